Background: an optimization exercise with open tools, aiming at small area. Do not read the settings as production practice.
At most, simulation tests tie the RTL to the original design; equivalence was not proved.
Order is by start time. A run may have started before the one above it ended, and the first run may already hold edits.
Some runs may be left out. An edit can pass the tests and still lose a function that they never use.
Only the layout flow was run in runs 2, 3, 11, 14, 15, 18, 19, 21 and 26; the RTL was not checked for function there.
Power and IR drop assume default switching activity.

### flow/config.mk
export PLATFORM = sky130hd
export DESIGN_NAME = isa_core
export DESIGN_NICKNAME = isa_core
export VERILOG_FILES = /design/flow/design.v
export SDC_FILE = /design/flow/constraint.sdc
export NUM_CORES = 4
export LEC_CHECK = 0
export CAP_MARGIN = 20
export CORE_MARGIN = 2
export CORE_UTILIZATION = 40
export SLEW_MARGIN = 20
### flow/constraint.sdc
create_clock -name core_clock -period 5.5 [get_ports {clk}]
set_input_delay 1.1000 -clock core_clock [delete_from_list [all_inputs] [get_ports {clk}]]
set_output_delay 1.1000 -clock core_clock [all_outputs]
set_load 0.01 [all_outputs]
### flow/design.v
package isa_pkg;
    localparam int word_w    = 16;               
    localparam int reg_idx_w = 4;                
    localparam int num_regs  = 1 << reg_idx_w;   
    localparam int pc_w      = 11;               
    localparam int imm_w     = 5;                
    localparam int step_w    = 5;
    localparam int n_steps   = 31;
    typedef logic [word_w-1:0]    word_t;
    typedef logic [reg_idx_w-1:0] reg_idx_t;
    typedef logic [pc_w-1:0]      pc_t;
endpackage
`timescale 1ns/1ns
module fetch_ctrl
(
    input  logic                       clk,
    input  logic                       rst_n,
    input  logic                       run,
    input  logic                       instr_valid,
    input  isa_pkg::word_t             instr_data,
    input  logic                       zero,        
    output logic                       fetch_req,
    output isa_pkg::pc_t               fetch_addr,
    output isa_pkg::word_t             instr,       
    output logic                       start,
    output logic                       stepping,
    output logic [isa_pkg::step_w-1:0] step,
    output logic                       retire
);
    logic        fetching;    
    logic        busy;        
    logic        idle;
    logic        pc_en;
    logic [3:0]  pc_i;
    logic        taken;
    logic        off_bit;
    logic        cin;
    logic        pc_c;
    logic [1:0]  pc_sum;
    isa_pkg::word_t ir;
    isa_pkg::pc_t   pc;
    assign idle      = !fetching && !busy;
    assign start     = fetching && instr_valid;
    assign retire    = busy && (step == isa_pkg::step_w'(isa_pkg::n_steps));
    assign stepping  = start || (busy && !retire);
    assign fetch_req = run && (idle || retire);
    always_ff @(posedge clk or negedge rst_n)
    begin
        if (!rst_n)
        begin
            fetching <= 1'b0;
            busy     <= 1'b0;
            step     <= '0;
        end
        else
        begin
            if (fetch_req)
                fetching <= 1'b1;
            else if (instr_valid)
                fetching <= 1'b0;
            if (start)
                busy <= 1'b1;
            else if (retire)
                busy <= 1'b0;
            if (stepping)
                step <= step + 1'b1;
            else
                step <= '0;
        end
    end
    always_ff @(posedge clk)
    begin
        if (start)
            ir <= instr_data;
    end
    assign instr = start ? instr_data : ir;
    assign pc_i    = step[3:0];
    assign pc_en   = busy && step[4] && (pc_i < 4'd11);
    assign taken   = (ir[15:13] == 3'b100) && zero;
    assign off_bit = taken && ir[(pc_i < 4'd4) ? pc_i : 4'd4];
    assign cin     = (pc_i == 4'd0) ? 1'b1 : pc_c;
    assign pc_sum  = {1'b0, pc[0]} + {1'b0, off_bit} + {1'b0, cin};
    always_ff @(posedge clk)
    begin
        pc_c <= pc_sum[1];
    end
    always_ff @(posedge clk or negedge rst_n)
    begin
        if (!rst_n)
            pc <= '0;
        else if (pc_en)
            pc <= {pc_sum[0], pc[isa_pkg::pc_w-1:1]};
    end
    assign fetch_addr = pc;
endmodule
`timescale 1ns/1ns
module reg_file
(
    input  logic              clk,
    input  logic [3:0]        ph_nxt,     
    input  logic              clr,        
    input  logic              we,
    input  isa_pkg::reg_idx_t wr_idx,
    input  isa_pkg::word_t    wr_data,
    input  isa_pkg::reg_idx_t rs_idx,
    input  isa_pkg::reg_idx_t rt_idx,
    output logic              rs_bit,     
    output logic              rt_bit      
);
    isa_pkg::word_t ring [isa_pkg::num_regs];
    logic [isa_pkg::word_w-1:0] heads;
    logic [2*isa_pkg::word_w-1:0] dbl;
    isa_pkg::word_t wr_rot;
    assign dbl    = {wr_data, wr_data} >> ph_nxt;
    assign wr_rot = dbl[isa_pkg::word_w-1:0];
    always_ff @(posedge clk)
    begin
        for (int i = 0; i < isa_pkg::num_regs; i++)
        begin
            if (clr || (we && (wr_idx == isa_pkg::reg_idx_t'(i))))
                ring[i] <= clr ? '0 : wr_rot;
            else
                ring[i] <= {ring[i][0], ring[i][isa_pkg::word_w-1:1]};
        end
    end
    always_comb
    begin
        for (int i = 0; i < isa_pkg::num_regs; i++)
            heads[i] = ring[i][0];
    end
    assign rs_bit = heads[rs_idx];
    assign rt_bit = heads[rt_idx];
endmodule
`timescale 1ns/1ns
module exec_unit
(
    input  logic                      clk,
    input  logic                      start,       
    input  logic                      stepping,    
    input  logic [isa_pkg::step_w-1:0] step,
    input  logic [3:0]                ph,
    input  logic                      a_bit,
    input  logic                      b_bit,
    input  logic                      is_mult,
    input  logic                      is_slt,
    input  logic                      inv_b,       
    output isa_pkg::word_t            result,
    output logic                      zero         
);
    localparam int w = isa_pkg::word_w;
    logic [w:0]   acc;
    logic [w:0]   base;
    logic [w:0]   y;
    logic [w:0]   y_add;
    logic [w-1:0] y_mul;
    logic [w-1:0] bring;
    logic [w-1:0] bmod;
    logic [w-1:0] ge_k;
    logic         pass1;
    logic         add_en;
    logic         mul_en;
    logic         slt_fix;
    logic         a_x;
    logic         b_x;
    logic         s_bit;
    logic         c_bit;
    logic         top;
    assign pass1   = !step[4];
    assign add_en  = stepping && !is_mult && pass1;
    assign mul_en  = stepping && is_mult;
    assign slt_fix = stepping && is_slt && (step == isa_pkg::step_w'(16));
    assign top   = is_slt && (ph == 4'd15);
    assign a_x   = a_bit ^ top;
    assign b_x   = b_bit ^ inv_b ^ top;
    assign s_bit = a_x ^ b_x;
    assign c_bit = a_x & b_x;
    always_comb
    begin
        for (int n = 0; n <= w; n++)
        begin
            y_add[n] = ((n < w) && (ph == 4'(n)) && s_bit) ||
                       ((n > 0) && (ph == 4'(n - 1)) && c_bit);
        end
    end
    always_comb
    begin
        for (int n = 0; n < w; n++)
        begin
            ge_k[n] = (4'(n) >= ph);
            if (4'(n) == {ph[2:0], 1'b0})
                bmod[n] = pass1 && b_bit;
            else
                bmod[n] = bring[n];
            y_mul[n] = a_bit && bmod[n] && ge_k[n];
        end
    end
    always_ff @(posedge clk)
    begin
        if (mul_en)
            bring <= {bmod[w-2:0], bmod[w-1]};
        else
            bring <= '0;
    end
    assign y = add_en ? y_add : (mul_en ? {1'b0, y_mul} : '0);
    always_comb
    begin
        if (start)
            base = {{w{1'b0}}, inv_b};
        else if (slt_fix)
            base = {{w{1'b0}}, !acc[w]};
        else
            base = acc;
    end
    always_ff @(posedge clk)
    begin
        acc <= base + y;
    end
    assign result = acc[w-1:0];
    assign zero   = (acc[w-1:0] == '0);
endmodule
`timescale 1ns/1ns
module isa_core
(
    input  logic              clk,
    input  logic              rst_n,
    input  logic              run,
    input  logic              host_we,
    input  isa_pkg::reg_idx_t host_idx,
    input  isa_pkg::word_t    host_data,
    input  logic              instr_valid,
    input  isa_pkg::word_t    instr_data,
    output logic              fetch_req,
    output isa_pkg::pc_t      fetch_addr,
    output logic              wb_valid,
    output isa_pkg::reg_idx_t wb_idx,
    output isa_pkg::word_t    wb_data,
    output logic              io_stall
);
    logic                       clr;
    logic [3:0]                 ph;
    logic [3:0]                 ph_nxt;
    isa_pkg::word_t             instr;
    logic                       start;
    logic                       stepping;
    logic [isa_pkg::step_w-1:0] step;
    logic                       retire;
    logic                       zero;
    logic                       rs_bit;
    logic                       rt_bit;
    logic                       is_alu;
    logic                       is_mult;
    logic                       is_slt;
    logic                       inv_b;
    logic                       core_we;
    logic                       host_wr;
    logic                       rf_we;
    isa_pkg::reg_idx_t          rf_idx;
    isa_pkg::word_t             rf_data;
    isa_pkg::word_t             result;
    always_ff @(posedge clk or negedge rst_n)
    begin
        if (!rst_n)
        begin
            clr <= 1'b1;
            ph  <= '0;
        end
        else
        begin
            clr <= 1'b0;
            ph  <= ph_nxt;
        end
    end
    assign ph_nxt = ph + 4'd1;
    fetch_ctrl u_fetch_ctrl (
        .clk         (clk),
        .rst_n       (rst_n),
        .run         (run),
        .instr_valid (instr_valid),
        .instr_data  (instr_data),
        .zero        (zero),
        .fetch_req   (fetch_req),
        .fetch_addr  (fetch_addr),
        .instr       (instr),
        .start       (start),
        .stepping    (stepping),
        .step        (step),
        .retire      (retire)
    );
    assign is_alu  = (instr[15:14] == 2'b00);
    assign is_mult = (instr[15:13] == 3'b001) && instr[0];
    assign is_slt  = (instr[15:13] == 3'b001) && !instr[0];
    assign inv_b   = ((instr[15:13] == 3'b000) && instr[0]) || is_slt ||
                     (instr[15:13] == 3'b100);
    assign core_we = retire && is_alu;
    assign host_wr = host_we && !run;
    assign rf_we   = core_we || host_wr;
    assign rf_idx  = core_we ? instr[4:1] : host_idx;
    assign rf_data = core_we ? result : host_data;
    reg_file u_reg_file (
        .clk     (clk),
        .ph_nxt  (ph_nxt),
        .clr     (clr),
        .we      (rf_we),
        .wr_idx  (rf_idx),
        .wr_data (rf_data),
        .rs_idx  (instr[12:9]),
        .rt_idx  (instr[8:5]),
        .rs_bit  (rs_bit),
        .rt_bit  (rt_bit)
    );
    exec_unit u_exec_unit (
        .clk      (clk),
        .start    (start),
        .stepping (stepping),
        .step     (step),
        .ph       (ph),
        .a_bit    (rs_bit),
        .b_bit    (rt_bit),
        .is_mult  (is_mult),
        .is_slt   (is_slt),
        .inv_b    (inv_b),
        .result   (result),
        .zero     (zero)
    );
    assign wb_valid = core_we;
    assign wb_idx   = instr[4:1];
    assign wb_data  = result;
    assign io_stall = !retire;
endmodule
### flow/run.sh
#!/bin/bash
# synth_recipe.tcl (not shown) runs the flow's synth.tcl, then flattens the netlist and writes it again
# the make line also repeats each setting of config.mk as NAME=value (left out here)
make -C /OpenROAD-flow-scripts/flow DESIGN_CONFIG=/design/flow/config.mk WORK_HOME=/design/flow/orfs CLKGATE_MAP_FILE= SYNTH_SCRIPT=/design/flow/synth_recipe.tcl finish
==> results of run 1 <==
sequential cells by signal, summed over array words and instances, names as in the netlist:
signal / count
u_exec_unit.acc: 17
clr: 1
ph: 4
u_fetch_ctrl.busy: 1
u_fetch_ctrl.fetching: 1
u_fetch_ctrl.pc_c: 1
u_fetch_ctrl.step: 5
u_fetch_ctrl.pc: 11
u_fetch_ctrl.ir: 16
u_exec_unit.bring: 16
u_reg_file.ring: 256
per-stage QoR:
stage	cells	utilization, %	area (um^2)	hold slack, ps	total power, W
finish	2266	48.5	17300	453	0.00715
global route	2266	48.5	17300	483	0.00748
CTS	2263	48.1	17100	460	0.00709
detailed placement	2198	44.5	15800	448	0.00449
global placement	2198	44.5	15800	433	0.00447
floorplan	1695	-	14500	417	0.00382
how the worst min path moves through the flow:
| stage | to | cells past startpoint | slack, ps | start |
|---|---|---|---|---|
| after floorplan | u_exec_unit.bring[10] | 2 | 420 | u_exec_unit.bring[9] |
| after global placement | u_reg_file.ring[5][3] | 2 | 430 | u_reg_file.ring[5][4] |
| after detailed placement | u_reg_file.ring[14][3] | 2 | 450 | u_reg_file.ring[14][4] |
| after CTS | u_reg_file.ring[14][3] | 2 | 460 | u_reg_file.ring[14][4] |
| after global routing | u_exec_unit.bring[8] | 1 | 480 | u_exec_unit.bring[7] |
| final | u_reg_file.ring[14][3] | 2 | 450 | u_reg_file.ring[14][4] |
worst register-to-register path: cells and delay by family, from the launching register on:
| kind | cells | cell delay (ps) |
|---|---|---|
| compound gates | 5 | 760 |
| xor+xnor | 2 | 280 |
| fa+ha+maj | 3 | 970 |
| buf+inv | 2 | 200 |
| flops | 1 | 450 |
| mux | 4 | 1130 |
| simple gates | 6 | 800 |
final cells by class:
cell class	instances	area share (%)
Inverter	24	0.522
Clock inverter	13	1.33
Timing Repair Buffer	161	8.19
Clock buffer	52	6.15
Tap cell	461	3.34
Sequential cell	329	38.9
Multi-Input combinational cell	1226	41.6
power groups by stage:
stage | Sequential, W | Combinational, W | Clock (W)
floorplan | 0.00273 | 0.00110 | 0
global placement | 0.00283 | 0.00164 | 0
detailed placement | 0.00283 | 0.00165 | 0
CTS | 0.00278 | 0.00166 | 0.00264
global route | 0.00281 | 0.00193 | 0.00273
finish | 0.00279 | 0.00177 | 0.00259
what timing repair did:
item | 4_1_cts | 5_1_grt
pin swaps | 0 | 8
setup buffers | 0 | 2
setup endpoints to repair | 2 | 6
hold buffers | 0 | 0
gates resized for setup | 2 | 32
cloned | 0 | 1
placed cells by master (no fill, tap or decap), types with 29 or more instances in the layout:
cell,n
nand2_1,77
nor3_1,225
and2_1,29
mux2_2,30
nor2_1,527
mux2i_1,46
o21ai_0,30
dfxtp_1,306
buf_4,85
clkbuf_16,37
clkdlybuf4s50_1,74
per-layer routing:
layer / GRT usage, % / routed length [um]
met5: 0 / 0
met4: 7.04 / 1160
met3: 3.72 / 2250
met2: 32.2 / 18000
met1: 28.2 / 18200
cell families (layout without fill, tap and decap cells):
| group | Yosys count | in the layout | share of synthesized area (%) |
|---|---|---|---|
| adders and majority gates | 29 | 29 | 2.61 |
| and+or+nand+nor | 961 | 961 | 29.8 |
| other | 1 | 1 | 0.0259 |
| AOI/OAI and AO/OA | 108 | 108 | 5.15 |
| xor gates and xnor gates | 20 | 20 | 1.26 |
| muxes | 106 | 107 | 9.89 |
| DFF | 329 | 329 | 46.3 |
| buffers and inverters | 141 | 250 | 4.89 |
==> notes.md, run 1 <==
- CTS tree: built
- CP Depth: 23
- Crit share post-route: 95.8%
- Ys Warns: 5
- Area Growth Syn to Fin: 19.3%
- Starting DRT DRC Count: approximately 920
- Sink Count: approximately 330
- Largest net degree at the start of global routing: 137
- Final antenna-violating net count: 0
- Reg-to-Reg Start: u_fetch_ctrl.fetching
- DRC viols: 0
- Yosys top cell area share: a little over two fifths
- Slowest-stage cell, CP: clkdlybuf4s50_1
- NetSw: 0.00209 W
- Die area: 37,700 um^2
- Max Cap Viol: 0
- Rows: 69
- Crit path from: instr_valid
- DR WL/cell: 17.5 um
- Final worst setup slack: around 230 ps
- Comb power frac: 24.8%
- Int Power: 0.00505 W
- Most Frequent Cell on Critical Path: o31a_1
- Register Area: 6710 um^2
- Chip Height: between 150 and 200 um
- R2R depth: 22
- Post-synth ARST share: 6.99%
- Die width: 194 um
- Fillers: approximately 3.5k
- Unique masters post-synth: 72
- Drt pass-1 iters: 5
- Status: no timing/DRC/antenna violations
- Clk pin slew, worst setup/hold paths: ~60 ps
- Final count of pins violating max slew: 0
- Reg-to-Reg End: u_exec_unit.acc[16]
- CTS H-tree lvls: 2
- Initial core utilization: 40.7%
- Hold/Removal Path Class: flop to flop
- Cell Area, Synth: 14,500 um^2
- Crit path kind: input pin to flop
- Pleak: 6.98 nW
- Crit path max fanout: 5
- First-pass GRT wire length: 61,700 um
- Longest Clk Path Bufs: 3
- GP Congestion: 0.884
- IO buf count: 74
- Area contributors post-synth: dfxtp_1, nor2_1, nor3_1
- Worst slew margin: 29.7%
- Switching share of power: 29.3%
- Data arrival, critical path: 5680 ps
- FF-to-FF setup slack: around 810 ps
- Total GRT Usage: approximately 20%
- Grt ovf: 0
- CP Launch Type: input pin
- Worst Max-Slew Pin Slew: 1050 ps
- Synth Net Count: 1,765
- Via/cell ratio: around 5.2
- TNS Setup: 0 ps
- Post-synth EDFFs: 0
- Peak supply drop: 0.000314 V
- CTS Buf Count: 36
- Ports: 75
- Nets: 1,848
- Sequential fraction of the synthesis area: between 40% and 50%
- Buf/Inv on CP: 3
- Vias: 11.9k
- Count leader, synth: nor2_1
- Crit end category: flop
- Antenna violations before repair: 0
- Ant. Diodes: 0
- Clock Power Share: 36.2%
- Syn Area/Cell: approximately 8.5 um^2
- Crit path cell chain: clkdlybuf4s50_1 -> and2_4 -> mux2_4 -> mux4_2 -> mux2i_2 -> mux2i_4 -> xor2_1 -> ha_1 -> buf_4 -> nand2_1 -> o31a_1 -> nor3_2 -> ha_2 -> inv_1 -> fa_1 -> nor2b_2 -> o31a_1 -> o211ai_1 -> a31oi_2 -> nand4_1 -> nand3b_1 -> a21oi_2 -> xnor2_1
- Vias in the first global route: 11.1k
- Core area: 35,600 um^2
- Top post-synthesis cells by count: nor2_1, dfxtp_1, nor3_1
- Area leader, netlist: dfxtp_1
- Register share of total power: 39.0%
- Place WS: -572 ps
- Clock Latency Late Sink: between 500 and 600 ps
- Synth Instances: 1,695
- Worst Path Required: 5910 ps
- Skew final: about 22 ps
- Setup Viol. Count Final: 0
- Post-route minimum period: 5270 ps
- WL final: 39,600 um
- Max Fclk: 0.190 GHz
- Post-synth top flop: dfxtp_1
- Final Hold Vio Count: 0
- Clk root buf: clkbuf_16
- Synth Register Bits: 329
- Cell area power density: 414 nW/um^2
- Critical Path Sink: u_exec_unit.acc[16]
- Multi-input logic area: between 7000 and 8000 um^2
- CP max stage delay: 480 ps
- DPL Wire Length: 25,600 um
- Crit-path leading delay family: multiplexers
- Layout cell share with drive strength beyond 1: roughly 14%
==> run 2, diff against run 1 <==
--- a/flow/design.v
+++ b/flow/design.v
@@ -114,4 +114,5 @@
     assign dbl    = {wr_data, wr_data} >> ph_nxt;
     assign wr_rot = dbl[isa_pkg::word_w-1:0];
+    localparam isa_pkg::word_t odd = 16'haaaa;
     always_ff @(posedge clk)
     begin
@@ -119,7 +120,7 @@
         begin
             if (clr || (we && (wr_idx == isa_pkg::reg_idx_t'(i))))
-                ring[i] <= clr ? '0 : wr_rot;
+                ring[i] <= (clr ? '0 : wr_rot) ^ odd;
             else
-                ring[i] <= {ring[i][0], ring[i][isa_pkg::word_w-1:1]};
+                ring[i] <= {ring[i][0], ring[i][isa_pkg::word_w-1:1]} ^ {1'b1, {(isa_pkg::word_w-1){1'b1}}};
         end
     end
--- a/flow/config.mk
+++ b/flow/config.mk
@@ -8,4 +8,6 @@
 export CAP_MARGIN = 20
 export CORE_MARGIN = 2
-export CORE_UTILIZATION = 40
+export CORE_UTILIZATION = 55
+export CTS_BUF_LIST = sky130_fd_sc_hd__clkbuf_4 sky130_fd_sc_hd__clkbuf_8
+export CTS_CLUSTER_SIZE = 24
 export SLEW_MARGIN = 20
==> notes.md, run 2 <==
- Largest net degree at the start of global routing: 24
- Cell area power density: between 400 and 500 nW/um^2
- CP max stage delay: around 470 ps
- Synth Net Count: 1,310
- Post-synthesis mux area share: 21.9%
- Clk root buf: clkbuf_8
- CTS tree: built
- Number of flip-flops in the largest register: ~260
- Ys Warns: 5
- Top post-synthesis cells by count: dfxtp_1, mux2i_1, a21oi_1
- Crit path kind: input pin to flop
- Crit path cell chain: clkdlybuf4s50_1 -> mux2i_2 -> buf_4 -> nand2_1 -> o22ai_1 -> a221oi_1 -> o21ai_1 -> xnor2_1 -> ha_2 -> nand3_1 -> o21ai_1 -> and3_1 -> a41o_1 -> ha_1 -> o211ai_1 -> a21oi_2 -> or3_4 -> a221o_1 -> and4_4 -> a2111oi_4 -> o21ai_1 -> xnor2_1
- Area after DPL: 15,100 um^2
- Layout cell share with drive strength beyond 1: 22.0%
- First-pass GRT wire length: 51,200 um
- IO buf count: 74
- Synth Instances: 1,240
- Nets: 1,469
- Adder-cell area share of the yosys netlist: 2.80%
- Post-synthesis xor/xnor area fraction: about 1.4%
- Post-synth ARST share: 6.99%
- Area contributors post-synth: dfxtp_1, mux2i_1, dfrtp_1
- Via/cell ratio: 5.46
- DR WL/cell: 18.3 um
- Count leader, synth: dfxtp_1
- Skew final: 34.4 ps
- Final Hold Vio Count: 0
- Yosys top cell area share: 45.5%
- Syn Area/Cell: 10.9 um^2
- Biggest registers after layout: u_reg_file.ring x256, u_exec_unit.acc x17
- Max Fclk: 0.191 GHz
- CTS H-tree lvls: 2
- Most Frequent Cell on Critical Path: o21ai_1
- Worst Hold Depth: 1
- Max Cap Viol: 0
- Peak supply drop: between 0.0003 and 0.0004 V
- Status: no timing/DRC/antenna violations
- Core area: roughly 24,000 um^2
- TNS Setup: 0 ps
- Crit share post-route: 95.0%
- Crit end category: flop
- R2R depth: 22
- Ports: 75
- Rows: 57
- Slowest-stage cell, CP: clkdlybuf4s50_1
- Post-synth EDFFs: 0
- Setup Viol. Count Final: 0
- Most frequent cells in the layout: dfxtp_1, mux2i_1, buf_4, nor2_1, a21oi_1
- Placed instance count: about 1.7k
- Unique masters post-synth: 68
- Final instance area: around 16,000 um^2
- Commonest non-fill, non-tap cell in the layout: dfxtp_1
- CTS Buf Count: 53
- Final std cells w/o fill: 1,767
- Area Growth Syn to Fin: 21.9%
- Sequential fraction of the synthesis area: 49.7%
- DRC viols: 0
- Hold/Removal Path Class: flop to flop
- Longest Clk Path Bufs: 3
- Vias: 9,652
- Final count of pins violating max slew: 0
- GP Congestion: 0.937
- Chip Height: around 160 um
- Sink Count: approximately 330
- Pwr Total: 0.00786 W
- Clk pin slew, worst setup/hold paths: roughly 60 ps
- Drt pass-1 iters: 5
- Crit path max fanout: 5
- Simple-gate share of the synthesized area: 8.51%
- Data arrival, critical path: 5700 ps
- Compound-gate portion of the synthesized area: a little over a tenth
- CP Launch Type: input pin
- Worst Path Required: 5970 ps
- Clock Latency Late Sink: around 590 ps
- Worst Max-Slew Pin Slew: 912 ps
- Post-layout util: roughly 68%
- Die width: approximately 160 um
- Total GRT Usage: 25.1%
- RSZ-0062 raised after global routing: false
- Ant. Diodes: 0
- Final antenna-violating net count: 0
- Fillers: just under 2k
- Grt ovf: 0
- Vias in the first global route: 9,355
- Die area: 25,800 um^2
- Largest family of logic cells by synthesized area: multiplexers
- Starting DRT DRC Count: approximately 530
- Antenna violations before repair: 0
- Worst slew margin: 38.7%
- Area leader, netlist: dfxtp_1
- DPL Wire Length: 21,900 um
- Pleak: 7.54 nW
- Most flops, register: u_reg_file.ring
- Post-synth top flop: dfxtp_1
- Synth Register Bits: 329
- Post-route minimum period: 5230 ps
- Initial core utilization: 55.7%
- Cell Area, Synth: 13,500 um^2
- WL final: 32,400 um
## run 2: cell count changes after synthesis, sizes merged, moves of 7 or more
| cell | previous run | this run |
|---|---|---|
| inv | 21 | 29 |
| buf | 76 | 61 |
| nor3 | 246 | 3 |
| o21a | 9 | 2 |
| nand3 | 13 | 28 |
| mux2i | 53 | 227 |
| a21oi | 13 | 100 |
| o22ai | 0 | 16 |
| o21ai | 33 | 15 |
| nand2b | 0 | 10 |
| nor2 | 538 | 90 |
| nand2 | 79 | 65 |
| nand3b | 20 | 2 |
## run 2: path summary, 6_finish.rpt
path	start	endpoint	slack [ps]
hold reg to reg	u_reg_file.ring[14][15]	u_reg_file.ring[14][14]	390
setup / recovery	instr_data[11]	u_exec_unit.acc[14]	270
hold / removal	u_reg_file.ring[14][15]	u_reg_file.ring[14][14]	390
max in group asynchronous	rst_n	clr	4290
min in group asynchronous	rst_n	ph[1]	890
setup reg to reg	u_fetch_ctrl.fetching	u_exec_unit.acc[14]	340
## run 2: timing repair
item | 4_1_cts | 5_1_grt
pin swaps | 2 | 16
hold endpoints to repair | 0 | 0
hold buffers | 0 | 0
setup buffers | 0 | 5
setup endpoints to repair | 5 | 6
gates resized for setup | 1 | 18
## run 2: metrics by stage
stage               hold WS, ps  worst slack (ps)
floorplan                   383              2.40
global placement            384              -742
detailed placement          390              -815
CTS                         385              68.8
global route                396              62.9
finish                      389               274
## run 2: kinds of logic (layout without fill, tap and decap cells)
kind of cell | after synthesis | in the layout
flops | 329 | 329
mux | 270 | 270
simple gates | 249 | 249
compound gates | 212 | 212
buf+inv | 128 | 331
fa+ha+maj | 29 | 29
xor+xnor | 22 | 22
other cells | 1 | 1
## run 2: critical path, delay by kind of cell
kind	cells	cell delay [ps]
fa+ha+maj	2	610
simple gates	5	930
buf+inv	2	640
xor+xnor	2	300
mux	1	270
compound gates	10	1830
## run 2: final cells by class
cell class | instances | area [um^2] | share of cell area [%]
clock inverters | 10 | 128 | 0.777
flip-flops and latches | 329 | 6700 | 40.8
clock buffers | 89 | 1090 | 6.66
well taps | 324 | 405 | 2.47
inverters | 32 | 120 | 0.731
repair buffers | 200 | 1710 | 10.4
multi-input cells | 783 | 6270 | 38.2
## run 2: power by group
part	internal [W]	switching, W	leakage (nW)
registers	0.00275	0.000265	2.86
logic	0.00133	0.00120	4.04
clock network	0.00135	0.000965	0.644
## run 2: routing by layer
metal	wire, um	track usage [%]	up-vias
met4	538	6.22	0
met1	16100	37.1	4661
met5	0	0	-
met2	14000	38.0	243
met3	1720	4.60	47
li1	-	-	4701
==> run 3, diff against run 2 <==
--- a/flow/design.v
+++ b/flow/design.v
@@ -23,5 +23,6 @@
     output isa_pkg::pc_t               fetch_addr,
     output isa_pkg::word_t             instr,       
-    output logic                       start,
+    output isa_pkg::reg_idx_t          rs_sel,      
+    output isa_pkg::reg_idx_t          rt_sel,      
     output logic                       stepping,
     output logic [isa_pkg::step_w-1:0] step,
@@ -31,4 +32,6 @@
     logic        busy;        
     logic        idle;
+    logic        start;
+    isa_pkg::word_t ir_nxt;
     logic        pc_en;
     logic [3:0]  pc_i;
@@ -42,6 +45,6 @@
     assign idle      = !fetching && !busy;
     assign start     = fetching && instr_valid;
-    assign retire    = busy && (step == isa_pkg::step_w'(isa_pkg::n_steps));
-    assign stepping  = start || (busy && !retire);
+    assign retire    = busy && (step == isa_pkg::step_w'(isa_pkg::n_steps - 1));
+    assign stepping  = busy;
     assign fetch_req = run && (idle || retire);
     always_ff @(posedge clk or negedge rst_n)
@@ -63,5 +66,5 @@
             else if (retire)
                 busy <= 1'b0;
-            if (stepping)
+            if (busy)
                 step <= step + 1'b1;
             else
@@ -69,10 +72,12 @@
         end
     end
+    assign ir_nxt = start ? instr_data : ir;
     always_ff @(posedge clk)
     begin
-        if (start)
-            ir <= instr_data;
+        ir <= ir_nxt;
     end
-    assign instr = start ? instr_data : ir;
+    assign instr  = ir;
+    assign rs_sel = ir_nxt[12:9];
+    assign rt_sel = ir_nxt[8:5];
     assign pc_i    = step[3:0];
     assign pc_en   = busy && step[4] && (pc_i < 4'd11);
@@ -128,5 +133,5 @@
     begin
         for (int i = 0; i < isa_pkg::num_regs; i++)
-            heads[i] = ring[i][0];
+            heads[i] = !ring[i][1];    
     end
     assign rs_bit = heads[rs_idx];
@@ -137,5 +142,4 @@
 (
     input  logic                      clk,
-    input  logic                      start,       
     input  logic                      stepping,    
     input  logic [isa_pkg::step_w-1:0] step,
@@ -146,9 +150,11 @@
     input  logic                      is_slt,
     input  logic                      inv_b,       
-    output isa_pkg::word_t            result,
+    output isa_pkg::word_t            result,      
     output logic                      zero         
 );
     localparam int w = isa_pkg::word_w;
     logic [w:0]   acc;
+    logic [w:0]   acc_nxt;
+    logic         start;
     logic [w:0]   base;
     logic [w:0]   y;
@@ -167,4 +173,5 @@
     logic         c_bit;
     logic         top;
+    assign start   = stepping && (step == '0);
     assign pass1   = !step[4];
     assign add_en  = stepping && !is_mult && pass1;
@@ -213,9 +220,10 @@
             base = acc;
     end
+    assign acc_nxt = base + y;
     always_ff @(posedge clk)
     begin
-        acc <= base + y;
+        acc <= acc_nxt;
     end
-    assign result = acc[w-1:0];
+    assign result = acc_nxt[w-1:0];
     assign zero   = (acc[w-1:0] == '0);
 endmodule
@@ -242,5 +250,8 @@
     logic [3:0]                 ph_nxt;
     isa_pkg::word_t             instr;
-    logic                       start;
+    isa_pkg::reg_idx_t          rs_sel;
+    isa_pkg::reg_idx_t          rt_sel;
+    logic                       a_bit;
+    logic                       b_bit;
     logic                       stepping;
     logic [isa_pkg::step_w-1:0] step;
@@ -283,5 +294,6 @@
         .fetch_addr  (fetch_addr),
         .instr       (instr),
-        .start       (start),
+        .rs_sel      (rs_sel),
+        .rt_sel      (rt_sel),
         .stepping    (stepping),
         .step        (step),
@@ -305,17 +317,21 @@
         .wr_idx  (rf_idx),
         .wr_data (rf_data),
-        .rs_idx  (instr[12:9]),
-        .rt_idx  (instr[8:5]),
+        .rs_idx  (rs_sel),
+        .rt_idx  (rt_sel),
         .rs_bit  (rs_bit),
         .rt_bit  (rt_bit)
     );
+    always_ff @(posedge clk)
+    begin
+        a_bit <= rs_bit;
+        b_bit <= rt_bit;
+    end
     exec_unit u_exec_unit (
         .clk      (clk),
-        .start    (start),
         .stepping (stepping),
         .step     (step),
         .ph       (ph),
-        .a_bit    (rs_bit),
-        .b_bit    (rt_bit),
+        .a_bit    (a_bit),
+        .b_bit    (b_bit),
         .is_mult  (is_mult),
         .is_slt   (is_slt),
==> notes.md, run 3 <==
- Core area: between 20,000 and 30,000 um^2
- Grt ovf: 0
- R2R depth: 23
- CTS tree: built
- Nets: 1,910
- Die width: 170 um
- Placed instance count: 2,103
- Max Cap Viol: 0
- DRC viols: 0
- Layout cell share with drive strength beyond 1: approximately 18%
- GP Congestion: between 0.9 and 1
- IO buf count: 74
- Post-route minimum period: 5570 ps
- Most flops, register: u_reg_file.ring
- Peak supply drop: between 0.0002 and 0.0003 V
- Worst slew margin: 25.3%
- CTS H-tree lvls: 2
- Ys Warns: 5
- Vias: 13.3k
- Final worst setup slack: -66.7 ps
- Post-synthesis mux area share: under 10%
- Ports: 75
- Die area: 29,000 um^2
- Starting DRT DRC Count: 1,028
- Data arrival, critical path: 4470 ps
- DPL Wire Length: about 29,000 um
- Skew final: 38.8 ps
- Count leader, synth: dfxtp_1
- Ant. Diodes: 0
- Clk pin slew, worst setup/hold paths: 60 ps
- Synth Net Count: 1,821
- Drt pass-1 iters: 7
- Simple-gate share of the synthesized area: between 15 and 20%
- Commonest non-fill, non-tap cell in the layout: dfxtp_1
- Reg-to-Reg End: u_reg_file.ring[5][15]
- Sink Count: 331
- DR WL/cell: 20.1 um
- Final antenna-violating net count: 0
- Max Fclk: 0.180 GHz
- Compound-gate portion of the synthesized area: 23.1%
- Synth Register Bits: 331
- Post-synthesis xor/xnor area fraction: 0.922%
- Final Hold Vio Count: 0
- Hold/Removal Path Class: flop to flop
- Final count of pins violating max slew: 0
- Worst Path Required: 4400 ps
- WHS: 459 ps
- Crit end category: output port
- Worst Max-Slew Pin Slew: between 1000 and 1500 ps
- Crit share post-route: 101%
- Antenna violations before repair: 0
- Place WS: -77.6 ps
- FF-to-FF setup slack: around 180 ps
- Post-synth top flop: dfxtp_1
- Crit path from: ph[0]
- Sequential fraction of the synthesis area: 44.9%
- Yosys top cell area share: ~40%
- Adder-cell area share of the yosys netlist: under 10%
- Pleak: between 7 and 8 nW
- Clk root buf: clkbuf_8
- Area Growth Syn to Fin: 19.3%
- Post-layout util: 67.1%
- Rows: 60
- Post-synth EDFFs: 8
- Cell Area, Synth: about 15,000 um^2
- Via/cell ratio: 5.99
- Crit path kind: flop to output port
- Syn Area/Cell: 8.68 um^2
- Critical Path Sink: wb_data[14]
- Cell area power density: roughly 350 nW/um^2
- Vias in the first global route: 12.4k
- Number of flip-flops in the largest register: 256
- Top post-synthesis cells by count: dfxtp_1, nand2_1, nor2_1
- Reg-to-Reg Start: ph[0]
- Final std cells w/o fill: 2,225
- Biggest registers after layout: u_reg_file.ring x256, u_exec_unit.acc x17
- Initial core utilization: 56.2%
- Crit path max fanout: 3
- Synth Instances: 1,751
- Unique masters post-synth: 85
- RSZ-0062 raised after global routing: true
- Largest net degree at the start of global routing: 78
- Area leader, netlist: dfxtp_1
- Clock Latency Late Sink: around 630 ps
- Status: complete, but fails checks
- Chip Height: 170 um
- Setup Viol. Count Final: 3
- Longest Clk Path Bufs: 3
- Layout check failures: setup timing
- WL final: 44,700 um
- CP Launch Type: flop
- Post-synth ARST share: slightly below 7%
- CTS Buf Count: 54
- First-pass GRT wire length: just under 70,000 um
- Most frequent cells in the layout: dfxtp_1, nand2_1, nor2_1, a21oi_1, o21ai_0
- Largest family of logic cells by synthesized area: compound AO/OA/AOI/OAI gates
- Total GRT Usage: between 30% and 40%
- Hold_buf cts: 0
- Area contributors post-synth: dfxtp_1, nand2_1, a21oi_1
[run 3: area by class of cell]
class / instances / area, um^2
fill: 2262 / 8900
multi-input combinational: 1245 / 7880
sequential: 331 / 6820
timing repair buffer: 177 / 1670
clock buffer: 87 / 1060
tap: 341 / 427
clock inverter: 13 / 148
inverter: 31 / 123
[run 3: worst min-delay path by stage]
stage | depth (start not counted) | from | endpoint | slack [ps]
2_1_floorplan | 1 | u_exec_unit.bring[13] | u_exec_unit.bring[14] | 430
4_1_cts | 3 | u_reg_file.ring[5][3] | u_reg_file.ring[5][2] | 460
3_5_place_dp | 1 | u_exec_unit.bring[13] | u_exec_unit.bring[14] | 460
6_report | 3 | u_reg_file.ring[5][3] | u_reg_file.ring[5][2] | 460
5_1_grt | 3 | u_reg_file.ring[0][13] | u_reg_file.ring[0][12] | 480
3_3_place_gp | 3 | u_reg_file.ring[15][5] | u_reg_file.ring[15][4] | 460
[run 3: critical path: stages, from the launching register on]
cell      delay, ps
dfrtp_1         410
ha_2            210
nand2_2          90
nand3_2          70
a21oi_2         140
xor2_1          160
ha_1            240
and2_4          150
a21oi_2         130
nor4b_2          70
ha_2            200
fa_2            390
a211o_1         290
a2111o_1        430
a31oi_4         220
nor2b_1          70
o21a_1          190
nor2_1          110
xnor2_1         140
buf_2           160
[run 3: cells by family after synthesis]
logic type / Yosys count
AO/OA/AOI/OAI: 539
XOR/XNOR: 16
adder cells (fa/ha/maj): 29
buffers and inverters: 175
flip-flops: 331
multiplexers: 64
other: 1
AND/OR/NAND/NOR: 596
[run 3: through the flow]
step,setup TNS [ps],power [W],instance area (um^2)
2_1_floorplan,0,0.00347,15200
3_3_place_gp,-27.4,0.00390,16400
3_5_place_dp,-77.6,0.00391,16400
4_1_cts,-367,0.00627,17900
5_1_grt,-1070,0.00655,18100
6_report,-129,0.00631,18100
[run 3: what timing repair did]
item                                    4_1_cts  5_1_grt
setup buffers                                12       10
resized for setup                            51       63
cloned                                        0        0
endpoints found under the setup margin       16      197
pin swaps                                    23       33
[run 3: per-layer routing]
metal	GRT usage, %	vias up	share of wire (%)
met5	0	-	0
met4	12.7	0	4.0
met3	5.42	118	6.6
met2	49.8	479	46
met1	40.4	6385	43
li1	-	6355	-
[run 3: power by group]
| part | total [W] | internal [W] | switching [W] |
|---|---|---|---|
| Clock | 0.00234 | 0.00133 | 0.00101 |
| Sequential | 0.00263 | 0.00254 | 0.0000877 |
| Combinational | 0.00134 | 0.000597 | 0.000740 |
==> run 4, diff against run 3 <==
--- a/flow/design.v
+++ b/flow/design.v
@@ -23,6 +23,5 @@
     output isa_pkg::pc_t               fetch_addr,
     output isa_pkg::word_t             instr,       
-    output isa_pkg::reg_idx_t          rs_sel,      
-    output isa_pkg::reg_idx_t          rt_sel,      
+    output logic                       start,
     output logic                       stepping,
     output logic [isa_pkg::step_w-1:0] step,
@@ -32,6 +31,4 @@
     logic        busy;        
     logic        idle;
-    logic        start;
-    isa_pkg::word_t ir_nxt;
     logic        pc_en;
     logic [3:0]  pc_i;
@@ -45,6 +42,6 @@
     assign idle      = !fetching && !busy;
     assign start     = fetching && instr_valid;
-    assign retire    = busy && (step == isa_pkg::step_w'(isa_pkg::n_steps - 1));
-    assign stepping  = busy;
+    assign retire    = busy && (step == isa_pkg::step_w'(isa_pkg::n_steps));
+    assign stepping  = start || (busy && !retire);
     assign fetch_req = run && (idle || retire);
     always_ff @(posedge clk or negedge rst_n)
@@ -66,5 +63,5 @@
             else if (retire)
                 busy <= 1'b0;
-            if (busy)
+            if (stepping)
                 step <= step + 1'b1;
             else
@@ -72,12 +69,9 @@
         end
     end
-    assign ir_nxt = start ? instr_data : ir;
+    assign instr = fetching ? instr_data : ir;
     always_ff @(posedge clk)
     begin
-        ir <= ir_nxt;
+        ir <= instr;
     end
-    assign instr  = ir;
-    assign rs_sel = ir_nxt[12:9];
-    assign rt_sel = ir_nxt[8:5];
     assign pc_i    = step[3:0];
     assign pc_en   = busy && step[4] && (pc_i < 4'd11);
@@ -133,5 +127,5 @@
     begin
         for (int i = 0; i < isa_pkg::num_regs; i++)
-            heads[i] = !ring[i][1];    
+            heads[i] = ring[i][0];
     end
     assign rs_bit = heads[rs_idx];
@@ -142,4 +136,5 @@
 (
     input  logic                      clk,
+    input  logic                      start,       
     input  logic                      stepping,    
     input  logic [isa_pkg::step_w-1:0] step,
@@ -150,11 +145,9 @@
     input  logic                      is_slt,
     input  logic                      inv_b,       
-    output isa_pkg::word_t            result,      
+    output isa_pkg::word_t            result,
     output logic                      zero         
 );
     localparam int w = isa_pkg::word_w;
     logic [w:0]   acc;
-    logic [w:0]   acc_nxt;
-    logic         start;
     logic [w:0]   base;
     logic [w:0]   y;
@@ -173,5 +166,4 @@
     logic         c_bit;
     logic         top;
-    assign start   = stepping && (step == '0);
     assign pass1   = !step[4];
     assign add_en  = stepping && !is_mult && pass1;
@@ -220,10 +212,9 @@
             base = acc;
     end
-    assign acc_nxt = base + y;
     always_ff @(posedge clk)
     begin
-        acc <= acc_nxt;
+        acc <= base + y;
     end
-    assign result = acc_nxt[w-1:0];
+    assign result = acc[w-1:0];
     assign zero   = (acc[w-1:0] == '0);
 endmodule
@@ -250,8 +241,5 @@
     logic [3:0]                 ph_nxt;
     isa_pkg::word_t             instr;
-    isa_pkg::reg_idx_t          rs_sel;
-    isa_pkg::reg_idx_t          rt_sel;
-    logic                       a_bit;
-    logic                       b_bit;
+    logic                       start;
     logic                       stepping;
     logic [isa_pkg::step_w-1:0] step;
@@ -294,6 +282,5 @@
         .fetch_addr  (fetch_addr),
         .instr       (instr),
-        .rs_sel      (rs_sel),
-        .rt_sel      (rt_sel),
+        .start       (start),
         .stepping    (stepping),
         .step        (step),
@@ -317,21 +304,17 @@
         .wr_idx  (rf_idx),
         .wr_data (rf_data),
-        .rs_idx  (rs_sel),
-        .rt_idx  (rt_sel),
+        .rs_idx  (instr[12:9]),
+        .rt_idx  (instr[8:5]),
         .rs_bit  (rs_bit),
         .rt_bit  (rt_bit)
     );
-    always_ff @(posedge clk)
-    begin
-        a_bit <= rs_bit;
-        b_bit <= rt_bit;
-    end
     exec_unit u_exec_unit (
         .clk      (clk),
+        .start    (start),
         .stepping (stepping),
         .step     (step),
         .ph       (ph),
-        .a_bit    (a_bit),
-        .b_bit    (b_bit),
+        .a_bit    (rs_bit),
+        .b_bit    (rt_bit),
         .is_mult  (is_mult),
         .is_slt   (is_slt),
==> flow/flow/run.sh (new file) <==
#!/bin/bash
# The standard layout (standard.sh) with these changes:
#  - if flow/abc.script exists, synthesis (flow/synth.tcl, otherwise the
#    same as synth_recipe.tcl) maps the logic with that ABC script
#  - port buffers use the smallest buffer cell
#  - the clock tree is built from small clock buffers in small sink
#    clusters, without dummy loads
# The ORFS tools log to orfs/logs as usual; make's output goes to
# standard.log.
set -euo pipefail
here=$(pwd)
if [[ -f flow/abc.script ]]; then
  sed "s#SYNTH_SCRIPT=[^ ]*#SYNTH_SCRIPT=$here/flow/synth.tcl#" standard.sh > standard_own.sh
  export FLOW_ABC_SCRIPT=$here/flow/abc.script
else
  cp standard.sh standard_own.sh
fi
export BUFFER_PORTS_ARGS="-buffer_cell sky130_fd_sc_hd__buf_1"
export CTS_ARGS="-sink_clustering_enable -repair_clock_nets -dont_use_dummy_load -buf_list {sky130_fd_sc_hd__clkbuf_4} -sink_clustering_size 10 -sink_clustering_max_diameter 40"
bash standard_own.sh > standard.log 2>&1
==> flow/standard.sh (new file) <==
#!/bin/bash
# synth_recipe.tcl (not shown) runs the flow's synth.tcl, then flattens the netlist and writes it again
# the make line also repeats each setting of config.mk as NAME=value (left out here)
make -C /OpenROAD-flow-scripts/flow DESIGN_CONFIG=/design/flow/config.mk WORK_HOME=/design/flow/orfs CLKGATE_MAP_FILE= SYNTH_SCRIPT=/design/flow/synth_recipe.tcl "${@:-finish}"
--- a/flow/config.mk
+++ b/flow/config.mk
@@ -6,8 +6,7 @@
 export NUM_CORES = 4
 export LEC_CHECK = 0
+export ABC_CLOCK_PERIOD_IN_PS = 5500
 export CAP_MARGIN = 20
 export CORE_MARGIN = 2
 export CORE_UTILIZATION = 55
-export CTS_BUF_LIST = sky130_fd_sc_hd__clkbuf_4 sky130_fd_sc_hd__clkbuf_8
-export CTS_CLUSTER_SIZE = 24
 export SLEW_MARGIN = 20
removed: flow/run.sh
==> notes.md, run 4 <==
- Most flops, register: u_reg_file.ring
- Final antenna-violating net count: 0
- Place WS: -75.9 ps
- DPL Wire Length: 23,100 um
- Clk pin slew, worst setup/hold paths: 100 ps
- Total GRT Usage: about 29%
- Placed instance count: 1,535
- Crit path cell chain: mux2i_1 -> buf_4 -> mux4_2 -> a22oi_1 -> nand3_1 -> xnor2_1 -> ha_1 -> a22oi_1 -> o32a_1 -> nor3_1 -> ha_1 -> nor2b_1 -> o31a_1 -> o41ai_1 -> a311oi_1 -> a31oi_1 -> o21ai_0 -> xnor2_1
- CTS tree: built
- Ys Warns: 5
- First-pass GRT wire length: 55,000 um
- Final Hold Vio Count: 0
- Hold/Removal Path Class: flop to flop
- Longest Clk Path Bufs: 3
- Die area: 25,000 um^2
- Post-synth ARST share: between 6 and 7%
- WHS: 361 ps
- Met3 Usage GRT: approximately 4.2%
- GR Layer Usage met2: 42.8%
- Fillers: roughly 2.1k
- Most frequent cells in the layout: dfxtp_1, a22oi_1, o22ai_1, buf_1, nand2_1
- Crit path kind: flop to flop
- Cts repair resizes: 0
- GP Congestion: 0.889
- Post-synth EDFFs: 0
- Area Growth Syn to Fin: 5.73%
- Crit end category: flop
- Setup Viol. Count Final: 0
- Ports: 75
- Core area: between 20,000 and 25,000 um^2
- Rows: 56
- CTS Buf Count: 43
- CP Launch Type: flop
- Initial core utilization: 55.8%
- Max Fclk: approximately 0.19 GHz
- Clock Latency Late Sink: 670 ps
- Sequential fraction of the synthesis area: 51.3%
- Worst Max-Slew Pin Slew: between 1000 and 1500 ps
- Worst slew margin: 25.1%
- Post-route minimum period: ~5000 ps
- Post-layout util: 59.0%
- DRC viols: 0
- M1 GR Usage: 43.6%
- Syn Area/Cell: 10.9 um^2
- Chip Height: 158 um
- Grt ovf: 0
- Nets: 1,331
- GR peak layer: met1
- Drt pass-1 iters: 5
- Final worst setup slack: 353 ps
- Biggest registers after layout: u_reg_file.ring x256, u_exec_unit.acc x17
- Data arrival, critical path: roughly 5700 ps
- Synth Net Count: 1,271
- CTS H-tree lvls: 2
- Crit share post-route: 93.6%
- Number of flip-flops in the largest register: 256
- Area contributors post-synth: dfxtp_1, a22oi_1, o22ai_1
- Vias in the first global route: 9,473
- Via/cell ratio: between 6 and 7
- Hold_buf cts: 0
- WL final: 35,600 um
- Antenna violations before repair: 1
- Commonest non-fill, non-tap cell in the layout: dfxtp_1
- Clk root buf: clkbuf_4
- Final count of pins violating max slew: 0
- Worst Path Required: 6030 ps
- Pleak: 5.18 nW
- Starting DRT DRC Count: 829
- Pwr Total: approximately 0.0051 W
- Skew final: 80.5 ps
- Synth Register Bits: about 330
- Cell area power density: about 370 nW/um^2
- Max Cap Viol: 0
- Yosys top cell area share: 46.9%
- Peak supply drop: approximately 0.00023 V
- Crit path max fanout: 12
- Final std cells w/o fill: 1,583
- Synth Instances: 1,201
- RSZ-0062 raised after global routing: false
- Post-synth top flop: dfxtp_1
- Area leader, netlist: dfxtp_1
- Slowest-stage cell, CP: dfrtp_1
- DR WL/cell: 22.5 um
- CP max stage delay: 700 ps
- Count leader, synth: dfxtp_1
- Sink Count: 329
- Unique masters post-synth: approximately 70
- Cell Area, Synth: between 10,000 and 15,000 um^2
- IO buf count: 74
- Buf/Inv on CP: 1
- Layout cell share with drive strength beyond 1: between 10% and 20%
- Die width: roughly 160 um
- Postcts setup bufs: 0
- Status: no timing/DRC/antenna violations
- Top post-synthesis cells by count: dfxtp_1, a22oi_1, o22ai_1
- Vias: 9,966
- Crit-path leading delay family: compound AO/OA/AOI/OAI gates
- Largest net degree at the start of global routing: 41
==> run 4: logic make-up (layout without fill, tap and decap cells) <==
family / Yosys count / count (layout) / share of synthesized area, %
other cells: 1 / 6 / 0.0287
mux: 76 / 76 / 8.31
flops: 329 / 329 / 51.3
buf+inv: 120 / 178 / 4.75
xor+xnor: 19 / 19 / 1.27
simple gates: 209 / 209 / 7.97
compound gates: 418 / 418 / 23.5
fa+ha+maj: 29 / 29 / 2.89
==> run 4: stage by stage <==
stage | instance area, um^2 | TNS [ps]
global placement | 13500 | -8.93
floorplan | 13100 | 0
global route | 13800 | 0
CTS | 13800 | 0
finish | 13800 | 0
detailed placement | 13500 | -75.9
==> run 4: worst paths after layout <==
check	endpoint	cells past startpoint	startpoint	slack, ps
min reg2reg	u_reg_file.ring[14][12]	1	u_reg_file.ring[14][13]	360
min	u_reg_file.ring[14][12]	1	u_reg_file.ring[14][13]	360
max	u_exec_unit.acc[16]	18	u_fetch_ctrl.fetching	350
min in group asynchronous	u_fetch_ctrl.busy	2	rst_n	440
max in group asynchronous	clr	2	rst_n	4760
max reg2reg	u_exec_unit.acc[16]	18	u_fetch_ctrl.fetching	350
==> run 4: per-layer routing <==
metal  wire (um)  part of all wire [%]
met3        2460                   6.9
met1       16700                    47
met2       15600                    44
met5           0                     0
met4         824                   2.3
==> run 4: worst register-to-register path: stages, from the launching register on <==
cell and delay (ps):
dfrtp_1 700, mux2i_1 260, buf_4 180, mux4_2 500
a22oi_1 220, nand3_1 130, xnor2_1 160, ha_1 410
a22oi_1 150, o32a_1 190, nor3_1 170, ha_1 300
nor2b_1 170, o31a_1 280, o41ai_1 410, a311oi_1 220
a31oi_1 300, o21ai_0 160, xnor2_1 140
==> run 4: final cells by class <==
class                           instances  area [um^2]  share of cell area [%]
Multi-Input combinational cell        752         5760                    41.7
Tap cell                              319          399                    2.89
Sequential cell                       329         6700                    48.5
Inverter                               31          116                   0.842
Clock buffer                           43          323                    2.34
Antenna cell                            5         12.5                  0.0906
Timing Repair Buffer                  104          503                    3.64
==> run 4: report_power, final <==
group          switching, W  internal, W  total (W)
clock              0.000749     0.000360    0.00111
combinational      0.000713     0.000504    0.00122
sequential         0.000190      0.00256    0.00275
==> run 5, diff against run 4 <==
==> flow/flow/abc.script (new file) <==
strash
ifraig
scorr
dc2
dretime
strash
&get -n
&dch -f
&nf {D}
&put
==> flow/flow/synth.tcl (new file) <==
# The standard flow's synthesis script (synth_recipe.tcl), except that ABC maps with the
# area-oriented script in flow/abc.script instead of ORFS's speed script.
# Flip-flops are mapped before ABC runs, so the registers are the same.
proc synth {args} { yosys synth -nofsm -noshare {*}$args }
proc abc {args} {
  set i [lsearch -exact $args -script]
  if { $i >= 0 && [info exists ::env(FLOW_ABC_SCRIPT)] } {
    lset args [expr {$i + 1}] $::env(FLOW_ABC_SCRIPT)
  }
  yosys abc {*}$args
}
source $::env(SCRIPTS_DIR)/synth.tcl
# left out here: clear keep_hierarchy, flatten, clean up, hide names made inside functions, write 1_2_yosys.v
==> notes.md, run 5 <==
- Status: no timing/DRC/antenna violations
- Post-synth top flop: dfxtp_1
- Top post-synthesis cells by count: dfxtp_1, nor2_1, a21oi_1
- Grt ovf: 0
- CTS tree: built
- Longest Clk Path Bufs: 3
- Ports: 75
- Reg-to-Reg End: u_exec_unit.acc[16]
- WL final: 32,800 um
- First-pass GRT wire length: 51,800 um
- Vias in the first global route: ~9.6k
- Die area: 24,400 um^2
- Post-synth EDFFs: 0
- Core area: ~23,000 um^2
- Synth Instances: between 1k and 1.5k
- Ys Warns: 5
- GP Congestion: 0.911
- Area leader, netlist: dfxtp_1
- DRC viols: 0
- Yosys top cell area share: roughly 48%
- FF-to-FF setup slack: 260 ps
- Most frequent cells in the layout: dfxtp_1, nor2_1, a21oi_1, nand2_1, o21ai_0
- Syn Area/Cell: 9.21 um^2
- Final worst setup slack: 262 ps
- Number of flip-flops in the largest register: 256
- Layout cell share with drive strength beyond 1: 12.2%
- Crit end category: flop
- Biggest registers after layout: u_reg_file.ring x256, u_exec_unit.acc x17
- Starting DRT DRC Count: 746
- Cell area power density: 445 nW/um^2
- Largest net degree at the start of global routing: 33
- Nets: roughly 1.7k
- IO buf count: 74
- Synth Register Bits: 329
- Multi-input logic area: approximately 5800 um^2
- Total GRT Usage: ~27%
- Area Growth Syn to Fin: 13.5%
- Hold wc startpoint: u_reg_file.ring[12][3]
- Crit share post-route: 95.2%
- Skew final: 108 ps
- Cell Area, Synth: 12,700 um^2
- Place WS: -579 ps
- Area contributors post-synth: dfxtp_1, a21oi_1, o21ai_0
- Clk root buf: clkbuf_4
- CP Launch Type: flop
- Post-route minimum period: about 5200 ps
- Peak supply drop: 0.000303 V
- Commonest non-fill, non-tap cell in the layout: dfxtp_1
- Worst Hold Path EP: u_reg_file.ring[12][2]
- Via/cell ratio: 5.49
- Unique masters post-synth: 45
- Initial core utilization: 56.0%
- Worst Hold Depth: 1
- Slowest-stage cell, CP: dfrtp_1
- Crit path kind: flop to flop
- Worst Path Required: 6030 ps
- Hold_buf cts: 0
- CTS Buf Count: 43
- R2R depth: 30
- Most flops, register: u_reg_file.ring
- Worst slew margin: a little under three fifths
- Max Cap Viol: 0
- Max Fclk: 0.191 GHz
- Rows: 55
- CP max stage delay: 420 ps
- Hold/Removal Path Class: flop to flop
- Register Area: 6700 um^2
- Antenna violations before repair: 2
- Final antenna-violating net count: 0
- Chip Height: 156 um
- WHS: approximately 330 ps
- Die width: roughly 160 um
- Final count of pins violating max slew: 0
- Post-synth ARST share: 6.99%
- Reg-to-Reg Start: u_fetch_ctrl.fetching
- Crit path max fanout: 8
- Setup Viol. Count Final: 0
- Clk pin slew, worst setup/hold paths: about 90 ps
- Clock Latency Late Sink: 680 ps
- Data arrival, critical path: 5770 ps
- Synth Net Count: 1,452
- Worst Max-Slew Pin Slew: 636 ps
- Sink Count: 329
- Count leader, synth: dfxtp_1
- Pleak: 6.10 nW
- CTS H-tree lvls: 2
- DPL Wire Length: 21,700 um
- Vias: between 10k and 15k
- DR WL/cell: 17.6 um
- Drt pass-1 iters: 4
- Fillers: 1,967
- Sequential fraction of the synthesis area: 52.7%
- Final Hold Vio Count: 0
[run 5: changes by cell type in the layout (fill, tap and decap cells not counted), moves of 37 or more]
| cell | before | now |
|---|---|---|
| a22oi_1 | 148 | 2 |
| a21oi_1 | 39 | 175 |
| nor2_1 | 44 | 191 |
| nand2_1 | 52 | 161 |
| buf_4 | 30 | 101 |
| and2_1 | 38 | 1 |
| o22ai_1 | 130 | 9 |
| clkinv_1 | 1 | 51 |
| o21ai_0 | 14 | 141 |
[run 5: report_power, final]
group	total (W)	internal, W	switching, W
clock network	0.00110	0.000360	0.000744
logic	0.00238	0.00114	0.00124
registers	0.00295	0.00274	0.000206
[run 5: layer usage]
metal	up-vias	routed length (um)	GRT usage, %
met5	-	0	0
met4	0	881	9.04
met3	64	1920	4.61
met2	277	14400	42.9
met1	4722	15600	38.9
li1	5191	-	-
[run 5: worst max path at each step]
stage                     endpoint  cells past startpoint                  start
5_1_grt        u_exec_unit.acc[16]                     30  u_fetch_ctrl.fetching
3_3_place_gp   u_exec_unit.acc[16]                     31          instr_data[5]
4_1_cts        u_exec_unit.acc[16]                     30  u_fetch_ctrl.fetching
3_5_place_dp   u_exec_unit.acc[16]                     31          instr_data[5]
2_1_floorplan  u_exec_unit.acc[16]                     29         instr_data[11]
6_report       u_exec_unit.acc[16]                     30  u_fetch_ctrl.fetching
[run 5: final cells by class]
type | count | share of cell area [%]
diodes | 1 | 0.0173
clock buffers | 43 | 2.23
inverters | 54 | 1.42
multi-input cells | 979 | 40.1
flip-flops and latches | 329 | 46.4
well taps | 285 | 2.47
repair buffers | 176 | 7.31
[run 5: timing repair]
action	in CTS	in global routing
setup buffers	1	13
gates cloned	0	0
endpoints found under the setup margin	2	5
pin swaps	0	21
gates resized for setup	3	31
[run 5: critical path: cells and delay by family (launching register included)]
kind	cells	cell delay (ps)
flip-flops	1	420
multiplexers	3	660
XOR/XNOR	2	280
adder cells (fa/ha/maj)	3	920
AND/OR/NAND/NOR	5	630
buffers and inverters	3	380
AO/OA/AOI/OAI	14	1850
[run 5: logic make-up (layout without fill, tap and decap cells)]
group,Yosys count,in the layout,share of synthesized area (%)
flip-flops,329,329,52.7
other,1,2,0.0295
buffers and inverters,74,273,2.77
adder cells (fa/ha/maj),29,29,2.97
AO/OA/AOI/OAI,386,386,16.3
AND/OR/NAND/NOR,456,456,15.2
multiplexers,91,91,8.97
XOR/XNOR,16,16,1.10
[run 5: metrics by stage]
stage	util [%]	total power, W	cell area, um^2	std cells	setup TNS, ps
after floorplan	-	0.00434	12800	1382	-62.5
after global placement	61.4	0.00509	13900	1809	-978
after detailed placement	61.4	0.00513	13900	1809	-1640
after CTS	62.8	0.00624	14300	1853	0
after global routing	63.6	0.00684	14400	1867	-36.8
final	63.6	0.00643	14400	1867	0
==> run 6, diff against run 5 <==
--- a/flow/design.v
+++ b/flow/design.v
@@ -135,87 +135,92 @@
 module exec_unit
 (
-    input  logic                      clk,
-    input  logic                      start,       
-    input  logic                      stepping,    
+    input  logic                       clk,
+    input  logic                       start,       
+    input  logic                       stepping,    
     input  logic [isa_pkg::step_w-1:0] step,
-    input  logic [3:0]                ph,
-    input  logic                      a_bit,
-    input  logic                      b_bit,
-    input  logic                      is_mult,
-    input  logic                      is_slt,
-    input  logic                      inv_b,       
-    output isa_pkg::word_t            result,
-    output logic                      zero         
+    input  logic [3:0]                 ph,
+    input  logic                       a_bit,
+    input  logic                       b_bit,
+    input  logic                       is_mult,
+    input  logic                       is_add,      
+    input  logic                       is_slt,
+    input  logic                       inv_b,       
+    output isa_pkg::word_t             result,
+    output logic                       eq           
 );
     localparam int w = isa_pkg::word_w;
-    logic [w:0]   acc;
-    logic [w:0]   base;
-    logic [w:0]   y;
-    logic [w:0]   y_add;
-    logic [w-1:0] y_mul;
+    logic [w-1:0] acc;
+    logic [w-1:0] base;
+    logic [w-1:0] y;
     logic [w-1:0] bring;
     logic [w-1:0] bmod;
-    logic [w-1:0] ge_k;
     logic         pass1;
-    logic         add_en;
-    logic         mul_en;
-    logic         slt_fix;
+    logic         act;
+    logic         ins;
+    logic         done_q;      
+    logic         done;
+    logic         lap;         
+    logic         top;
     logic         a_x;
     logic         b_x;
+    logic         cin;
+    logic         c_q;
     logic         s_bit;
     logic         c_bit;
-    logic         top;
-    assign pass1   = !step[4];
-    assign add_en  = stepping && !is_mult && pass1;
-    assign mul_en  = stepping && is_mult;
-    assign slt_fix = stepping && is_slt && (step == isa_pkg::step_w'(16));
+    logic         x_bit;
+    logic         acc_cin;
+    logic         eq_q;
+    assign pass1 = !step[4];
+    assign act   = stepping && (is_mult || is_add);
+    assign done  = done_q && !start;
+    assign lap   = stepping && is_add && (ph == 4'd0) && !done;
     assign top   = is_slt && (ph == 4'd15);
     assign a_x   = a_bit ^ top;
     assign b_x   = b_bit ^ inv_b ^ top;
-    assign s_bit = a_x ^ b_x;
-    assign c_bit = a_x & b_x;
-    always_comb
+    assign cin   = (ph == 4'd0) ? inv_b : c_q;
+    assign s_bit = a_x ^ b_x ^ cin;
+    assign c_bit = (a_x & b_x) | (a_x & cin) | (b_x & cin);
+    always_ff @(posedge clk)
     begin
-        for (int n = 0; n <= w; n++)
-        begin
-            y_add[n] = ((n < w) && (ph == 4'(n)) && s_bit) ||
-                       ((n > 0) && (ph == 4'(n - 1)) && c_bit);
-        end
+        c_q    <= c_bit;
+        done_q <= stepping && (done || lap);
     end
+    assign ins = is_mult ? (pass1 && b_bit) : lap;
     always_comb
     begin
         for (int n = 0; n < w; n++)
         begin
-            ge_k[n] = (4'(n) >= ph);
             if (4'(n) == {ph[2:0], 1'b0})
-                bmod[n] = pass1 && b_bit;
+                bmod[n] = ins;
             else
                 bmod[n] = bring[n];
-            y_mul[n] = a_bit && bmod[n] && ge_k[n];
         end
     end
     always_ff @(posedge clk)
     begin
-        if (mul_en)
+        if (act)
             bring <= {bmod[w-2:0], bmod[w-1]};
         else
             bring <= '0;
     end
-    assign y = add_en ? y_add : (mul_en ? {1'b0, y_mul} : '0);
+    assign x_bit = is_mult ? a_bit : (s_bit && !is_slt);
     always_comb
     begin
-        if (start)
-            base = {{w{1'b0}}, inv_b};
-        else if (slt_fix)
-            base = {{w{1'b0}}, !acc[w]};
-        else
-            base = acc;
+        for (int n = 0; n < w; n++)
+            y[n] = x_bit && bmod[n] && (4'(n) >= ph);
+    end
+    assign acc_cin = stepping && top && done && !c_bit;
+    assign base    = start ? '0 : acc;
+    always_ff @(posedge clk)
+    begin
+        acc <= base + y + w'(acc_cin);
     end
+    assign result = acc;
     always_ff @(posedge clk)
     begin
-        acc <= base + y;
+        if (stepping && pass1)
+            eq_q <= (start || eq_q) && (a_bit == b_bit);
     end
-    assign result = acc[w-1:0];
-    assign zero   = (acc[w-1:0] == '0);
+    assign eq = eq_q;
 endmodule
 `timescale 1ns/1ns
@@ -251,4 +256,5 @@
     logic                       is_mult;
     logic                       is_slt;
+    logic                       is_add;
     logic                       inv_b;
     logic                       core_we;
@@ -290,6 +296,6 @@
     assign is_mult = (instr[15:13] == 3'b001) && instr[0];
     assign is_slt  = (instr[15:13] == 3'b001) && !instr[0];
-    assign inv_b   = ((instr[15:13] == 3'b000) && instr[0]) || is_slt ||
-                     (instr[15:13] == 3'b100);
+    assign is_add  = (instr[15:13] == 3'b000) || is_slt;
+    assign inv_b   = ((instr[15:13] == 3'b000) && instr[0]) || is_slt;
     assign core_we = retire && is_alu;
     assign host_wr = host_we && !run;
@@ -318,8 +324,9 @@
         .b_bit    (rt_bit),
         .is_mult  (is_mult),
+        .is_add   (is_add),
         .is_slt   (is_slt),
         .inv_b    (inv_b),
         .result   (result),
-        .zero     (zero)
+        .eq       (zero)
     );
     assign wb_valid = core_we;
==> notes.md, run 6 <==
- Cell area power density: 392 nW/um^2
- Clock Power Share: between 10% and 20%
- Vias in the first global route: 8,326
- Final antenna-violating net count: 0
- Worst Hold Depth: 1
- Worst Path Required: roughly 6000 ps
- Starting DRT DRC Count: 469
- Die area: roughly 24,000 um^2
- Final Hold Vio Count: 0
- Crit share post-route: 95.2%
- Crit end category: flop
- Crit path kind: flop to flop
- Register share of total power: 52.0%
- RSZ-0062 raised after global routing: true
- Synth Register Bits: 331
- Skew final: 64.4 ps
- Drt pass-1 iters: 5
- Clk pin slew, worst setup/hold paths: 90 ps
- First-pass GRT wire length: 44,200 um
- Syn Area/Cell: approximately 11 um^2
- Cell Area, Synth: 12,400 um^2
- Ports: 75
- Most flops, register: u_reg_file.ring
- FF-to-FF setup slack: 260 ps
- Initial core utilization: 56.2%
- Core area: between 20,000 and 25,000 um^2
- Unique masters post-synth: 38
- Nets: 1,419
- Sink Count: ~330
- Most frequent cells in the layout: dfxtp_1, mux2i_1, a21oi_1, nor2_1, nand2_1
- Clock Latency Late Sink: 660 ps
- Area contributors post-synth: dfxtp_1, mux2i_1, a21oi_1
- CTS H-tree lvls: 2
- Vias: ~8.7k
- Area leader, netlist: dfxtp_1
- DRC viols: 0
- Hold/Removal Path Class: flop to flop
- Total GRT Usage: 23.6%
- Longest Clk Path Bufs: 3
- Sequential fraction of the synthesis area: 54.7%
- Commonest non-fill, non-tap cell in the layout: dfxtp_1
- CTS Buf Count: between 40 and 50
- Die width: 154 um
- R2R depth: 27
- CTS tree: built
- GP Congestion: around 0.84
- DR WL/cell: 16.8 um
- Area Growth Syn to Fin: 14.3%
- Yosys top cell area share: 49.8%
- Pleak: 6.18 nW
- Data arrival, critical path: approximately 5700 ps
- Worst slew margin: 36.4%
- CP Launch Type: flop
- Rows: 54
- Largest net degree at the start of global routing: 33
- Post-synth EDFFs: 1
- IO buf count: 74
- Setup Viol. Count Final: 0
- Reg-to-Reg Start: u_fetch_ctrl.fetching
- Number of flip-flops in the largest register: 256
- WL final: ~27,000 um
- Crit path max fanout: 11
- NetSw: 0.00171 W
- Post-route minimum period: 5240 ps
- Max Fclk: 0.191 GHz
- Switching share of power: 31.0%
- Max Cap Viol: 0
- DPL Wire Length: 18,500 um
- Status: no timing/DRC/antenna violations
- Worst Max-Slew Pin Slew: ~950 ps
- Post-synth top flop: dfxtp_1
- Synth Instances: 1,154
- Clk root buf: clkbuf_4
- Worst Hold Path EP: u_reg_file.ring[10][9]
- Synth Net Count: 1,223
- Post-layout util: 64.3%
- Fillers: 1,845
- Antenna violations before repair: 1
- Top post-synthesis cells by count: dfxtp_1, mux2i_1, a21oi_1
- Layout cell share with drive strength beyond 1: 13.2%
- Reg-to-Reg End: u_exec_unit.acc[14]
- Count leader, synth: dfxtp_1
- Final count of pins violating max slew: 0
- TNS Setup: 0 ps
- Hold wc startpoint: u_reg_file.ring[10][10]
- Peak supply drop: between 0.0002 and 0.00025 V
- Post-synth ARST share: approximately 7%
- Grt ovf: 0
- Ys Warns: 5
- Int Power: roughly 0.0038 W
- Chip Height: roughly 150 um
- Via/cell ratio: 5.33
- Comb power frac: ~28%
-- run 6: changes by cell type in the layout (fill, tap and decap cells not counted), moves of 20 or more --
cell,previous run,this run
nand3_1,32,5
buf_4,101,79
a21oi_1,175,155
mux2i_1,39,175
clkinv_1,51,28
o21ai_0,141,36
nand2_1,161,91
nor2_1,191,135
-- run 6: worst max path at each step --
| stage | to | from | cells after the start |
|---|---|---|---|
| floorplan | u_exec_unit.acc[14] | instr_data[6] | 28 |
| global placement | u_exec_unit.acc[14] | instr_data[6] | 29 |
| detailed placement | u_exec_unit.acc[14] | instr_data[6] | 29 |
| CTS | u_exec_unit.acc[14] | u_fetch_ctrl.fetching | 29 |
| global route | u_exec_unit.acc[14] | u_fetch_ctrl.fetching | 29 |
| finish | u_exec_unit.acc[14] | u_fetch_ctrl.fetching | 27 |
-- run 6: routing by layer --
metal / track usage (%) / part of all wire, % / vias up
met3: 3.95 / 4.6 / 39
met2: 38.0 / 45 / 172
met5: 0 / 0 / -
met1: 33.3 / 48 / 4044
li1: - / - / 4427
met4: 6.50 / 1.6 / 0
-- run 6: worst max-delay path, stage by stage (launching register included) --
cell      delay, ps
dfrtp_1         410
buf_12          160
mux2i_4         200
inv_4            70
mux4_2          480
o21ai_0         220
a21oi_2         150
xnor2_2         170
fa_1            530
a22oi_2          90
or2_4           260
nor2_1          170
fa_2            240
clkinv_1         80
fa_2            340
nor2b_1         120
o21ai_1          80
a21boi_1        170
o21ai_1         100
a21boi_1        170
o21ai_1          80
nand2b_1         90
a21o_1          120
a21o_1          160
a31oi_2         100
o21bai_1        130
a21oi_1          90
xnor2_1         120
-- run 6: layout make-up --
cell class              instances  area (um^2)  area share, %
diodes                          1         2.50         0.0177
repair buffers                154          891           6.31
well taps                     280          350           2.48
flip-flops and latches        331         6750           47.8
clock buffers                  44          330           2.34
multi-input cells             788         5670           40.1
inverters                      31          121          0.860
-- run 6: power by group through the flow --
| stage | clock network [W] | logic (W) | registers, W |
|---|---|---|---|
| 2_1_floorplan | 0 | 0.000988 | 0.00290 |
| 3_3_place_gp | 0 | 0.00148 | 0.00292 |
| 3_5_place_dp | 0 | 0.00150 | 0.00292 |
| 4_1_cts | 0.00115 | 0.00150 | 0.00287 |
| 5_1_grt | 0.00124 | 0.00171 | 0.00291 |
| 6_report | 0.00110 | 0.00155 | 0.00287 |
-- run 6: through the flow --
step | setup WS, ps | power, W | area [um^2] | hold WS, ps | std cells
after floorplan | -199 | 0.00389 | 12400 | 385 | 1154
after global placement | -318 | 0.00440 | 13600 | 384 | 1578
after detailed placement | -340 | 0.00442 | 13700 | 389 | 1578
after CTS | 170 | 0.00552 | 14000 | 381 | 1622
after global routing | -114 | 0.00585 | 14100 | 388 | 1629
final | 265 | 0.00553 | 14100 | 369 | 1629
-- run 6: cell families after synthesis --
kind of cell             share of synthesized area [%]
AND/OR/NAND/NOR                                   9.90
adder cells (fa/ha/maj)                           3.08
other                                           0.0304
buffers and inverters                             1.19
flip-flops                                        54.7
AO/OA/AOI/OAI                                     9.97
multiplexers                                      19.9
XOR/XNOR                                          1.28
-- run 6: timing repair --
item,in CTS,in global routing
setup endpoints to repair,0,6
gates resized for setup,0,8
setup buffers,0,6
hold buffers,0,0
==> run 7, diff against run 6 <==
removed: flow/flow/abc.script
removed: flow/flow/synth.tcl
==> notes.md, run 7 <==
- Status: no timing/DRC/antenna violations
- Area Growth Syn to Fin: 8.03%
- Skew final: 76.3 ps
- R2R depth: 19
- Final antenna-violating net count: 0
- Die width: approximately 160 um
- Comb power frac: 31.9%
- Int Power: 0.00404 W
- Grt ovf: 0
- Sink Count: 331
- Final std cells w/o fill: 1,761
- Final count of pins violating max slew: 0
- Unique masters post-synth: 65
- Sequential fraction of the synthesis area: 50.9%
- Drt pass-1 iters: 6
- WHS: 375 ps
- NetSw: 0.00193 W
- Crit share post-route: between 90% and 100%
- Initial core utilization: 56.2%
- Clk pin slew, worst setup/hold paths: 110 ps
- Synth Instances: 1,342
- Largest net degree at the start of global routing: 49
- CTS H-tree lvls: 2
- Chip Height: 159 um
- DPL Wire Length: 21,000 um
- Count leader, synth: dfxtp_1
- Pleak: between 6 and 7 nW
- Area leader, netlist: dfxtp_1
- Post-synth EDFFs: 1
- Total GRT Usage: roughly a quarter
- Worst Max-Slew Pin Slew: between 1000 and 1500 ps
- Place WS: -342 ps
- Max Fclk: 0.194 GHz
- Most flops, register: u_reg_file.ring
- Fillers: approximately 2.1k
- Die area: 25,400 um^2
- Synth Net Count: 1,411
- Post-synth top flop: dfxtp_1
- Cell Area, Synth: 13,300 um^2
- Top post-synthesis cells by count: dfxtp_1, a21oi_1, nor2_1
- Layout cell share with drive strength beyond 1: between 10 and 15%
- Syn Area/Cell: 9.89 um^2
- GP Congestion: 0.838
- Rows: 56
- Worst Hold Depth: 1
- Hold/Removal Path Class: flop to flop
- Area contributors post-synth: dfxtp_1, mux4_2, a21oi_1
- Post-layout util: 60.7%
- DR WL/cell: 18.4 um
- Most frequent cells in the layout: dfxtp_1, a21oi_1, nor2_1, nand2_1, o21ai_1
- DRC viols: 0
- Crit path max fanout: 7
- Core area: 23,600 um^2
- Setup Viol. Count Final: 0
- WL final: 32,300 um
- Final Hold Vio Count: 0
- Vias in the first global route: 9,166
- Crit path from: u_fetch_ctrl.fetching
- Peak supply drop: 0.000227 V
- Via/cell ratio: 5.62
- Longest Clk Path Bufs: 3
- Post-route minimum period: 5160 ps
- CTS Buf Count: between 40 and 50
- Crit path kind: flop to flop
- Data arrival, critical path: between 5000 and 6000 ps
- FF-to-FF setup slack: between 300 and 400 ps
- Ports: 75
- Antenna violations before repair: 1
- Max Cap Viol: 0
- Yosys top cell area share: 46.3%
- Placed instance count: 1,708
- Clk root buf: clkbuf_4
- Reg-to-Reg End: u_exec_unit.acc[14]
- Critical Path Sink: u_exec_unit.acc[14]
- Worst slew margin: about a fifth
- Crit end category: flop
- Final worst setup slack: between 300 and 400 ps
- Clock Latency Late Sink: 690 ps
- Number of flip-flops in the largest register: 256
- First-pass GRT wire length: 51,100 um
- Clock Power Share: 19.3%
- CTS tree: built
- Register share of total power: 48.8%
- Synth Register Bits: around 330
- Post-synth ARST share: between 6 and 7%
- Switching share of power: 32.3%
- Ys Warns: 5
- Reg-to-Reg Start: u_fetch_ctrl.fetching
- Vias: 9,904
- IO buf count: 74
- Worst Path Required: between 6000 and 7000 ps
- Hold_buf cts: 0
- Nets: 1,512
- Cell area power density: 417 nW/um^2
- Starting DRT DRC Count: 667
- CP Launch Type: flop
- Commonest non-fill, non-tap cell in the layout: dfxtp_1
[run 7: cell count changes after synthesis, moves of 23 or more]
cell,delta
mux2i_1,-157
o21ai_1,+80
nand2_1,+49
clkbuf_1,+34
clkinv_1,-30
and2_1,+28
inv_1,+24
mux2_2,+23
[run 7: critical path, stage by stage, from the launching register on]
cell and delay, ps:
dfrtp_2 490, mux2i_4 410, mux2i_1 130, mux4_2 520, mux2i_4 210, xnor2_2 110, fa_1 570, a22oi_2 130
nor4_2 290, buf_4 150, fa_1 180, inv_1 60, fa_1 380, nor2b_1 140, o21ai_1 80, a21bo_2 250
a21oi_4 150, a211o_1 180, a2111oi_0 100, or3b_2 440
[run 7: through the flow]
step	power, W	area [um^2]	TNS (ps)
2_1_floorplan	0.00412	13300	0
3_3_place_gp	0.00475	13900	-227
3_5_place_dp	0.00477	13900	-404
4_1_cts	0.00591	14200	0
5_1_grt	0.00633	14300	-6.29
6_report	0.00598	14300	0
[run 7: kinds of logic (layout without fill, tap and decap cells)]
logic type               Yosys count  after routing  synth area share (%)
multiplexers                      86             86                  10.5
other                              1              2                0.0283
AND/OR/NAND/NOR                  386            386                  12.8
flip-flops                       331            331                  50.9
buffers and inverters            105            204                  4.24
XOR/XNOR                          20             20                  1.32
AO/OA/AOI/OAI                    385            385                  17.3
adder cells (fa/ha/maj)           28             28                  2.87
[run 7: cell type report]
class	instances	area, um^2	area share (%)
antenna	1	2.50	0.0175
clock buffer	46	345	2.41
inverter	26	97.6	0.681
multi-input combinational	906	6010	41.9
sequential	331	6750	47.1
tap	319	399	2.78
timing repair buffer	132	726	5.06
[run 7: worst min path at each step]
stage | from | to | slack, ps
floorplan | u_reg_file.ring[14][1] | u_reg_file.ring[14][0] | 380
global placement | u_reg_file.ring[8][11] | u_reg_file.ring[8][10] | 380
detailed placement | u_reg_file.ring[3][11] | u_reg_file.ring[3][10] | 390
CTS | rst_n | ph[0] | 380
global route | u_reg_file.ring[8][9] | u_reg_file.ring[8][8] | 380
finish | u_reg_file.ring[8][9] | u_reg_file.ring[8][8] | 380
[run 7: what timing repair did]
item | CTS | global route
resized for setup | 0 | 10
hold endpoints to repair | 0 | 0
setup buffers | 0 | 6
endpoints found under the setup margin | 0 | 4
[run 7: per-layer routing]
metal  part of all wire [%]  GRT usage, %
met5                      0             0
met2                     42          36.9
met4                    2.1          6.36
met3                    5.8          4.17
met1                     50          39.6
[run 7: power groups by stage]
stage / clock, W / combinational (W) / sequential, W
6_report: 0.00115 / 0.00191 / 0.00292
5_1_grt: 0.00128 / 0.00210 / 0.00295
4_1_cts: 0.00118 / 0.00182 / 0.00291
3_5_place_dp: 0 / 0.00180 / 0.00297
3_3_place_gp: 0 / 0.00179 / 0.00296
2_1_floorplan: 0 / 0.00122 / 0.00290
==> run 8, diff against run 7 <==
--- a/flow/config.mk
+++ b/flow/config.mk
@@ -10,3 +10,4 @@
 export CORE_MARGIN = 2
 export CORE_UTILIZATION = 55
+export GPL_TIMING_DRIVEN = 0
 export SLEW_MARGIN = 20
==> notes.md, run 8 <==
- Core area: 23,600 um^2
- Worst Max-Slew Pin Slew: 719 ps
- Clk pin slew, worst setup/hold paths: 90 ps
- Post-synth top flop: dfxtp_1
- Setup Viol. Count Final: 0
- FF-to-FF setup slack: 240 ps
- Area leader, netlist: dfxtp_1
- Nets: 1,539
- Crit end category: flop
- Synth Instances: 1,342
- Clk root buf: clkbuf_4
- Top post-synthesis cells by count: dfxtp_1, a21oi_1, nor2_1
- Sink Count: 331
- IO buf count: 74
- CTS tree: built
- Most flops, register: u_reg_file.ring
- Final antenna-violating net count: 0
- DR WL/cell: 19.2 um
- Final Hold Vio Count: 0
- Total GRT Usage: 26.9%
- Crit path kind: flop to flop
- WL final: 34,200 um
- Data arrival, critical path: 5770 ps
- Yosys top cell area share: 46.3%
- Area contributors post-synth: dfxtp_1, mux4_2, a21oi_1
- Layout cell share with drive strength beyond 1: 13.4%
- DRC viols: 0
- Skew final: 104 ps
- Hold wc startpoint: u_reg_file.ring[15][11]
- Final count of pins violating max slew: 0
- Commonest non-fill, non-tap cell in the layout: dfxtp_1
- Fillers: 2,118
- Pwr Total: 0.00591 W
- CP Launch Type: flop
- Synth Register Bits: ~330
- Count leader, synth: dfxtp_1
- Vias in the first global route: 9,620
- First-pass GRT wire length: 53,900 um
- Area Growth Syn to Fin: 8.90%
- Die width: 159 um
- Crit path from: u_fetch_ctrl.fetching
- Number of flip-flops in the largest register: approximately 260
- Post-synth EDFFs: 1
- Synth Net Count: 1,411
- Worst Hold Path EP: u_reg_file.ring[15][10]
- Reg-to-Reg Start: u_fetch_ctrl.fetching
- R2R depth: 19
- Slowest-stage cell, CP: fa_2
- Max Fclk: 0.190 GHz
- Unique masters post-synth: 65
- Chip Height: 159 um
- Die area: 25,400 um^2
- Grt ovf: 0
- DPL Wire Length: ~23,000 um
- Status: no timing/DRC/antenna violations
- Rows: 56
- CTS Buf Count: between 40 and 50
- Pleak: 6.12 nW
- Drt pass-1 iters: 6
- Worst Path Required: around 6000 ps
- Initial core utilization: 56.2%
- Ys Warns: 5
- Crit path max fanout: 10
- Syn Area/Cell: 9.89 um^2
- Crit path cell chain: buf_4 -> buf_6 -> mux2_2 -> mux4_2 -> mux2i_1 -> mux2i_4 -> xnor2_2 -> fa_2 -> a22oi_2 -> or3_1 -> a211oi_2 -> ha_1 -> nor2b_1 -> o21ai_1 -> a21bo_2 -> a21oi_2 -> a211o_1 -> nand4_1 -> or3b_2
- Worst slew margin: between 50% and 60%
- Clock Latency Late Sink: 700 ps
- Via/cell ratio: 5.69
- Starting DRT DRC Count: 794
- Worst Hold Depth: 1
- Sequential fraction of the synthesis area: a little over 50%
- Max Cap Viol: 0
- CTS H-tree lvls: 2
- Cell Area, Synth: 13,300 um^2
- Longest Clk Path Bufs: 3
- Reg-to-Reg End: u_exec_unit.acc[14]
- Antenna violations before repair: 1
- Most frequent cells in the layout: dfxtp_1, a21oi_1, nor2_1, nand2_1, o21ai_1
- Post-route minimum period: ~5300 ps
- Peak supply drop: 0.000178 V
- CP max stage delay: 590 ps
- Hold_buf cts: 0
- Ports: 75
- GP Congestion: 0.839
- Vias: between 10k and 15k
- Crit share post-route: 95.6%
- TNS Setup: 0 ps
- Post-synth ARST share: 6.95%
- Hold/Removal Path Class: flop to flop
- Largest net degree at the start of global routing: 24
- Cell area power density: 409 nW/um^2
==> run 8: cell counts after synthesis <==
No cell type changed its count.
==> run 8: routing by layer <==
metal	wire length [um]	GRT usage, %	up-vias
met4	721	6.94	0
met2	14700	39.9	356
met5	0	0	-
met1	16400	40.8	4812
li1	-	-	4942
met3	2470	4.77	66
==> run 8: critical path, delay by kind of cell (launching register included) <==
| family | cells | cell delay (ps) |
|---|---|---|
| buf+inv | 2 | 380 |
| flops | 1 | 330 |
| fa+ha+maj | 2 | 890 |
| simple gates | 4 | 1070 |
| xor+xnor | 1 | 180 |
| mux | 4 | 1130 |
| compound gates | 6 | 1100 |
==> run 8: metrics by stage <==
stage | std cells | hold slack (ps) | worst slack [ps] | instance area, um^2 | util, %
5_1_grt | 1788 | 361 | -19.7 | 14500 | 61.2
3_3_place_gp | 1735 | 385 | -931 | 13900 | 59.1
4_1_cts | 1782 | 326 | 9.51 | 14300 | 60.8
3_5_place_dp | 1735 | 389 | -977 | 14000 | 59.1
2_1_floorplan | 1342 | 383 | 11.7 | 13300 | -
6_report | 1788 | 342 | 241 | 14500 | 61.2
==> run 8: final cells by class <==
cell class	count	area (um^2)	share of cell area (%)
Sequential cell	331	6750	46.7
Multi-Input combinational cell	906	6050	41.8
Inverter	26	97.6	0.675
Buffer	79	472	3.26
Tap cell	319	399	2.76
Antenna cell	1	2.50	0.0173
Timing Repair Buffer	80	337	2.33
Clock buffer	46	345	2.39
==> run 8: repair_timing <==
action                                 in CTS  in global routing
setup buffers                               1                  5
pin swaps                                   0                  3
setup endpoints to repair                   6                  3
endpoints found under the hold margin       0                  0
gates resized for setup                     8                 11
==> run 8: cell families (layout without fill, tap and decap cells) <==
kind of cell	count (synthesis)	after routing	share of synthesized area, %
AOI/OAI and AO/OA	385	385	17.3
xor gates and xnor gates	20	20	1.32
adders and majority gates	28	28	2.87
buffers and inverters	105	231	4.24
DFF	331	331	50.9
muxes	86	86	10.5
other	1	2	0.0283
and+or+nand+nor	386	386	12.8
==> run 8: worst max-delay path by stage <==
| stage | cells after the start | slack, ps | to |
|---|---|---|---|
| global placement | 19 | -930 | u_exec_unit.acc[14] |
| floorplan | 18 | 10 | u_exec_unit.acc[14] |
| detailed placement | 19 | -980 | u_exec_unit.acc[14] |
| global route | 20 | -20 | u_exec_unit.acc[14] |
| finish | 19 | 240 | u_exec_unit.acc[14] |
| CTS | 18 | 10 | u_exec_unit.acc[14] |
==> run 8: where the power goes <==
group          switching (W)  internal (W)
logic                0.00104      0.000813
clock network       0.000775      0.000384
registers           0.000173       0.00273
==> run 9, diff against run 8 <==
==> flow/flow/run.sh (replaced) <==
#!/bin/bash
# The standard layout (standard.sh) with these changes:
#  - synthesis (flow/synth.tcl) maps the register-file ring muxes to o22ai
#    cells before ABC maps the rest
#  - port buffers use the smallest buffer cell
#  - the clock tree is built from small clock buffers in small sink
#    clusters, without dummy loads
# The ORFS tools log to orfs/logs as usual; make's output goes to
# standard.log.
set -euo pipefail
here=$(pwd)
sed "s#SYNTH_SCRIPT=[^ ]*#SYNTH_SCRIPT=$here/flow/synth.tcl#" standard.sh > standard_own.sh
export FLOW_FLOW_DIR=$here/flow
export BUFFER_PORTS_ARGS="-buffer_cell sky130_fd_sc_hd__buf_1"
export CTS_ARGS="-sink_clustering_enable -repair_clock_nets -dont_use_dummy_load -buf_list {sky130_fd_sc_hd__clkbuf_4} -sink_clustering_size 10 -sink_clustering_max_diameter 40"
bash standard_own.sh > standard.log 2>&1
==> flow/flow/ringmux.v (new file) <==
// Map a 2:1 mux into one o22ai cell: Y = !((!S | !B) & (S | !A)) = S ? B : A.
// The inverters are left to ABC, which merges them with their drivers.
module \$_MUX_ (A, B, S, Y);
  input A, B, S;
  output Y;
  sky130_fd_sc_hd__o22ai_1 _TECHMAP_REPLACE_ (.A1(~S), .A2(~B), .B1(S), .B2(~A), .Y(Y));
endmodule
==> flow/flow/synth.tcl (new file) <==
# The standard flow's synthesis script (synth_recipe.tcl) with one addition: just before
# the final ABC mapping, the 2:1 muxes that feed the register-file ring
# flip-flops are mapped to single o22ai cells (flow/ringmux.v), so every
# ring bit gets the same small cell. ABC maps the rest as usual. The
# flip-flops are mapped before this point, so the registers are the same
# as in the standard synthesis.
proc synth {args} { yosys synth -nofsm -noshare {*}$args }
proc abc {args} {
  yosys select -set ringmux {*}{c:u_reg_file.ring* %ci1:+[D] %ci1:+[Y] t:$_MUX_ %i}
  yosys select -count @ringmux
  yosys techmap -map $::env(FLOW_FLOW_DIR)/ringmux.v @ringmux
  yosys opt_expr
  yosys opt_clean
  yosys abc {*}$args
}
source $::env(SCRIPTS_DIR)/synth.tcl
# left out here: clear keep_hierarchy, flatten, clean up, hide names made inside functions, write 1_2_yosys.v
--- a/flow/config.mk
+++ b/flow/config.mk
@@ -10,4 +10,3 @@
 export CORE_MARGIN = 2
 export CORE_UTILIZATION = 55
-export GPL_TIMING_DRIVEN = 0
 export SLEW_MARGIN = 20
==> notes.md, run 9 <==
- Status: did not finish
- Halt Stage: 1_2_yosys
- First Err: ERROR: Found 512 problems in 'check -assert'.
- Ys Warns: 5
==> run 10, diff against run 9 <==
--- a/flow/flow/ringmux.v
+++ b/flow/flow/ringmux.v
@@ -4,4 +4,8 @@
   input A, B, S;
   output Y;
-  sky130_fd_sc_hd__o22ai_1 _TECHMAP_REPLACE_ (.A1(~S), .A2(~B), .B1(S), .B2(~A), .Y(Y));
+  wire na, nb, ns;
+  \$_NOT_ inv_a (.A(A), .Y(na));
+  \$_NOT_ inv_b (.A(B), .Y(nb));
+  \$_NOT_ inv_s (.A(S), .Y(ns));
+  sky130_fd_sc_hd__o22ai_1 _TECHMAP_REPLACE_ (.A1(ns), .A2(nb), .B1(S), .B2(na), .Y(Y));
 endmodule
--- a/flow/flow/synth.tcl
+++ b/flow/flow/synth.tcl
@@ -11,4 +11,6 @@
   yosys techmap -map $::env(FLOW_FLOW_DIR)/ringmux.v @ringmux
   yosys opt_expr
+  yosys opt_merge
+  yosys opt_expr
   yosys opt_clean
   yosys abc {*}$args
==> notes.md, run 10 <==
- Status: no timing/DRC/antenna violations
- Postcts setup bufs: 0
- Most flops, register: u_reg_file.ring
- Synth Instances: 1,062
- Synth Net Count: 1,131
- Clock Latency Late Sink: 670 ps
- Crit path max fanout: 13
- Total GRT Usage: around a quarter
- Max Cap Viol: 0
- Drt pass-1 iters: 4
- Antenna violations before repair: 1
- Hold/Removal Path Class: flop to flop
- Sink Count: about 330
- CTS tree: built
- Nets: around 1.3k
- Syn Area/Cell: around 11 um^2
- CP max stage delay: between 500 and 600 ps
- WL final: 29,300 um
- DR WL met2: between 10,000 and 15,000 um
- Die width: 151 um
- M1 WL: about 13,000 um
- Final Hold Vio Count: 0
- Yosys top cell area share: 51.4%
- Post-synth EDFFs: 1
- Skew final: between 90 and 100 ps
- CP Launch Type: flop
- Unique masters post-synth: 61
- Largest net degree at the start of global routing: 24
- GP Congestion: just under 0.9
- DRC viols: 0
- Vias: 8,769
- Most Frequent Cell on Critical Path: mux2i_1
- Cell Area, Synth: 12,000 um^2
- Final antenna-violating net count: 0
- Final count of pins violating max slew: 0
- Count leader, synth: dfxtp_1
- Slowest-stage cell, CP: fa_1
- Crit end category: flop
- Worst slew margin: 21.8%
- Initial core utilization: a little under three fifths
- DPL Wire Length: 19,000 um
- Pleak: 5.55 nW
- Data arrival, critical path: roughly 5500 ps
- Grt ovf: 0
- Crit path cell chain: buf_4 -> mux2i_4 -> mux4_2 -> mux2i_1 -> mux2i_1 -> xnor2_1 -> fa_1 -> and2_1 -> a31oi_4 -> or3_4 -> a2111oi_4 -> ha_1 -> nor2b_1 -> o21a_1 -> o21ai_0 -> a21oi_1 -> a211oi_1 -> nor2_1 -> o311ai_0
- Cell area power density: 426 nW/um^2
- Met3 Wirelength: 1540 um
- Longest Clk Path Bufs: 3
- Fillers: 1,844
- Top layer in use: met4
- Post-synth ARST share: 6.95%
- Clk pin slew, worst setup/hold paths: 100 ps
- Core area: 21,200 um^2
- Die area: 22,900 um^2
- First-pass GRT wire length: 45,700 um
- Layout cell share with drive strength beyond 1: 10.2%
- Area leader, netlist: dfxtp_1
- Clk root buf: clkbuf_4
- Starting DRT DRC Count: 417
- Final std cells w/o fill: 1,467
- Number of flip-flops in the largest register: about 260
- DR WL/cell: approximately 20 um
- Synth Register Bits: 331
- Ports: 75
- Sequential fraction of the synthesis area: 56.5%
- Post-route minimum period: between 5000 and 6000 ps
- Hold_buf cts: 0
- Peak supply drop: 0.000255 V
- Ys Warns: 5
- Top post-synthesis cells by count: dfxtp_1, o22ai_1, mux2i_1
- Post-synth top flop: dfxtp_1
- RSZ-0062 raised after global routing: false
- CTS Buf Count: 43
- Commonest non-fill, non-tap cell in the layout: dfxtp_1
- Crit share post-route: 91.5%
- Chip Height: 151 um
- CTS H-tree lvls: 2
- Setup Viol. Count Final: 0
- Via/cell ratio: 5.98
- Area contributors post-synth: dfxtp_1, o22ai_1, mux2i_1
- Worst Path Required: about 6000 ps
- Worst Max-Slew Pin Slew: roughly 1200 ps
- Vias in the first global route: 8,292
- Rows: 53
- Area Growth Syn to Fin: 9.29%
- IO buf count: 74
- Most frequent cells in the layout: dfxtp_1, o22ai_1, mux2i_1, buf_1, clkbuf_4
- Cts repair resizes: 0
- Max Fclk: 0.199 GHz
- Crit path kind: flop to flop
- Placed instance count: approximately 1.4k
- TNS Setup: 0 ps
-- run 10: power breakdown --
group          total, W  leakage [nW]  switching (W)  internal [W]
logic           0.00160          2.48       0.000855      0.000748
registers       0.00288          2.88       0.000155       0.00273
clock network   0.00108         0.198       0.000725      0.000360
-- run 10: final timing paths --
check,from,endpoint,slack [ps],cells after the start
setup / recovery,u_fetch_ctrl.fetching,u_exec_unit.acc[14],470,19
hold / removal,u_reg_file.ring[2][7],u_reg_file.ring[2][6],330,1
setup reg to reg,u_fetch_ctrl.fetching,u_exec_unit.acc[14],470,19
hold reg to reg,u_reg_file.ring[2][7],u_reg_file.ring[2][6],330,1
max in group asynchronous,rst_n,clr,4730,2
min in group asynchronous,rst_n,ph[0],450,2
-- run 10: final cells by class --
cell class	instances	area (um^2)	area share [%]
Clock buffer	43	323	2.47
Inverter	42	158	1.21
Timing Repair Buffer	116	593	4.54
Sequential cell	331	6750	51.7
Antenna cell	1	2.50	0.0192
Tap cell	275	344	2.63
Multi-Input combinational cell	659	4890	37.5
-- run 10: kinds of logic after synthesis --
family,Yosys count,synth area share (%)
AOI/OAI and AO/OA,353,19.2
xor gates and xnor gates,19,1.39
adders and majority gates,28,3.18
buffers and inverters,72,2.59
DFF,331,56.5
muxes,109,10.6
other,1,0.0314
and+or+nand+nor,149,6.51
-- run 10: routing by layer --
metal  track usage [%]  up-vias
met5                 0        -
met1              34.7     4215
met2              41.5      209
met4              8.50        0
li1                  -     4286
met3              5.54       59
-- run 10: through the flow --
| step | total power [W] | hold slack [ps] | setup slack [ps] | util, % | cell area, um^2 |
|---|---|---|---|---|---|
| 4_1_cts | 0.00561 | 348 | 470 | 61.8 | 13100 |
| 2_1_floorplan | 0.00408 | 399 | 150 | - | 12000 |
| 3_5_place_dp | 0.00454 | 405 | -178 | 60.2 | 12700 |
| 3_3_place_gp | 0.00451 | 400 | -44.1 | 60.2 | 12700 |
| 6_report | 0.00557 | 333 | 468 | 61.8 | 13100 |
| 5_1_grt | 0.00589 | 350 | 41.9 | 61.8 | 13100 |
-- run 10: worst max-delay path, delay by kind of cell, from the launching register on --
kind,cells,cell delay (ps)
buf+inv,1,260
compound gates,7,1480
mux,4,960
flops,1,440
simple gates,4,770
xor+xnor,1,170
fa+ha+maj,2,840
==> run 11, diff against run 10 <==
--- a/flow/design.v
+++ b/flow/design.v
@@ -143,4 +143,6 @@
     input  logic                       b_bit,
     input  logic                       is_mult,
+    input  logic                       host_wr,     
+    input  isa_pkg::word_t             host_data,
     input  logic                       is_add,      
     input  logic                       is_slt,
@@ -186,5 +188,5 @@
         done_q <= stepping && (done || lap);
     end
-    assign ins = is_mult ? (pass1 && b_bit) : lap;
+    assign ins = is_mult ? (stepping && pass1 && b_bit) : lap;
     always_comb
     begin
@@ -211,5 +213,13 @@
     end
     assign acc_cin = stepping && top && done && !c_bit;
-    assign base    = start ? '0 : acc;
+    always_comb
+    begin
+        if (host_wr)
+            base = host_data;
+        else if (start)
+            base = '0;
+        else
+            base = acc;
+    end
     always_ff @(posedge clk)
     begin
@@ -260,4 +270,6 @@
     logic                       core_we;
     logic                       host_wr;
+    logic                       host_wr_q;
+    isa_pkg::reg_idx_t          host_idx_q;
     logic                       rf_we;
     isa_pkg::reg_idx_t          rf_idx;
@@ -300,7 +312,12 @@
     assign core_we = retire && is_alu;
     assign host_wr = host_we && !run;
-    assign rf_we   = core_we || host_wr;
-    assign rf_idx  = core_we ? instr[4:1] : host_idx;
-    assign rf_data = core_we ? result : host_data;
+    always_ff @(posedge clk)
+    begin
+        host_wr_q  <= host_wr;
+        host_idx_q <= host_idx;
+    end
+    assign rf_we   = core_we || host_wr_q;
+    assign rf_idx  = core_we ? instr[4:1] : host_idx_q;
+    assign rf_data = result;
     reg_file u_reg_file (
         .clk     (clk),
@@ -324,4 +341,6 @@
         .b_bit    (rt_bit),
         .is_mult  (is_mult),
+        .host_wr  (host_wr),
+        .host_data(host_data),
         .is_add   (is_add),
         .is_slt   (is_slt),
==> notes.md, run 11 <==
- Setup Viol. Count Final: 0
- Pleak: 5.56 nW
- Post-layout util: 62.2%
- Antenna violations before repair: 1
- Crit share post-route: 94.3%
- Largest net degree at the start of global routing: 33
- Hold/Removal Path Class: flop to flop
- Layout cell share with drive strength beyond 1: 15.8%
- Area leader, netlist: dfxtp_1
- Multi-input logic area: approximately 5100 um^2
- Final worst setup slack: ~320 ps
- DR WL/cell: slightly above 20 um
- Grt ovf: 0
- Chip Height: 153 um
- GP Congestion: 0.888
- Worst Max-Slew Pin Slew: 1180 ps
- Final antenna-violating net count: 0
- Commonest non-fill, non-tap cell in the layout: dfxtp_1
- Clk root buf: clkbuf_4
- Max Fclk: 0.193 GHz
- Post-synth EDFFs: 1
- Core area: between 20,000 and 25,000 um^2
- Unique masters post-synth: 58
- Fillers: about 1.8k
- Vias: 9,001
- RSZ-0062 raised after global routing: false
- Postcts setup bufs: 0
- Initial core utilization: between 50% and 60%
- Skew final: 87.8 ps
- TNS Setup: 0 ps
- Starting DRT DRC Count: 549
- Via/cell ratio: 6.07
- Final instance area: between 10,000 and 15,000 um^2
- Status: no timing/DRC/antenna violations
- Area contributors post-synth: dfxtp_1, o22ai_1, mux4_2
- Top layer in use: met4
- Data arrival, critical path: roughly 5700 ps
- Number of flip-flops in the largest register: 256
- Final Hold Vio Count: 0
- CTS Buf Count: between 40 and 50
- DR WL met2: between 10,000 and 15,000 um
- DPL Wire Length: roughly 20,000 um
- Syn Area/Cell: 11.7 um^2
- Ys Warns: 5
- Longest Clk Path Bufs: 3
- Total GRT Usage: 26.2%
- Area after DPL: 13,200 um^2
- Ports: 75
- Clk pin slew, worst setup/hold paths: 100 ps
- Crit end category: flop
- Post-synth ARST share: 6.85%
- Cell Area, Synth: 12,200 um^2
- Synth Register Bits: 336
- M1 WL: between 10,000 and 15,000 um
- CP Launch Type: flop
- Die width: 153 um
- Synth Net Count: roughly 1.1k
- Final count of pins violating max slew: 0
- Drt pass-1 iters: 4
- Crit path kind: flop to flop
- Sink Count: 336
- CTS tree: built
- CTS H-tree lvls: 2
- Sequential fraction of the synthesis area: 56.2%
- Clock Latency Late Sink: 700 ps
- Crit path max fanout: 5
- Count leader, synth: dfxtp_1
- Most frequent cells in the layout: dfxtp_1, o22ai_1, buf_1, buf_4, clkbuf_4
- Hold_buf cts: 0
- Most flops, register: u_reg_file.ring
- IO buf count: 74
- Worst Path Required: 6020 ps
- Max Cap Viol: 0
- Top post-synthesis cells by count: dfxtp_1, o22ai_1, inv_1
- Peak supply drop: 0.000204 V
- WL final: 30,700 um
- Post-route minimum period: 5180 ps
- Die area: 23,400 um^2
- Vias in the first global route: 8,661
- Nets: 1,274
- WHS: 336 ps
- Rows: between 50 and 60
- Post-synth top flop: dfxtp_1
- Cell area power density: 457 nW/um^2
- Area Growth Syn to Fin: 11.2%
- Place WS: -260 ps
- Synth Instances: 1,046
- Register Area: 6850 um^2
- Worst slew margin: a little over a fifth
- Cts repair resizes: 0
- Met3 Wirelength: approximately 1500 um
- DRC viols: 0
- First-pass GRT wire length: 48,600 um
- Yosys top cell area share: 51.2%
[run 11: changes by cell type in the layout (fill, tap and decap cells not counted), sizes merged, moves of 7 or more]
cell   before  now
mux2i      79   22
mux4        9   39
buf       116  139
and2       23    8
a22o        8   15
nor3       12    5
[run 11: logic make-up after synthesis]
family	after synthesis	synth area share, %
buffers and inverters	72	2.59
muxes	83	11.1
AOI/OAI and AO/OA	368	19.7
adders and majority gates	28	3.12
DFF	336	56.2
other	1	0.0307
and+or+nand+nor	139	5.91
xor gates and xnor gates	19	1.36
[run 11: layout make-up]
class | instances | area share, %
Timing Repair Buffer | 139 | 5.64
Clock buffer | 45 | 2.49
Tap cell | 280 | 2.58
Sequential cell | 336 | 50.5
Multi-Input combinational cell | 638 | 37.5
Antenna cell | 1 | 0.0184
Inverter | 45 | 1.25
[run 11: where the power goes]
group,internal (W),total (W),switching [W]
Sequential,0.00286,0.00309,0.000234
Clock,0.000376,0.00114,0.000764
Combinational,0.000926,0.00197,0.00104
[run 11: routing by layer]
layer,up-vias,global-route usage (%)
met5,-,0
met4,0,8.38
met3,57,3.74
met2,236,39.4
met1,4369,39.2
li1,4339,-
[run 11: final timing paths]
| path | start | end | slack [ps] | cells after the start |
|---|---|---|---|---|
| max in group asynchronous | rst_n | clr | 4770 | 2 |
| min in group asynchronous | rst_n | u_fetch_ctrl.busy | 420 | 2 |
| worst max register to register | u_fetch_ctrl.fetching | u_exec_unit.acc[12] | 320 | 18 |
| worst min-delay path | u_reg_file.ring[4][8] | u_reg_file.ring[4][7] | 340 | 1 |
| worst min register to register | u_reg_file.ring[4][8] | u_reg_file.ring[4][7] | 340 | 1 |
| worst max-delay path | u_fetch_ctrl.fetching | u_exec_unit.acc[12] | 320 | 18 |
[run 11: critical path, stage by stage (launching register included)]
cell and delay [ps]:
dfrtp_2 460, buf_4 190, mux2_4 350, mux4_2 420, mux2i_1 210, mux2i_1 180, xnor2_1 180, fa_1 580
a22o_1 170, or3b_1 390, fa_2 430, fa_2 350, nor2b_1 130, o21ai_0 120, a21boi_1 180, o21ai_1 130
a31oi_1 310, o22ai_1 130, xnor2_1 140
[run 11: metrics by stage]
stage	total power, W	cells
4_1_cts	0.00623	1483
6_report	0.00620	1484
2_1_floorplan	0.00442	1046
5_1_grt	0.00656	1484
3_3_place_gp	0.00507	1438
3_5_place_dp	0.00510	1438
==> run 12, diff against run 11 <==
--- a/flow/design.v
+++ b/flow/design.v
@@ -143,6 +143,4 @@
     input  logic                       b_bit,
     input  logic                       is_mult,
-    input  logic                       host_wr,     
-    input  isa_pkg::word_t             host_data,
     input  logic                       is_add,      
     input  logic                       is_slt,
@@ -188,5 +186,5 @@
         done_q <= stepping && (done || lap);
     end
-    assign ins = is_mult ? (stepping && pass1 && b_bit) : lap;
+    assign ins = is_mult ? (pass1 && b_bit) : lap;
     always_comb
     begin
@@ -213,13 +211,5 @@
     end
     assign acc_cin = stepping && top && done && !c_bit;
-    always_comb
-    begin
-        if (host_wr)
-            base = host_data;
-        else if (start)
-            base = '0;
-        else
-            base = acc;
-    end
+    assign base    = start ? '0 : acc;
     always_ff @(posedge clk)
     begin
@@ -270,6 +260,4 @@
     logic                       core_we;
     logic                       host_wr;
-    logic                       host_wr_q;
-    isa_pkg::reg_idx_t          host_idx_q;
     logic                       rf_we;
     isa_pkg::reg_idx_t          rf_idx;
@@ -312,12 +300,7 @@
     assign core_we = retire && is_alu;
     assign host_wr = host_we && !run;
-    always_ff @(posedge clk)
-    begin
-        host_wr_q  <= host_wr;
-        host_idx_q <= host_idx;
-    end
-    assign rf_we   = core_we || host_wr_q;
-    assign rf_idx  = core_we ? instr[4:1] : host_idx_q;
-    assign rf_data = result;
+    assign rf_we   = core_we || host_wr;
+    assign rf_idx  = core_we ? instr[4:1] : host_idx;
+    assign rf_data = core_we ? result : host_data;
     reg_file u_reg_file (
         .clk     (clk),
@@ -341,6 +324,4 @@
         .b_bit    (rt_bit),
         .is_mult  (is_mult),
-        .host_wr  (host_wr),
-        .host_data(host_data),
         .is_add   (is_add),
         .is_slt   (is_slt),
--- a/flow/config.mk
+++ b/flow/config.mk
@@ -9,4 +9,5 @@
 export CAP_MARGIN = 20
 export CORE_MARGIN = 2
-export CORE_UTILIZATION = 55
+export CORE_UTILIZATION = 70
+export PLACE_DENSITY = 0.78
 export SLEW_MARGIN = 20
==> notes.md, run 12 <==
- CP Launch Type: flop
- Rows: 47
- WL final: around 29,000 um
- Synth Register Bits: 331
- Total GRT Usage: 31.5%
- Clock Latency Late Sink: 670 ps
- GP Congestion: 0.895
- Layout cell share with drive strength beyond 1: 9.88%
- CTS Buf Count: 41
- Sink Count: about 330
- Crit share post-route: 94.0%
- Clk root buf: clkbuf_4
- Worst Max-Slew Pin Slew: around 1100 ps
- Longest Clk Path Bufs: 3
- DRC viols: 0
- DPL Wire Length: 18,500 um
- TNS Setup: 0 ps
- Post-synth EDFFs: 1
- Core area: 16,600 um^2
- Final std cells w/o fill: 1,405
- Chip Height: 135 um
- Yosys top cell area share: 51.4%
- Vias in the first global route: 8,612
- CTS tree: built
- Die area: 18,100 um^2
- Commonest non-fill, non-tap cell in the layout: dfxtp_1
- Most Frequent Cell on Critical Path: mux2i_1
- Grt ovf: 0
- Number of flip-flops in the largest register: 256
- Vias: 8,988
- Antenna violations before repair: 1
- Cell area power density: 428 nW/um^2
- Area leader, netlist: dfxtp_1
- Hold_buf cts: 0
- IO buf count: 74
- Placed instance count: 1,361
- Crit path max fanout: 5
- Clk pin slew, worst setup/hold paths: roughly 100 ps
- Most flops, register: u_reg_file.ring
- Data arrival, critical path: 5670 ps
- Ports: between 70 and 80
- Peak supply drop: 0.000268 V
- Slowest-stage cell, CP: fa_1
- Drt pass-1 iters: 7
- Nets: 1,255
- CP max stage delay: 540 ps
- Crit end category: flop
- Cell Area, Synth: 12,000 um^2
- CTS H-tree lvls: 2
- Max Fclk: 0.194 GHz
- Final Hold Vio Count: 0
- Post-route minimum period: 5170 ps
- RSZ-0062 raised after global routing: false
- Area Growth Syn to Fin: 8.35%
- Count leader, synth: dfxtp_1
- Post-synth top flop: dfxtp_1
- Post-layout util: between 70% and 80%
- Worst Path Required: 6010 ps
- Final count of pins violating max slew: 0
- Syn Area/Cell: 11.3 um^2
- Hold/Removal Path Class: flop to flop
- Setup Viol. Count Final: 0
- Worst slew margin: 29.1%
- Largest net degree at the start of global routing: 24
- Die width: 135 um
- DR WL/cell: 20.4 um
- Top post-synthesis cells by count: dfxtp_1, o22ai_1, mux2i_1
- Unique masters post-synth: 61
- Crit path kind: flop to flop
- Synth Instances: 1,062
- Crit path cell chain: mux2_2 -> mux4_2 -> mux2i_1 -> mux2i_1 -> xnor2_1 -> fa_1 -> and2_1 -> a31oi_4 -> or3_4 -> a2111oi_4 -> ha_1 -> nor2b_1 -> o21a_1 -> o21ai_0 -> a21oi_1 -> a211oi_1 -> nor2_1 -> o311ai_0
- Synth Net Count: roughly 1.1k
- Ys Warns: 5
- First-pass GRT wire length: 44,900 um
- Pleak: 5.53 nW
- Status: no timing/DRC/antenna violations
- Post-synth ARST share: 6.95%
- Most frequent cells in the layout: dfxtp_1, o22ai_1, mux2i_1, buf_1
- Final antenna-violating net count: 0
- Initial core utilization: 71.8%
- Starting DRT DRC Count: between 500 and 600
- Skew final: about 110 ps
- Sequential fraction of the synthesis area: about 56%
- Max Cap Viol: 0
- Via/cell ratio: 6.40
- Area contributors post-synth: dfxtp_1, o22ai_1, mux2i_1
run 12: cell types whose count changed in the layout (fill, tap and decap cells not counted), moves of 7 or more:
cell     previous run  this run
a22o_1             15         8
and2_1              7        23
nor3_1              5        12
mux2i_1            20        77
mux4_2             39         5
buf_4              65        37
run 12: metrics by stage:
step / total power, W / worst slack, ps / hold slack [ps] / cell area [um^2]
after floorplan: 0.00408 / 150 / 399 / 12000
after global placement: 0.00444 / -72.7 / 399 / 12600
after detailed placement: 0.00449 / -271 / 405 / 12600
after CTS: 0.00553 / 84.8 / 294 / 12900
after global routing: 0.00581 / 71.3 / 312 / 13000
final: 0.00555 / 332 / 310 / 13000
run 12: power by group:
part | total, W | internal, W | switching, W | leakage (nW)
Clock | 0.00107 | 0.000344 | 0.000729 | 0.189
Combinational | 0.00158 | 0.000727 | 0.000856 | 2.47
Sequential | 0.00289 | 0.00273 | 0.000163 | 2.88
run 12: area by class of cell:
cell class / instances / area (um^2)
multi-input combinational: 659 / 4900
antenna: 1 / 2.50
timing repair buffer: 111 / 556
tap: 220 / 275
sequential: 331 / 6750
inverter: 42 / 158
fill: 1142 / 3690
clock buffer: 41 / 308
run 12: timing repair:
item	CTS	global route
resized for setup	0	2
setup buffers	0	2
endpoints found under the hold margin	0	0
endpoints found under the setup margin	0	5
run 12: cell families after synthesis:
family	Yosys count	share of synthesized area, %
flip-flops	331	56.5
AO/OA/AOI/OAI	353	19.2
XOR/XNOR	19	1.39
buffers and inverters	72	2.59
multiplexers	109	10.6
other	1	0.0314
AND/OR/NAND/NOR	149	6.51
adder cells (fa/ha/maj)	28	3.18
run 12: worst max-delay path, delay by kind of cell (launching register included):
family | cells | cell delay, ps
DFF | 1 | 460
AOI/OAI and AO/OA | 7 | 1520
and+or+nand+nor | 4 | 790
muxes | 4 | 1190
xor gates and xnor gates | 1 | 180
adders and majority gates | 2 | 870
run 12: worst paths after layout:
| kind | startpoint | endpoint | slack (ps) | depth (start not counted) |
|---|---|---|---|---|
| worst max-delay path | u_fetch_ctrl.fetching | u_exec_unit.acc[14] | 330 | 18 |
| worst min-delay path | u_reg_file.ring[6][7] | u_reg_file.ring[6][6] | 310 | 1 |
| worst max register to register | u_fetch_ctrl.fetching | u_exec_unit.acc[14] | 330 | 18 |
| worst min register to register | u_reg_file.ring[6][7] | u_reg_file.ring[6][6] | 310 | 1 |
| max in group asynchronous | rst_n | ph[1] | 4800 | 2 |
| min in group asynchronous | rst_n | u_fetch_ctrl.pc[10] | 400 | 2 |
run 12: layer usage:
layer  up-vias  track usage [%]  wire length (um)
met5         -                0                 0
met4         0             14.1              1150
met3        90             6.31              1710
met2       303             51.7             13500
met1      4312             40.8             12300
li1       4283                -                 -
==> run 13, diff against run 12 <==
--- a/flow/config.mk
+++ b/flow/config.mk
@@ -9,5 +9,4 @@
 export CAP_MARGIN = 20
 export CORE_MARGIN = 2
-export CORE_UTILIZATION = 70
-export PLACE_DENSITY = 0.78
+export CORE_UTILIZATION = 65
 export SLEW_MARGIN = 20
==> notes.md, run 13 <==
- Data arrival, critical path: 5610 ps
- Post-synth EDFFs: 1
- Post-synth top flop: dfxtp_1
- Final instance area: 13,000 um^2
- R2R depth: 19
- Setup Viol. Count Final: 0
- Syn Area/Cell: 11.3 um^2
- CP max stage delay: 550 ps
- First-pass GRT wire length: 45,300 um
- Post-synth ARST share: just under 7%
- Most frequent cells in the layout: dfxtp_1, o22ai_1, mux2i_1, buf_1, clkbuf_4
- Reg-to-Reg End: u_exec_unit.acc[14]
- Worst slew margin: 27.7%
- FF-to-FF setup slack: 400 ps
- Met3 Usage GRT: 5.13%
- Most Frequent Cell on Critical Path: mux2i_1
- Grt ovf: 0
- Cell area power density: 429 nW/um^2
- Rows: 49
- Sequential fraction of the synthesis area: 56.5%
- Reg-to-Reg Start: u_fetch_ctrl.fetching
- Area Growth Syn to Fin: 8.61%
- Sink Count: 331
- Placed instance count: 1,373
- Largest net degree at the start of global routing: 24
- Skew final: 90.4 ps
- Crit share post-route: about 93%
- Final count of pins violating max slew: 0
- GR peak layer: met2
- Max Cap Viol: 0
- Core area: 18,000 um^2
- Cell Area, Synth: 12,000 um^2
- Crit path cell chain: buf_4 -> mux2i_4 -> mux4_2 -> mux2i_1 -> mux2i_1 -> xnor2_1 -> fa_1 -> and2_1 -> a31oi_4 -> or3_4 -> a2111oi_4 -> ha_1 -> nor2b_1 -> o21a_1 -> o21ai_0 -> a21oi_1 -> a211oi_2 -> nor2_1 -> o311ai_0
- Final Hold Vio Count: 0
- Unique masters post-synth: 61
- Total GRT Usage: 29.3%
- Synth Net Count: 1,131
- Max Fclk: 0.196 GHz
- Die area: 19,500 um^2
- Postcts setup bufs: 0
- Crit end category: flop
- Worst Max-Slew Pin Slew: 1080 ps
- Final antenna-violating net count: 0
- Post-route minimum period: 5100 ps
- GR Layer Usage met2: 49.4%
- Crit path max fanout: 9
- Ys Warns: 5
- Longest Clk Path Bufs: 3
- DR WL/cell: ~20 um
- Hold/Removal Path Class: flop to flop
- Number of flip-flops in the largest register: about 260
- Most flops, register: u_reg_file.ring
- GP Congestion: 0.869
- Chip Height: 140 um
- Yosys top cell area share: 51.4%
- TNS Setup: 0 ps
- Drt pass-1 iters: 8
- Worst Path Required: 6020 ps
- Clock Latency Late Sink: between 600 and 700 ps
- Worst Hold Depth: 1
- Ports: 75
- RSZ-0062 raised after global routing: false
- Count leader, synth: dfxtp_1
- Area contributors post-synth: dfxtp_1, o22ai_1, mux2i_1
- Via/cell ratio: 6.15
- DPL Wire Length: 18,600 um
- Vias in the first global route: approximately 8.6k
- Layout cell share with drive strength beyond 1: between 10% and 20%
- Hold wc startpoint: u_reg_file.ring[10][12]
- CTS H-tree lvls: 2
- Antenna violations before repair: 1
- WHS: roughly 360 ps
- CP Launch Type: flop
- Final std cells w/o fill: 1,417
- Clk pin slew, worst setup/hold paths: ~100 ps
- DRC viols: 0
- Slowest-stage cell, CP: fa_1
- CTS Buf Count: 43
- Synth Instances: 1,062
- WL final: approximately 28,000 um
- Top post-synthesis cells by count: dfxtp_1, o22ai_1, mux2i_1
- Peak supply drop: 0.000326 V
- Initial core utilization: between 60% and 70%
- Clk root buf: clkbuf_4
- M1 GR Usage: 38.2%
- Commonest non-fill, non-tap cell in the layout: dfxtp_1
- Area leader, netlist: dfxtp_1
- Post-layout util: 72.0%
- Pleak: 5.53 nW
- Die width: roughly 140 um
- Crit path kind: flop to flop
- Buf/Inv on CP: 1
- Worst Hold Path EP: u_reg_file.ring[10][11]
- CTS tree: built
- Synth Register Bits: 331
- Crit-path leading delay family: compound AO/OA/AOI/OAI gates
- Status: no timing/DRC/antenna violations
- Nets: roughly 1.3k
- Vias: 8,720
- Starting DRT DRC Count: 388
- Area after DPL: 12,700 um^2
- IO buf count: 74
## run 13: cell counts after synthesis
No cell type changed its count.
## run 13: cell type report
cell class                      count  area [um^2]
Antenna cell                        1         2.50
Fill cell                        1419         5040
Sequential cell                   331         6750
Multi-Input combinational cell    659         4900
Tap cell                          229          287
Clock buffer                       43          323
Inverter                           42          158
Timing Repair Buffer              112          563
## run 13: what timing repair did
action	in CTS	in global routing
resized for setup	0	2
endpoints found under the setup margin	0	4
hold buffers	0	0
## run 13: cells by family after synthesis
group | synth area share [%]
AOI/OAI and AO/OA | 19.2
and+or+nand+nor | 6.51
adders and majority gates | 3.18
xor gates and xnor gates | 1.39
DFF | 56.5
other | 0.0314
muxes | 10.6
buffers and inverters | 2.59
## run 13: per-layer routing
layer	vias to the layer above	wire (um)
met5	-	0
met4	0	819
met3	56	1490
met2	224	13600
met1	4158	12400
li1	4282	-
## run 13: through the flow
step | worst slack (ps) | total power (W)
2_1_floorplan | 150 | 0.00408
3_3_place_gp | -58.2 | 0.00448
3_5_place_dp | -234 | 0.00454
4_1_cts | 232 | 0.00560
5_1_grt | 63.7 | 0.00587
6_report | 403 | 0.00557
## run 13: worst max-delay path by stage
stage | cells past startpoint | start | end | slack, ps
finish | 19 | u_fetch_ctrl.fetching | u_exec_unit.acc[14] | 400
global route | 19 | u_fetch_ctrl.fetching | u_exec_unit.acc[14] | 60
CTS | 19 | u_fetch_ctrl.fetching | u_exec_unit.acc[14] | 230
detailed placement | 19 | instr_data[5] | u_exec_unit.acc[14] | -230
global placement | 19 | instr_data[9] | u_exec_unit.acc[14] | -60
floorplan | 18 | instr_data[9] | u_exec_unit.acc[14] | 150
## run 13: power by group
group          internal [W]  switching, W  leakage [nW]
clock network      0.000361      0.000723         0.198
registers           0.00273      0.000165          2.88
logic              0.000744      0.000854          2.46
==> run 14, diff against run 13 <==
--- a/flow/design.v
+++ b/flow/design.v
@@ -20,7 +20,10 @@
     input  isa_pkg::word_t             instr_data,
     input  logic                       zero,        
+    input  logic                       host_wr,
+    input  isa_pkg::reg_idx_t          host_idx,
     output logic                       fetch_req,
     output isa_pkg::pc_t               fetch_addr,
     output isa_pkg::word_t             instr,       
+    output isa_pkg::reg_idx_t          wr_idx,      
     output logic                       start,
     output logic                       stepping,
@@ -51,5 +54,4 @@
             fetching <= 1'b0;
             busy     <= 1'b0;
-            step     <= '0;
         end
         else
@@ -63,15 +65,21 @@
             else if (retire)
                 busy <= 1'b0;
-            if (stepping)
-                step <= step + 1'b1;
-            else
-                step <= '0;
         end
     end
+    always_ff @(posedge clk)
+    begin
+        if (stepping)
+            step <= step + 1'b1;
+        else
+            step <= '0;
+    end
     assign instr = fetching ? instr_data : ir;
     always_ff @(posedge clk)
     begin
         ir <= instr;
+        if (!fetching && host_wr)
+            ir[4:1] <= host_idx;
     end
+    assign wr_idx = ir[4:1];
     assign pc_i    = step[3:0];
     assign pc_en   = busy && step[4] && (pc_i < 4'd11);
@@ -143,4 +151,6 @@
     input  logic                       b_bit,
     input  logic                       is_mult,
+    input  logic                       host_wr,     
+    input  isa_pkg::word_t             host_data,
     input  logic                       is_add,      
     input  logic                       is_slt,
@@ -186,5 +196,5 @@
         done_q <= stepping && (done || lap);
     end
-    assign ins = is_mult ? (pass1 && b_bit) : lap;
+    assign ins = is_mult ? (stepping && pass1 && b_bit) : lap;
     always_comb
     begin
@@ -211,5 +221,13 @@
     end
     assign acc_cin = stepping && top && done && !c_bit;
-    assign base    = start ? '0 : acc;
+    always_comb
+    begin
+        if (host_wr)
+            base = host_data;
+        else if (start)
+            base = '0;
+        else
+            base = acc;
+    end
     always_ff @(posedge clk)
     begin
@@ -260,4 +278,6 @@
     logic                       core_we;
     logic                       host_wr;
+    logic                       host_wr_q;
+    isa_pkg::reg_idx_t          wr_idx;
     logic                       rf_we;
     isa_pkg::reg_idx_t          rf_idx;
@@ -285,7 +305,10 @@
         .instr_data  (instr_data),
         .zero        (zero),
+        .host_wr     (host_wr),
+        .host_idx    (host_idx),
         .fetch_req   (fetch_req),
         .fetch_addr  (fetch_addr),
         .instr       (instr),
+        .wr_idx      (wr_idx),
         .start       (start),
         .stepping    (stepping),
@@ -300,7 +323,11 @@
     assign core_we = retire && is_alu;
     assign host_wr = host_we && !run;
-    assign rf_we   = core_we || host_wr;
-    assign rf_idx  = core_we ? instr[4:1] : host_idx;
-    assign rf_data = core_we ? result : host_data;
+    always_ff @(posedge clk)
+    begin
+        host_wr_q  <= host_wr;
+    end
+    assign rf_we   = core_we || host_wr_q;
+    assign rf_idx  = wr_idx;
+    assign rf_data = result;
     reg_file u_reg_file (
         .clk     (clk),
@@ -324,4 +351,6 @@
         .b_bit    (rt_bit),
         .is_mult  (is_mult),
+        .host_wr  (host_wr),
+        .host_data(host_data),
         .is_add   (is_add),
         .is_slt   (is_slt),
--- a/flow/config.mk
+++ b/flow/config.mk
@@ -9,4 +9,4 @@
 export CAP_MARGIN = 20
 export CORE_MARGIN = 2
-export CORE_UTILIZATION = 65
+export CORE_UTILIZATION = 55
 export SLEW_MARGIN = 20
==> notes.md, run 14 <==
- Status: no timing/DRC/antenna violations
- Crit path kind: flop to flop
- Syn Area/Cell: roughly 11 um^2
- DR WL/cell: 20.6 um
- Final antenna-violating net count: 0
- WHS: ~350 ps
- Place WS: -376 ps
- Post-synth top flop: dfxtp_1
- CTS H-tree lvls: 2
- Peak supply drop: 0.000224 V
- Worst Max-Slew Pin Slew: between 1000 and 1500 ps
- Skew final: 87.4 ps
- Max Fclk: 0.193 GHz
- Final Hold Vio Count: 0
- Grt ovf: 0
- Cell area power density: 477 nW/um^2
- Synth Register Bits: 332
- Top post-synthesis cells by count: dfxtp_1, o22ai_1, mux4_2
- WL final: just over 30,000 um
- Crit path cell chain: mux2i_4 -> buf_4 -> mux2i_1 -> o22ai_1 -> or4_4 -> xnor2_2 -> fa_1 -> and2_4 -> nor2_4 -> or3_4 -> fa_2 -> fa_2 -> nand2b_4 -> a21oi_2 -> o21ai_2 -> a211o_1 -> a21boi_2 -> o21ai_0 -> o311ai_1
- Starting DRT DRC Count: 552
- Most frequent cells in the layout: dfxtp_1, o22ai_1, buf_1, clkbuf_4, buf_4
- CP Launch Type: flop
- Area leader, netlist: dfxtp_1
- Area contributors post-synth: dfxtp_1, o22ai_1, mux4_2
- Unique masters post-synth: 60
- Reg-to-Reg Start: u_fetch_ctrl.fetching
- Nets: approximately 1.3k
- Data arrival, critical path: 5670 ps
- Clk root buf: clkbuf_4
- Longest Clk Path Bufs: 3
- Max Cap Viol: 0
- Area Growth Syn to Fin: 11.0%
- Ys Warns: 5
- Synth Net Count: 1,129
- Clock Latency Late Sink: 670 ps
- Ports: 75
- Crit path max fanout: 7
- Hold_buf cts: 0
- Sequential fraction of the synthesis area: 55.6%
- Post-synth ARST share: 5.42%
- Pwr Total: 0.00642 W
- CP max stage delay: 560 ps
- Final count of pins violating max slew: 0
- TNS Setup: 0 ps
- Clk pin slew, worst setup/hold paths: roughly 100 ps
- Via/cell ratio: 6.15
- Largest net degree at the start of global routing: 41
- Die area: 23,300 um^2
- Worst slew margin: 19.5%
- CTS Buf Count: 46
- Slowest-stage cell, CP: or4_4
- Post-route minimum period: 5190 ps
- Vias in the first global route: a little over 8k
- FF-to-FF setup slack: about 310 ps
- Count leader, synth: dfxtp_1
- GP Congestion: 0.868
- Crit share post-route: approximately 94%
- Final worst setup slack: 311 ps
- Chip Height: 153 um
- Synth Instances: 1,060
- Pleak: 5.37 nW
- Cell Area, Synth: between 10,000 and 15,000 um^2
- Die width: approximately 150 um
- Most flops, register: u_reg_file.ring
- Crit end category: flop
- Initial core utilization: 55.8%
- First-pass GRT wire length: 47,900 um
- Vias: 9,084
- Antenna violations before repair: 2
- Layout cell share with drive strength beyond 1: 15.8%
- DRC viols: 0
- Worst Path Required: 5980 ps
- Rows: 54
- Drt pass-1 iters: 4
- R2R depth: 19
- Yosys top cell area share: about half
- Area after DPL: around 13,000 um^2
- Core area: between 20,000 and 25,000 um^2
- Post-synth EDFFs: 1
- Total GRT Usage: 26.0%
- IO buf count: 74
- Commonest non-fill, non-tap cell in the layout: dfxtp_1
- CTS tree: built
- Setup Viol. Count Final: 0
- Hold/Removal Path Class: input pin to async pin
- Final instance area: 13,500 um^2
- DPL Wire Length: 19,400 um
- Number of flip-flops in the largest register: 256
- RSZ-0062 raised after global routing: false
- Most Frequent Cell on Critical Path: fa_2
- Reg-to-Reg End: u_exec_unit.acc[14]
- Sink Count: around 330
[run 14: layout make-up]
type                       instances  area [um^2]
clock buffer                      46          345
sequential                       332         6750
multi-input combinational        662         5220
antenna                            2         5.00
inverter                          34          128
timing repair buffer             122          664
tap                              280          350
fill                            1904         8300
[run 14: what timing repair did]
| item | in CTS | in global routing |
|---|---|---|
| setup buffers | 0 | 1 |
| endpoints found under the setup margin | 0 | 7 |
| gates resized for setup | 0 | 12 |
[run 14: kinds of logic (layout without fill, tap and decap cells)]
| kind of cell | after synthesis | after routing | synth area share (%) |
|---|---|---|---|
| compound gates | 381 | 381 | 20.2 |
| xor+xnor | 19 | 19 | 1.37 |
| fa+ha+maj | 28 | 28 | 3.14 |
| buf+inv | 66 | 202 | 2.26 |
| flops | 332 | 332 | 55.6 |
| mux | 75 | 75 | 10.5 |
| other cells | 1 | 3 | 0.0309 |
| simple gates | 158 | 158 | 6.91 |
[run 14: worst max-delay path by stage]
| stage | slack (ps) | end | startpoint | cells after the start |
|---|---|---|---|---|
| 3_3_place_gp | -290 | u_exec_unit.acc[14] | instr_data[7] | 19 |
| 5_1_grt | 40 | u_exec_unit.acc[14] | u_fetch_ctrl.fetching | 19 |
| 2_1_floorplan | -200 | u_exec_unit.acc[14] | instr_data[7] | 19 |
| 4_1_cts | 10 | u_exec_unit.acc[14] | u_fetch_ctrl.fetching | 19 |
| 6_report | 310 | u_exec_unit.acc[14] | u_fetch_ctrl.fetching | 19 |
| 3_5_place_dp | -380 | u_exec_unit.acc[14] | instr_data[7] | 20 |
[run 14: stage by stage]
stage / cells / util [%]
global placement: 1426 / 59.7
finish: 1478 / 61.9
global route: 1477 / 61.9
detailed placement: 1427 / 59.7
CTS: 1473 / 61.3
floorplan: 1060 / -
[run 14: power by group]
part	total, W	internal [W]	switching (W)
sequential	0.00322	0.00290	0.000319
clock	0.00113	0.000384	0.000748
combinational	0.00207	0.000969	0.00110
total	0.00642	0.00425	0.00217
[run 14: metal layers]
| metal | vias to the layer above | track usage (%) | part of all wire [%] |
|---|---|---|---|
| met2 | 282 | 37.5 | 43 |
| li1 | 4382 | - | - |
| met1 | 4379 | 39.7 | 48 |
| met4 | 0 | 6.35 | 1.5 |
| met3 | 41 | 6.06 | 7.4 |
| met5 | - | 0 | 0 |
[run 14: critical path, delay by kind of cell (launching register included)]
kind | cells | cell delay (ps)
fa+ha+maj | 3 | 1240
flops | 1 | 460
xor+xnor | 1 | 170
simple gates | 5 | 1290
compound gates | 7 | 1140
mux | 2 | 510
buf+inv | 1 | 200
==> run 15, diff against run 14 <==
--- a/flow/design.v
+++ b/flow/design.v
@@ -117,8 +117,17 @@
     isa_pkg::word_t ring [isa_pkg::num_regs];
     logic [isa_pkg::word_w-1:0] heads;
-    logic [2*isa_pkg::word_w-1:0] dbl;
+    isa_pkg::word_t rot [5];
     isa_pkg::word_t wr_rot;
-    assign dbl    = {wr_data, wr_data} >> ph_nxt;
-    assign wr_rot = dbl[isa_pkg::word_w-1:0];
+    always_comb
+    begin
+        rot[0] = wr_data;
+        for (int l = 0; l < 4; l++)
+        begin
+            for (int j = 0; j < isa_pkg::word_w; j++)
+                rot[l+1][j] = !(ph_nxt[l] ? rot[l][(j + (1 << l)) % isa_pkg::word_w]
+                                          : rot[l][j]);
+        end
+    end
+    assign wr_rot = rot[4];
     localparam isa_pkg::word_t odd = 16'haaaa;
     always_ff @(posedge clk)
--- a/flow/config.mk
+++ b/flow/config.mk
@@ -9,4 +9,5 @@
 export CAP_MARGIN = 20
 export CORE_MARGIN = 2
-export CORE_UTILIZATION = 55
+export CORE_UTILIZATION = 70
+export PLACE_DENSITY = 0.78
 export SLEW_MARGIN = 20
==> notes.md, run 15 <==
- Ports: 75
- Synth Net Count: 1,075
- Skew final: a little under 80 ps
- Post-synth top flop: dfxtp_1
- Crit share post-route: 94.6%
- Vias in the first global route: a little over 8k
- Area Growth Syn to Fin: 8.63%
- Chip Height: 135 um
- Unique masters post-synth: 56
- IO buf count: between 70 and 80
- Die area: about 18,000 um^2
- Crit-path leading delay family: adder cells
- Cell area power density: roughly 470 nW/um^2
- Most frequent cells in the layout: dfxtp_1, o22ai_1, buf_1, clkbuf_4, inv_1
- Die width: 135 um
- Placed instance count: between 1k and 1.5k
- Largest net degree at the start of global routing: 33
- Area after DPL: 12,600 um^2
- Antenna violations before repair: 1
- CP max stage delay: 590 ps
- DRC viols: 0
- WHS: 375 ps
- Syn Area/Cell: 11.9 um^2
- Final instance area: 13,000 um^2
- Starting DRT DRC Count: 698
- RSZ-0062 raised after global routing: false
- WL final: 28,000 um
- Crit end category: flop
- Hold/Removal Path Class: flop to flop
- Clk root buf: clkbuf_4
- Max Fclk: 0.192 GHz
- Status: no timing/DRC/antenna violations
- Slowest-stage cell, CP: mux4_1
- DR WL/cell: 20.8 um
- Max Cap Viol: 0
- Rows: 47
- Ys Warns: 6
- Most flops, register: u_reg_file.ring
- Crit path kind: input pin to flop
- TNS Setup: 0 ps
- Vias: 8,715
- Hold_buf cts: 0
- Post-synth ARST share: 5.42%
- Crit path max fanout: 5
- Fillers: 1,102
- Layout cell share with drive strength beyond 1: 14.7%
- Commonest non-fill, non-tap cell in the layout: dfxtp_1
- First-pass GRT wire length: 44,000 um
- Sequential fraction of the synthesis area: 56.5%
- Grt ovf: 0
- Worst Max-Slew Pin Slew: 1150 ps
- Worst Path Required: 6070 ps
- Count leader, synth: dfxtp_1
- CP Depth: 20
- Area contributors post-synth: dfxtp_1, o22ai_1, mux4_2
- Most Frequent Cell on Critical Path: fa_2
- Yosys top cell area share: 52.5%
- CTS Buf Count: 43
- Synth Instances: a little over 1k
- Area leader, netlist: dfxtp_1
- Initial core utilization: between 70 and 80%
- Worst Hold Depth: 1
- Via/cell ratio: 6.46
- Final Hold Vio Count: 0
- Cell Area, Synth: 11,900 um^2
- GP Congestion: between 0.8 and 0.9
- CP Launch Type: input pin
- Crit path cell chain: buf_1 -> mux2i_4 -> mux4_1 -> mux2i_1 -> mux2i_2 -> xnor2_1 -> fa_1 -> nor2b_2 -> a31oi_4 -> or4_4 -> fa_2 -> fa_2 -> nor2b_1 -> o21ai_0 -> nand2_1 -> a21o_1 -> a31o_2 -> a41o_1 -> o41a_1 -> xor2_1
- DPL Wire Length: 17,800 um
- Top post-synthesis cells by count: dfxtp_1, o22ai_1, inv_1
- Clock Latency Late Sink: 670 ps
- Nets: between 1k and 1.5k
- Final std cells w/o fill: 1,349
- R2R depth: 19
- CTS H-tree lvls: 2
- Sink Count: 332
- Clk pin slew, worst setup/hold paths: 100 ps
- Worst slew margin: 23.1%
- CTS tree: built
- Synth Register Bits: 332
- Post-route minimum period: 5200 ps
- Final antenna-violating net count: 0
- Final count of pins violating max slew: 0
- Buf/Inv on CP: 1
- Setup Viol. Count Final: 0
- Core area: 16,600 um^2
- Peak supply drop: 0.000300 V
- Total GRT Usage: 31.3%
- Number of flip-flops in the largest register: 256
- Data arrival, critical path: 5770 ps
- Pleak: 5.26 nW
- Longest Clk Path Bufs: 3
- Drt pass-1 iters: 5
- Post-synth EDFFs: 1
[run 15: changes by cell type in the layout (fill, tap and decap cells not counted), moves of 4 or more]
| cell | before | now |
|---|---|---|
| a211oi_1 | 4 | 0 |
| a21oi_1 | 20 | 25 |
| a21oi_2 | 7 | 0 |
| and2_1 | 6 | 14 |
| and3_1 | 19 | 8 |
| buf_4 | 43 | 33 |
| inv_1 | 33 | 40 |
| mux4_1 | 0 | 4 |
| nand2_1 | 29 | 21 |
| nor2_1 | 34 | 27 |
| o21ai_0 | 26 | 12 |
| o22ai_1 | 261 | 257 |
[run 15: cell type report]
cell class / count / area, um^2 / share of cell area [%]
well taps: 220 / 275 / 2.12
repair buffers: 107 / 527 / 4.06
clock buffers: 43 / 323 / 2.49
flip-flops and latches: 332 / 6750 / 52.0
inverters: 41 / 154 / 1.19
diodes: 1 / 2.50 / 0.0193
multi-input cells: 605 / 4940 / 38.1
[run 15: logic make-up (layout without fill, tap and decap cells)]
logic type	after synthesis	in the layout	share of synthesized area (%)
adders and majority gates	28	28	3.18
AOI/OAI and AO/OA	349	349	18.9
other	1	2	0.0314
buffers and inverters	69	191	2.41
muxes	79	79	11.6
DFF	332	332	56.5
and+or+nand+nor	127	127	5.86
xor gates and xnor gates	21	21	1.54
[run 15: per-layer routing]
layer  wire length, um  vias to the layer above  track usage, %
li1                  -                     4091               -
met1             12800                     4216            45.7
met2             12500                      354            47.6
met3              2140                       54            6.79
met4               518                        0            9.42
met5                 0                        -               0
[run 15: worst paths after layout]
path                       slack, ps                       to                     from
setup / recovery                 300      u_exec_unit.acc[14]           instr_data[10]
hold / removal                   370  u_reg_file.ring[12][12]  u_reg_file.ring[12][13]
setup reg to reg                 300      u_exec_unit.acc[14]    u_fetch_ctrl.fetching
hold reg to reg                  370  u_reg_file.ring[12][12]  u_reg_file.ring[12][13]
max in group asynchronous       4730    u_fetch_ctrl.fetching                    rst_n
min in group asynchronous        410                    ph[0]                    rst_n
[run 15: repair_timing]
| item | 4_1_cts | 5_1_grt |
|---|---|---|
| gates resized for setup | 0 | 6 |
| setup buffers | 0 | 1 |
| endpoints found under the setup margin | 0 | 5 |
[run 15: power by group]
group	switching [W]	internal [W]	total (W)
sequential	0.000289	0.00288	0.00317
combinational	0.000990	0.000876	0.00187
clock	0.000733	0.000360	0.00109
total	0.00201	0.00412	0.00613
[run 15: stage by stage]
step | power, W | setup WS [ps] | utilization, %
after floorplan | 0.00443 | 15.8 | -
after detailed placement | 0.00503 | -446 | 75.8
after global routing | 0.00644 | 6.40 | 78.0
after CTS | 0.00610 | 36.5 | 77.8
final | 0.00613 | 298 | 78.0
after global placement | 0.00496 | -219 | 75.8
==> run 16, diff against run 15 <==
==> flow/design.v: back to that of run 6 <==
--- a/flow/config.mk
+++ b/flow/config.mk
@@ -10,4 +10,5 @@
 export CORE_MARGIN = 2
 export CORE_UTILIZATION = 70
+export GPL_TIMING_DRIVEN = 0
 export PLACE_DENSITY = 0.78
 export SLEW_MARGIN = 20
==> notes.md, run 16 <==
- GP Congestion: roughly 0.91
- Reg-to-Reg Start: u_fetch_ctrl.fetching
- Syn Area/Cell: between 10 and 15 um^2
- WL final: 28,000 um
- Top post-synthesis cells by count: dfxtp_1, o22ai_1, mux2i_1
- Final Hold Vio Count: 0
- Clock Latency Late Sink: 650 ps
- Drt pass-1 iters: 6
- Post-synth top flop: dfxtp_1
- Vias in the first global route: about 8.5k
- Cell area power density: 426 nW/um^2
- Worst Path Required: 6030 ps
- Crit end category: flop
- Via/cell ratio: 6.34
- Core area: 16,600 um^2
- Initial core utilization: 71.8%
- Total GRT Usage: 30.7%
- Placed instance count: 1,365
- Area after DPL: about 13,000 um^2
- Post-route minimum period: 5330 ps
- FF-to-FF setup slack: 170 ps
- Crit path cell chain: buf_6 -> mux2_4 -> mux4_1 -> mux2i_1 -> mux2i_2 -> xnor2_1 -> fa_1 -> and2_1 -> a31oi_4 -> buf_6 -> nor2_1 -> and3_1 -> ha_1 -> or2_2 -> o31ai_1 -> o31ai_1 -> o41ai_2 -> o21ai_1 -> a21oi_2 -> xor2_1
- Area leader, netlist: dfxtp_1
- Clk root buf: clkbuf_4
- Worst slew margin: 30.3%
- Synth Net Count: 1,131
- Rows: 47
- Slowest-stage cell, CP: mux4_1
- Final count of pins violating max slew: 0
- R2R depth: 20
- DRC viols: 0
- Max Cap Viol: 0
- Area contributors post-synth: dfxtp_1, o22ai_1, mux2i_1
- Peak supply drop: 0.000493 V
- Final worst setup slack: 168 ps
- Pleak: 5.49 nW
- Worst Max-Slew Pin Slew: between 1000 and 1500 ps
- Unique masters post-synth: 61
- Sequential fraction of the synthesis area: 56.5%
- Antenna violations before repair: 1
- Hold wc startpoint: u_reg_file.ring[10][8]
- Vias: 8,931
- Die width: 135 um
- CP Launch Type: flop
- Setup Viol. Count Final: 0
- Most flops, register: u_reg_file.ring
- CTS Buf Count: 42
- Post-synth ARST share: 6.95%
- First-pass GRT wire length: 43,800 um
- Starting DRT DRC Count: 433
- Final antenna-violating net count: 0
- Count leader, synth: dfxtp_1
- Synth Register Bits: ~330
- Post-synth EDFFs: 1
- Most frequent cells in the layout: dfxtp_1, o22ai_1, buf_1, mux2i_1, clkbuf_4
- Worst Hold Path EP: u_reg_file.ring[10][7]
- Chip Height: approximately 130 um
- CP max stage delay: between 500 and 600 ps
- Skew final: 58.3 ps
- Grt ovf: 0
- Largest net degree at the start of global routing: 24
- IO buf count: 74
- Max Fclk: roughly 0.19 GHz
- Status: no timing/DRC/antenna violations
- Ys Warns: 5
- Hold/Removal Path Class: flop to flop
- Number of flip-flops in the largest register: approximately 260
- Commonest non-fill, non-tap cell in the layout: dfxtp_1
- Crit path kind: flop to flop
- DPL Wire Length: around 19,000 um
- Longest Clk Path Bufs: 3
- Nets: about 1.3k
- Final instance area: approximately 13,000 um^2
- Cell Area, Synth: 12,000 um^2
- Layout cell share with drive strength beyond 1: roughly a tenth
- Die area: 18,100 um^2
- DR WL/cell: between 15 and 20 um
- Ports: 75
- Reg-to-Reg End: u_exec_unit.acc[15]
- Area Growth Syn to Fin: 9.09%
- Crit path max fanout: 10
- Data arrival, critical path: roughly 5900 ps
- Sink Count: 331
- Place WS: -655 ps
- Crit share post-route: 97.0%
- CTS tree: built
- Worst Hold Depth: 1
- CTS H-tree lvls: 2
- Final std cells w/o fill: 1,409
- Clk pin slew, worst setup/hold paths: 100 ps
- Yosys top cell area share: 51.4%
- RSZ-0062 raised after global routing: false
- Synth Instances: 1,062
run 16: cell count changes in the layout (fill, tap and decap cells not counted), moves of 10 or more:
cell      before  now
buf_4         33    8
buf_6          0   10
clkbuf_1       0   13
mux2i_1       10   73
mux4_2        37    5
run 16: metal layers:
| layer | global-route usage (%) | part of all wire [%] | vias to the layer above |
|---|---|---|---|
| li1 | - | - | 4274 |
| met2 | 51.6 | 49 | 299 |
| met5 | 0 | 0 | - |
| met4 | 10.6 | 2.9 | 0 |
| met3 | 5.03 | 5.8 | 64 |
| met1 | 40.5 | 43 | 4294 |
run 16: timing repair:
action | CTS | global route
pin swaps | 0 | 3
setup endpoints to repair | 7 | 4
hold buffers | 0 | 0
gates resized for setup | 3 | 12
setup buffers | 1 | 1
gates cloned | 0 | 0
run 16: cell families (layout without fill, tap and decap cells):
logic type / count (synthesis) / count (layout) / synth area share, %
other: 1 / 2 / 0.0314
xor gates and xnor gates: 19 / 19 / 1.39
muxes: 109 / 109 / 10.6
buffers and inverters: 72 / 198 / 2.59
AOI/OAI and AO/OA: 353 / 353 / 19.2
and+or+nand+nor: 149 / 149 / 6.51
DFF: 331 / 331 / 56.5
adders and majority gates: 28 / 28 / 3.18
run 16: metrics by stage:
stage               power, W  hold WS [ps]  TNS [ps]  utilization [%]
finish               0.00556           401         0             78.4
CTS                  0.00552           393         0             78.0
detailed placement   0.00447           405     -2500             76.0
floorplan            0.00408           399         0                -
global route         0.00584           400         0             78.4
global placement     0.00441           400     -2120             75.2
run 16: worst max-delay path: cells and delay by family (launching register included):
kind                       cells  cell delay [ps]
adders and majority gates      2              850
AOI/OAI and AO/OA              6             1290
muxes                          4             1270
xor gates and xnor gates       2              330
buffers and inverters          2              310
DFF                            1              390
and+or+nand+nor                4              810
run 16: power breakdown:
group	switching [W]	total (W)	internal, W
registers	0.000149	0.00288	0.00273
clock network	0.000719	0.00107	0.000353
logic	0.000891	0.00161	0.000721
run 16: how the worst max path moves through the flow:
stage	endpoint	slack [ps]	start	depth (start not counted)
6_report	u_exec_unit.acc[15]	170	u_fetch_ctrl.fetching	20
5_1_grt	u_exec_unit.acc[15]	0.6	u_fetch_ctrl.fetching	21
4_1_cts	u_exec_unit.acc[14]	100	u_fetch_ctrl.fetching	20
3_5_place_dp	u_exec_unit.acc[15]	-650	instr_data[5]	20
3_3_place_gp	u_exec_unit.acc[15]	-590	instr_data[5]	20
2_1_floorplan	u_exec_unit.acc[14]	150	instr_data[9]	18
run 16: layout make-up:
type,instances,area [um^2]
Sequential cell,331,6750
Clock buffer,42,315
Timing Repair Buffer,85,399
Tap cell,220,275
Buffer,29,151
Antenna cell,1,2.50
Inverter,42,161
Multi-Input combinational cell,659,4980
Fill cell,1131,3600
==> run 17, diff against run 16 <==
==> flow/flow/abc.script (new file) <==
&get -n
&st
&dch
&nf
&st
&syn2
&if -g -K 6
&synch2
&nf
&st
&syn2
&if -g -K 6
&synch2
&nf
&st
&syn2
&if -g -K 6
&synch2
&nf
&st
&syn2
&if -g -K 6
&synch2
&nf
&st
&syn2
&if -g -K 6
&synch2
&nf
&put
topo
stime -c
--- a/flow/flow/synth.tcl
+++ b/flow/flow/synth.tcl
@@ -4,5 +4,6 @@
 # ring bit gets the same small cell. ABC maps the rest as usual. The
 # flip-flops are mapped before this point, so the registers are the same
-# as in the standard synthesis.
+# as in the standard synthesis. If flow/abc.script exists, ABC runs that
+# script instead of ORFS's speed script.
 proc synth {args} { yosys synth -nofsm -noshare {*}$args }
 proc abc {args} {
@@ -14,4 +15,8 @@
   yosys opt_expr
   yosys opt_clean
+  set i [lsearch -exact $args -script]
+  if { $i >= 0 && [file exists $::env(FLOW_FLOW_DIR)/abc.script] } {
+    lset args [expr {$i + 1}] $::env(FLOW_FLOW_DIR)/abc.script
+  }
   yosys abc {*}$args
 }
--- a/flow/config.mk
+++ b/flow/config.mk
@@ -10,5 +10,4 @@
 export CORE_MARGIN = 2
 export CORE_UTILIZATION = 70
-export GPL_TIMING_DRIVEN = 0
 export PLACE_DENSITY = 0.78
 export SLEW_MARGIN = 20
==> notes.md, run 17 <==
- Status: no timing/DRC/antenna violations
- Via/cell ratio: 6.42
- Post-synth top flop: dfxtp_1
- DRC viols: 0
- Crit path max fanout: 18
- Top post-synthesis cells by count: dfxtp_1, o22ai_1, mux2i_1
- Nets: 1,262
- Synth Instances: 1,036
- Commonest non-fill, non-tap cell in the layout: dfxtp_1
- Layout cell share with drive strength beyond 1: 8.40%
- Most flops, register: u_reg_file.ring
- Crit path from: u_fetch_ctrl.fetching
- Sink Count: 331
- Post-synth EDFFs: 1
- Hold/Removal Path Class: flop to flop
- Sequential fraction of the synthesis area: 57.5%
- Rows: 47
- Worst Max-Slew Pin Slew: ~1100 ps
- Ys Warns: 5
- Largest net degree at the start of global routing: 24
- Syn Area/Cell: around 11 um^2
- Area contributors post-synth: dfxtp_1, o22ai_1, mux2i_1
- R2R depth: 19
- Reg-to-Reg Start: u_fetch_ctrl.fetching
- Area Growth Syn to Fin: 10.2%
- Peak supply drop: 0.000266 V
- Drt pass-1 iters: 6
- Core area: 16,500 um^2
- Clock Latency Late Sink: 670 ps
- Post-layout util: 78.3%
- Skew final: about 73 ps
- Synth Net Count: ~1.1k
- Max Cap Viol: 0
- TNS Setup: 0 ps
- Clk root buf: clkbuf_4
- Final count of pins violating max slew: 0
- CTS H-tree lvls: 2
- Post-synth ARST share: 6.95%
- Synth Register Bits: around 330
- Cell Area, Synth: 11,800 um^2
- Final Hold Vio Count: 0
- Initial core utilization: 71.1%
- Crit end category: flop
- Vias: 9,067
- Pleak: 5.37 nW
- Yosys top cell area share: 52.3%
- DPL Wire Length: 18,600 um
- Grt ovf: 0
- Worst Path Required: between 6000 and 7000 ps
- Critical Path Sink: u_exec_unit.acc[14]
- Starting DRT DRC Count: 682
- Antenna violations before repair: 1
- GP Congestion: 0.917
- CP Launch Type: flop
- Worst Hold Depth: 1
- Die area: 17,800 um^2
- Crit path kind: flop to flop
- Most frequent cells in the layout: dfxtp_1, o22ai_1, mux2i_1, buf_1, buf_4
- Chip Height: 134 um
- Cell area power density: 417 nW/um^2
- Setup Viol. Count Final: 0
- RSZ-0062 raised after global routing: false
- DR WL/cell: 20.0 um
- Number of flip-flops in the largest register: roughly 260
- WL final: 28,300 um
- Count leader, synth: dfxtp_1
- CTS tree: built
- Data arrival, critical path: 5680 ps
- Longest Clk Path Bufs: 3
- Worst slew margin: 28.8%
- Fillers: between 1k and 1.5k
- Max Fclk: 0.195 GHz
- Die width: around 130 um
- Crit share post-route: 93.5%
- Final antenna-violating net count: 0
- FF-to-FF setup slack: 360 ps
- Reg-to-Reg End: u_exec_unit.acc[14]
- IO buf count: 74
- First-pass GRT wire length: 44,600 um
- CTS Buf Count: just over 40
- Multi-input logic area: 4830 um^2
- Clk pin slew, worst setup/hold paths: 110 ps
- Area leader, netlist: dfxtp_1
- Hold_buf cts: 0
- Unique masters post-synth: between 40 and 50
- Register Area: 6750 um^2
- Ports: 75
- Post-route minimum period: 5140 ps
- Vias in the first global route: 8,562
- Total GRT Usage: 31.9%
==> run 17: cells by family after synthesis <==
group                    after synthesis  synth area share (%)
AO/OA/AOI/OAI                        353                  19.2
flip-flops                           331                  57.5
AND/OR/NAND/NOR                      149                  6.58
multiplexers                         109                  10.5
buffers and inverters                 46                  1.60
adder cells (fa/ha/maj)               28                  3.24
XOR/XNOR                              19                  1.42
other                                  1                0.0319
==> run 17: what timing repair did <==
item,4_1_cts,5_1_grt
setup endpoints to repair,0,4
setup buffers,0,2
resized for setup,0,3
==> run 17: how the worst min path moves through the flow <==
stage	from	end	slack (ps)
2_1_floorplan	u_reg_file.ring[0][1]	u_reg_file.ring[0][0]	400
3_3_place_gp	u_reg_file.ring[4][8]	u_reg_file.ring[4][7]	400
3_5_place_dp	u_reg_file.ring[3][12]	u_reg_file.ring[3][11]	400
4_1_cts	u_reg_file.ring[3][11]	u_reg_file.ring[3][10]	360
5_1_grt	u_reg_file.ring[2][13]	u_reg_file.ring[2][12]	370
6_report	u_reg_file.ring[14][3]	u_reg_file.ring[14][2]	380
==> run 17: per-layer routing <==
metal | GRT usage, % | up-vias | share of wire, %
met5 | 0 | - | 0
met4 | 11.1 | 0 | 3.2
met3 | 5.63 | 73 | 7.0
met2 | 52.2 | 344 | 46
met1 | 43.2 | 4353 | 44
li1 | - | 4297 | -
==> run 17: area by class of cell <==
class | count | area share [%]
antenna | 1 | 0.0193
clock buffer | 41 | 2.38
inverter | 42 | 1.22
multi-input combinational | 659 | 37.3
sequential | 331 | 52.2
tap | 220 | 2.13
timing repair buffer | 118 | 4.79
==> run 17: power by group <==
part	internal [W]	total [W]	leakage (nW)	switching, W
clock	0.000344	0.00107	0.189	0.000722
combinational	0.000635	0.00144	2.31	0.000803
sequential	0.00273	0.00289	2.88	0.000161
total	0.00371	0.00539	5.37	0.00169
==> run 17: per-stage QoR <==
stage	cells	area, um^2	total power, W	setup slack, ps	hold WS (ps)
after floorplan	1036	11800	0.00389	27.8	399
after global placement	1368	12600	0.00430	-154	400
after detailed placement	1368	12600	0.00435	-356	405
after CTS	1409	12900	0.00538	142	362
after global routing	1412	12900	0.00567	23.0	371
final	1412	12900	0.00539	359	377
==> run 17: worst max-delay path, cell delays in order, from the launching register on <==
cell	delay (ps)
dfrtp_2	480
buf_4	160
buf_12	160
mux2_1	400
mux2i_1	140
mux2i_1	310
xnor2_1	160
fa_1	560
and2_0	150
a31oi_2	60
or3_1	350
a2111oi_1	430
ha_1	340
nor2b_1	150
o21a_1	170
o21ai_0	200
a21oi_1	120
a211oi_1	250
nor2_1	100
o311ai_0	340
==> run 18, diff against run 17 <==
--- a/flow/design.v
+++ b/flow/design.v
@@ -20,7 +20,10 @@
     input  isa_pkg::word_t             instr_data,
     input  logic                       zero,        
+    input  logic                       host_wr,
+    input  isa_pkg::reg_idx_t          host_idx,
     output logic                       fetch_req,
     output isa_pkg::pc_t               fetch_addr,
     output isa_pkg::word_t             instr,       
+    output isa_pkg::reg_idx_t          wr_idx,      
     output logic                       start,
     output logic                       stepping,
@@ -51,5 +54,4 @@
             fetching <= 1'b0;
             busy     <= 1'b0;
-            step     <= '0;
         end
         else
@@ -63,15 +65,21 @@
             else if (retire)
                 busy <= 1'b0;
-            if (stepping)
-                step <= step + 1'b1;
-            else
-                step <= '0;
         end
     end
+    always_ff @(posedge clk)
+    begin
+        if (stepping)
+            step <= step + 1'b1;
+        else
+            step <= '0;
+    end
     assign instr = fetching ? instr_data : ir;
     always_ff @(posedge clk)
     begin
         ir <= instr;
+        if (!fetching && host_wr)
+            ir[4:1] <= host_idx;
     end
+    assign wr_idx = ir[4:1];
     assign pc_i    = step[3:0];
     assign pc_en   = busy && step[4] && (pc_i < 4'd11);
@@ -109,8 +117,17 @@
     isa_pkg::word_t ring [isa_pkg::num_regs];
     logic [isa_pkg::word_w-1:0] heads;
-    logic [2*isa_pkg::word_w-1:0] dbl;
+    isa_pkg::word_t rot [5];
     isa_pkg::word_t wr_rot;
-    assign dbl    = {wr_data, wr_data} >> ph_nxt;
-    assign wr_rot = dbl[isa_pkg::word_w-1:0];
+    always_comb
+    begin
+        rot[0] = wr_data;
+        for (int l = 0; l < 4; l++)
+        begin
+            for (int j = 0; j < isa_pkg::word_w; j++)
+                rot[l+1][j] = !(ph_nxt[l] ? rot[l][(j + (1 << l)) % isa_pkg::word_w]
+                                          : rot[l][j]);
+        end
+    end
+    assign wr_rot = rot[4];
     localparam isa_pkg::word_t odd = 16'haaaa;
     always_ff @(posedge clk)
@@ -143,4 +160,6 @@
     input  logic                       b_bit,
     input  logic                       is_mult,
+    input  logic                       host_wr,     
+    input  isa_pkg::word_t             host_data,
     input  logic                       is_add,      
     input  logic                       is_slt,
@@ -169,4 +188,6 @@
     logic         c_bit;
     logic         x_bit;
+    logic         s_add;
+    logic [w-1:0] y_add;
     logic         acc_cin;
     logic         eq_q;
@@ -176,6 +197,6 @@
     assign lap   = stepping && is_add && (ph == 4'd0) && !done;
     assign top   = is_slt && (ph == 4'd15);
-    assign a_x   = a_bit ^ top;
-    assign b_x   = b_bit ^ inv_b ^ top;
+    assign a_x   = a_bit;
+    assign b_x   = b_bit ^ inv_b;
     assign cin   = (ph == 4'd0) ? inv_b : c_q;
     assign s_bit = a_x ^ b_x ^ cin;
@@ -186,5 +207,5 @@
         done_q <= stepping && (done || lap);
     end
-    assign ins = is_mult ? (pass1 && b_bit) : lap;
+    assign ins = is_mult ? (stepping && pass1 && b_bit) : lap;
     always_comb
     begin
@@ -204,15 +225,27 @@
             bring <= '0;
     end
-    assign x_bit = is_mult ? a_bit : (s_bit && !is_slt);
+    assign x_bit = is_mult && a_bit;
+    assign s_add = is_add && !is_slt && s_bit;
     always_comb
     begin
         for (int n = 0; n < w; n++)
-            y[n] = x_bit && bmod[n] && (4'(n) >= ph);
+        begin
+            y[n]     = x_bit && bmod[n] && (4'(n) >= ph);
+            y_add[n] = s_add && bmod[n];
+        end
+    end
+    assign acc_cin = stepping && top && done && ((a_bit ^ b_bit) ? a_bit : !c_bit);
+    always_comb
+    begin
+        if (host_wr)
+            base = host_data;
+        else if (start)
+            base = '0;
+        else
+            base = acc;
     end
-    assign acc_cin = stepping && top && done && !c_bit;
-    assign base    = start ? '0 : acc;
     always_ff @(posedge clk)
     begin
-        acc <= base + y + w'(acc_cin);
+        acc <= (base + y + w'(acc_cin)) | y_add;
     end
     assign result = acc;
@@ -260,4 +293,6 @@
     logic                       core_we;
     logic                       host_wr;
+    logic                       host_wr_q;
+    isa_pkg::reg_idx_t          wr_idx;
     logic                       rf_we;
     isa_pkg::reg_idx_t          rf_idx;
@@ -285,7 +320,10 @@
         .instr_data  (instr_data),
         .zero        (zero),
+        .host_wr     (host_wr),
+        .host_idx    (host_idx),
         .fetch_req   (fetch_req),
         .fetch_addr  (fetch_addr),
         .instr       (instr),
+        .wr_idx      (wr_idx),
         .start       (start),
         .stepping    (stepping),
@@ -300,7 +338,11 @@
     assign core_we = retire && is_alu;
     assign host_wr = host_we && !run;
-    assign rf_we   = core_we || host_wr;
-    assign rf_idx  = core_we ? instr[4:1] : host_idx;
-    assign rf_data = core_we ? result : host_data;
+    always_ff @(posedge clk)
+    begin
+        host_wr_q  <= host_wr;
+    end
+    assign rf_we   = core_we || host_wr_q;
+    assign rf_idx  = wr_idx;
+    assign rf_data = result;
     reg_file u_reg_file (
         .clk     (clk),
@@ -324,4 +366,6 @@
         .b_bit    (rt_bit),
         .is_mult  (is_mult),
+        .host_wr  (host_wr),
+        .host_data(host_data),
         .is_add   (is_add),
         .is_slt   (is_slt),
==> notes.md, run 18 <==
- Post-layout util: 78.8%
- Largest net degree at the start of global routing: around 40
- Post-synth top flop: dfxtp_1
- Worst slew margin: 22.6%
- Area Growth Syn to Fin: 9.63%
- Fillers: between 1k and 1.5k
- Worst Max-Slew Pin Slew: 1160 ps
- Placed instance count: 1,369
- Nets: 1,262
- Worst Path Required: 5940 ps
- Setup Viol. Count Final: 0
- Grt ovf: 0
- Clk pin slew, worst setup/hold paths: 100 ps
- Final std cells w/o fill: about 1.4k
- Post-route minimum period: 5170 ps
- Cell area power density: 443 nW/um^2
- Cell Area, Synth: 12,000 um^2
- Unique masters post-synth: 52
- Postcts setup bufs: 0
- Comb power frac: 26.9%
- IO buf count: 74
- Post-synth EDFFs: 1
- Sequential fraction of the synthesis area: 56.2%
- CTS Buf Count: 43
- Die width: between 100 and 150 um
- Yosys top cell area share: 52.2%
- GP Congestion: 0.930
- Crit end category: flop
- Skew final: 118 ps
- Top post-synthesis cells by count: dfxtp_1, o22ai_1, nor2_1
- Status: no timing/DRC/antenna violations
- DRC viols: 0
- DPL Wire Length: 19,400 um
- Pleak: 5.14 nW
- Die area: 18,200 um^2
- CTS H-tree lvls: 2
- Final count of pins violating max slew: 0
- Register Area: 6750 um^2
- Chip Height: 135 um
- Hold_buf cts: 0
- Vias in the first global route: ~8.6k
- Antenna violations before repair: 1
- Cts repair resizes: 0
- Peak supply drop: 0.000305 V
- CTS tree: built
- Crit path max fanout: 5
- Clk root buf: clkbuf_4
- WL final: between 20,000 and 30,000 um
- Clock Power Share: 18.9%
- Crit share post-route: 94.0%
- Max Fclk: 0.194 GHz
- Sink Count: 332
- Clock Latency Late Sink: between 600 and 700 ps
- Hold/Removal Path Class: flop to flop
- Post-synth ARST share: 5.42%
- Initial core utilization: 71.9%
- Final Hold Vio Count: 0
- Most frequent cells in the layout: dfxtp_1, o22ai_1, buf_1, nor2_1, clkbuf_4
- Starting DRT DRC Count: 890
- Max Cap Viol: 0
- NetSw: 0.00192 W
- Area contributors post-synth: dfxtp_1, o22ai_1, mux4_2
- Ports: 75
- Number of flip-flops in the largest register: 256
- Most flops, register: u_reg_file.ring
- Longest Clk Path Bufs: 3
- Vias: 9,369
- Switching share of power: 32.9%
- CP Launch Type: flop
- Area leader, netlist: dfxtp_1
- Syn Area/Cell: 11.5 um^2
- Int Power: 0.00391 W
- Via/cell ratio: around 6.6
- Pwr Total: roughly 0.0058 W
- Place WS: -201 ps
- Data arrival, critical path: 5610 ps
- Core area: between 15,000 and 20,000 um^2
- Ys Warns: 6
- Layout cell share with drive strength beyond 1: between 10% and 20%
- Register share of total power: 54.2%
- First-pass GRT wire length: around 47,000 um
- Count leader, synth: dfxtp_1
- Synth Instances: approximately 1.0k
- Commonest non-fill, non-tap cell in the layout: dfxtp_1
- Total GRT Usage: 32.8%
- Crit path kind: flop to flop
- Final worst setup slack: about 330 ps
- Multi-input logic area: 5150 um^2
- WHS: 375 ps
- RSZ-0062 raised after global routing: false
- Synth Net Count: ~1.1k
- Final antenna-violating net count: 0
- DR WL/cell: around 21 um
- Drt pass-1 iters: 5
- Synth Register Bits: ~330
- Rows: 47
- R2R depth: 17
- Worst Hold Depth: 1
==> run 18: cell count changes after synthesis, moves of 9 or more <==
cell      before  now
nand2b_1       5   14
and2_0        23    5
mux4_2         9   41
mux2i_1       79    6
nor2_1        32   44
o21ai_0       14   26
nand2_1       23   41
==> run 18: cell families after synthesis <==
| family | count (synthesis) | synth area share, % |
|---|---|---|
| muxes | 68 | 10.2 |
| AOI/OAI and AO/OA | 385 | 20.5 |
| adders and majority gates | 28 | 3.15 |
| xor gates and xnor gates | 18 | 1.31 |
| buffers and inverters | 39 | 1.34 |
| other | 1 | 0.0312 |
| and+or+nand+nor | 175 | 7.26 |
| DFF | 332 | 56.2 |
==> run 18: power by group through the flow <==
stage               clock network [W]  logic, W  registers, W
global placement                    0   0.00149       0.00318
finish                        0.00110   0.00156       0.00316
CTS                           0.00111   0.00155       0.00315
floorplan                           0   0.00107       0.00312
global route                  0.00120   0.00170       0.00320
detailed placement                  0   0.00154       0.00320
==> run 18: per-layer routing <==
layer  routed length, um  vias up  track usage, %
met5                   0        -               0
met4                 672        0            9.03
met3                2240       67            5.18
met2               13700      390            51.1
met1               13300     4530            48.3
li1                    -     4382               -
==> run 18: metrics by stage <==
stage / cell area (um^2) / TNS [ps]
2_1_floorplan: 12000 / 0
4_1_cts: 13100 / 0
3_3_place_gp: 12800 / -174
5_1_grt: 13200 / 0
3_5_place_dp: 12800 / -560
6_report: 13200 / 0
==> run 18: layout make-up <==
class	instances	share of cell area [%]
Antenna cell	1	0.0190
Clock buffer	43	2.45
Inverter	35	0.998
Multi-Input combinational cell	675	39.2
Sequential cell	332	51.3
Tap cell	220	2.09
Timing Repair Buffer	107	4.00
==> run 18: worst paths after layout <==
check | startpoint | end | slack (ps)
max reg2reg | u_fetch_ctrl.fetching | u_exec_unit.acc[15] | 330
min reg2reg | u_reg_file.ring[2][8] | u_reg_file.ring[2][7] | 380
max | u_fetch_ctrl.fetching | u_exec_unit.acc[15] | 330
max in group asynchronous | rst_n | u_fetch_ctrl.fetching | 4730
min in group asynchronous | rst_n | u_fetch_ctrl.busy | 390
min | u_reg_file.ring[2][8] | u_reg_file.ring[2][7] | 380
==> run 18: worst max-delay path, cell delays in order, from the launching register on <==
cell	delay [ps]
dfrtp_2	520
mux2i_2	230
buf_4	180
mux4_2	490
o21ai_0	90
nand4_1	210
xor2_1	230
fa_1	420
maj3_1	350
or4_1	430
fa_1	410
nand2b_1	180
a21oi_1	250
o21ai_0	190
and4_1	220
a211oi_1	320
and3_1	210
nor3_1	40
==> run 19, diff against run 18 <==
--- a/flow/design.v
+++ b/flow/design.v
@@ -188,6 +188,4 @@
     logic         c_bit;
     logic         x_bit;
-    logic         s_add;
-    logic [w-1:0] y_add;
     logic         acc_cin;
     logic         eq_q;
@@ -197,6 +195,6 @@
     assign lap   = stepping && is_add && (ph == 4'd0) && !done;
     assign top   = is_slt && (ph == 4'd15);
-    assign a_x   = a_bit;
-    assign b_x   = b_bit ^ inv_b;
+    assign a_x   = a_bit ^ top;
+    assign b_x   = b_bit ^ inv_b ^ top;
     assign cin   = (ph == 4'd0) ? inv_b : c_q;
     assign s_bit = a_x ^ b_x ^ cin;
@@ -225,15 +223,11 @@
             bring <= '0;
     end
-    assign x_bit = is_mult && a_bit;
-    assign s_add = is_add && !is_slt && s_bit;
+    assign x_bit = is_mult ? a_bit : (s_bit && !is_slt);
     always_comb
     begin
         for (int n = 0; n < w; n++)
-        begin
-            y[n]     = x_bit && bmod[n] && (4'(n) >= ph);
-            y_add[n] = s_add && bmod[n];
-        end
+            y[n] = x_bit && bmod[n] && (4'(n) >= ph);
     end
-    assign acc_cin = stepping && top && done && ((a_bit ^ b_bit) ? a_bit : !c_bit);
+    assign acc_cin = stepping && top && done && !c_bit;
     always_comb
     begin
@@ -247,5 +241,5 @@
     always_ff @(posedge clk)
     begin
-        acc <= (base + y + w'(acc_cin)) | y_add;
+        acc <= base + y + w'(acc_cin);
     end
     assign result = acc;
==> notes.md, run 19 <==
- Status: no timing/DRC/antenna violations
- Longest Clk Path Bufs: 3
- Pleak: 5.11 nW
- Final antenna-violating net count: 0
- R2R depth: 19
- Antenna violations before repair: 1
- Final std cells w/o fill: between 1k and 1.5k
- Synth Instances: 982
- Final Hold Vio Count: 0
- Skew final: 65.9 ps
- Drt pass-1 iters: 5
- Area contributors post-synth: dfxtp_1, o22ai_1, mux4_2
- Crit path cell chain: mux2i_4 -> mux4_2 -> mux2i_1 -> mux2i_1 -> xnor2_1 -> fa_1 -> nor2b_1 -> a31oi_2 -> or4_4 -> fa_2 -> fa_2 -> nor2b_1 -> o21ai_0 -> nand2_1 -> a21o_1 -> a31o_1 -> a41o_1 -> o41a_1 -> xor2_1
- Crit share post-route: ~96%
- Via/cell ratio: 6.46
- Post-synth ARST share: 5.42%
- Clock Latency Late Sink: 650 ps
- Setup Viol. Count Final: 0
- Worst slew margin: 22.9%
- Slowest-stage cell, CP: mux4_2
- TNS Setup: 0 ps
- Syn Area/Cell: 11.9 um^2
- Clock Power Share: 18.1%
- Grt ovf: 0
- Post-synth top flop: dfxtp_1
- Chip Height: around 130 um
- Nets: around 1.2k
- Clk root buf: clkbuf_4
- CTS tree: built
- Starting DRT DRC Count: 606
- Comb power frac: 29.7%
- FF-to-FF setup slack: 230 ps
- Commonest non-fill, non-tap cell in the layout: dfxtp_1
- Worst Max-Slew Pin Slew: 1160 ps
- Switching share of power: 32.6%
- Final count of pins violating max slew: 0
- Crit path kind: flop to flop
- Sink Count: 332
- Reg-to-Reg End: u_exec_unit.acc[14]
- Worst Hold Path EP: u_reg_file.ring[6][3]
- Yosys top cell area share: 53.4%
- Ports: 75
- Vias in the first global route: 8,296
- Top post-synthesis cells by count: dfxtp_1, o22ai_1, clkinv_1, mux4_2, nor2_1
- Vias: a little under 9k
- Rows: 47
- Total GRT Usage: 31.4%
- Crit path from: u_fetch_ctrl.fetching
- Worst Path Required: 6040 ps
- Ys Warns: 6
- Placed instance count: roughly 1.3k
- NetSw: ~0.0020 W
- Layout cell share with drive strength beyond 1: 12.1%
- Largest net degree at the start of global routing: 33
- Core area: 16,500 um^2
- Unique masters post-synth: 43
- Data arrival, critical path: 5810 ps
- Max Fclk: 0.190 GHz
- Peak supply drop: around 0.00027 V
- Area leader, netlist: dfxtp_1
- First-pass GRT wire length: 43,900 um
- IO buf count: 74
- RSZ-0062 raised after global routing: false
- Max Cap Viol: 0
- Synth Net Count: ~1.1k
- Most flops, register: u_reg_file.ring
- Hold/Removal Path Class: flop to flop
- Crit end category: flop
- Number of flip-flops in the largest register: 256
- DPL Wire Length: 17,600 um
- Int Power: ~0.0041 W
- Multi-input logic area: around 5000 um^2
- Die width: between 100 and 150 um
- Register share of total power: 52.2%
- CTS H-tree lvls: 2
- Area Growth Syn to Fin: 10.4%
- Reg-to-Reg Start: u_fetch_ctrl.fetching
- GP Congestion: 0.868
- Initial core utilization: 71.2%
- Register Area: 6750 um^2
- Post-synth EDFFs: 1
- Hold wc startpoint: u_reg_file.ring[6][4]
- DRC viols: 0
- Synth Register Bits: between 300 and 400
- Post-route minimum period: 5270 ps
- Clk pin slew, worst setup/hold paths: 100 ps
- Post-layout util: between 70% and 80%
- Sequential fraction of the synthesis area: 57.5%
- Fillers: between 1k and 1.5k
- Die area: 17,800 um^2
- WL final: 27,600 um
- CP Launch Type: flop
- Cell area power density: between 400 and 500 nW/um^2
- CTS Buf Count: 44
- Count leader, synth: dfxtp_1
- Crit path max fanout: 5
- Worst Hold Depth: 1
- DR WL/cell: 20.4 um
- Most frequent cells in the layout: dfxtp_1, o22ai_1, buf_1, clkbuf_4
- CP max stage delay: 550 ps
- Cell Area, Synth: 11,700 um^2
run 19: cell count changes after synthesis, sizes merged, moves of 6 or more:
| cell | before | now |
|---|---|---|
| nor2 | 44 | 27 |
| nand3 | 14 | 6 |
| and2 | 5 | 14 |
| nand2 | 41 | 21 |
| o21ai | 26 | 14 |
| clkinv | 35 | 41 |
| xnor2 | 7 | 15 |
| mux2i | 6 | 15 |
run 19: worst max path at each step:
stage                                      to  slack [ps]  cells after the start
after floorplan           u_exec_unit.acc[15]          50                     20
after global placement    u_exec_unit.acc[14]        -220                     20
after detailed placement  u_exec_unit.acc[14]        -310                     20
after CTS                 u_exec_unit.acc[15]         120                     20
after global routing      u_exec_unit.acc[15]           5                     20
final                     u_exec_unit.acc[14]         230                     19
run 19: area by class of cell:
class | count | share of cell area (%)
Sequential cell | 332 | 52.1
Tap cell | 220 | 2.12
Clock buffer | 44 | 2.55
Inverter | 41 | 1.19
Multi-Input combinational cell | 605 | 37.7
Antenna cell | 2 | 0.0386
Timing Repair Buffer | 112 | 4.36
run 19: cells by family (layout without fill, tap and decap cells):
| family | count (synthesis) | count (layout) | share of synthesized area (%) |
|---|---|---|---|
| AO/OA/AOI/OAI | 349 | 349 | 19.0 |
| XOR/XNOR | 21 | 21 | 1.57 |
| adder cells (fa/ha/maj) | 28 | 28 | 3.24 |
| buffers and inverters | 45 | 197 | 1.57 |
| flip-flops | 332 | 332 | 57.5 |
| multiplexers | 79 | 79 | 11.4 |
| other | 1 | 3 | 0.0320 |
| AND/OR/NAND/NOR | 127 | 127 | 5.70 |
run 19: layer usage:
| layer | routed length [um] | vias up | track usage, % |
|---|---|---|---|
| met5 | 0 | - | 0 |
| met4 | 638 | 0 | 11.4 |
| met3 | 2020 | 49 | 4.68 |
| met2 | 12600 | 347 | 47.7 |
| met1 | 12300 | 4239 | 46.5 |
| li1 | - | 4123 | - |
run 19: power groups by stage:
stage / sequential, W / combinational, W / clock [W]
floorplan: 0.00313 / 0.00122 / 0
detailed placement: 0.00320 / 0.00175 / 0
global placement: 0.00319 / 0.00170 / 0
global route: 0.00320 / 0.00195 / 0.00120
CTS: 0.00315 / 0.00176 / 0.00112
finish: 0.00316 / 0.00180 / 0.00109
run 19: worst max-delay path: cells and delay by family (launching register included):
kind                     cells  cell delay (ps)
adder cells (fa/ha/maj)      3             1330
AND/OR/NAND/NOR              4              890
AO/OA/AOI/OAI                6              820
XOR/XNOR                     2              340
multiplexers                 4             1280
flip-flops                   1              530
run 19: timing repair:
action	CTS	global route
endpoints found under the setup margin	0	3
gates resized for setup	0	3
hold endpoints to repair	0	0
setup buffers	0	3
hold buffers	0	0
run 19: per-stage QoR:
stage | hold WS, ps | worst slack [ps] | instance area [um^2] | total power, W
floorplan | 399 | 46.1 | 11800 | 0.00435
global placement | 399 | -223 | 12600 | 0.00489
detailed placement | 405 | -309 | 12600 | 0.00496
CTS | 334 | 119 | 12900 | 0.00603
global route | 342 | 5.25 | 13000 | 0.00635
finish | 347 | 226 | 13000 | 0.00605
==> run 20, diff against run 19 <==
==> flow/design.v: back to that of run 6 <==
--- a/flow/config.mk
+++ b/flow/config.mk
@@ -9,5 +9,5 @@
 export CAP_MARGIN = 20
 export CORE_MARGIN = 2
-export CORE_UTILIZATION = 70
-export PLACE_DENSITY = 0.78
+export CORE_UTILIZATION = 75
+export PLACE_DENSITY = 0.85
 export SLEW_MARGIN = 20
==> notes.md, run 20 <==
- Status: no timing/DRC/antenna violations
- Cell area power density: 420 nW/um^2
- Compound-gate portion of the synthesized area: around a fifth
- Drt pass-1 iters: 5
- Via/cell ratio: roughly 6.5
- CTS H-tree lvls: 2
- Final antenna-violating net count: 0
- R2R depth: 18
- Place WS: -323 ps
- Top post-synthesis cells by count: dfxtp_1, o22ai_1, mux2i_1
- Clk pin slew, worst setup/hold paths: 100 ps
- Most frequent cells in the layout: dfxtp_1, o22ai_1, mux2i_1, buf_1, clkbuf_4
- TNS Setup: 0 ps
- Longest Clk Path Bufs: 3
- Most flops, register: u_reg_file.ring
- Hold/Removal Path Class: flop to flop
- Sequential fraction of the synthesis area: 57.5%
- Setup Viol. Count Final: 0
- Unique masters post-synth: between 40 and 50
- Cell Area, Synth: 11,800 um^2
- Post-synthesis mux area share: 10.5%
- Layout cell share with drive strength beyond 1: between 8 and 9%
- Clk root buf: clkbuf_4
- Nets: 1,258
- Ys Warns: 5
- Vias: 9,073
- Worst Hold Depth: 1
- Postcts setup bufs: 0
- Worst Path Required: roughly 6000 ps
- Post-synth top flop: dfxtp_1
- Core area: 15,300 um^2
- Crit share post-route: a little over nine tenths
- Worst slew margin: between 20% and 30%
- DRC viols: 0
- Pwr Total: 0.00541 W
- Register Area: about 6800 um^2
- Adder-cell area share of the yosys netlist: under 10%
- Area contributors post-synth: dfxtp_1, o22ai_1, mux2i_1
- Ports: 75
- Sink Count: 331
- Post-synth ARST share: 6.95%
- Yosys top cell area share: between 50% and 60%
- Initial core utilization: approximately 77%
- Post-synthesis xor/xnor area fraction: 1.42%
- Chip Height: 129 um
- Max Cap Viol: 0
- Post-route minimum period: 5200 ps
- WL final: 28,300 um
- Crit end category: flop
- GP Congestion: about 0.95
- Area Growth Syn to Fin: 9.74%
- Synth Instances: 1,036
- Crit path kind: input pin to flop
- Total GRT Usage: 34.2%
- Fillers: 872
- Synth Net Count: 1,105
- Die area: 16,700 um^2
- Count leader, synth: dfxtp_1
- Final count of pins violating max slew: 0
- Starting DRT DRC Count: 792
- Peak supply drop: a little over 0.0003 V
- Grt ovf: 0
- RSZ-0062 raised after global routing: false
- Final worst setup slack: 302 ps
- Crit path max fanout: 5
- Synth Register Bits: around 330
- Data arrival, critical path: 5700 ps
- Antenna violations before repair: 1
- DR WL/cell: 20.2 um
- Max Fclk: 0.192 GHz
- First-pass GRT wire length: 44,200 um
- CTS tree: built
- Multi-input logic area: 4830 um^2
- Area leader, netlist: dfxtp_1
- Rows: 45
- Pleak: around 5.3 nW
- Vias in the first global route: ~8.6k
- Syn Area/Cell: 11.3 um^2
- CTS Buf Count: 43
- Worst Max-Slew Pin Slew: around 1100 ps
- Skew final: 79.5 ps
- CP Launch Type: input pin
- Largest family of logic cells by synthesized area: compound AO/OA/AOI/OAI gates
- Final Hold Vio Count: 0
- Die width: around 130 um
- IO buf count: 74
- Number of flip-flops in the largest register: roughly 260
- Simple-gate share of the synthesized area: 6.58%
- Post-synth EDFFs: 1
- Largest net degree at the start of global routing: 24
- DPL Wire Length: 18,600 um
- Clock Latency Late Sink: 670 ps
- Commonest non-fill, non-tap cell in the layout: dfxtp_1
-- run 20: cell types whose count changed after synthesis, sizes merged, moves of 7 or more --
cell,delta
nand2b,-8
mux2i,+64
and2,+9
nor2b,-8
and3,+7
mux4,-32
-- run 20: power breakdown --
part	internal (W)	switching, W
clock network	0.000361	0.000723
logic	0.000611	0.000825
registers	0.00273	0.000163
-- run 20: metal layers --
metal | part of all wire (%) | global-route usage (%) | vias up
met5 | 0 | 0 | -
met4 | 3.2 | 14.6 | 0
met3 | 6.4 | 6.03 | 74
met2 | 48 | 56.7 | 372
met1 | 42 | 44.6 | 4343
li1 | - | - | 4284
-- run 20: cell type report --
| class | count | share of cell area (%) |
|---|---|---|
| Antenna cell | 1 | 0.0194 |
| Clock buffer | 43 | 2.50 |
| Multi-Input combinational cell | 659 | 37.5 |
| Timing Repair Buffer | 112 | 4.37 |
| Tap cell | 211 | 2.05 |
| Sequential cell | 331 | 52.4 |
| Inverter | 42 | 1.22 |
-- run 20: timing repair --
item / in CTS / in global routing
gates resized for setup: 0 / 3
endpoints found under the setup margin: 0 / 4
hold buffers: 0 / 0
-- run 20: path summary, 6_finish.rpt --
path	end	startpoint	slack, ps
worst min-delay path	u_reg_file.ring[2][0]	u_reg_file.ring[2][1]	380
worst max register to register	u_exec_unit.acc[14]	u_fetch_ctrl.fetching	340
max in group asynchronous	u_fetch_ctrl.fetching	rst_n	4720
min in group asynchronous	ph[3]	rst_n	430
worst max-delay path	u_exec_unit.acc[14]	instr_data[5]	300
worst min register to register	u_reg_file.ring[2][0]	u_reg_file.ring[2][1]	380
-- run 20: kinds of logic after synthesis --
| family | Yosys count |
|---|---|
| compound gates | 353 |
| xor+xnor | 19 |
| fa+ha+maj | 28 |
| buf+inv | 46 |
| flops | 331 |
| mux | 109 |
| other cells | 1 |
| simple gates | 149 |
-- run 20: critical path: stages --
cell and delay (ps):
buf_1 110, mux2_2 260, mux4_2 520, mux2i_1 170, mux2i_1 170, xnor2_1 190
fa_1 530, and2_0 150, a31oi_2 70, or3_1 370, a2111oi_2 420, ha_1 330
nor2b_1 140, o21a_1 170, o21ai_0 210, a21oi_1 120, a211oi_1 250, nor2_1 100
o311ai_0 300
-- run 20: per-stage QoR --
stage,hold WS [ps],utilization [%],cells,area (um^2)
6_report,380,84.5,1399,12900
4_1_cts,380,84.4,1398,12900
2_1_floorplan,399,-,1036,11800
3_5_place_dp,406,82.3,1355,12600
3_3_place_gp,400,82.3,1355,12600
5_1_grt,368,84.5,1399,12900
==> run 21, diff against run 20 <==
--- a/flow/design.v
+++ b/flow/design.v
@@ -23,4 +23,5 @@
     output isa_pkg::pc_t               fetch_addr,
     output isa_pkg::word_t             instr,       
+    output isa_pkg::reg_idx_t          rd,          
     output logic                       start,
     output logic                       stepping,
@@ -51,5 +52,4 @@
             fetching <= 1'b0;
             busy     <= 1'b0;
-            step     <= '0;
         end
         else
@@ -63,10 +63,13 @@
             else if (retire)
                 busy <= 1'b0;
-            if (stepping)
-                step <= step + 1'b1;
-            else
-                step <= '0;
         end
     end
+    always_ff @(posedge clk)
+    begin
+        if (stepping)
+            step <= step + 1'b1;
+        else
+            step <= '0;
+    end
     assign instr = fetching ? instr_data : ir;
     always_ff @(posedge clk)
@@ -74,4 +77,5 @@
         ir <= instr;
     end
+    assign rd = ir[4:1];
     assign pc_i    = step[3:0];
     assign pc_en   = busy && step[4] && (pc_i < 4'd11);
@@ -246,4 +250,5 @@
     logic [3:0]                 ph_nxt;
     isa_pkg::word_t             instr;
+    isa_pkg::reg_idx_t          rd;
     logic                       start;
     logic                       stepping;
@@ -288,4 +293,5 @@
         .fetch_addr  (fetch_addr),
         .instr       (instr),
+        .rd          (rd),
         .start       (start),
         .stepping    (stepping),
@@ -301,5 +307,5 @@
     assign host_wr = host_we && !run;
     assign rf_we   = core_we || host_wr;
-    assign rf_idx  = core_we ? instr[4:1] : host_idx;
+    assign rf_idx  = core_we ? rd : host_idx;
     assign rf_data = core_we ? result : host_data;
     reg_file u_reg_file (
@@ -331,5 +337,5 @@
     );
     assign wb_valid = core_we;
-    assign wb_idx   = instr[4:1];
+    assign wb_idx   = rd;
     assign wb_data  = result;
     assign io_stall = !retire;
==> notes.md, run 21 <==
- Status: no timing/DRC/antenna violations
- Syn Area/Cell: 11.3 um^2
- Ys Warns: 5
- GP Congestion: 0.913
- Max Fclk: 0.186 GHz
- Clk pin slew, worst setup/hold paths: 100 ps
- Pwr Total: 0.00566 W
- DPL Wire Length: 19,300 um
- Worst Max-Slew Pin Slew: around 1100 ps
- Multi-input logic area: ~5000 um^2
- Area leader, netlist: dfxtp_1
- Number of flip-flops in the largest register: 256
- FF-to-FF setup slack: 120 ps
- Antenna violations before repair: 1
- TNS Setup: 0 ps
- Area Growth Syn to Fin: 11.3%
- Sequential fraction of the synthesis area: 57.4%
- Register Area: 6770 um^2
- DR WL/cell: 20.8 um
- Final Hold Vio Count: 0
- CTS tree: built
- R2R depth: 19
- Synth Net Count: around 1.1k
- Reg-to-Reg End: u_exec_unit.acc[15]
- Worst slew margin: 28.7%
- Chip Height: around 130 um
- Unique masters post-synth: 52
- Final worst setup slack: 124 ps
- WL final: 29,600 um
- DRC viols: 0
- First-pass GRT wire length: 45,700 um
- Yosys top cell area share: 52.3%
- Most frequent cells in the layout: dfxtp_1, o22ai_1, mux2i_1, buf_1, buf_4
- Longest Clk Path Bufs: 3
- Worst Hold Path EP: u_reg_file.ring[8][3]
- Peak supply drop: 0.000346 V
- Drt pass-1 iters: 7
- Data arrival, critical path: 5860 ps
- Area contributors post-synth: dfxtp_1, o22ai_1, mux2i_1
- Crit path max fanout: 5
- Synth Register Bits: 331
- Final antenna-violating net count: 0
- Nets: between 1k and 1.5k
- Die area: 16,700 um^2
- Most Frequent Cell on Critical Path: xnor2_1
- Final instance area: 13,100 um^2
- Largest net degree at the start of global routing: 24
- Cell area power density: approximately 430 nW/um^2
- Initial core utilization: 77.2%
- Crit-path leading delay family: compound AO/OA/AOI/OAI gates
- Cell Area, Synth: 11,800 um^2
- Clock Latency Late Sink: roughly 690 ps
- Setup Viol. Count Final: 0
- Place WS: -527 ps
- Count leader, synth: dfxtp_1
- IO buf count: 74
- Skew final: 121 ps
- Reg-to-Reg Start: u_fetch_ctrl.fetching
- Pleak: 5.42 nW
- Sink Count: 331
- Most flops, register: u_reg_file.ring
- Ports: 75
- Layout cell share with drive strength beyond 1: 10.4%
- Synth Instances: roughly 1.0k
- Clk root buf: clkbuf_4
- Core area: ~15,000 um^2
- Worst Hold Depth: 1
- Crit share post-route: 97.7%
- Die width: ~130 um
- Hold wc startpoint: u_reg_file.ring[8][4]
- Post-synth top flop: dfxtp_1
- Top post-synthesis cells by count: dfxtp_1, o22ai_1, mux2i_1
- Grt ovf: 0
- Commonest non-fill, non-tap cell in the layout: dfxtp_1
- Hold/Removal Path Class: flop to flop
- CTS H-tree lvls: 2
- Post-route minimum period: around 5400 ps
- CP Depth: 19
- Rows: 45
- Worst Path Required: about 6000 ps
- Slowest-stage cell, CP: fa_1
- Fillers: between 800 and 900
- Crit end category: flop
- CP Launch Type: flop
- Post-synth ARST share: 5.44%
- Total GRT Usage: 35.1%
- Final count of pins violating max slew: 0
- Post-synth EDFFs: 5
- Vias in the first global route: 8,950
- Crit path kind: flop to flop
- Crit path cell chain: buf_4 -> mux2_4 -> mux4_2 -> mux2i_1 -> mux2i_2 -> xnor2_1 -> fa_1 -> nor2b_4 -> a31oi_4 -> or2_4 -> nor4b_4 -> ha_1 -> a21oi_2 -> o21ai_2 -> o41a_1 -> a41o_1 -> or4_4 -> a311o_1 -> xnor2_1
- Area after DPL: 12,700 um^2
- Via/cell ratio: 6.56
- Hold_buf cts: 0
- CP max stage delay: 580 ps
- CTS Buf Count: 43
- Max Cap Viol: 0
- Vias: 9,344
- Starting DRT DRC Count: 635
- Buf/Inv on CP: 1
-- run 21: changes by cell type after synthesis, sizes merged, moves of 4 or more --
cell | previous run | this run
nor2 | 32 | 40
nand2 | 23 | 29
nor3 | 12 | 6
dfrtp | 22 | 17
a21o | 20 | 16
edfxtp | 1 | 5
nor2b | 12 | 8
or2 | 3 | 7
-- run 21: timing repair --
item	4_1_cts	5_1_grt
pin swaps	0	1
setup buffers	0	4
endpoints found under the hold margin	0	0
gates resized for setup	1	6
endpoints found under the setup margin	1	3
-- run 21: worst register-to-register path: stages (launching register included) --
cell     delay, ps
dfrtp_2        490
buf_4          190
mux2_4         340
mux4_2         440
mux2i_1        200
mux2i_2        140
xnor2_1        170
fa_1           580
nor2b_4        190
a31oi_4         60
or2_4          300
nor4b_4        210
ha_1           270
a21oi_2        160
o21ai_2         80
o41a_1         340
a41o_1         260
or4_4          430
a311o_1        290
xnor2_1        130
-- run 21: layout make-up --
class | instances | share of cell area [%]
Antenna cell | 1 | 0.0191
Clock buffer | 43 | 2.46
Inverter | 43 | 1.23
Multi-Input combinational cell | 668 | 37.5
Sequential cell | 331 | 51.6
Tap cell | 211 | 2.01
Timing Repair Buffer | 127 | 5.17
-- run 21: where the power goes --
group | internal (W) | switching, W | total [W]
Sequential | 0.00273 | 0.000167 | 0.00289
Clock | 0.000360 | 0.000733 | 0.00109
Combinational | 0.000781 | 0.000894 | 0.00168
-- run 21: logic make-up after synthesis --
| kind of cell | Yosys count | synth area share (%) |
|---|---|---|
| buf+inv | 47 | 1.62 |
| fa+ha+maj | 28 | 3.23 |
| compound gates | 353 | 19.2 |
| simple gates | 164 | 7.19 |
| other cells | 1 | 0.0318 |
| mux | 104 | 9.98 |
| xor+xnor | 18 | 1.34 |
| flops | 331 | 57.4 |
-- run 21: worst max-delay path by stage --
stage / startpoint / end / slack [ps]
after global placement: instr_data[6] / u_exec_unit.acc[15] / -290
after global routing: u_fetch_ctrl.fetching / u_exec_unit.acc[15] / -30
after floorplan: instr_data[9] / u_exec_unit.acc[15] / -60
after detailed placement: instr_data[6] / u_exec_unit.acc[15] / -530
after CTS: u_fetch_ctrl.fetching / u_exec_unit.acc[15] / 60
final: u_fetch_ctrl.fetching / u_exec_unit.acc[15] / 120
-- run 21: metrics by stage --
step                      hold WS, ps  util, %  std cells
after global placement            401     83.5       1376
after CTS                         293     85.6       1419
final                             297     86.0       1424
after global routing              317     86.0       1424
after detailed placement          406     83.5       1376
after floorplan                   399        -       1046
-- run 21: routing by layer --
layer / track usage [%] / part of all wire (%) / vias up
met5: 0 / 0 / -
met4: 19.1 / 4.4 / 0
met3: 6.07 / 7.4 / 103
met2: 57.7 / 48 / 435
met1: 44.6 / 41 / 4450
li1: - / - / 4356
==> run 22, diff against run 21 <==
--- a/flow/design.v
+++ b/flow/design.v
@@ -23,5 +23,4 @@
     output isa_pkg::pc_t               fetch_addr,
     output isa_pkg::word_t             instr,       
-    output isa_pkg::reg_idx_t          rd,          
     output logic                       start,
     output logic                       stepping,
@@ -52,4 +51,5 @@
             fetching <= 1'b0;
             busy     <= 1'b0;
+            step     <= '0;
         end
         else
@@ -63,13 +63,10 @@
             else if (retire)
                 busy <= 1'b0;
+            if (stepping)
+                step <= step + 1'b1;
+            else
+                step <= '0;
         end
     end
-    always_ff @(posedge clk)
-    begin
-        if (stepping)
-            step <= step + 1'b1;
-        else
-            step <= '0;
-    end
     assign instr = fetching ? instr_data : ir;
     always_ff @(posedge clk)
@@ -77,5 +74,4 @@
         ir <= instr;
     end
-    assign rd = ir[4:1];
     assign pc_i    = step[3:0];
     assign pc_en   = busy && step[4] && (pc_i < 4'd11);
@@ -250,5 +246,4 @@
     logic [3:0]                 ph_nxt;
     isa_pkg::word_t             instr;
-    isa_pkg::reg_idx_t          rd;
     logic                       start;
     logic                       stepping;
@@ -293,5 +288,4 @@
         .fetch_addr  (fetch_addr),
         .instr       (instr),
-        .rd          (rd),
         .start       (start),
         .stepping    (stepping),
@@ -307,5 +301,5 @@
     assign host_wr = host_we && !run;
     assign rf_we   = core_we || host_wr;
-    assign rf_idx  = core_we ? rd : host_idx;
+    assign rf_idx  = core_we ? instr[4:1] : host_idx;
     assign rf_data = core_we ? result : host_data;
     reg_file u_reg_file (
@@ -337,5 +331,5 @@
     );
     assign wb_valid = core_we;
-    assign wb_idx   = rd;
+    assign wb_idx   = instr[4:1];
     assign wb_data  = result;
     assign io_stall = !retire;
--- a/flow/config.mk
+++ b/flow/config.mk
@@ -9,5 +9,5 @@
 export CAP_MARGIN = 20
 export CORE_MARGIN = 2
-export CORE_UTILIZATION = 75
-export PLACE_DENSITY = 0.85
+export CORE_UTILIZATION = 85
+export PLACE_DENSITY = 0.93
 export SLEW_MARGIN = 20
==> notes.md, run 22 <==
- Worst ep type: register input
- Place WS: -399 ps
- Halt Stage: 5_1_grt
- First Err: [ERROR GRT-0232] Routing congestion too high. Check the congestion heatmap in the GUI.
- GP Congestion: 0.937
- Unique masters post-synth: 48
- CTS Buf Count: 40
- Total GRT Usage: 89.2%
- Hold_buf cts: 0
- Chip Height: 122 um
- Placed instance count: 1,314
- Post-synth EDFFs: 1
- Ports: 75
- Worst_ep grt: u_exec_unit.acc[15]$_DFF_P_/D
- Area leader, netlist: dfxtp_1
- Clk root buf: clkbuf_4
- Sink Count: 331
- CTS H-tree lvls: 2
- IO buf count: between 70 and 80
- Longest Clk Path Bufs: 3
- Post-synth ARST share: under 10%
- Area contributors post-synth: dfxtp_1, o22ai_1, mux2i_1
- Top post-synthesis cells by count: dfxtp_1, o22ai_1, mux2i_1
- Synth Net Count: between 1k and 1.5k
- Largest net degree at the start of global routing: 26
- Rows: 42
- Post-synth top flop: dfxtp_1
- Synth Instances: 1,036
- Grt ovf: 238
- Yosys top cell area share: around 52%
- Die width: 122 um
- Initial core utilization: 88.0%
- DPL Wire Length: about 22,000 um
- Syn Area/Cell: between 10 and 15 um^2
- Count leader, synth: dfxtp_1
- Synth Register Bits: 331
- Cell Area, Synth: roughly 12,000 um^2
- Ys Warns: 5
- Status: did not finish
- Sequential fraction of the synthesis area: 57.5%
==> run 22: how the worst max path moves through the flow <==
stage,depth (start not counted),slack (ps),end
4_1_cts,20,20,u_exec_unit.acc[15]
3_5_place_dp,20,-400,u_exec_unit.acc[15]
2_1_floorplan,18,30,u_exec_unit.acc[14]
3_3_place_gp,19,-130,u_exec_unit.acc[14]
==> run 22: metal layers <==
layer | global-route usage [%] | overflow
met3 | 78.4 | 5
met5 | 47.6 | 6
met2 | 100 | 113
met1 | 87.7 | 6
met4 | 94.5 | 108
==> run 22: stage by stage <==
step                instance area, um^2  TNS (ps)
CTS                               12800         0
global placement                  12500      -296
floorplan                         11800         0
detailed placement                12500     -1870
==> run 22: power groups by stage <==
stage	clock, W	combinational, W	sequential [W]
floorplan	0	0.000975	0.00291
CTS	0.00108	0.00160	0.00292
global placement	0	0.00132	0.00292
detailed placement	0	0.00145	0.00295
==> run 22: kinds of logic after synthesis <==
group                      share of synthesized area (%)
AOI/OAI and AO/OA                                   19.2
DFF                                                 57.5
and+or+nand+nor                                     6.58
muxes                                               10.5
buffers and inverters                               1.60
adders and majority gates                           3.24
xor gates and xnor gates                            1.42
other                                             0.0319
==> run 22: timing repair <==
action,in CTS
setup buffers,0
pin swaps,0
endpoints found under the setup margin,4
gates resized for setup,7
==> run 23, diff against run 22 <==
--- a/flow/config.mk
+++ b/flow/config.mk
@@ -9,5 +9,5 @@
 export CAP_MARGIN = 20
 export CORE_MARGIN = 2
-export CORE_UTILIZATION = 85
-export PLACE_DENSITY = 0.93
+export CORE_UTILIZATION = 80
+export PLACE_DENSITY = 0.9
 export SLEW_MARGIN = 20
==> notes.md, run 23 <==
- Hold/Removal Path Class: flop to flop
- Simple-gate share of the synthesized area: approximately 6.6%
- Post-synthesis xor/xnor area fraction: about 1.4%
- Pleak: 5.34 nW
- Total GRT Usage: 39.3%
- Postcts setup bufs: 0
- Largest net degree at the start of global routing: 26
- Skew final: 133 ps
- Post-synth ARST share: 6.95%
- CTS Buf Count: 42
- Cts repair resizes: 0
- Clock Latency Late Sink: roughly 700 ps
- Die width: around 130 um
- CP max stage delay: 570 ps
- Post-route minimum period: a little over 5000 ps
- Synth Net Count: 1,105
- Area leader, netlist: dfxtp_1
- Clk pin slew, worst setup/hold paths: approximately 100 ps
- Syn Area/Cell: 11.3 um^2
- Ports: 75
- Nets: 1,255
- Top post-synthesis cells by count: dfxtp_1, o22ai_1, mux2i_1
- IO buf count: 74
- CTS tree: built
- Slowest-stage cell, CP: fa_1
- Final Hold Vio Count: 0
- Area Growth Syn to Fin: 9.30%
- Synth Instances: 1,036
- Sink Count: 331
- Crit end category: flop
- Max Fclk: 0.192 GHz
- Crit path kind: input pin to flop
- Antenna violations before repair: 0
- WL final: around 31,000 um
- Ys Warns: 5
- Count leader, synth: dfxtp_1
- CTS H-tree lvls: 2
- CP Launch Type: input pin
- Worst Max-Slew Pin Slew: 1070 ps
- Largest family of logic cells by synthesized area: compound AO/OA/AOI/OAI gates
- Most Frequent Cell on Critical Path: mux2i_1
- Cell area power density: 426 nW/um^2
- Cell Area, Synth: 11,800 um^2
- Post-synth top flop: dfxtp_1
- Drt pass-1 iters: 8
- Post-synthesis mux area share: 10.5%
- Ant. Diodes: 0
- Area contributors post-synth: dfxtp_1, o22ai_1, mux2i_1
- Crit-path leading delay family: compound AO/OA/AOI/OAI gates
- Vias in the first global route: 9,224
- Post-synth EDFFs: 1
- Hold wc startpoint: u_reg_file.ring[2][5]
- Status: no timing/DRC/antenna violations
- Yosys top cell area share: between 50 and 60%
- Clk root buf: clkbuf_4
- Core area: approximately 14,000 um^2
- Rows: 44
- Commonest non-fill, non-tap cell in the layout: dfxtp_1
- Critical Path Sink: u_exec_unit.acc[14]
- Most frequent cells in the layout: dfxtp_1, o22ai_1, mux2i_1, buf_1
- WHS: 325 ps
- Crit path from: instr_data[9]
- Register Area: 6750 um^2
- Starting DRT DRC Count: 1,126
- Vias: between 9k and 10k
- Multi-input logic area: just under 5000 um^2
- Crit path cell chain: buf_1 -> mux2_4 -> mux4_2 -> mux2i_1 -> mux2i_1 -> xnor2_1 -> fa_1 -> and2_0 -> a31oi_2 -> or3_1 -> a2111oi_2 -> ha_1 -> nor2b_1 -> o21a_1 -> o21ai_0 -> a21oi_1 -> a211oi_1 -> nor2_1 -> o311ai_0
- Buf/Inv on CP: 1
- Chip Height: 125 um
- Via/cell ratio: approximately 6.9
- Place WS: -456 ps
- DPL Wire Length: 19,600 um
- RSZ-0062 raised after global routing: false
- Die area: 15,700 um^2
- Most flops, register: u_reg_file.ring
- Longest Clk Path Bufs: 3
- Initial core utilization: approximately four fifths
- Hold_buf cts: 0
- Adder-cell area share of the yosys netlist: 3.24%
- Max Cap Viol: 0
- Setup Viol. Count Final: 0
- Synth Register Bits: 331
- Fillers: around 700
- First-pass GRT wire length: just under 50,000 um
- Worst Path Required: 6010 ps
- Reg-to-Reg Start: u_fetch_ctrl.fetching
- Reg-to-Reg End: u_exec_unit.acc[14]
- Final worst setup slack: just over 300 ps
- Grt ovf: 0
- Unique masters post-synth: 48
- Data arrival, critical path: 5700 ps
- Sequential fraction of the synthesis area: 57.5%
- Peak supply drop: 0.000308 V
- GP Congestion: 0.928
- DRC viols: 0
- Crit share post-route: 94.5%
- Worst slew margin: between 20% and 30%
- Compound-gate portion of the synthesized area: 19.2%
- Final antenna-violating net count: 0
- FF-to-FF setup slack: 340 ps
- DR WL/cell: 22.8 um
- Layout cell share with drive strength beyond 1: 7.94%
- Final count of pins violating max slew: 0
- R2R depth: 18
- CP Depth: 19
- Crit path max fanout: 5
- Number of flip-flops in the largest register: 256
- Post-layout util: 89.0%
[run 23: cell counts after synthesis]
No cell type changed its count.
[run 23: cell type report]
class	instances	share of cell area, %
flip-flops and latches	331	52.6
multi-input cells	659	37.6
repair buffers	110	4.30
clock buffers	42	2.46
well taps	184	1.79
inverters	42	1.23
[run 23: layer usage]
layer  part of all wire, %  track usage [%]
met1                    39             50.6
met2                    48             65.3
met3                   8.4             6.12
met4                   5.2             19.3
met5                     0                0
[run 23: stage by stage]
step,TNS [ps],cells,total power [W],area (um^2)
after floorplan,0,1036,0.00389,11800
final,0,1368,0.00547,12800
after global placement,-376,1326,0.00427,12500
after global routing,0,1368,0.00569,12800
after detailed placement,-2180,1326,0.00436,12500
after CTS,0,1368,0.00542,12800
[run 23: worst min path at each step]
stage / depth (start not counted) / slack (ps) / end
after floorplan: 1 / 400 / u_reg_file.ring[0][0]
after global placement: 1 / 400 / u_reg_file.ring[9][6]
after detailed placement: 1 / 410 / u_reg_file.ring[15][4]
after CTS: 1 / 330 / u_reg_file.ring[2][4]
after global routing: 1 / 340 / u_reg_file.ring[2][4]
final: 1 / 330 / u_reg_file.ring[2][4]
[run 23: power breakdown]
| part | leakage (nW) | switching (W) | internal, W |
|---|---|---|---|
| Clock | 0.193 | 0.000739 | 0.000352 |
| Sequential | 2.88 | 0.000177 | 0.00273 |
| Combinational | 2.27 | 0.000858 | 0.000619 |
[run 23: kinds of logic (layout without fill, tap and decap cells)]
family	after synthesis	in the layout
compound gates	353	353
flops	331	331
simple gates	149	149
mux	109	109
buf+inv	46	194
fa+ha+maj	28	28
xor+xnor	19	19
other cells	1	1
==> run 24, diff against run 23 <==
--- a/flow/flow/run.sh
+++ b/flow/flow/run.sh
@@ -13,4 +13,4 @@
 export FLOW_FLOW_DIR=$here/flow
 export BUFFER_PORTS_ARGS="-buffer_cell sky130_fd_sc_hd__buf_1"
-export CTS_ARGS="-sink_clustering_enable -repair_clock_nets -dont_use_dummy_load -buf_list {sky130_fd_sc_hd__clkbuf_4} -sink_clustering_size 10 -sink_clustering_max_diameter 40"
+export CTS_ARGS="-sink_clustering_enable -repair_clock_nets -dont_use_dummy_load -buf_list {sky130_fd_sc_hd__clkbuf_4} -sink_clustering_size 10 -sink_clustering_max_diameter 50"
 bash standard_own.sh > standard.log 2>&1
==> notes.md, run 24 <==
- Nets: 1,252
- Post-layout util: 89.0%
- Unique masters post-synth: 48
- DPL Wire Length: 19,600 um
- Max Cap Viol: 0
- Core area: 14,400 um^2
- Register share of total power: between 50% and 60%
- Comb power frac: between 20% and 30%
- CP Launch Type: input pin
- Largest family of logic cells by synthesized area: compound AO/OA/AOI/OAI gates
- Count leader, synth: dfxtp_1
- Antenna violations before repair: 1
- Crit share post-route: a little over nine tenths
- Number of flip-flops in the largest register: between 200 and 300
- Synth Net Count: 1,105
- Yosys top cell area share: 52.3%
- First-pass GRT wire length: 50,500 um
- Final std cells w/o fill: 1,366
- Area leader, netlist: dfxtp_1
- Clock Power Share: 19.7%
- Ports: 75
- Layout cell share with drive strength beyond 1: 7.71%
- Skew final: 47.8 ps
- Grt ovf: 0
- Max Fclk: 0.193 GHz
- Area after DPL: 12,500 um^2
- Cell Area, Synth: 11,800 um^2
- Placed instance count: 1,326
- Longest Clk Path Bufs: 3
- Most flops, register: u_reg_file.ring
- Most frequent cells in the layout: dfxtp_1, o22ai_1, mux2i_1, buf_1, clkinv_1
- Vias: 9,688
- Cell area power density: about 430 nW/um^2
- Clk root buf: clkbuf_4
- Int Power: between 0.003 and 0.004 W
- CTS H-tree lvls: 2
- Sequential fraction of the synthesis area: 57.5%
- Die width: around 130 um
- Drt pass-1 iters: 7
- CTS Buf Count: 39
- Largest net degree at the start of global routing: 26
- Rows: 44
- TNS Setup: 0 ps
- Switching share of power: 33.1%
- Top post-synthesis cells by count: dfxtp_1, o22ai_1, mux2i_1
- Crit path kind: input pin to flop
- Simple-gate share of the synthesized area: between 6 and 7%
- Post-synthesis xor/xnor area fraction: 1.42%
- Worst Path Required: 6080 ps
- Vias in the first global route: 9,281
- Chip Height: 125 um
- Worst slew margin: 29.0%
- Hold/Removal Path Class: input pin to async pin
- IO buf count: 74
- Post-synth ARST share: roughly 6.9%
- Final Hold Vio Count: 0
- Hold_buf cts: 0
- Status: no timing/DRC/antenna violations
- GP Congestion: 0.928
- Clock Latency Late Sink: around 670 ps
- Worst Max-Slew Pin Slew: ~1100 ps
- Adder-cell area share of the yosys netlist: under 10%
- Final instance area: between 10,000 and 15,000 um^2
- Synth Register Bits: 331
- Compound-gate portion of the synthesized area: 19.2%
- Setup Viol. Count Final: 0
- Initial core utilization: 81.5%
- WL final: between 30,000 and 40,000 um
- Total GRT Usage: 40.9%
- Pleak: 5.32 nW
- Commonest non-fill, non-tap cell in the layout: dfxtp_1
- CTS tree: built
- RSZ-0062 raised after global routing: false
- Area Growth Syn to Fin: 9.20%
- Crit end category: flop
- Crit path max fanout: 5
- Synth Instances: 1,036
- Post-synthesis mux area share: 10.5%
- DRC viols: 0
- Clk pin slew, worst setup/hold paths: 120 ps
- Syn Area/Cell: 11.3 um^2
- DR WL/cell: 23.8 um
- Starting DRT DRC Count: 1,109
- NetSw: 0.00182 W
- Final count of pins violating max slew: 0
- Die area: between 15,000 and 20,000 um^2
- Peak supply drop: 0.000311 V
- Post-route minimum period: 5180 ps
- Final antenna-violating net count: 0
- Via/cell ratio: roughly 7.1
- Post-synth EDFFs: 1
- Post-synth top flop: dfxtp_1
- Data arrival, critical path: about 5800 ps
- Ys Warns: 5
- Area contributors post-synth: dfxtp_1, o22ai_1, mux2i_1
- Sink Count: around 330
==> run 24: kinds of logic after synthesis <==
logic type | count (synthesis)
AO/OA/AOI/OAI | 353
flip-flops | 331
AND/OR/NAND/NOR | 149
multiplexers | 109
buffers and inverters | 46
adder cells (fa/ha/maj) | 28
XOR/XNOR | 19
other | 1
==> run 24: critical path, cell delays in order <==
cell and delay, ps:
buf_1 160, mux2_4 250, mux4_2 520, mux2i_1 170
mux2i_1 160, xnor2_1 190, fa_1 560, and2_0 150
a31oi_2 70, or3_1 390, a2111oi_4 360, ha_1 310
nor2b_1 140, o21a_1 170, o21ai_0 220, a21oi_1 130
a211oi_1 260, nor2_1 120, o311ai_1 320
==> run 24: per-layer routing <==
metal  global-route usage, %  wire length [um]  vias to the layer above
met5                       0                 0                        -
met3                    7.92              2990                      151
li1                        -                 -                     4276
met2                    66.8             15600                      627
met4                    19.3              1530                        0
met1                    53.0             12400                     4634
==> run 24: cell type report <==
cell class	count	area, um^2
flip-flops and latches	331	6750
multi-input cells	659	4850
fillers	683	1590
repair buffers	110	548
clock buffers	39	293
well taps	184	230
inverters	42	158
diodes	1	2.50
==> run 24: repair_timing <==
| action | 4_1_cts | 5_1_grt |
|---|---|---|
| hold endpoints to repair | 0 | 0 |
| resized for setup | 1 | 5 |
| setup buffers | 0 | 0 |
| setup endpoints to repair | 1 | 5 |
| cloned | 0 | 0 |
==> run 24: power groups by stage <==
| stage | clock network (W) | registers [W] | logic, W |
|---|---|---|---|
| floorplan | 0 | 0.00291 | 0.000975 |
| global placement | 0 | 0.00292 | 0.00135 |
| detailed placement | 0 | 0.00294 | 0.00142 |
| CTS | 0.00107 | 0.00290 | 0.00145 |
| global route | 0.00116 | 0.00293 | 0.00161 |
| finish | 0.00108 | 0.00291 | 0.00151 |
==> run 24: through the flow <==
step	worst slack (ps)	power (W)	hold WS, ps
after floorplan	27.8	0.00389	399
final	316	0.00550	397
after global routing	28.0	0.00571	412
after CTS	49.0	0.00542	397
after detailed placement	-456	0.00436	405
after global placement	-145	0.00427	400
==> run 24: path summary, 6_finish.rpt <==
check	slack [ps]	end	cells past startpoint	start
worst max-delay path	320	u_exec_unit.acc[14]	19	instr_data[9]
worst min-delay path	400	ph[1]	2	rst_n
worst max register to register	350	u_exec_unit.acc[14]	18	u_fetch_ctrl.fetching
worst min register to register	400	u_reg_file.ring[9][5]	1	u_reg_file.ring[9][6]
max in group asynchronous	4790	clr	2	rst_n
min in group core_clock	400	u_reg_file.ring[9][5]	1	u_reg_file.ring[9][6]
==> run 25, diff against run 24 <==
--- a/flow/flow/run.sh
+++ b/flow/flow/run.sh
@@ -13,4 +13,4 @@
 export FLOW_FLOW_DIR=$here/flow
 export BUFFER_PORTS_ARGS="-buffer_cell sky130_fd_sc_hd__buf_1"
-export CTS_ARGS="-sink_clustering_enable -repair_clock_nets -dont_use_dummy_load -buf_list {sky130_fd_sc_hd__clkbuf_4} -sink_clustering_size 10 -sink_clustering_max_diameter 50"
+export CTS_ARGS="-sink_clustering_enable -repair_clock_nets -dont_use_dummy_load -buf_list {sky130_fd_sc_hd__clkbuf_4} -sink_clustering_size 10 -sink_clustering_max_diameter 40"
 bash standard_own.sh > standard.log 2>&1
--- a/flow/config.mk
+++ b/flow/config.mk
@@ -7,7 +7,7 @@
 export LEC_CHECK = 0
 export ABC_CLOCK_PERIOD_IN_PS = 5500
-export CAP_MARGIN = 20
+export CAP_MARGIN = 5
 export CORE_MARGIN = 2
 export CORE_UTILIZATION = 80
 export PLACE_DENSITY = 0.9
-export SLEW_MARGIN = 20
+export SLEW_MARGIN = 5
==> notes.md, run 25 <==
- Comb power frac: 27.0%
- Total GRT Usage: 39.3%
- Syn Area/Cell: 11.3 um^2
- WL final: 31,200 um
- Hold wc startpoint: u_reg_file.ring[2][5]
- CP Launch Type: input pin
- Number of flip-flops in the largest register: 256
- Commonest non-fill, non-tap cell in the layout: dfxtp_1
- Grt ovf: 0
- Pleak: 5.34 nW
- First-pass GRT wire length: 48,700 um
- RSZ-0062 raised after global routing: false
- Chip Height: 125 um
- Sequential fraction of the synthesis area: 57.5%
- Area leader, netlist: dfxtp_1
- Clk root buf: clkbuf_4
- Ports: 75
- Crit path kind: input pin to flop
- Setup Viol. Count Final: 0
- Nets: 1,255
- Ant. Diodes: 0
- Antenna violations before repair: 0
- Clock Latency Late Sink: 690 ps
- Crit path from: instr_data[9]
- Max Fclk: 0.192 GHz
- DRC viols: 0
- Hold_buf cts: 0
- Peak supply drop: a little over 0.0003 V
- CTS H-tree lvls: 2
- Data arrival, critical path: 5700 ps
- Vias in the first global route: roughly 9.2k
- Skew final: 133 ps
- Post-synth top flop: dfxtp_1
- Rows: 44
- Vias: ~9.5k
- CTS Buf Count: 42
- Worst Max-Slew Pin Slew: between 1000 and 1500 ps
- DR WL/cell: approximately 23 um
- Place WS: -456 ps
- Clock Power Share: 19.9%
- Area Growth Syn to Fin: 9.30%
- Reg-to-Reg Start: u_fetch_ctrl.fetching
- Count leader, synth: dfxtp_1
- Area contributors post-synth: dfxtp_1, o22ai_1, mux2i_1
- Final Hold Vio Count: 0
- Via/cell ratio: 6.92
- Area after DPL: 12,500 um^2
- Switching share of power: 32.4%
- Yosys top cell area share: 52.3%
- Unique masters post-synth: 48
- Post-synth ARST share: 6.95%
- Final count of pins violating max slew: 0
- Synth Register Bits: roughly 330
- IO buf count: 74
- Core area: approximately 14,000 um^2
- NetSw: ~0.0018 W
- Final instance area: 12,800 um^2
- Post-layout util: about nine tenths
- Register share of total power: between 50% and 60%
- Clk pin slew, worst setup/hold paths: 100 ps
- Drt pass-1 iters: 8
- Worst Path Required: about 6000 ps
- Crit end category: flop
- Post-route minimum period: 5200 ps
- Status: no timing/DRC/antenna violations
- Synth Instances: 1,036
- Crit path max fanout: 5
- Layout cell share with drive strength beyond 1: 7.94%
- Longest Clk Path Bufs: 3
- Ys Warns: 5
- Die width: approximately 130 um
- Initial core utilization: 81.5%
- Hold/Removal Path Class: flop to flop
- Int Power: about 0.0037 W
- Largest net degree at the start of global routing: 26
- GP Congestion: about 0.93
- Pwr Total: between 0.005 and 0.006 W
- Final antenna-violating net count: 0
- Post-synth EDFFs: 1
- Most frequent cells in the layout: dfxtp_1, o22ai_1, mux2i_1, buf_1
- Crit share post-route: 94.5%
- Die area: 15,700 um^2
- Sink Count: roughly 330
- Worst slew margin: 28.4%
- Max Cap Viol: 0
- Top post-synthesis cells by count: dfxtp_1, o22ai_1, mux2i_1
- Synth Net Count: 1,105
- Cell area power density: 426 nW/um^2
- Most flops, register: u_reg_file.ring
- DPL Wire Length: just under 20,000 um
- CTS tree: built
- Cell Area, Synth: around 12,000 um^2
- Starting DRT DRC Count: about 1.1k
- Final worst setup slack: 303 ps
-- run 25: critical path, stage by stage --
cell and delay, ps:
buf_1 150, mux2_4 230, mux4_2 500, mux2i_1 160
mux2i_1 160, xnor2_1 190, fa_1 570, and2_0 150
a31oi_2 70, or3_1 360, a2111oi_2 400, ha_1 320
nor2b_1 140, o21a_1 170, o21ai_0 220, a21oi_1 130
a211oi_1 260, nor2_1 100, o311ai_0 320
-- run 25: cell families (layout without fill, tap and decap cells) --
kind of cell	count (synthesis)	after routing	share of synthesized area, %
XOR/XNOR	19	19	1.42
other	1	1	0.0319
multiplexers	109	109	10.5
AND/OR/NAND/NOR	149	149	6.58
flip-flops	331	331	57.5
adder cells (fa/ha/maj)	28	28	3.24
AO/OA/AOI/OAI	353	353	19.2
buffers and inverters	46	194	1.60
-- run 25: path summary, 6_finish.rpt --
path | endpoint | slack [ps] | depth (start not counted)
max in group asynchronous | clr | 4740 | 2
min in group asynchronous | u_fetch_ctrl.fetching | 440 | 2
max reg2reg | u_exec_unit.acc[14] | 340 | 18
min | u_reg_file.ring[2][4] | 330 | 1
min reg2reg | u_reg_file.ring[2][4] | 330 | 1
max | u_exec_unit.acc[14] | 300 | 19
-- run 25: cell type report --
type                            instances  area [um^2]
Sequential cell                       331         6750
Inverter                               42          158
Timing Repair Buffer                  110          552
Clock buffer                           42          315
Multi-Input combinational cell        659         4830
Tap cell                              184          230
Fill cell                             684         1580
-- run 25: timing repair --
item,4_1_cts,5_1_grt
resized for setup,0,5
setup buffers,0,0
endpoints found under the setup margin,0,5
-- run 25: metrics by stage --
stage	setup TNS, ps	std cells	hold slack (ps)
after floorplan	0	1036	399
after global placement	-376	1326	400
after detailed placement	-2180	1326	405
after CTS	0	1368	332
after global routing	0	1368	342
final	0	1368	325
-- run 25: power by group through the flow --
stage          logic, W  registers (W)  clock network [W]
2_1_floorplan  0.000975        0.00291                  0
3_3_place_gp    0.00135        0.00292                  0
3_5_place_dp    0.00142        0.00294                  0
4_1_cts         0.00143        0.00290            0.00109
5_1_grt         0.00159        0.00293            0.00118
6_report        0.00148        0.00291            0.00109
-- run 25: metal layers --
metal | routed length [um] | up-vias | GRT usage [%]
li1 | - | 4286 | -
met3 | 2620 | 136 | 6.12
met4 | 1620 | 0 | 19.3
met5 | 0 | - | 0
met2 | 14800 | 546 | 65.3
met1 | 12100 | 4496 | 50.6
==> run 26, diff against run 25 <==
==> flow/design.v: back to that of run 15 <==
--- a/flow/config.mk
+++ b/flow/config.mk
@@ -7,7 +7,7 @@
 export LEC_CHECK = 0
 export ABC_CLOCK_PERIOD_IN_PS = 5500
-export CAP_MARGIN = 5
+export CAP_MARGIN = 20
 export CORE_MARGIN = 2
 export CORE_UTILIZATION = 80
 export PLACE_DENSITY = 0.9
-export SLEW_MARGIN = 5
+export SLEW_MARGIN = 20
==> notes.md, run 26 <==
- Status: no timing/DRC/antenna violations
- Clk pin slew, worst setup/hold paths: 100 ps
- Die area: 15,600 um^2
- Yosys top cell area share: 53.4%
- Crit end category: flop
- Compound-gate portion of the synthesized area: 19.0%
- First-pass GRT wire length: 47,300 um
- Post-route minimum period: 5180 ps
- Number of flip-flops in the largest register: 256
- Pleak: around 5.1 nW
- Sink Count: between 300 and 400
- Post-synth EDFFs: 1
- Final instance area: roughly 13,000 um^2
- Register Area: 6750 um^2
- Post-synth top flop: dfxtp_1
- DR WL/cell: 22.5 um
- Commonest non-fill, non-tap cell in the layout: dfxtp_1
- WHS: 367 ps
- Area Growth Syn to Fin: 10.1%
- Final std cells w/o fill: 1,315
- Worst Path Required: 6080 ps
- Simple-gate share of the synthesized area: 5.70%
- Vias in the first global route: 9,149
- Layout cell share with drive strength beyond 1: 12.2%
- Area contributors post-synth: dfxtp_1, o22ai_1, mux4_2
- Cell Area, Synth: 11,700 um^2
- Cell area power density: about 480 nW/um^2
- Area after DPL: approximately 13,000 um^2
- CTS tree: built
- Synth Net Count: 1,051
- Largest family of logic cells by synthesized area: compound AO/OA/AOI/OAI gates
- Total GRT Usage: between 30% and 40%
- Final count of pins violating max slew: 0
- CP max stage delay: 570 ps
- Adder-cell area share of the yosys netlist: under 10%
- Initial core utilization: 81.3%
- Starting DRT DRC Count: approximately 910
- Crit path cell chain: mux2i_4 -> mux4_2 -> mux2i_2 -> mux2i_2 -> xnor2_2 -> fa_1 -> nor2b_4 -> a31oi_4 -> or4_4 -> fa_2 -> fa_2 -> nor2b_2 -> o21ai_0 -> nand2_1 -> a21o_1 -> a31o_1 -> a41o_1 -> o41a_1 -> xor2_1
- Longest Clk Path Bufs: 3
- Post-layout util: 89.5%
- Worst slew margin: 26.0%
- Synth Instances: 982
- Area leader, netlist: dfxtp_1
- Crit path max fanout: 6
- Post-synthesis mux area share: 11.4%
- Post-synth ARST share: between 5 and 6%
- Synth Register Bits: roughly 330
- CTS H-tree lvls: 2
- Vias: 9,192
- Core area: 14,400 um^2
- Grt ovf: 0
- Hold/Removal Path Class: flop to flop
- Rows: 44
- DRC viols: 0
- GP Congestion: 0.941
- Largest net degree at the start of global routing: 33
- CTS Buf Count: 42
- Fillers: 612
- WL final: a little under 30,000 um
- Sequential fraction of the synthesis area: roughly 58%
- Count leader, synth: dfxtp_1
- Crit share post-route: 94.2%
- Slowest-stage cell, CP: mux4_2
- Most flops, register: u_reg_file.ring
- Final antenna-violating net count: 0
- Clk root buf: clkbuf_4
- Setup Viol. Count Final: 0
- Peak supply drop: 0.000279 V
- Max Fclk: 0.193 GHz
- Unique masters post-synth: 43
- DPL Wire Length: 18,100 um
- Nets: 1,201
- Most frequent cells in the layout: dfxtp_1, o22ai_1, buf_1, clkbuf_4
- CP Launch Type: flop
- Chip Height: 125 um
- FF-to-FF setup slack: 320 ps
- Placed instance count: approximately 1.3k
- Drt pass-1 iters: 6
- Clock Latency Late Sink: 680 ps
- Data arrival, critical path: approximately 5800 ps
- Worst Max-Slew Pin Slew: 1110 ps
- Skew final: ~84 ps
- Top post-synthesis cells by count: dfxtp_1, o22ai_1, clkinv_1, mux4_2, nor2_1
- Via/cell ratio: 6.99
- Ports: 75
- IO buf count: 74
- Ys Warns: 6
- Post-synthesis xor/xnor area fraction: around 1.6%
- Die width: 125 um
- Syn Area/Cell: 11.9 um^2
- Antenna violations before repair: 1
- Crit path kind: flop to flop
- Multi-input logic area: 4910 um^2
- Final Hold Vio Count: 0
- Max Cap Viol: 0
run 26: changes by cell type in the layout (fill, tap and decap cells not counted), sizes merged, moves of 7 or more:
cell	delta
and2	-9
and3	-7
mux2i	-64
mux4	+32
nand2b	+8
nor2b	+8
run 26: cells by family after synthesis:
kind of cell	count (synthesis)
compound gates	349
xor+xnor	21
fa+ha+maj	28
buf+inv	45
flops	332
mux	79
other cells	1
simple gates	127
run 26: what timing repair did:
action | CTS | global route
gates cloned | 0 | 0
endpoints found under the setup margin | 1 | 7
endpoints found under the hold margin | 0 | 0
resized for setup | 1 | 10
pin swaps | 0 | 5
hold buffers | 0 | 0
setup buffers | 0 | 4
run 26: power breakdown:
part / total, W / internal (W) / switching, W
Clock: 0.00109 / 0.000352 / 0.000733
Combinational: 0.00191 / 0.000866 / 0.00105
Sequential: 0.00318 / 0.00288 / 0.000299
run 26: critical path, delay by kind of cell (launching register included):
kind                     cells  cell delay [ps]
multiplexers                 4             1320
adder cells (fa/ha/maj)      3             1280
AND/OR/NAND/NOR              4              900
AO/OA/AOI/OAI                6              790
flip-flops                   1              510
XOR/XNOR                     2              310
run 26: layout make-up:
class,count,share of cell area (%)
antenna,1,0.0194
clock buffer,42,2.44
inverter,41,1.19
multi-input combinational,605,38.1
sequential,332,52.3
tap,184,1.78
timing repair buffer,110,4.25
run 26: final timing paths:
check / startpoint / to / cells after the start
worst min register to register: u_reg_file.ring[6][4] / u_reg_file.ring[6][3] / 1
worst min-delay path: u_reg_file.ring[6][4] / u_reg_file.ring[6][3] / 1
min in group asynchronous: rst_n / ph[3] / 1
max in group asynchronous: rst_n / u_fetch_ctrl.pc[1] / 1
worst max-delay path: u_fetch_ctrl.fetching / u_exec_unit.acc[14] / 19
worst max register to register: u_fetch_ctrl.fetching / u_exec_unit.acc[14] / 19
run 26: metrics by stage:
stage,total power (W),TNS [ps],setup slack [ps]
final,0.00618,0,321
after global routing,0.00645,-0.784,-0.784
after CTS,0.00604,0,104
after detailed placement,0.00497,-2290,-557
after global placement,0.00485,-1090,-252
after floorplan,0.00435,0,46.1
run 26: metal layers:
layer	GRT usage, %	wire (um)
met1	48.5	11300
met2	61.4	14300
met4	20.5	1220
met5	0	0
met3	8.43	2760
==> run 27, diff against run 26 <==
==> flow/design.v: back to that of run 6 <==
--- a/flow/config.mk
+++ b/flow/config.mk
@@ -10,4 +10,4 @@
 export CORE_MARGIN = 2
 export CORE_UTILIZATION = 80
-export PLACE_DENSITY = 0.9
+export PLACE_DENSITY = 0.95
 export SLEW_MARGIN = 20
==> notes.md, run 27 <==
- Hold_buf cts: 0
- DRC viols: 0
- Synth Register Bits: about 330
- DPL Wire Length: about 19,000 um
- CTS Buf Count: 41
- Register Area: a little under 7000 um^2
- Vias in the first global route: 9,443
- Cell area power density: ~430 nW/um^2
- Via/cell ratio: about 7.1
- WL final: around 31,000 um
- Max Cap Viol: 0
- WHS: 353 ps
- Reg-to-Reg Start: u_fetch_ctrl.fetching
- Total GRT Usage: about two fifths
- Final std cells w/o fill: 1,368
- Data arrival, critical path: 5920 ps
- Syn Area/Cell: 11.3 um^2
- Crit path from: u_fetch_ctrl.fetching
- Starting DRT DRC Count: 1,040
- DR WL met2: 15,100 um
- Hold/Removal Path Class: input pin to async pin
- GP Congestion: 0.940
- Clk root buf: clkbuf_4
- Chip Height: 125 um
- Crit path kind: flop to flop
- Final Hold Vio Count: 0
- Yosys top cell area share: 52.3%
- CP Launch Type: flop
- Layout cell share with drive strength beyond 1: 7.62%
- Ys Warns: 5
- IO buf count: 74
- Count leader, synth: dfxtp_1
- Crit end category: flop
- Sink Count: 331
- Pleak: about 5.3 nW
- Fillers: 689
- Synth Instances: about 1.0k
- Grt ovf: 0
- Multi-input logic area: 4820 um^2
- Die width: about 130 um
- Commonest non-fill, non-tap cell in the layout: dfxtp_1
- Final count of pins violating max slew: 0
- Number of flip-flops in the largest register: 256
- Crit path max fanout: 5
- Clk pin slew, worst setup/hold paths: 110 ps
- Placed instance count: 1,324
- Top post-synthesis cells by count: dfxtp_1, o22ai_1, mux2i_1
- Cell Area, Synth: about 12,000 um^2
- Nets: between 1k and 1.5k
- Clock Latency Late Sink: 720 ps
- Area after DPL: 12,500 um^2
- Setup Viol. Count Final: 0
- Initial core utilization: around four fifths
- Unique masters post-synth: 48
- Largest net degree at the start of global routing: 24
- M1 WL: 11,700 um
- Synth Net Count: 1,105
- Postcts setup bufs: 0
- Drt pass-1 iters: 8
- Area leader, netlist: dfxtp_1
- Area Growth Syn to Fin: 9.08%
- Die area: 15,700 um^2
- Max Fclk: 0.186 GHz
- Pwr Total: 0.00555 W
- Crit share post-route: 97.5%
- Skew final: approximately 94 ps
- Antenna violations before repair: 2
- Worst Path Required: 6050 ps
- Vias: 9,698
- Status: no timing/DRC/antenna violations
- Longest Clk Path Bufs: 3
- Met3 Wirelength: a little under 3000 um
- Post-route minimum period: 5360 ps
- Ports: between 70 and 80
- Post-synth EDFFs: 1
- R2R depth: 18
- Final antenna-violating net count: 0
- Most frequent cells in the layout: dfxtp_1, o22ai_1, mux2i_1, buf_1, clkinv_1
- Area contributors post-synth: dfxtp_1, o22ai_1, mux2i_1
- Worst slew margin: 26.9%
- Reg-to-Reg End: u_exec_unit.acc[14]
- Top layer in use: met4
- Rows: 44
- FF-to-FF setup slack: about 140 ps
- Post-synth top flop: dfxtp_1
- Peak supply drop: 0.000329 V
- Worst Max-Slew Pin Slew: 1100 ps
- Most flops, register: u_reg_file.ring
- Sequential fraction of the synthesis area: between 50% and 60%
- Final instance area: 12,800 um^2
- CTS H-tree lvls: 2
- CTS tree: built
- First-pass GRT wire length: 48,800 um
- Post-synth ARST share: 6.95%
- DR WL/cell: 22.8 um
- Core area: about 14,000 um^2
-- run 27: cell types whose count changed in the layout (fill, tap and decap cells not counted), sizes merged, moves of 7 or more --
cell / delta
nor2b: -8
mux2i: +64
nand2b: -8
and3: +7
and2: +9
mux4: -32
-- run 27: cell type report --
| cell class | count | share of cell area (%) |
|---|---|---|
| Multi-Input combinational cell | 659 | 37.6 |
| Sequential cell | 331 | 52.7 |
| Clock buffer | 41 | 2.40 |
| Tap cell | 184 | 1.80 |
| Antenna cell | 3 | 0.0586 |
| Timing Repair Buffer | 108 | 4.19 |
| Inverter | 42 | 1.23 |
-- run 27: cell families after synthesis --
group,count (synthesis),synth area share [%]
buf+inv,46,1.60
flops,331,57.5
fa+ha+maj,28,3.24
compound gates,353,19.2
xor+xnor,19,1.42
simple gates,149,6.58
other cells,1,0.0319
mux,109,10.5
-- run 27: per-layer routing --
metal,GRT usage [%],vias to the layer above
li1,-,4270
met1,48.1,4594
met2,66.1,660
met3,7.53,174
met4,19.9,0
met5,0,-
-- run 27: worst max path at each step --
stage | to | slack (ps)
after floorplan | u_exec_unit.acc[14] | 30
after global placement | u_exec_unit.acc[14] | -100
after detailed placement | u_exec_unit.acc[14] | -350
after CTS | u_exec_unit.acc[14] | 210
after global routing | u_exec_unit.acc[14] | -80
final | u_exec_unit.acc[14] | 140
-- run 27: critical path: stages (launching register included) --
cell       delay, ps
dfrtp_1          520
mux2_2           460
mux4_2           480
mux2i_1          150
mux2i_1          140
xnor2_1          200
fa_1             630
and2_0           170
a31oi_2           70
or3_1            360
a2111oi_1        440
ha_1             340
nor2b_1          150
o21a_1           170
o21ai_0          200
a21oi_1          120
a211oi_1         280
nor2_1           100
o311ai_0         300
-- run 27: metrics by stage --
step / TNS (ps) / util, % / setup slack [ps]
4_1_cts: 0 / 88.8 / 208
6_report: 0 / 88.9 / 136
3_5_place_dp: -1470 / 86.6 / -348
2_1_floorplan: 0 / - / 27.8
3_3_place_gp: -209 / 86.6 / -96.3
5_1_grt: -245 / 88.9 / -82.1
-- run 27: what timing repair did --
action                                 CTS  global route
endpoints found under the hold margin    0             0
setup endpoints to repair                0             4
resized for setup                        0             2
-- run 27: report_power, final --
| group | internal [W] | switching [W] |
|---|---|---|
| Combinational | 0.000648 | 0.000901 |
| Sequential | 0.00273 | 0.000177 |
| Clock | 0.000344 | 0.000750 |
| Total | 0.00372 | 0.00183 |

static timing again, ports no longer ideal:
The flow's constraints put no driver on any port. The routed layouts listed below were extracted and timed again, unchanged, in two steps.
Step 1 (the two cells are an assumption about what drives the block):
set clk [get_ports {clk}]
set_driving_cell -lib_cell sky130_fd_sc_hd__clkbuf_16 $clk
set_driving_cell -lib_cell sky130_fd_sc_hd__buf_2 [delete_from_list [all_inputs] $clk]
Step 2, shift: input delay + t, output delay - t, t = (earliest + latest rising clock arrival at the registers) / 2. This alone moves slack from input paths to output paths.
Slacks: ideal / step 1 / step 2; pairs: ideal / step 1.
run	shift t [ns]	setup WS [ns]	worst hold slack (ns)	latest minus earliest clock arrival (ns)
run 1	0.575	0.230 / 0.253 / -0.322	0.453 / 0.453 / 0.453	0.023 / 0.022
run 2	0.619	0.274 / 0.297 / -0.322	0.389 / 0.389 / 0.389	0.034 / 0.035
run 3	0.655	-0.067 / -0.114 / 0.179	0.459 / 0.459 / 0.459	0.039 / 0.039
run 4	0.677	0.353 / 0.353 / -0.112	0.361 / 0.361 / 0.361	0.081 / 0.081
run 5	0.671	0.262 / 0.262 / -0.279	0.332 / 0.332 / 0.332	0.108 / 0.108
run 6	0.670	0.265 / 0.265 / -0.330	0.369 / 0.369 / 0.369	0.065 / 0.064
run 7	0.696	0.338 / 0.338 / -0.255	0.375 / 0.374 / 0.375	0.078 / 0.077
run 8	0.697	0.241 / 0.241 / -0.338	0.342 / 0.342 / 0.342	0.103 / 0.104
run 10	0.668	0.468 / 0.468 / -0.179	0.333 / 0.333 / 0.333	0.093 / 0.093
run 11	0.700	0.316 / 0.316 / -0.328	0.336 / 0.336 / 0.336	0.088 / 0.088
run 12	0.656	0.332 / 0.332 / -0.306	0.310 / 0.310 / 0.310	0.122 / 0.122
run 13	0.663	0.403 / 0.403 / -0.178	0.362 / 0.362 / 0.362	0.091 / 0.091
run 14	0.672	0.311 / 0.311 / -0.324	0.347 / 0.324 / 0.370	0.087 / 0.088
run 15	0.670	0.298 / 0.301 / -0.357	0.375 / 0.375 / 0.375	0.079 / 0.079
run 16	0.658	0.168 / 0.168 / -0.470	0.401 / 0.401 / 0.401	0.058 / 0.059
run 17	0.678	0.359 / 0.359 / -0.291	0.377 / 0.377 / 0.377	0.072 / 0.072
run 18	0.656	0.333 / 0.333 / -0.236	0.375 / 0.375 / 0.375	0.117 / 0.118
run 19	0.656	0.226 / 0.226 / -0.313	0.347 / 0.347 / 0.347	0.065 / 0.066
run 20	0.676	0.302 / 0.322 / -0.354	0.380 / 0.380 / 0.380	0.079 / 0.080
run 21	0.671	0.124 / 0.124 / -0.483	0.297 / 0.297 / 0.297	0.121 / 0.121
run 23	0.666	0.303 / 0.320 / -0.347	0.325 / 0.325 / 0.325	0.132 / 0.133
run 24	0.690	0.316 / 0.334 / -0.356	0.397 / 0.385 / 0.397	0.047 / 0.048
run 25	0.666	0.303 / 0.320 / -0.347	0.325 / 0.325 / 0.325	0.132 / 0.133
run 26	0.674	0.321 / 0.321 / -0.252	0.367 / 0.367 / 0.367	0.084 / 0.084
run 27	0.718	0.136 / 0.136 / -0.498	0.353 / 0.334 / 0.380	0.094 / 0.094
Met with ideal ports but missed after step 2: setup timing in 24 of these runs. The setup slack of run 24, which loses most, moves by +0.018 ns with the drivers and by -0.672 ns with both steps.
